Context: an optimization exercise on an open-source flow, tuned for small area, a short achievable clock period and few clock cycles per item. The choices shown serve that exercise and are no tape-out recipe. RTL that was checked went through simulation tests only; none was proved equivalent to the original. Runs are listed by start time; runs that overlapped did not see each other's results, and the first one shown may already differ from the original design. Some runs may be left out. An edit can pass the tests and still lose a function that they never use. Only the layout flow was run in runs 6, 10 and 11; the RTL was not checked for function there. No activity file was given, so power comes from the tool's default toggle rates.

--- flow/config.mk ---
export PLATFORM = sky130hd
export DESIGN_NAME = intermittent_compression_mode_controller
export DESIGN_NICKNAME = intermittent_compression_mode_controller
export VERILOG_FILES = /design/flow/design.v
export SDC_FILE = /design/flow/constraint.sdc
export NUM_CORES = 4
export LEC_CHECK = 0
export CAP_MARGIN = 20
export CORE_MARGIN = 2
export CORE_UTILIZATION = 40
export SLEW_MARGIN = 20
--- flow/constraint.sdc ---
create_clock -name core_clock -period 10.0 [get_ports {i_clk}]
set_input_delay 2.0000 -clock core_clock [delete_from_list [all_inputs] [get_ports {i_clk}]]
set_output_delay 2.0000 -clock core_clock [all_outputs]
set_load 0.01 [all_outputs]
--- flow/design.v ---
package icmc_pkg;
    localparam int HistoryLenDef = 12;
    localparam int ThetaDef      = 37;
    localparam int CountWidthDef = 32;
    localparam int CfgIdxW  = 3;
    localparam int CfgDataW = 32;
    localparam int ThrW     = 32;
    localparam int SumW     = 15;
    localparam logic [1:0] EV_MEMOPS = 2'd0;
    localparam logic [1:0] EV_EVICT  = 2'd1;
    localparam logic [1:0] EV_PWROFF = 2'd2;
    localparam logic [1:0] EV_REBOOT = 2'd3;
    localparam logic [CfgIdxW-1:0] REG_INIT_THR   = 3'd0;
    localparam logic [CfgIdxW-1:0] REG_CONF_INIT  = 3'd1;
    localparam logic [CfgIdxW-1:0] REG_CLOSE_FRAC = 3'd2;
    localparam logic [CfgIdxW-1:0] REG_AIMD_EN    = 3'd3;
    localparam logic [CfgIdxW-1:0] REG_CAP_FRAC   = 3'd4;
    localparam logic [CfgIdxW-1:0] REG_CONF_MIN   = 3'd5;
    localparam logic [CfgIdxW-1:0] REG_PRED_EN    = 3'd6;
    localparam logic [CfgIdxW-1:0] REG_PRED_VOL   = 3'd7;
    typedef struct packed {
        logic load;      
        logic phase2;    
        logic walk;      
        logic walk_init;
        logic done;      
    } t_cmd;
    typedef struct packed {
        logic walk_last;
        logic need_walk;
    } t_status;
endpackage
module icmc_ctrl (
    input  logic              i_clk,
    input  logic              i_rst_n,
    input  logic              i_valid,
    output logic              o_ready,
    output logic              o_valid,
    input  logic              i_ready,
    input  icmc_pkg::t_status i_status,
    output icmc_pkg::t_cmd    o_cmd
);
    localparam logic [1:0] S_IDLE = 2'd0;
    localparam logic [1:0] S_PH2  = 2'd1;
    localparam logic [1:0] S_WALK = 2'd2;
    logic [1:0] r_state, n_state;
    logic       r_ovalid, n_ovalid;
    logic       accept, fin;
    assign o_ready = (r_state == S_IDLE) && (!r_ovalid || i_ready);
    assign accept  = i_valid && o_ready;
    assign o_valid = r_ovalid;
    always_comb begin
        n_state = r_state;
        fin     = 1'b0;
        o_cmd   = '0;
        case (r_state)
            S_IDLE: begin
                if (accept) begin
                    o_cmd.load = 1'b1;
                    n_state    = S_PH2;
                end
            end
            S_PH2: begin
                o_cmd.phase2 = 1'b1;
                if (i_status.need_walk) begin
                    o_cmd.walk_init = 1'b1;
                    n_state = S_WALK;
                end else begin
                    fin     = 1'b1;
                    n_state = S_IDLE;
                end
            end
            S_WALK: begin
                o_cmd.walk = 1'b1;
                if (i_status.walk_last) begin
                    fin     = 1'b1;
                    n_state = S_IDLE;
                end
            end
            default: n_state = S_IDLE;
        endcase
        o_cmd.done = fin;
    end
    always_comb begin
        n_ovalid = r_ovalid;
        if (r_ovalid && i_ready) n_ovalid = 1'b0;
        if (fin) n_ovalid = 1'b1;
    end
    always_ff @(posedge i_clk) begin
        if (!i_rst_n) begin
            r_state  <= S_IDLE;
            r_ovalid <= 1'b0;
        end else begin
            r_state  <= n_state;
            r_ovalid <= n_ovalid;
        end
    end
endmodule
module icmc_dp #(
    parameter int HISTORY_LEN = icmc_pkg::HistoryLenDef,
    parameter int THETA       = icmc_pkg::ThetaDef,
    parameter int COUNT_WIDTH = icmc_pkg::CountWidthDef
) (
    input  logic                          i_clk,
    input  logic                          i_rst_n,
    input  logic                          i_cfg_we,
    input  logic [icmc_pkg::CfgIdxW-1:0]  i_cfg_idx,
    input  logic [icmc_pkg::CfgDataW-1:0] i_cfg_data,
    input  logic [1:0]                    i_mode,
    input  logic [3:0]                    i_op_count,
    input  icmc_pkg::t_cmd                i_cmd,
    output icmc_pkg::t_status             o_status,
    output logic                          o_regular_active,
    output logic                          o_mode_changed,
    output logic                          o_gate_vetoed,
    output logic [icmc_pkg::ThrW-1:0]     o_threshold_now,
    output logic [1:0]                    o_confidence_now,
    output logic signed [icmc_pkg::SumW-1:0] o_predictor_out
);
    localparam int CW = COUNT_WIDTH;
    localparam int SW = icmc_pkg::SumW;
    localparam int TW = icmc_pkg::ThrW;
    localparam int HW = (HISTORY_LEN > 1) ? $clog2(HISTORY_LEN + 1) : 1;
    localparam logic [CW-1:0] CMAX = {CW{1'b1}};
    localparam logic [CW+3:0] RECIP_FULL =
        ({1'b1, {(CW+3){1'b0}}} + (CW+4)'(9)) / (CW+4)'(10);
    localparam logic [CW-1:0] RECIP10 = RECIP_FULL[CW-1:0];
    logic [31:0] r_init_thr;
    logic [1:0]  r_conf_init, r_conf_min;
    logic [7:0]  r_close_frac, r_cap_frac;
    logic        r_aimd_en, r_pred_en, r_pred_vol;
    logic [CW-1:0]        r_mem, r_prev, r_thr, r_evict;
    logic signed [CW:0]   r_adj;
    logic [1:0]           r_conf;
    logic                 r_reg, r_hval, r_gate;
    logic signed [7:0]    r_w [HISTORY_LEN+1];
    logic signed [1:0]    r_hist [HISTORY_LEN];
    logic signed [icmc_pkg::SumW-1:0] r_sum;
    logic [1:0]           r_ev;
    logic [3:0]           r_ops;
    logic                 r_changed;
    logic                 r_close;      
    logic                 r_train;      
    logic [HW-1:0]        r_widx;
    logic signed [icmc_pkg::SumW-1:0] r_acc;
    logic [CW+7:0]        r_prod;       
    logic [CW-1:0]        r_err;
    logic                 r_pof_go;
    logic [CW-1:0]        r_thr_tenth;  
    logic [2*CW-1:0]      tenth_prod;
    logic                 r_o_reg, r_o_chg, r_o_gate;
    logic [icmc_pkg::ThrW-1:0]      r_o_thr;
    logic [1:0]           r_o_conf;
    logic signed [icmc_pkg::SumW-1:0] r_o_sum;
    function automatic logic [CW-1:0] sat_add(input logic [CW-1:0] a,
                                             input logic [CW-1:0] b);
        logic [CW:0] s;
        s = {1'b0, a} + {1'b0, b};
        sat_add = s[CW] ? CMAX : s[CW-1:0];
    endfunction
    function automatic logic [CW-1:0] load_thr(input logic [31:0] v);
        logic [CW-1:0] t;
        if (v == 32'd0) t = CW'(1);
        else if (CW < 32 && (v >> CW) != 32'd0) t = CMAX;
        else t = CW'(v);
        load_thr = t;
    endfunction
    logic [CW-1:0]      mem_new;
    logic signed [CW+1:0] diff;
    logic               hit, veto;
    logic signed [CW:0] adj_new;
    logic [CW-1:0]      err_abs;
    logic [CW-1:0]      prev_mc;
    logic [CW-1:0]      thr_half, thr_tenth, thr_step;
    logic [CW-1:0]      thr_aimd;
    logic [CW+7:0]      prod_src;
    assign mem_new = sat_add(r_mem, CW'(r_ops));
    assign diff    = $signed({2'b00, r_prev}) - $signed({2'b00, mem_new});
    assign hit     = diff <= $signed({2'b00, r_thr});
    assign veto    = (r_pred_en && r_sum < 0) ||
                     (r_conf_min != 2'd0 && r_conf < r_conf_min);
    assign adj_new = $signed({1'b0, r_mem}) - $signed({1'b0, r_prev});
    assign err_abs = adj_new < 0 ? CW'(-adj_new) : CW'(adj_new);
    always_comb begin
        prev_mc = r_mem;
        if (r_conf <= 2'd1) begin
            if (r_adj < 0) begin
                prev_mc = ($unsigned(-r_adj) >= {1'b0, r_mem}) ? '0 :
                          r_mem - CW'($unsigned(-r_adj));
            end else begin
                prev_mc = (r_adj[CW] || r_adj[CW-1:0] > CMAX - r_mem) ? CMAX :
                          r_mem + r_adj[CW-1:0];
            end
        end
    end
    assign tenth_prod = (2*CW)'(r_thr) * (2*CW)'(RECIP10);
    assign thr_half  = r_thr >> 1;
    assign thr_tenth = r_thr_tenth;
    assign thr_step  = (thr_tenth == '0) ? CW'(1) : thr_tenth;
    assign thr_aimd  = (r_evict > thr_half) ?
                       ((thr_half == '0) ? CW'(1) : thr_half) : sat_add(r_thr, thr_step);
    assign prod_src = (i_mode == icmc_pkg::EV_PWROFF) ? ({8'd0, r_prev} * {{CW{1'b0}}, r_close_frac})
                                            : ({8'd0, prev_mc} * {{CW{1'b0}}, r_cap_frac});
    logic [CW-1:0] frac_res, cap;
    logic          close_c, train_c;
    logic signed [icmc_pkg::SumW-1:0] mag;
    assign frac_res = r_prod[CW+7:8];
    assign close_c  = r_err <= frac_res;
    assign cap      = (frac_res == '0) ? CW'(1) : frac_res;
    assign mag      = (r_sum < 0) ? -r_sum : r_sum;
    assign train_c  = ((r_sum >= 0) != close_c) || (mag <= SW'(THETA));
    logic [CW-1:0] thr_new;
    logic [1:0]    conf_new;
    assign thr_new  = (r_cap_frac != 8'd0 && thr_aimd > cap) ? cap : thr_aimd;
    assign conf_new = close_c ? ((r_conf != 2'd3) ? r_conf + 2'd1 : r_conf)
                              : ((r_conf != 2'd0) ? r_conf - 2'd1 : r_conf);
    logic last;
    assign last = (r_widx == HW'(HISTORY_LEN));
    assign o_status.walk_last = last;
    assign o_status.need_walk = r_pred_en && ((r_ev == icmc_pkg::EV_PWROFF && r_pof_go) ||
                                              r_ev == icmc_pkg::EV_REBOOT);
    logic signed [8:0] w_cur, w_inc;
    logic signed [1:0] h_cur;
    always_comb begin
        h_cur = (r_widx == '0) ? 2'sd1 : r_hist[r_widx - HW'(1)];
        w_cur = 9'(r_w[r_widx]);
        if (r_close) w_inc = w_cur + 9'(h_cur);
        else         w_inc = w_cur - 9'(h_cur);
        if (w_inc > 9'sd127) w_inc = 9'sd127;
        if (w_inc < -9'sd127) w_inc = -9'sd127;
    end
    logic signed [icmc_pkg::SumW-1:0] term;
    always_comb begin
        case (h_cur)
            2'sd1:   term = SW'(r_w[r_widx]);
            -2'sd1:  term = -(SW'(r_w[r_widx]));
            default: term = '0;
        endcase
    end
    always_ff @(posedge i_clk) begin
        if (!i_rst_n) begin
            r_init_thr   <= 32'd16;
            r_conf_init  <= 2'd2;
            r_close_frac <= 8'd26;
            r_aimd_en    <= 1'b1;
            r_cap_frac   <= 8'd0;
            r_conf_min   <= 2'd0;
            r_pred_en    <= 1'b0;
            r_pred_vol   <= 1'b0;
            r_mem   <= '0;
            r_prev  <= '0;
            r_thr   <= load_thr(32'd16);
            r_evict <= '0;
            r_adj   <= '0;
            r_conf  <= 2'd2;
            r_reg   <= 1'b0;
            r_hval  <= 1'b0;
            r_gate  <= 1'b0;
            r_sum   <= '0;
            for (int i = 0; i <= HISTORY_LEN; i++) r_w[i] <= '0;
            for (int i = 0; i < HISTORY_LEN; i++) r_hist[i] <= '0;
        end else begin
            if (i_cfg_we) begin
                case (i_cfg_idx)
                    icmc_pkg::REG_INIT_THR: begin
                        r_init_thr <= i_cfg_data;
                        r_thr      <= load_thr(i_cfg_data);
                    end
                    icmc_pkg::REG_CONF_INIT: begin
                        r_conf_init <= i_cfg_data[1:0];
                        r_conf      <= i_cfg_data[1:0];
                    end
                    icmc_pkg::REG_CLOSE_FRAC: r_close_frac <= i_cfg_data[7:0];
                    icmc_pkg::REG_AIMD_EN:    r_aimd_en    <= i_cfg_data[0];
                    icmc_pkg::REG_CAP_FRAC:   r_cap_frac   <= i_cfg_data[7:0];
                    icmc_pkg::REG_CONF_MIN:   r_conf_min   <= i_cfg_data[1:0];
                    icmc_pkg::REG_PRED_EN:    r_pred_en    <= i_cfg_data[0];
                    icmc_pkg::REG_PRED_VOL:   r_pred_vol   <= i_cfg_data[0];
                    default: ;
                endcase
            end
            if (i_cmd.phase2) begin
                case (r_ev)
                    icmc_pkg::EV_MEMOPS: begin
                        r_mem <= mem_new;
                        if (!r_reg && r_hval && !r_gate && hit) begin
                            if (veto) r_gate <= 1'b1;
                            else      r_reg  <= 1'b1;
                        end
                    end
                    icmc_pkg::EV_EVICT: if (r_reg) r_evict <= sat_add(r_evict, CW'(1));
                    icmc_pkg::EV_PWROFF: begin
                        if (!r_hval) begin
                            r_adj  <= '0;
                            r_hval <= 1'b1;
                        end else begin
                            r_adj  <= adj_new;
                            r_conf <= conf_new;
                        end
                    end
                    default: begin
                        r_prev  <= prev_mc;
                        r_mem   <= '0;
                        r_evict <= '0;
                        r_gate  <= 1'b0;
                        r_reg   <= 1'b0;
                        if (r_aimd_en && !r_gate) r_thr <= thr_new;
                        if (r_pred_en && r_pred_vol) begin
                            for (int i = 0; i <= HISTORY_LEN; i++) r_w[i] <= '0;
                            for (int i = 0; i < HISTORY_LEN; i++) r_hist[i] <= '0;
                        end
                    end
                endcase
            end
            if (i_cmd.walk) begin
                if (r_ev == icmc_pkg::EV_PWROFF) begin
                    if (r_train) r_w[r_widx] <= 8'(w_inc);
                    if (last) begin
                        for (int i = HISTORY_LEN - 1; i > 0; i--) r_hist[i] <= r_hist[i-1];
                        r_hist[0] <= r_close ? 2'sd1 : -2'sd1;
                    end
                end else if (last) begin
                    r_sum <= r_acc + term;
                end
            end
        end
    end
    always_ff @(posedge i_clk) begin
        if (i_cmd.load) begin
            r_ev        <= i_mode;
            r_ops       <= i_op_count;
            r_changed   <= 1'b0;
            r_err       <= err_abs;
            r_pof_go    <= r_hval;
            r_thr_tenth <= CW'(tenth_prod[2*CW-1:CW+3]);
        end
        if (i_cmd.load) r_prod <= prod_src;
        if (i_cmd.phase2) begin
            r_close <= close_c;
            r_train <= train_c;
            r_changed <= (r_ev == icmc_pkg::EV_MEMOPS) ?
                         (!r_reg && r_hval && !r_gate && hit && !veto) :
                         (r_ev == icmc_pkg::EV_REBOOT) ? r_reg : 1'b0;
        end
        if (i_cmd.walk_init) begin
            r_widx <= '0;
            r_acc  <= '0;
        end else if (i_cmd.walk) begin
            r_widx <= r_widx + HW'(1);
            r_acc  <= r_acc + term;
        end
        if (i_cmd.done) begin
            r_o_reg  <= (i_cmd.phase2 && r_ev == icmc_pkg::EV_MEMOPS) ?
                        (r_reg || (!r_reg && r_hval && !r_gate && hit && !veto)) :
                        (i_cmd.phase2 && r_ev == icmc_pkg::EV_REBOOT) ? 1'b0 : r_reg;
            r_o_chg  <= i_cmd.phase2 ? ((r_ev == icmc_pkg::EV_MEMOPS) ?
                        (!r_reg && r_hval && !r_gate && hit && !veto) :
                        (r_ev == icmc_pkg::EV_REBOOT) ? r_reg : 1'b0) : r_changed;
            r_o_gate <= (i_cmd.phase2 && r_ev == icmc_pkg::EV_MEMOPS) ?
                        (r_gate || (!r_reg && r_hval && hit && veto)) :
                        (i_cmd.phase2 && r_ev == icmc_pkg::EV_REBOOT) ? 1'b0 : r_gate;
            r_o_thr  <= (i_cmd.phase2 && r_ev == icmc_pkg::EV_REBOOT && r_aimd_en && !r_gate) ?
                        TW'(thr_new) : TW'(r_thr);
            r_o_conf <= (i_cmd.phase2 && r_ev == icmc_pkg::EV_PWROFF && r_hval) ? conf_new : r_conf;
            r_o_sum  <= (i_cmd.walk && r_ev == icmc_pkg::EV_REBOOT) ? r_acc + term : r_sum;
        end
    end
    assign o_regular_active = r_o_reg;
    assign o_mode_changed   = r_o_chg;
    assign o_gate_vetoed    = r_o_gate;
    assign o_threshold_now  = r_o_thr;
    assign o_confidence_now = r_o_conf;
    assign o_predictor_out  = r_o_sum;
endmodule
module intermittent_compression_mode_controller #(
    parameter int HISTORY_LEN = icmc_pkg::HistoryLenDef,
    parameter int THETA       = icmc_pkg::ThetaDef,
    parameter int COUNT_WIDTH = 16
) (
    input  logic                          i_clk,
    input  logic                          i_rst_n,
    input  logic                          i_cfg_we,
    input  logic [icmc_pkg::CfgIdxW-1:0]  i_cfg_idx,
    input  logic [icmc_pkg::CfgDataW-1:0] i_cfg_data,
    input  logic                          i_valid,
    output logic                          o_ready,
    input  logic [1:0]                    i_mode,
    input  logic [3:0]                    i_op_count,
    output logic                          o_valid,
    input  logic                          i_ready,
    output logic                          o_regular_active,
    output logic                          o_mode_changed,
    output logic                          o_gate_vetoed,
    output logic [icmc_pkg::ThrW-1:0]     o_threshold_now,
    output logic [1:0]                    o_confidence_now,
    output logic signed [icmc_pkg::SumW-1:0] o_predictor_out
);
    icmc_pkg::t_cmd    cmd;
    icmc_pkg::t_status status;
    icmc_ctrl u_ctrl (
        .i_clk, .i_rst_n, .i_valid, .o_ready, .o_valid, .i_ready,
        .i_status(status), .o_cmd(cmd)
    );
    icmc_dp #(
        .HISTORY_LEN(HISTORY_LEN), .THETA(THETA), .COUNT_WIDTH(COUNT_WIDTH)
    ) u_dp (
        .i_clk, .i_rst_n, .i_cfg_we, .i_cfg_idx, .i_cfg_data,
        .i_mode, .i_op_count, .i_cmd(cmd), .o_status(status),
        .o_regular_active, .o_mode_changed, .o_gate_vetoed,
        .o_threshold_now, .o_confidence_now, .o_predictor_out
    );
endmodule
--- flow/run.sh ---
#!/bin/bash
# synth_recipe.tcl (not shown) runs the flow's synth.tcl, then flattens the netlist and writes it again
# the make line also repeats each setting of config.mk as NAME=value (left out here)
make -C /OpenROAD-flow-scripts/flow DESIGN_CONFIG=/design/flow/config.mk WORK_HOME=/design/flow/orfs CLKGATE_MAP_FILE= SYNTH_SCRIPT=/design/flow/synth_recipe.tcl finish
==> impl_metrics.toml, run 1 <==
[synth]
synth.distinct_cells = 92
synth_comb_area_leader = "adder cells"
synth_edf_count = 219
synth-seq-cells = 391
ys.warnings.count = 3
synth.avg_cell_area_um2 = 9.075
synth_compound_area_share_pct = 13.83
synthCells = 4113
postSynth.asyncResetShare_pct = 0
synthSimpleGateAreaFrac_pct = 16.64
synthFlopType = "edfxtp_1"
synthMuxAreaShare_pct = 3.701
synth_fa_ha_area_share_pct = 27.89
yosysSeqAreaShare_pct = 26.84
synthXorXnorAreaFrac_pct = 3.727
netlist_area_mm2 = 0.03733

[placement]
port_buffers = 83
dpl.hpwl_um = 83370
gp_congestion = 0.9527
dpl_worst_slack_ps = 566.2

[timing]
setup_tns_ps = 0
worstMarginPinSlew_ps = 1012
setup_ws_ps = 614.9
skew_ps = 47.90
hold_viol_final = 0
rsz0062_at_grt = "no"
slew-limit-headroom_pct = 32.05
clock.fmax_ghz = 0.1066
final-setup-viol-count = 0
min_period_ps = 9385
maxSlewViolCount = 0
hold_slack_ps = 476.4
fin_crit_sh_pct = 93.85

[worst_hold_path]
holdCritPathClass = "reg -> reg"

[drt]
drc = 0
num_vias = 29640
avgViaCountPerCell = 5.483
ant_nets = 0
drt_iter0_drc = 2179
wl_per_cell_um = 19.91
wl_um = 107700
detailedRoute.firstPassIterationCount = 5

[die]
dieArea_mm2 = 0.09578
core_area_mm2 = 0.09291
die_w_um = 309.5
row_count = 112
start_util_pct = 40.18
die_h_um = 309.5
num_io_pins = 100

[clocking]
cts_inserted_buffers = 48
insertion_delay_ps = 630
clk_pin_slew_ps = 60
clockRootBuffer = "clkbuf_16"
cts_tree = "done"
ctsHoldBuffers = 0
clock_sinks = 391
cts.path.max_buffers = 3
post-cts-setup-buffers = 0
cts_resized = 0
h-tree-depth = 2

[power_and_ir_drop]
ir_worst_vdd_uv = 134.8
leakagePower_nw = 18.34
powerDensity_mw_per_mm2 = 135.3
power.total_mw = 5.534

[run_status]
status = "no timing/DRC/antenna violations"

[finish]
area_growth_pct = 9.593
nFillCells = 9156
nNetsFinal = 4836
reg_top3 = "u_dp.r_w x128, u_dp.r_hist x24, u_dp.r_adj x17"
drive_gt1_share_pct = 5.059
largest_reg_flops = 128
top_register = "u_dp.r_w"

[setup_path]
path_max_fanout = 10
worstSetupPathType = "reg -> reg"
cp.arrival_ps = 9730
slowest_stage = "fa_1"
required_ps = 10350
slowest_delay_ps = 550
ff2ff_setup_slack_ps = 610
end_kind = "flip-flop"
crit_path_start_kind = "flip-flop"

[global_routing]
grt_pass1_wl_um = 166000
grt_usage_pct = 22.32
grt_overflow = 0
antenna_found_initial = 1
grt_max_degree = 58
grt_pass1_vias = 28540

[run]
drv_cap = 0
-- through the flow --
step | cell area, um2 | util, % | instances
2_1_floorplan | 37380 | - | 4128
3_3_place_gp | 39310 | 42.31 | 5313
3_5_place_dp | 39320 | 42.32 | 5314
4_1_cts | 40890 | 44.01 | 5404
5_1_grt | 40910 | 44.03 | 5405
6_report | 40910 | 44.03 | 5406
-- final cells by class --
cell class	count	area (um2)	area share, %
antenna	1	2.502	0.006117
clock buffer	57	1235	3.019
clock inverter	33	332.8	0.8136
inverter	522	1961	4.793
multi-input combinational	3024	24650	60.26
sequential	391	10020	24.50
tap	1254	1569	3.835
timing repair buffer	124	1137	2.780
-- cell usage in the layout, fill, tap and decap left out, types with 16 or more instances in the layout --
cell,instances
nand2_1,376
fa_1,255
o211ai_1,23
and3_1,36
or3_1,36
edfxtp_1,219
ha_1,424
buf_4,40
dfxtp_1,171
nor3_1,67
nand2b_1,29
conb_1,16
and2_1,145
o31ai_1,26
nor2_1,356
o21ai_1,36
a21oi_1,232
o21ai_0,94
a21o_1,59
o221ai_1,17
nand3_1,75
a22o_1,16
clkdlybuf4s50_1,82
mux2i_1,30
nand4_1,48
mux4_2,40
o21a_1,49
a211oi_1,43
nor2b_1,45
clkbuf_16,48
xor2_1,48
xnor2_1,109
inv_1,508
nor4_1,25
a22oi_1,22
a31oi_1,34
-- metal layers --
layer / routed length [um] / vias up / track usage (%)
met5: 0 / - / 0
met1: 48280 / 14390 / 31.08
met4: 3770 / 0 / 7.643
met2: 48350 / 923 / 35.57
li1: - / 14130 / -
met3: 7256 / 201 / 3.081
-- path summary, 6_finish.rpt --
| check | depth (start not counted) | to | startpoint |
|---|---|---|---|
| hold / removal | 2 | u_dp.r_conf_min[1] | u_dp.r_conf_min[1] |
| setup reg to reg | 34 | u_dp.r_prod[23] | u_dp.r_adj[2] |
| setup / recovery | 34 | u_dp.r_prod[23] | u_dp.r_adj[2] |
| hold reg to reg | 2 | u_dp.r_conf_min[1] | u_dp.r_conf_min[1] |
-- worst max-delay path: cells and delay by family (launching register included) --
| kind | cells | cell delay, ps |
|---|---|---|
| AOI/OAI and AO/OA | 12 | 2470 |
| buffers and inverters | 2 | 100 |
| muxes | 1 | 90 |
| DFF | 1 | 370 |
| and+or+nand+nor | 11 | 2950 |
| xor gates and xnor gates | 2 | 300 |
| adders and majority gates | 6 | 2800 |
-- power breakdown --
part	internal [mW]	leakage, nW	total (mW)	switching, mW
Sequential	1.82	3.52	1.90	0.0797
Combinational	0.725	14.1	1.89	1.16
Clock	0.979	0.758	1.74	0.765
-- Yosys cell counts, types with 40 or more instances --
library cell	instances	share of area, %
a211oi_1	44	0.88
clkbuf_1	163	1.6
nor2b_1	45	0.75
xnor2_1	109	2.6
ha_1	424	14
inv_1	511	5.1
xor2_1	48	1.1
dfxtp_1	172	9.2
o21a_1	49	0.99
mux4_2	40	2.4
fa_1	255	14
nand4_1	48	0.80
and2_1	145	2.4
nand3_1	75	1.0
o21ai_0	94	1.3
a21oi_1	232	3.1
edfxtp_1	219	18
nor3_1	69	0.93
nand2_1	376	3.8
a21o_1	59	1.2
nor2_1	356	3.6
-- cell families (layout without fill, tap and decap cells) --
group	Yosys count	count (layout)
AOI/OAI and AO/OA	786	786
xor gates and xnor gates	158	158
adders and majority gates	679	679
buffers and inverters	713	736
DFF	391	391
muxes	86	86
other	1	17
and+or+nand+nor	1299	1299
Testbench counts, summed over its fixed seeds: cycles 19,936, items 4,829.
==> inputs of run 2 (changes only) <==
==> flow/design.v (replaced) <==
package icmc_pkg;
    localparam int HistoryLenDef = 12;
    localparam int ThetaDef      = 37;
    localparam int CountWidthDef = 16;
    localparam int CfgIdxW  = 3;
    localparam int CfgDataW = 32;
    localparam int ThrW     = 32;
    localparam int SumW     = 15;
    localparam logic [1:0] EV_MEMOPS = 2'd0;
    localparam logic [1:0] EV_EVICT  = 2'd1;
    localparam logic [1:0] EV_PWROFF = 2'd2;
    localparam logic [1:0] EV_REBOOT = 2'd3;
    localparam logic [CfgIdxW-1:0] REG_INIT_THR   = 3'd0;
    localparam logic [CfgIdxW-1:0] REG_CONF_INIT  = 3'd1;
    localparam logic [CfgIdxW-1:0] REG_CLOSE_FRAC = 3'd2;
    localparam logic [CfgIdxW-1:0] REG_AIMD_EN    = 3'd3;
    localparam logic [CfgIdxW-1:0] REG_CAP_FRAC   = 3'd4;
    localparam logic [CfgIdxW-1:0] REG_CONF_MIN   = 3'd5;
    localparam logic [CfgIdxW-1:0] REG_PRED_EN    = 3'd6;
    localparam logic [CfgIdxW-1:0] REG_PRED_VOL   = 3'd7;
endpackage
module icmc_ctrl (
    input  logic       i_clk,
    input  logic       i_rst_n,
    input  logic       i_valid,
    output logic       o_ready,
    output logic       o_valid,
    input  logic       i_ready,
    input  logic [1:0] i_mode,
    input  logic       i_need_cap,   
    input  logic       i_qc_v,       
    input  logic       i_tinc_v,     
    output logic       o_acc,        
    output logic       o_cap         
);
    logic r_ovalid, r_cap, stall, is_reboot;
    assign is_reboot = (i_mode == icmc_pkg::EV_REBOOT);
    assign stall   = ((i_mode == icmc_pkg::EV_PWROFF) && !i_qc_v) || (is_reboot && !i_tinc_v);
    assign o_ready = !r_cap && (!r_ovalid || i_ready) && !stall;
    assign o_acc   = i_valid && o_ready;
    assign o_valid = r_ovalid;
    assign o_cap   = r_cap;
    always_ff @(posedge i_clk) begin
        if (!i_rst_n) begin
            r_ovalid <= 1'b0;
            r_cap    <= 1'b0;
        end else begin
            r_cap    <= o_acc && is_reboot && i_need_cap;
            r_ovalid <= (o_acc && !(is_reboot && i_need_cap)) || r_cap || (r_ovalid && !i_ready);
        end
    end
endmodule
module icmc_dp #(
    parameter int HISTORY_LEN = icmc_pkg::HistoryLenDef,
    parameter int THETA       = icmc_pkg::ThetaDef,
    parameter int COUNT_WIDTH = icmc_pkg::CountWidthDef
) (
    input  logic                          i_clk,
    input  logic                          i_rst_n,
    input  logic                          i_cfg_we,
    input  logic [icmc_pkg::CfgIdxW-1:0]  i_cfg_idx,
    input  logic [icmc_pkg::CfgDataW-1:0] i_cfg_data,
    input  logic                          i_acc,
    input  logic                          i_cap,
    input  logic [1:0]                    i_mode,
    input  logic [3:0]                    i_op_count,
    output logic                          o_need_cap,
    output logic                          o_qc_v,
    output logic                          o_tinc_v,
    output logic                          o_regular_active,
    output logic                          o_mode_changed,
    output logic                          o_gate_vetoed,
    output logic [icmc_pkg::ThrW-1:0]     o_threshold_now,
    output logic [1:0]                    o_confidence_now,
    output logic signed [icmc_pkg::SumW-1:0] o_predictor_out
);
    localparam int CW = COUNT_WIDTH;
    localparam int HL = HISTORY_LEN;
    localparam int PW = 12;                  
    localparam logic [CW-1:0] CMAX = {CW{1'b1}};
    logic [7:0] r_close_frac, r_cap_frac;
    logic [1:0] r_conf_min;
    logic       r_aimd_en, r_pred_en, r_pred_vol;
    logic [CW-1:0]        r_mem, r_prev, r_thr, r_evict;
    logic signed [CW:0]   r_adj;
    logic [1:0]           r_conf;
    logic                 r_reg, r_hval, r_gate, r_chg;
    logic signed [7:0]    r_w [HL+1];
    logic [HL-1:0]        r_hn;              
    logic [HL-1:0]        r_hs;              
    logic signed [PW-1:0] r_sum;
    logic [CW-1:0]        r_qc, r_tinc;
    logic                 r_qc_v, r_tinc_v;
    wire ev_mem  = (i_mode == icmc_pkg::EV_MEMOPS);
    wire ev_evi  = (i_mode == icmc_pkg::EV_EVICT);
    wire ev_pof  = (i_mode == icmc_pkg::EV_PWROFF);
    wire ev_rbt  = (i_mode == icmc_pkg::EV_REBOOT);
    logic [4:0]    lo_sum;
    logic [CW-1:0] mem_new;
    assign lo_sum = {1'b0, r_mem[3:0]} + {1'b0, i_op_count};
    always_comb begin
        if (!lo_sum[4])                mem_new = {r_mem[CW-1:4], lo_sum[3:0]};
        else if (&r_mem[CW-1:4])       mem_new = CMAX;
        else                           mem_new = {r_mem[CW-1:4] + (CW-4)'(1), lo_sum[3:0]};
    end
    logic signed [CW+1:0] e_gap;
    logic                 hit, veto, enter;
    assign e_gap = $signed({2'b00, r_prev}) - $signed({2'b00, r_thr}) - $signed({2'b00, r_mem});
    assign hit   = e_gap <= $signed({{(CW-2){1'b0}}, i_op_count});
    assign veto  = (r_pred_en && r_sum < 0) || (r_conf_min != 2'd0 && r_conf < r_conf_min);
    assign enter = !r_reg && r_hval && !r_gate && hit;
    logic signed [CW:0] adj_new;
    logic               close;
    logic [1:0]         conf_new;
    assign adj_new = $signed({1'b0, r_mem}) - $signed({1'b0, r_prev});
    assign close   = ($signed({1'b0, r_mem}) - $signed({1'b0, r_prev}) <= $signed({1'b0, r_qc})) &&
                     ($signed({1'b0, r_prev}) - $signed({1'b0, r_mem}) <= $signed({1'b0, r_qc}));
    assign conf_new = close ? ((r_conf != 2'd3) ? r_conf + 2'd1 : r_conf)
                            : ((r_conf != 2'd0) ? r_conf - 2'd1 : r_conf);
    logic signed [PW-1:0] mag;
    logic                 sum_small, train_c, train_f;
    assign mag     = r_sum[PW-1] ? -r_sum : r_sum;
    assign sum_small   = mag <= PW'(THETA);
    assign train_c = r_sum[PW-1] || sum_small;      
    assign train_f = !r_sum[PW-1] || sum_small;     
    logic signed [7:0] w_cl [HL+1];              
    logic signed [7:0] w_fa [HL+1];              
    for (genvar i = 0; i <= HL; i++) begin : g_w
        logic              nz, neg;
        logic signed [7:0] w_up, w_dn;
        if (i == 0) begin : g_bias
            assign nz  = 1'b1;
            assign neg = 1'b0;
        end else begin : g_hist
            assign nz  = r_hn[i-1];
            assign neg = r_hs[i-1];
        end
        assign w_up = (r_w[i] == 8'sd127)  ? r_w[i] : r_w[i] + 8'sd1;
        assign w_dn = (r_w[i] == -8'sd127) ? r_w[i] : r_w[i] - 8'sd1;
        assign w_cl[i] = (train_c && nz) ? (neg ? w_dn : w_up) : r_w[i];
        assign w_fa[i] = (train_f && nz) ? (neg ? w_up : w_dn) : r_w[i];
    end
    logic signed [CW+1:0] prev_sum;
    logic [CW-1:0]        prev_mc;
    assign prev_sum = $signed({2'b00, r_mem}) + $signed({r_adj[CW], r_adj});
    always_comb begin
        if (r_conf > 2'd1)          prev_mc = r_mem;
        else if (prev_sum[CW+1])    prev_mc = '0;
        else if (prev_sum[CW])      prev_mc = CMAX;
        else                        prev_mc = prev_sum[CW-1:0];
    end
    logic [CW-1:0] thr_half, thr_dec, thr_aimd;
    logic          aimd_go;
    assign thr_half = r_thr >> 1;
    assign thr_dec  = (thr_half == '0) ? CW'(1) : thr_half;
    assign thr_aimd = (r_evict > thr_half) ? thr_dec : r_tinc;
    assign aimd_go  = r_aimd_en && !r_gate;
    assign o_need_cap = aimd_go && (r_cap_frac != 8'd0);
    logic signed [PW-1:0] psum;
    always_comb begin
        psum = PW'(r_w[0]);
        for (int i = 0; i < HL; i++)
            if (r_hn[i]) psum = r_hs[i] ? psum - PW'(r_w[i+1]) : psum + PW'(r_w[i+1]);
    end
    logic [CW+7:0] prod;
    logic [CW-1:0] prod_q, cap_v;
    assign prod   = {8'd0, r_prev} * {{CW{1'b0}}, (i_cap ? r_cap_frac : r_close_frac)};
    assign prod_q = prod[CW+7:8];
    assign cap_v  = (prod_q == '0) ? CW'(1) : prod_q;
    logic [CW-1:0] d1, d2, d3, dq, tdiv, tstep;
    logic [CW+3:0] drem;
    logic [CW:0]   tsum;
    always_comb begin
        d1   = (r_thr >> 1) + (r_thr >> 2);
        d2   = d1 + (d1 >> 4);
        d3   = d2 + (d2 >> 8);
        dq   = d3 >> 3;
        drem = {4'd0, r_thr} - (({4'd0, dq} << 3) + ({4'd0, dq} << 1));
        tdiv = (drem > (CW+4)'(9)) ? dq + CW'(1) : dq;
        tstep = (tdiv == '0) ? CW'(1) : tdiv;
        tsum = {1'b0, r_thr} + {1'b0, tstep};
    end
    logic thr_chg, prev_chg;
    assign prev_chg = i_acc && ev_rbt;
    assign thr_chg  = (i_acc && ev_rbt && aimd_go) || i_cap ||
                      (i_cfg_we && i_cfg_idx == icmc_pkg::REG_INIT_THR);
    always_ff @(posedge i_clk) begin
        r_qc   <= prod_q;
        r_tinc <= tsum[CW] ? CMAX : tsum[CW-1:0];
        if (!i_rst_n) begin
            r_qc_v   <= 1'b0;
            r_tinc_v <= 1'b0;
        end else begin
            r_qc_v   <= !i_cap && !prev_chg &&
                        !(i_cfg_we && i_cfg_idx == icmc_pkg::REG_CLOSE_FRAC);
            r_tinc_v <= !thr_chg;
        end
    end
    assign o_qc_v   = r_qc_v;
    assign o_tinc_v = r_tinc_v;
    always_ff @(posedge i_clk) begin
        if (!i_rst_n) begin
            r_close_frac <= 8'd26;
            r_aimd_en    <= 1'b1;
            r_cap_frac   <= 8'd0;
            r_conf_min   <= 2'd0;
            r_pred_en    <= 1'b0;
            r_pred_vol   <= 1'b0;
            r_mem   <= '0;
            r_prev  <= '0;
            r_thr   <= CW'(16);
            r_evict <= '0;
            r_adj   <= '0;
            r_conf  <= 2'd2;
            r_reg   <= 1'b0;
            r_hval  <= 1'b0;
            r_gate  <= 1'b0;
            r_chg   <= 1'b0;
            r_sum   <= '0;
            r_hn    <= '0;
            r_hs    <= '0;
            for (int i = 0; i <= HL; i++) r_w[i] <= '0;
        end else begin
            if (i_cfg_we) begin
                case (i_cfg_idx)
                    icmc_pkg::REG_INIT_THR: begin
                        if (i_cfg_data == 32'd0)           r_thr <= CW'(1);
                        else if (i_cfg_data[31:CW] != '0)  r_thr <= CMAX;
                        else                               r_thr <= i_cfg_data[CW-1:0];
                    end
                    icmc_pkg::REG_CONF_INIT:  r_conf       <= i_cfg_data[1:0];
                    icmc_pkg::REG_CLOSE_FRAC: r_close_frac <= i_cfg_data[7:0];
                    icmc_pkg::REG_AIMD_EN:    r_aimd_en    <= i_cfg_data[0];
                    icmc_pkg::REG_CAP_FRAC:   r_cap_frac   <= i_cfg_data[7:0];
                    icmc_pkg::REG_CONF_MIN:   r_conf_min   <= i_cfg_data[1:0];
                    icmc_pkg::REG_PRED_EN:    r_pred_en    <= i_cfg_data[0];
                    default:                  r_pred_vol   <= i_cfg_data[0];
                endcase
            end
            if (i_cap && r_thr > cap_v) r_thr <= cap_v;
            if (i_acc) begin
                r_chg <= (ev_mem && enter && !veto) || (ev_rbt && r_reg);
                if (ev_mem) begin
                    r_mem <= mem_new;
                    if (enter) begin
                        if (veto) r_gate <= 1'b1;
                        else      r_reg  <= 1'b1;
                    end
                end
                if (ev_evi && r_reg && r_evict != CMAX) r_evict <= r_evict + CW'(1);
                if (ev_pof) begin
                    if (!r_hval) begin
                        r_adj  <= '0;
                        r_hval <= 1'b1;
                    end else begin
                        r_adj  <= adj_new;
                        r_conf <= conf_new;
                        if (r_pred_en) begin
                            for (int i = 0; i <= HL; i++) r_w[i] <= close ? w_cl[i] : w_fa[i];
                            r_hn <= {r_hn[HL-2:0], 1'b1};
                            r_hs <= {r_hs[HL-2:0], !close};
                        end
                    end
                end
                if (ev_rbt) begin
                    r_prev  <= prev_mc;
                    r_mem   <= '0;
                    r_evict <= '0;
                    r_gate  <= 1'b0;
                    r_reg   <= 1'b0;
                    if (aimd_go) r_thr <= thr_aimd;
                    if (r_pred_en) begin
                        if (r_pred_vol) begin
                            for (int i = 0; i <= HL; i++) r_w[i] <= '0;
                            r_hn  <= '0;
                            r_hs  <= '0;
                            r_sum <= '0;
                        end else begin
                            r_sum <= psum;
                        end
                    end
                end
            end
        end
    end
    assign o_regular_active = r_reg;
    assign o_mode_changed   = r_chg;
    assign o_gate_vetoed    = r_gate;
    assign o_threshold_now  = {{(icmc_pkg::ThrW-CW){1'b0}}, r_thr};
    assign o_confidence_now = r_conf;
    assign o_predictor_out  = {{(icmc_pkg::SumW-PW){r_sum[PW-1]}}, r_sum};
endmodule
module intermittent_compression_mode_controller #(
    parameter int HISTORY_LEN = icmc_pkg::HistoryLenDef,
    parameter int THETA       = icmc_pkg::ThetaDef,
    parameter int COUNT_WIDTH = 16
) (
    input  logic                          i_clk,
    input  logic                          i_rst_n,
    input  logic                          i_cfg_we,
    input  logic [icmc_pkg::CfgIdxW-1:0]  i_cfg_idx,
    input  logic [icmc_pkg::CfgDataW-1:0] i_cfg_data,
    input  logic                          i_valid,
    output logic                          o_ready,
    input  logic [1:0]                    i_mode,
    input  logic [3:0]                    i_op_count,
    output logic                          o_valid,
    input  logic                          i_ready,
    output logic                          o_regular_active,
    output logic                          o_mode_changed,
    output logic                          o_gate_vetoed,
    output logic [icmc_pkg::ThrW-1:0]     o_threshold_now,
    output logic [1:0]                    o_confidence_now,
    output logic signed [icmc_pkg::SumW-1:0] o_predictor_out
);
    logic acc, cap, need_cap, qc_v, tinc_v;
    icmc_ctrl u_ctrl (
        .i_clk, .i_rst_n, .i_valid, .o_ready, .o_valid, .i_ready, .i_mode,
        .i_need_cap(need_cap), .i_qc_v(qc_v), .i_tinc_v(tinc_v),
        .o_acc(acc), .o_cap(cap)
    );
    icmc_dp #(
        .HISTORY_LEN(HISTORY_LEN), .THETA(THETA), .COUNT_WIDTH(COUNT_WIDTH)
    ) u_dp (
        .i_clk, .i_rst_n, .i_cfg_we, .i_cfg_idx, .i_cfg_data,
        .i_acc(acc), .i_cap(cap), .i_mode, .i_op_count,
        .o_need_cap(need_cap), .o_qc_v(qc_v), .o_tinc_v(tinc_v),
        .o_regular_active, .o_mode_changed, .o_gate_vetoed,
        .o_threshold_now, .o_confidence_now, .o_predictor_out
    );
endmodule
==> run 2 against run 1 <==
Against the previous run: now fails the layout checks on setup timing; cell count up 54%; clock power down 6%; routed wire length up 50%; highest routed layer is now met5; critical path depth up 55; die area up 15%; total power up 9.3%; worst hold slack worse by 20 ps; maximum frequency down 39%; final area up 36%; combinational power up 69%; core utilization up 8.0 points; clock-buffer cell count up 7.
==> impl_metrics.toml, run 2 <==
[run_status]
status = "failed layout checks"
violations = "setup timing"

[timing]
min_period_ps = 15270
maxSlewViolCount = 0
slew-limit-headroom_pct = 22.51
setup_ws_ps = -5269
skew_ps = 35.69
clock.fmax_ghz = 0.06549
rsz0062_at_grt = "yes"
hold_slack_ps = 455.9
hold_viol_final = 0
worstMarginPinSlew_ps = 1153
fin_crit_sh_pct = 152.7
final-setup-viol-count = 27

[synth]
synth_commonest_cells = "nor2_1 (623), nand2_1 (593), a21oi_1 (509)"
postSynth.asyncResetShare_pct = 0
synth.distinct_cells = 109
synthMuxAreaShare_pct = 3.004
synthFlopType = "dfxtp_1"
synthXorXnorAreaFrac_pct = 7.922
yosys.area.top_type = "dfxtp_1"
yosysSeqAreaShare_pct = 13.25
synth_compound_area_share_pct = 26.63
ys.warnings.count = 5
synth_fa_ha_area_share_pct = 18.11
synth.most_common_cell = "nor2_1"
synthSimpleGateAreaFrac_pct = 23.73
synth-seq-cells = 284
ys_top_cells_by_area = "dfxtp_1 (13%), ha_1 (13%), a21oi_1 (5.9%)"
synth_comb_area_leader = "compound AO/OA/AOI/OAI gates"
synthCells = 6080
synth.avg_cell_area_um2 = 7.056
netlist_area_mm2 = 0.04290
synth_edf_count = 0
synth_top_area_share_pct = 13.25

[setup_path]
crit_path_start_kind = "flip-flop"
worstSetupPathType = "reg -> reg"
path_max_fanout = 5
ff2ff_setup_slack_ps = -5270
r2r-end = "u_dp.r_sum[11]"
reg2regPathDepth = 89
cpMostUsedCell = "buf_4"
cp.arrival_ps = 15750
end_kind = "flip-flop"
required_ps = 10480
slowest_stage = "or4_4"
slowest_delay_ps = 550
r2r_start = "u_dp.r_w[1][0]"

[global_routing]
use_met1_pct = 37.86
grt_max_degree = 133
grt_overflow = 0
grt_pass1_vias = 44480
grt_pass1_wl_um = 249700
use_met3_pct = 3.829
grt_use_met2_pct = 45.49
grt_usage_pct = 28.05
antenna_found_initial = 12
top_usage_layer = "met2"

[worst_hold_path]
holdCritPathClass = "reg -> reg"
hold-path-endpoint = "u_dp.r_close_frac[0]"
hold_path_depth = 2
min_from = "u_dp.r_close_frac[0]"

[drt]
avgViaCountPerCell = 5.760
ant_nets = 0
drt_iter0_drc = 4337
wl_per_cell_um = 19.46
drc = 0
detailedRoute.firstPassIterationCount = 6
wl_um = 161900
num_vias = 47910

[run]
drv_cap = 0

[power_and_ir_drop]
leakagePower_nw = 23.71
power.share.switching_pct = 38.38
share_comb_of_total_power_pct = 52.9
seqPwrFrac_pct = 20.0
intPower_mw = 3.728
powerDensity_mw_per_mm2 = 109.0
p_switching_mw = 2.322
clock_power_share_pct = 27.1
ir_worst_vdd_uv = 449.7

[finish]
nNetsFinal = 7478
design_area_mm2 = 0.05550
largest_reg_flops = 104
final_cell_mix = "buf_4 (1,010), nor2_1 (608), nand2_1 (578), a21oi_1 (448), ha_1 (413)"
drive_gt1_share_pct = 22.34
area_growth_pct = 29.38
final_common_cell = "buf_4"
top_register = "u_dp.r_w"
reg_top3 = "u_dp.r_w x104, u_dp.r_adj x17"

[placement]
gp_congestion = 0.9396
dpl_worst_slack_ps = -5375
dpl-instance-area_mm2 = 0.05142
dpl.hpwl_um = 119400
port_buffers = 83

[die]
die_h_um = 331.5
die_w_um = 331.5
start_util_pct = 40.19
dieArea_mm2 = 0.1099
num_io_pins = 100
core_area_mm2 = 0.1068
row_count = 120

[clocking]
cts.path.max_buffers = 3
clockRootBuffer = "clkbuf_16"
clk_pin_slew_ps = 60
clock_sinks = 284
ctsHoldBuffers = 0
cts_inserted_buffers = 41
h-tree-depth = 2
insertion_delay_ps = 610
cts_tree = "done"
==> run 2: cell types whose count changed after synthesis, sizes merged, moves of 155 or more <==
cell and change:
o21ai +323, nand2 +217, nor2 +267, edfxtp -219
a21oi +279, xnor2 +155
==> run 2: cells by family (layout without fill, tap and decap cells) <==
kind of cell | count (synthesis) | after routing
AOI/OAI and AO/OA | 1789 | 1789
xor gates and xnor gates | 378 | 378
adders and majority gates | 558 | 558
buffers and inverters | 813 | 1624
DFF | 284 | 284
muxes | 115 | 115
other | 1 | 24
and+or+nand+nor | 2142 | 2143
==> run 2: worst max path at each step <==
stage          slack [ps]             end  depth (start not counted)      startpoint
2_1_floorplan       -4800  u_dp.r_sum[11]                         77  u_dp.r_w[1][1]
3_3_place_gp        -5210  u_dp.r_sum[11]                         76  u_dp.r_w[1][0]
3_5_place_dp        -5380  u_dp.r_sum[11]                         76  u_dp.r_w[1][0]
4_1_cts             -5020  u_dp.r_sum[11]                         75  u_dp.r_w[1][0]
5_1_grt             -5900  u_dp.r_sum[11]                         76  u_dp.r_w[1][0]
6_report            -5270  u_dp.r_sum[11]                         89  u_dp.r_w[1][0]
==> run 2: power groups by stage <==
| stage | Clock [mW] | Sequential (mW) | Combinational [mW] |
|---|---|---|---|
| global placement | 0 | 1.23 | 2.87 |
| global route | 1.71 | 1.21 | 3.53 |
| floorplan | 0 | 1.23 | 1.83 |
| finish | 1.64 | 1.21 | 3.20 |
| detailed placement | 0 | 1.23 | 2.93 |
| CTS | 1.67 | 1.21 | 3.05 |
==> run 2: metrics by stage <==
stage / setup TNS, ps / total power, mW / utilization, % / cells
after CTS: -63020 / 5.930 / 50.67 / 8246
after floorplan: -43730 / 3.058 / - / 6095
after global placement: -74650 / 4.102 / 48.17 / 8079
after detailed placement: -81680 / 4.164 / 48.17 / 8079
after global routing: -83400 / 6.450 / 51.99 / 8318
final: -65500 / 6.050 / 51.99 / 8318
==> run 2: worst max-delay path: cells and delay by family (launching register included) <==
kind            cells  cell delay, ps
mux                 2             530
simple gates       19            3910
buf+inv            43            5210
compound gates     13            2220
flops               1             370
xor+xnor            5             830
fa+ha+maj           7            2080
==> run 2: what timing repair did <==
action                                  4_1_cts  5_1_grt
setup buffers                                92       64
endpoints found under the setup margin       43       43
gates cloned                                  1        0
gates resized for setup                     114      168
pin swaps                                   104       92
==> run 2: metal layers <==
metal / up-vias / share of wire [%] / wire length [um]
li1: 23190 / - / -
met5: - / 0.016 / 26
met3: 280 / 7.3 / 11740
met2: 1792 / 45 / 72920
met4: 4 / 3.8 / 6190
met1: 22650 / 44 / 70990
==> run 2: layout make-up <==
cell class | instances | area, um2
diodes | 8 | 20.02
flip-flops and latches | 284 | 5707
clock buffers | 64 | 1252
fillers | 10310 | 51250
clock inverters | 11 | 235.2
repair buffers | 1114 | 8706
multi-input cells | 4999 | 36180
inverters | 435 | 1643
well taps | 1403 | 1755
Testbench counts for the RTL of run 2, summed over its fixed seeds: cycles 4,926, items 4,829.
==> inputs of run 3 (changes only) <==
--- a/flow/design.v
+++ b/flow/design.v
@@ -89,8 +89,8 @@
     logic [HL-1:0]        r_hn;              
     logic [HL-1:0]        r_hs;              
     logic signed [PW-1:0] r_sum;
-    logic [CW-1:0]        r_qc, r_tinc;
-    logic                 r_qc_v, r_tinc_v;
+    logic [CW-1:0]        r_qc;
+    logic                 r_qc_v;
     wire ev_mem  = (i_mode == icmc_pkg::EV_MEMOPS);
     wire ev_evi  = (i_mode == icmc_pkg::EV_EVICT);
     wire ev_pof  = (i_mode == icmc_pkg::EV_PWROFF);
@@ -118,16 +118,16 @@
     assign conf_new = close ? ((r_conf != 2'd3) ? r_conf + 2'd1 : r_conf)
                             : ((r_conf != 2'd0) ? r_conf - 2'd1 : r_conf);
     logic signed [PW-1:0] mag;
-    logic                 sum_small, train_c, train_f;
-    assign mag     = r_sum[PW-1] ? -r_sum : r_sum;
-    assign sum_small   = mag <= PW'(THETA);
-    assign train_c = r_sum[PW-1] || sum_small;      
-    assign train_f = !r_sum[PW-1] || sum_small;     
-    logic signed [7:0] w_cl [HL+1];              
-    logic signed [7:0] w_fa [HL+1];              
+    logic                 sum_small, train_c, train_f, upd;
+    assign mag       = r_sum[PW-1] ? -r_sum : r_sum;
+    assign sum_small = mag <= $signed({{(PW-6){1'b0}}, 6'(THETA)});
+    assign train_c   = r_sum[PW-1] || sum_small;      
+    assign train_f   = !r_sum[PW-1] || sum_small;     
+    assign upd       = i_acc && ev_pof && r_hval && r_pred_en;
+    logic [7:0] w_flip [HL+1];
     for (genvar i = 0; i <= HL; i++) begin : g_w
-        logic              nz, neg;
-        logic signed [7:0] w_up, w_dn;
+        logic       nz, neg, up, en;
+        logic [7:0] ones, zeros;             
         if (i == 0) begin : g_bias
             assign nz  = 1'b1;
             assign neg = 1'b0;
@@ -135,10 +135,16 @@
             assign nz  = r_hn[i-1];
             assign neg = r_hs[i-1];
         end
-        assign w_up = (r_w[i] == 8'sd127)  ? r_w[i] : r_w[i] + 8'sd1;
-        assign w_dn = (r_w[i] == -8'sd127) ? r_w[i] : r_w[i] - 8'sd1;
-        assign w_cl[i] = (train_c && nz) ? (neg ? w_dn : w_up) : r_w[i];
-        assign w_fa[i] = (train_f && nz) ? (neg ? w_up : w_dn) : r_w[i];
+        assign ones[0]  = 1'b1;
+        assign zeros[0] = 1'b1;
+        for (genvar j = 1; j < 8; j++) begin : g_p
+            assign ones[j]  = ones[j-1] & r_w[i][j-1];
+            assign zeros[j] = zeros[j-1] & !r_w[i][j-1];
+        end
+        assign up = close ^ neg;
+        assign en = nz && (close ? train_c : train_f) &&
+                    !(up ? (ones[7] && !r_w[i][7]) : (r_w[i] == 8'sh81) );
+        assign w_flip[i] = {8{en && upd}} & (up ? ones : zeros);
     end
     logic signed [CW+1:0] prev_sum;
     logic [CW-1:0]        prev_mc;
@@ -149,55 +155,119 @@
         else if (prev_sum[CW])      prev_mc = CMAX;
         else                        prev_mc = prev_sum[CW-1:0];
     end
-    logic [CW-1:0] thr_half, thr_dec, thr_aimd;
+    logic [CW-1:0] thr_half, thr_dec, thr_aimd, thr_inc;
     logic          aimd_go;
     assign thr_half = r_thr >> 1;
     assign thr_dec  = (thr_half == '0) ? CW'(1) : thr_half;
-    assign thr_aimd = (r_evict > thr_half) ? thr_dec : r_tinc;
+    assign thr_aimd = (r_evict > thr_half) ? thr_dec : thr_inc;
     assign aimd_go  = r_aimd_en && !r_gate;
     assign o_need_cap = aimd_go && (r_cap_frac != 8'd0);
-    logic signed [PW-1:0] psum;
-    always_comb begin
-        psum = PW'(r_w[0]);
-        for (int i = 0; i < HL; i++)
-            if (r_hn[i]) psum = r_hs[i] ? psum - PW'(r_w[i+1]) : psum + PW'(r_w[i+1]);
+    localparam logic [PW-1:0] K = PW'(4096 - 13 * 128);
+    logic [PW-1:0] t [HL+1];
+    for (genvar i = 0; i <= HL; i++) begin : g_t
+        logic [7:0] s;
+        if (i == 0) begin : g_b
+            assign s = r_w[0];
+        end else begin : g_h
+            assign s = r_w[i] ^ {8{r_hs[i-1]}};
+        end
+        assign t[i] = {4'd0, !s[7], s[6:0]};
     end
+    function automatic logic [2*PW-1:0] csa(input logic [PW-1:0] a, input logic [PW-1:0] b,
+                                            input logic [PW-1:0] c, input logic cin);
+        logic [PW-1:0] s, cy;
+        s  = a ^ b ^ c;
+        cy = (a & b) | (a & c) | (b & c);
+        csa = {s, cy[PW-2:0], cin};
+    endfunction
+    logic [PW-1:0] a1 [8];
+    logic [PW-1:0] a2 [6];
+    logic [PW-1:0] a3 [4];
+    logic [PW-1:0] a4 [2];
+    logic [PW-1:0] a5 [2];
+    logic [PW-1:0] a6 [2];
+    logic signed [PW-1:0] psum;
+    assign {a1[0], a1[1]} = csa(t[0], t[1], t[2], r_hs[0]);
+    assign {a1[2], a1[3]} = csa(t[3], t[4], t[5], r_hs[1]);
+    assign {a1[4], a1[5]} = csa(t[6], t[7], t[8], r_hs[2]);
+    assign {a1[6], a1[7]} = csa(t[9], t[10], t[11], r_hs[3]);
+    assign {a2[0], a2[1]} = csa(a1[0], a1[1], a1[2], r_hs[4]);
+    assign {a2[2], a2[3]} = csa(a1[3], a1[4], a1[5], r_hs[5]);
+    assign {a2[4], a2[5]} = csa(a1[6], a1[7], t[12], r_hs[6]);
+    assign {a3[0], a3[1]} = csa(a2[0], a2[1], a2[2], r_hs[7]);
+    assign {a3[2], a3[3]} = csa(a2[3], a2[4], a2[5], r_hs[8]);
+    assign {a4[0], a4[1]} = csa(a3[0], a3[1], a3[2], r_hs[9]);
+    assign {a5[0], a5[1]} = csa(a4[0], a4[1], a3[3], r_hs[10]);
+    assign {a6[0], a6[1]} = csa(a5[0], a5[1], K, r_hs[11]);
+    assign psum = a6[0] + a6[1];
     logic [CW+7:0] prod;
     logic [CW-1:0] prod_q, cap_v;
-    assign prod   = {8'd0, r_prev} * {{CW{1'b0}}, (i_cap ? r_cap_frac : r_close_frac)};
+    logic [7:0] frac;
+    assign frac   = i_cap ? r_cap_frac : r_close_frac;
+    assign prod   = r_prev * frac;
     assign prod_q = prod[CW+7:8];
     assign cap_v  = (prod_q == '0) ? CW'(1) : prod_q;
-    logic [CW-1:0] d1, d2, d3, dq, tdiv, tstep;
-    logic [CW+3:0] drem;
-    logic [CW:0]   tsum;
+    function automatic logic [7:0] div10_step(input logic [7:0] v);    
+        logic [7:0] r;
+        logic [3:0] q;
+        r = v;
+        for (int k = 3; k >= 0; k--) begin
+            if (r >= (8'd10 << k)) begin
+                r    = r - (8'd10 << k);
+                q[k] = 1'b1;
+            end else begin
+                q[k] = 1'b0;
+            end
+        end
+        div10_step = {q, r[3:0]};
+    endfunction
+    logic [12:0] r_tdiv;
+    logic [3:0]  r_trem;
+    logic [2:0]  r_tdiv_n;
+    logic [3:0]  nib;
+    logic [7:0]  dstep;
     always_comb begin
-        d1   = (r_thr >> 1) + (r_thr >> 2);
-        d2   = d1 + (d1 >> 4);
-        d3   = d2 + (d2 >> 8);
-        dq   = d3 >> 3;
-        drem = {4'd0, r_thr} - (({4'd0, dq} << 3) + ({4'd0, dq} << 1));
-        tdiv = (drem > (CW+4)'(9)) ? dq + CW'(1) : dq;
-        tstep = (tdiv == '0) ? CW'(1) : tdiv;
-        tsum = {1'b0, r_thr} + {1'b0, tstep};
+        case (r_tdiv_n[1:0])
+            2'd0:    nib = r_thr[15:12];
+            2'd1:    nib = r_thr[11:8];
+            2'd2:    nib = r_thr[7:4];
+            default: nib = r_thr[3:0];
+        endcase
     end
+    assign dstep = div10_step({r_trem, nib});
+    logic [CW-1:0] tstep;
+    logic [CW:0]   tsum;
+    assign tstep = (r_tdiv == '0) ? CW'(1) : CW'(r_tdiv);
+    assign tsum  = {1'b0, r_thr} + {1'b0, tstep};
+    assign thr_inc = tsum[CW] ? CMAX : tsum[CW-1:0];
     logic thr_chg, prev_chg;
     assign prev_chg = i_acc && ev_rbt;
     assign thr_chg  = (i_acc && ev_rbt && aimd_go) || i_cap ||
                       (i_cfg_we && i_cfg_idx == icmc_pkg::REG_INIT_THR);
     always_ff @(posedge i_clk) begin
-        r_qc   <= prod_q;
-        r_tinc <= tsum[CW] ? CMAX : tsum[CW-1:0];
+        if (!i_cap) r_qc <= prod_q;
+        if (!i_rst_n || thr_chg) begin
+            r_tdiv_n <= '0;
+            r_trem   <= '0;
+        end else if (!r_tdiv_n[2]) begin
+            r_tdiv_n <= r_tdiv_n + 3'd1;
+            r_trem   <= dstep[3:0];
+            r_tdiv   <= {r_tdiv[8:0], dstep[7:4]};
+        end
         if (!i_rst_n) begin
             r_qc_v   <= 1'b0;
-            r_tinc_v <= 1'b0;
         end else begin
             r_qc_v   <= !i_cap && !prev_chg &&
                         !(i_cfg_we && i_cfg_idx == icmc_pkg::REG_CLOSE_FRAC);
-            r_tinc_v <= !thr_chg;
         end
     end
     assign o_qc_v   = r_qc_v;
-    assign o_tinc_v = r_tinc_v;
+    assign o_tinc_v = r_tdiv_n[2];
+    logic w_clr;
+    assign w_clr = !i_rst_n || (i_acc && ev_rbt && r_pred_en && r_pred_vol);
+    always_ff @(posedge i_clk) begin
+        for (int i = 0; i <= HL; i++) r_w[i] <= w_clr ? 8'sd0 : (r_w[i] ^ w_flip[i]);
+    end
     always_ff @(posedge i_clk) begin
         if (!i_rst_n) begin
             r_close_frac <= 8'd26;
@@ -219,7 +289,6 @@
             r_sum   <= '0;
             r_hn    <= '0;
             r_hs    <= '0;
-            for (int i = 0; i <= HL; i++) r_w[i] <= '0;
         end else begin
             if (i_cfg_we) begin
                 case (i_cfg_idx)
@@ -256,8 +325,7 @@
                         r_adj  <= adj_new;
                         r_conf <= conf_new;
                         if (r_pred_en) begin
-                            for (int i = 0; i <= HL; i++) r_w[i] <= close ? w_cl[i] : w_fa[i];
-                            r_hn <= {r_hn[HL-2:0], 1'b1};
+                                                        r_hn <= {r_hn[HL-2:0], 1'b1};
                             r_hs <= {r_hs[HL-2:0], !close};
                         end
                     end
@@ -271,7 +339,6 @@
                     if (aimd_go) r_thr <= thr_aimd;
                     if (r_pred_en) begin
                         if (r_pred_vol) begin
-                            for (int i = 0; i <= HL; i++) r_w[i] <= '0;
                             r_hn  <= '0;
                             r_hs  <= '0;
                             r_sum <= '0;
==> run 3 against run 2 <==
Against the previous run: sequential power up 5%; clock skew decreased by 15 ps; routed wire length decreased by 45%; worst hold slack better by 4.1 ps; now clean on timing, DRC and antenna; clock power fell by 11%.
==> impl_metrics.toml, run 3 <==
[worst_hold_path]
hold_path_depth = 2
holdCritPathClass = "reg -> reg"

[drt]
avgViaCountPerCell = 5.620
wl_per_cell_um = 19.18
ant_nets = 0
wl_um = 88780
drc = 0
drt_iter0_drc = 2134
detailedRoute.firstPassIterationCount = 17
num_vias = 26020

[finish]
antennaDiodeCount = 0
area_growth_pct = 9.536
top_register = "u_dp.r_w"
nNetsFinal = 4119
post_layout_nonfiller_instances = 4629
drive_gt1_share_pct = 5.368
final_common_cell = "inv_1"
reg_top3 = "u_dp.r_w x104, u_dp.r_adj x17"
largest_reg_flops = 104
nFillCells = 7342
final_cell_mix = "inv_1 (393), nor2_1 (371), nand2_1 (281), a21oi_1 (260), dfxtp_1 (258)"

[power_and_ir_drop]
ir_worst_vdd_uv = 154.5
clock_power_share_pct = 32.2
powerDensity_mw_per_mm2 = 139.8
intPower_mw = 2.792
p_switching_mw = 1.733
power.total_mw = 4.524
seqPwrFrac_pct = 28.1
leakagePower_nw = 13.62
share_comb_of_total_power_pct = 39.7
power.share.switching_pct = 38.30

[synth]
synth_edf_count = 29
synth_top_area_share_pct = 17.48
synth-seq-cells = 287
synth_commonest_cells = "inv_1 (393), nor2_1 (371), nand2_1 (281)"
postSynth.asyncResetShare_pct = 0
yosysSeqAreaShare_pct = 20.43
synthCells = 3669
synthFlopType = "dfxtp_1"
ys.warnings.count = 11
netlist_area_mm2 = 0.02955
synth.distinct_cells = 109
yosys.area.top_type = "dfxtp_1"
synth.avg_cell_area_um2 = 8.053
synth.most_common_cell = "inv_1"
ys_top_cells_by_area = "dfxtp_1 (17%), fa_1 (12%), ha_1 (11%)"

[global_routing]
antenna_found_initial = 1
use_met1_pct = 33.49
grt_max_degree = 80
use_met3_pct = 4.628
grt_use_met2_pct = 35.42
grt_pass1_wl_um = 140100
grt_overflow = 0
top_usage_layer = "met2"
grt_usage_pct = 23.35
grt_pass1_vias = 24720

[clocking]
clk_pin_slew_ps = 60
cts.path.max_buffers = 3
cts_resized = 0
ctsHoldBuffers = 0
cts_tree = "done"
post-cts-setup-buffers = 0
h-tree-depth = 2
insertion_delay_ps = 580
clock_sinks = 287
cts_inserted_buffers = 38
clockRootBuffer = "clkbuf_16"

[timing]
setup_tns_ps = 0
clock.fmax_ghz = 0.1077
slew-limit-headroom_pct = 31.01
setup_ws_ps = 714.8
min_period_ps = 9285
maxSlewViolCount = 0
hold_viol_final = 0
final-setup-viol-count = 0
hold_slack_ps = 460.0
skew_ps = 21.08
rsz0062_at_grt = "no"
worstMarginPinSlew_ps = 1031
fin_crit_sh_pct = 92.85

[die]
dieArea_mm2 = 0.07606
num_io_pins = 100
die_h_um = 275.8
start_util_pct = 40.43
row_count = 99
die_w_um = 275.8
core_area_mm2 = 0.07308

[setup_path]
required_ps = 10430
cpMostUsedCell = "fa_1"
end_kind = "flip-flop"
ff2ff_setup_slack_ps = 710
worstSetupPathType = "reg -> reg"
crit_family = "compound AO/OA/AOI/OAI gates"
reg2regPathDepth = 31
cp.arrival_ps = 9710
cp.depth = 31
path_max_fanout = 17
crit_path_start_kind = "flip-flop"
slowest_stage = "dfxtp_1"
slowest_delay_ps = 720
path_buf_inv = 2

[placement]
gp_congestion = 0.9284
dpl.hpwl_um = 68000
placed_cells = 4558
port_buffers = 83
dpl_worst_slack_ps = 989.9

[run_status]
status = "no timing/DRC/antenna violations"

[run]
drv_cap = 0
[run 3: cell types whose count changed in the layout (fill, tap and decap cells not counted), moves of 47 or more]
| cell | previous run | this run |
|---|---|---|
| and2_1 | 69 | 15 |
| a22oi_1 | 94 | 30 |
| a221oi_1 | 62 | 15 |
| xnor2_1 | 234 | 168 |
| o21ai_0 | 411 | 135 |
| ha_1 | 413 | 249 |
| nor2_1 | 608 | 371 |
| fa_1 | 101 | 184 |
| buf_4 | 1010 | 34 |
| nor3_1 | 178 | 83 |
| a21oi_2 | 52 | 2 |
| a21oi_1 | 448 | 260 |
| nand2_1 | 578 | 281 |
| o22ai_1 | 66 | 19 |
[run 3: per-layer routing]
layer | share of wire, % | vias up | wire length (um)
met1 | 47 | 12450 | 41560
met3 | 7.4 | 155 | 6603
met2 | 43 | 803 | 37990
met5 | 0 | - | 0
li1 | - | 12610 | -
met4 | 3.0 | 0 | 2628
[run 3: worst min-delay path, stage by stage, from the launching register on]
cell	delay, ps
dfxtp_1	310
nand2_1	50
a21oi_1	50
[run 3: kinds of logic (layout without fill, tap and decap cells)]
family          Yosys count  after routing  share of synthesized area, %
fa+ha+maj               433            433                         23.01
simple gates           1186           1186                         19.38
buf+inv                 609            595                         8.202
flops                   287            287                         20.43
xor+xnor                238            238                         7.055
mux                      72             72                         2.596
other cells               1             16                       0.01269
compound gates          843            843                         19.32
[run 3: cell type report]
cell class              instances  area [um2]  share of cell area [%]
repair buffers                118        1101                   3.402
clock inverters                12       157.7                  0.4871
well taps                     959        1200                   3.707
multi-input cells            2788       21190                   65.49
clock buffers                  58        1147                   3.545
flip-flops and latches        287        6036                   18.65
inverters                     407        1529                   4.724
[run 3: power by group through the flow]
stage,clock network (mW),logic [mW],registers [mW]
6_report,1.46,1.79,1.27
5_1_grt,1.53,2.00,1.28
4_1_cts,1.49,1.77,1.27
3_5_place_dp,0,1.76,1.30
3_3_place_gp,0,1.75,1.30
2_1_floorplan,0,1.36,1.27
[run 3: final timing paths]
path,startpoint,to
setup / recovery,u_ctrl.r_cap,u_dp.r_thr[11]
hold / removal,u_dp.r_close_frac[5],u_dp.r_close_frac[5]
setup reg to reg,u_ctrl.r_cap,u_dp.r_thr[11]
hold reg to reg,u_dp.r_close_frac[5],u_dp.r_close_frac[5]
[run 3: per-stage QoR]
stage | area (um2) | utilization, %
floorplan | 29600 | -
global placement | 31030 | 42.46
detailed placement | 31030 | 42.46
CTS | 32340 | 44.25
global route | 32360 | 44.29
finish | 32360 | 44.29
Testbench counts for the RTL of run 3, summed over its fixed seeds: cycles 4,936, items 4,829.
==> inputs of run 4 (changes only) <==
--- a/flow/design.v
+++ b/flow/design.v
@@ -31,22 +31,30 @@
     input  logic       i_qc_v,       
     input  logic       i_tinc_v,     
     output logic       o_acc,        
-    output logic       o_cap         
+    output logic       o_cap1,       
+    output logic       o_cap2,       
+    output logic       o_cap3        
 );
-    logic r_ovalid, r_cap, stall, is_reboot;
+    logic r_ovalid, r_cap1, r_cap2, r_cap3, stall, is_reboot;
     assign is_reboot = (i_mode == icmc_pkg::EV_REBOOT);
     assign stall   = ((i_mode == icmc_pkg::EV_PWROFF) && !i_qc_v) || (is_reboot && !i_tinc_v);
-    assign o_ready = !r_cap && (!r_ovalid || i_ready) && !stall;
+    assign o_ready = !r_cap1 && !r_cap2 && !r_cap3 && (!r_ovalid || i_ready) && !stall;
     assign o_acc   = i_valid && o_ready;
     assign o_valid = r_ovalid;
-    assign o_cap   = r_cap;
+    assign o_cap1  = r_cap1;
+    assign o_cap2  = r_cap2;
+    assign o_cap3  = r_cap3;
     always_ff @(posedge i_clk) begin
         if (!i_rst_n) begin
             r_ovalid <= 1'b0;
-            r_cap    <= 1'b0;
+            r_cap1   <= 1'b0;
+            r_cap2   <= 1'b0;
+            r_cap3   <= 1'b0;
         end else begin
-            r_cap    <= o_acc && is_reboot && i_need_cap;
-            r_ovalid <= (o_acc && !(is_reboot && i_need_cap)) || r_cap || (r_ovalid && !i_ready);
+            r_cap1   <= o_acc && is_reboot && i_need_cap;
+            r_cap2   <= r_cap1;
+            r_cap3   <= r_cap2;
+            r_ovalid <= (o_acc && !(is_reboot && i_need_cap)) || r_cap3 || (r_ovalid && !i_ready);
         end
     end
 endmodule
@@ -61,7 +69,9 @@
     input  logic [icmc_pkg::CfgIdxW-1:0]  i_cfg_idx,
     input  logic [icmc_pkg::CfgDataW-1:0] i_cfg_data,
     input  logic                          i_acc,
-    input  logic                          i_cap,
+    input  logic                          i_cap1,
+    input  logic                          i_cap2,
+    input  logic                          i_cap3,
     input  logic [1:0]                    i_mode,
     input  logic [3:0]                    i_op_count,
     output logic                          o_need_cap,
@@ -88,6 +98,7 @@
     logic signed [7:0]    r_w [HL+1];
     logic [HL-1:0]        r_hn;              
     logic [HL-1:0]        r_hs;              
+    logic [PW-1:0]        r_sa, r_sb;        
     logic signed [PW-1:0] r_sum;
     logic [CW-1:0]        r_qc;
     logic                 r_qc_v;
@@ -186,7 +197,6 @@
     logic [PW-1:0] a4 [2];
     logic [PW-1:0] a5 [2];
     logic [PW-1:0] a6 [2];
-    logic signed [PW-1:0] psum;
     assign {a1[0], a1[1]} = csa(t[0], t[1], t[2], r_hs[0]);
     assign {a1[2], a1[3]} = csa(t[3], t[4], t[5], r_hs[1]);
     assign {a1[4], a1[5]} = csa(t[6], t[7], t[8], r_hs[2]);
@@ -199,14 +209,33 @@
     assign {a4[0], a4[1]} = csa(a3[0], a3[1], a3[2], r_hs[9]);
     assign {a5[0], a5[1]} = csa(a4[0], a4[1], a3[3], r_hs[10]);
     assign {a6[0], a6[1]} = csa(a5[0], a5[1], K, r_hs[11]);
-    assign psum = a6[0] + a6[1];
-    logic [CW+7:0] prod;
-    logic [CW-1:0] prod_q, cap_v;
-    logic [7:0] frac;
-    assign frac   = i_cap ? r_cap_frac : r_close_frac;
-    assign prod   = r_prev * frac;
-    assign prod_q = prod[CW+7:8];
-    assign cap_v  = (prod_q == '0) ? CW'(1) : prod_q;
+    assign r_sum = r_sa + r_sb;
+    logic          m_a, m_b, r_qa, r_qb;
+    logic [7:0]    frac;
+    logic [3:0]    fn;
+    logic [19:0]   mpp [5];
+    logic [19:0]   m1 [4];
+    logic [19:0]   m2 [2];
+    logic [19:0]   m3 [2];
+    logic [19:0]   msum;
+    logic [CW-1:0] cap_v;
+    assign m_a  = r_qa || i_cap1;
+    assign m_b  = r_qb || i_cap2;
+    assign frac = (i_cap1 || i_cap2) ? r_cap_frac : r_close_frac;
+    assign fn   = m_b ? frac[7:4] : frac[3:0];
+    for (genvar k = 0; k < 4; k++) begin : g_pp
+        assign mpp[k] = {4'd0, r_prev & {CW{fn[k]}}} << k;
+    end
+    assign mpp[4] = m_b ? {4'd0, r_qc} : 20'd0;
+    function automatic logic [39:0] csa20(input logic [19:0] a, input logic [19:0] b,
+                                          input logic [19:0] c);
+        csa20 = {a ^ b ^ c, ((a & b) | (a & c) | (b & c)) << 1};
+    endfunction
+    assign {m1[0], m1[1]} = csa20(mpp[0], mpp[1], mpp[2]);
+    assign {m2[0], m2[1]} = csa20(m1[0], m1[1], mpp[3]);
+    assign {m3[0], m3[1]} = csa20(m2[0], m2[1], mpp[4]);
+    assign msum  = m3[0] + m3[1];
+    assign cap_v = (r_qc == '0) ? CW'(1) : r_qc;
     function automatic logic [7:0] div10_step(input logic [7:0] v);    
         logic [7:0] r;
         logic [3:0] q;
@@ -240,12 +269,14 @@
     assign tstep = (r_tdiv == '0) ? CW'(1) : CW'(r_tdiv);
     assign tsum  = {1'b0, r_thr} + {1'b0, tstep};
     assign thr_inc = tsum[CW] ? CMAX : tsum[CW-1:0];
-    logic thr_chg, prev_chg;
+    logic thr_chg, prev_chg, close_we, qc_start;
     assign prev_chg = i_acc && ev_rbt;
-    assign thr_chg  = (i_acc && ev_rbt && aimd_go) || i_cap ||
+    assign close_we = i_cfg_we && i_cfg_idx == icmc_pkg::REG_CLOSE_FRAC;
+    assign qc_start = (prev_chg && !o_need_cap) || i_cap2 || close_we;
+    assign thr_chg  = (i_acc && ev_rbt && aimd_go) || i_cap3 ||
                       (i_cfg_we && i_cfg_idx == icmc_pkg::REG_INIT_THR);
     always_ff @(posedge i_clk) begin
-        if (!i_cap) r_qc <= prod_q;
+        if (m_a || m_b) r_qc <= msum[19:4];
         if (!i_rst_n || thr_chg) begin
             r_tdiv_n <= '0;
             r_trem   <= '0;
@@ -255,10 +286,13 @@
             r_tdiv   <= {r_tdiv[8:0], dstep[7:4]};
         end
         if (!i_rst_n) begin
-            r_qc_v   <= 1'b0;
+            r_qa   <= 1'b1;
+            r_qb   <= 1'b0;
+            r_qc_v <= 1'b0;
         end else begin
-            r_qc_v   <= !i_cap && !prev_chg &&
-                        !(i_cfg_we && i_cfg_idx == icmc_pkg::REG_CLOSE_FRAC);
+            r_qa   <= qc_start;
+            r_qb   <= r_qa && !prev_chg && !close_we;
+            r_qc_v <= (r_qb || r_qc_v) && !qc_start && !prev_chg;
         end
     end
     assign o_qc_v   = r_qc_v;
@@ -286,7 +320,8 @@
             r_hval  <= 1'b0;
             r_gate  <= 1'b0;
             r_chg   <= 1'b0;
-            r_sum   <= '0;
+            r_sa    <= '0;
+            r_sb    <= '0;
             r_hn    <= '0;
             r_hs    <= '0;
         end else begin
@@ -306,7 +341,7 @@
                     default:                  r_pred_vol   <= i_cfg_data[0];
                 endcase
             end
-            if (i_cap && r_thr > cap_v) r_thr <= cap_v;
+            if (i_cap3 && r_thr > cap_v) r_thr <= cap_v;
             if (i_acc) begin
                 r_chg <= (ev_mem && enter && !veto) || (ev_rbt && r_reg);
                 if (ev_mem) begin
@@ -341,9 +376,11 @@
                         if (r_pred_vol) begin
                             r_hn  <= '0;
                             r_hs  <= '0;
-                            r_sum <= '0;
+                            r_sa  <= '0;
+                            r_sb  <= '0;
                         end else begin
-                            r_sum <= psum;
+                            r_sa  <= a6[0];
+                            r_sb  <= a6[1];
                         end
                     end
                 end
@@ -380,17 +417,17 @@
     output logic [1:0]                    o_confidence_now,
     output logic signed [icmc_pkg::SumW-1:0] o_predictor_out
 );
-    logic acc, cap, need_cap, qc_v, tinc_v;
+    logic acc, cap1, cap2, cap3, need_cap, qc_v, tinc_v;
     icmc_ctrl u_ctrl (
         .i_clk, .i_rst_n, .i_valid, .o_ready, .o_valid, .i_ready, .i_mode,
         .i_need_cap(need_cap), .i_qc_v(qc_v), .i_tinc_v(tinc_v),
-        .o_acc(acc), .o_cap(cap)
+        .o_acc(acc), .o_cap1(cap1), .o_cap2(cap2), .o_cap3(cap3)
     );
     icmc_dp #(
         .HISTORY_LEN(HISTORY_LEN), .THETA(THETA), .COUNT_WIDTH(COUNT_WIDTH)
     ) u_dp (
         .i_clk, .i_rst_n, .i_cfg_we, .i_cfg_idx, .i_cfg_data,
-        .i_acc(acc), .i_cap(cap), .i_mode, .i_op_count,
+        .i_acc(acc), .i_cap1(cap1), .i_cap2(cap2), .i_cap3(cap3), .i_mode, .i_op_count,
         .o_need_cap(need_cap), .o_qc_v(qc_v), .o_tinc_v(tinc_v),
         .o_regular_active, .o_mode_changed, .o_gate_vetoed,
         .o_threshold_now, .o_confidence_now, .o_predictor_out
--- a/flow/config.mk
+++ b/flow/config.mk
@@ -5,7 +5,9 @@
 export SDC_FILE = /design/flow/constraint.sdc
 export NUM_CORES = 4
 export LEC_CHECK = 0
+export ABC_AREA = 1
 export CAP_MARGIN = 20
 export CORE_MARGIN = 2
 export CORE_UTILIZATION = 40
+export SETUP_SLACK_MARGIN = 5
 export SLEW_MARGIN = 20
==> run 4 against run 3 <==
Against the previous run: sequential cell count increased by 16; synthesized area decreased by 2.5%; sequential share of layout area increased by 1.1 points; routed wire length decreased by 1.1%; clock skew increased by 9.5 ps; core utilization increased by 0.95 points; via count increased by 2.8%; still clean; largest cell class unchanged; final area decreased by 0.26%; critical path depth decreased by 24.
==> impl_metrics.toml, run 4 <==
[timing]
slew-limit-headroom_pct = 41.07
maxSlewViolCount = 0
fin_crit_sh_pct = 49.38
rsz0062_at_grt = "yes"
skew_ps = 30.56
hold_viol_final = 0
setup_tns_ps = 0
clock.fmax_ghz = 0.2025
min_period_ps = 4938
worstMarginPinSlew_ps = 881.8
final-setup-viol-count = 0

[global_routing]
grt_overflow = 0
grt_pass1_wl_um = 134300
grt_max_degree = 75
grt_pass1_vias = 24380
grt_usage_pct = 22.55
antenna_found_initial = 2

[placement]
port_buffers = 83
gp_congestion = 0.9254
dpl.hpwl_um = 65000

[synth]
synth_top_area_share_pct = 19.05
synth.most_common_cell = "nand2_1"
ys.warnings.count = 15
yosys.area.top_type = "dfxtp_1"
synthCells = 4060
synth_commonest_cells = "nand2_1 (809), inv_1 (612), nor2_1 (346)"
yosysSeqAreaShare_pct = 22.07
synth.distinct_cells = 69
synthFlopType = "dfxtp_1"
synth-seq-cells = 303
synth.avg_cell_area_um2 = 7.093
postSynth.asyncResetShare_pct = 0
ys_top_cells_by_area = "dfxtp_1 (19%), nand2_1 (11%), ha_1 (10%)"
netlist_area_mm2 = 0.02880
synth_edf_count = 29

[setup_path]
path_max_fanout = 3
critPathLaunch = "i_mode[0]"
required_ps = 8000
worstSetupPathType = "in -> out"
reg2regPathDepth = 24
crit_path_start_kind = "primary input"
ff2ff_setup_slack_ps = 5210
cp.arrival_ps = 2940
r2r_start = "u_dp.r_prev[5]"
end_kind = "primary output"

[drt]
drt_iter0_drc = 2374
num_vias = 26750
detailedRoute.firstPassIterationCount = 6
ant_nets = 0
wl_per_cell_um = 17.28
avgViaCountPerCell = 5.266
wl_um = 87760
drc = 0

[finish]
utilization_pct = 45.23
final_common_cell = "nand2_1"
top_register = "u_dp.r_w"
drive_gt1_share_pct = 6.755
final_cell_mix = "nand2_1 (803), inv_1 (606), nor2_1 (342), a21oi_1 (311), dfxtp_1 (267)"
antennaDiodeCount = 0
reg_top3 = "u_dp.r_w x104, u_dp.r_adj x17"
largest_reg_flops = 104
nNetsFinal = 4522
area_growth_pct = 12.09

[clocking]
clock_sinks = 303
cts.path.max_buffers = 3
clockRootBuffer = "clkbuf_16"
cts_tree = "done"
insertion_delay_ps = 570
ctsHoldBuffers = 0
clk_pin_slew_ps = 60
h-tree-depth = 2
cts_inserted_buffers = 39

[die]
die_w_um = 272.3
row_count = 98
dieArea_mm2 = 0.07416
core_area_mm2 = 0.07136
num_io_pins = 100
die_h_um = 272.3
start_util_pct = 40.36

[worst_hold_path]
min_from = "u_ctrl.r_cap1"
holdCritPathClass = "reg -> reg"
hold_path_depth = 2

[power_and_ir_drop]
share_comb_of_total_power_pct = 42.2
clock_power_share_pct = 29.4
power.share.switching_pct = 41.29
leakagePower_nw = 14.16
p_switching_mw = 1.980
power.total_mw = 4.796
ir_worst_vdd_uv = 162.6
seqPwrFrac_pct = 28.3
intPower_mw = 2.816
powerDensity_mw_per_mm2 = 148.6

[run]
drv_cap = 0

[run_status]
status = "no timing/DRC/antenna violations"
-- run 4: changes by cell type after synthesis, sizes merged, moves of 62 or more --
cell   delta
nand2   +548
inv     +227
nand3   +104
o21ai   +103
nand4    +78
a21o     -71
mux2i    -62
xnor2    -62
-- run 4: repair_timing --
action,4_1_cts,5_1_grt
resized for setup,49,80
cloned,2,9
pin swaps,7,16
setup buffers,10,26
setup endpoints to repair,190,151
-- run 4: cell type report --
class	count	area, um2
Clock buffer	59	1172
Fill cell	7368	39080
Sequential cell	303	6365
Tap cell	950	1189
Inverter	636	2432
Timing Repair Buffer	136	1366
Multi-Input combinational cell	2984	19680
Clock inverter	12	80.08
-- run 4: power by group through the flow --
| stage | registers (mW) | logic, mW | clock network [mW] |
|---|---|---|---|
| after detailed placement | 1.38 | 1.81 | 0 |
| after global placement | 1.38 | 1.81 | 0 |
| after CTS | 1.36 | 1.86 | 1.44 |
| after global routing | 1.36 | 2.27 | 1.48 |
| after floorplan | 1.35 | 1.45 | 0 |
| final | 1.36 | 2.03 | 1.41 |
-- run 4: metal layers --
| metal | vias to the layer above | part of all wire, % | wire length, um | track usage [%] |
|---|---|---|---|---|
| li1 | 13300 | - | - | - |
| met1 | 12510 | 48 | 42360 | 33.16 |
| met4 | 0 | 2.4 | 2103 | 6.087 |
| met2 | 817 | 43 | 37390 | 34.04 |
| met3 | 129 | 6.7 | 5907 | 3.535 |
| met5 | - | 0 | 0 | 0 |
-- run 4: path summary, 6_finish.rpt --
check | to
worst max-delay path | o_ready
worst max register to register | u_dp.r_w[0][7]
worst min register to register | u_ctrl.r_cap2
worst min-delay path | u_ctrl.r_cap2
-- run 4: worst max-delay path, cell delays in order --
cell	delay, ps
buf_2	140
inv_2	60
ha_4	160
inv_2	70
o21ai_2	70
a2111oi_4	230
buf_4	210
-- run 4: logic make-up after synthesis --
group | synth area share (%)
adder cells (fa/ha/maj) | 20.06
flip-flops | 22.07
AO/OA/AOI/OAI | 14.23
XOR/XNOR | 7.642
AND/OR/NAND/NOR | 24.69
other | 0.01302
buffers and inverters | 11.29
-- run 4: per-stage QoR --
step                      worst slack (ps)  cells  area [um2]  hold slack [ps]
final                                 5062   5080       32280            452.0
after global routing                  4934   5080       32280            481.6
after CTS                             4996   5045       31590            459.8
after detailed placement              3763   4962       30130            427.3
after global placement                3876   4962       30130            424.7
after floorplan                       5285   4075       28860            418.4
Testbench counts for the RTL of run 4, summed over its fixed seeds: cycles 5,099, items 4,829.
==> inputs of run 5 (changes only) <==
--- a/flow/design.v
+++ b/flow/design.v
@@ -88,6 +88,7 @@
     localparam int HL = HISTORY_LEN;
     localparam int PW = 12;                  
     localparam logic [CW-1:0] CMAX = {CW{1'b1}};
+    localparam logic signed [11:0] THETA_S = THETA;
     logic [7:0] r_close_frac, r_cap_frac;
     logic [1:0] r_conf_min;
     logic       r_aimd_en, r_pred_en, r_pred_vol;
@@ -117,21 +118,20 @@
     logic signed [CW+1:0] e_gap;
     logic                 hit, veto, enter;
     assign e_gap = $signed({2'b00, r_prev}) - $signed({2'b00, r_thr}) - $signed({2'b00, r_mem});
-    assign hit   = e_gap <= $signed({{(CW-2){1'b0}}, i_op_count});
-    assign veto  = (r_pred_en && r_sum < 0) || (r_conf_min != 2'd0 && r_conf < r_conf_min);
+    assign hit   = e_gap[CW+1] || (e_gap[CW:4] == '0 && e_gap[3:0] <= i_op_count);
+    assign veto  = (r_pred_en && r_sum[PW-1]) || (r_conf_min != 2'd0 && r_conf < r_conf_min);
     assign enter = !r_reg && r_hval && !r_gate && hit;
     logic signed [CW:0] adj_new;
     logic               close;
     logic [1:0]         conf_new;
     assign adj_new = $signed({1'b0, r_mem}) - $signed({1'b0, r_prev});
-    assign close   = ($signed({1'b0, r_mem}) - $signed({1'b0, r_prev}) <= $signed({1'b0, r_qc})) &&
-                     ($signed({1'b0, r_prev}) - $signed({1'b0, r_mem}) <= $signed({1'b0, r_qc}));
+    logic signed [CW+1:0] adj_pq;
+    assign adj_pq  = $signed({adj_new[CW], adj_new}) + $signed({2'b00, r_qc});
+    assign close   = (adj_new <= $signed({1'b0, r_qc})) && !adj_pq[CW+1];
     assign conf_new = close ? ((r_conf != 2'd3) ? r_conf + 2'd1 : r_conf)
                             : ((r_conf != 2'd0) ? r_conf - 2'd1 : r_conf);
-    logic signed [PW-1:0] mag;
     logic                 sum_small, train_c, train_f, upd;
-    assign mag       = r_sum[PW-1] ? -r_sum : r_sum;
-    assign sum_small = mag <= $signed({{(PW-6){1'b0}}, 6'(THETA)});
+    assign sum_small = r_sum[PW-1] ? (r_sum >= -THETA_S) : (r_sum <= THETA_S);
     assign train_c   = r_sum[PW-1] || sum_small;      
     assign train_f   = !r_sum[PW-1] || sum_small;     
     assign upd       = i_acc && ev_pof && r_hval && r_pred_en;
==> run 5 against run 4 <==
Against the previous run: setup slack worse by 44 ps; clock power up 6%; combinational power is 8% higher; first-iteration DRC count decreased by 14%; die area down 1.4%; cell count increased by 1.5%; global-route usage grew 0.38 points; synthesized cell count grew 0.79%; non-clock buffer count increased by 43; highest routed layer unchanged.
==> impl_metrics.toml, run 5 <==
[run_status]
status = "no timing/DRC/antenna violations"

[power_and_ir_drop]
ir_worst_vdd_uv = 106.8
power.total_mw = 5.056
share_comb_of_total_power_pct = 43.3
clock_power_share_pct = 29.8
intPower_mw = 3.017
powerDensity_mw_per_mm2 = 154.2
p_switching_mw = 2.039
seqPwrFrac_pct = 27.0
leakagePower_nw = 14.65
power.share.switching_pct = 40.33

[run]
drv_cap = 0

[clocking]
insertion_delay_ps = 590
cts.path.max_buffers = 3
clk_pin_slew_ps = 60
clock_sinks = 303
cts_tree = "done"
h-tree-depth = 2
cts_inserted_buffers = 41
clockRootBuffer = "clkbuf_16"

[synth]
ys_top_cells_by_area = "dfxtp_1 (19%), nand2_1 (11%), fa_1 (10%)"
netlist_area_mm2 = 0.02838
synthFlopType = "dfxtp_1"
yosys.area.top_type = "dfxtp_1"
synth.avg_cell_area_um2 = 6.936
yosysSeqAreaShare_pct = 22.40
synth_edf_count = 29
synth-seq-cells = 303
synthCells = 4092
synth_top_area_share_pct = 19.33
ys.warnings.count = 15
synth.distinct_cells = 66
synth.most_common_cell = "nand2_1"
synth_commonest_cells = "nand2_1 (843), inv_1 (647), nor2_1 (412)"
postSynth.asyncResetShare_pct = 0

[drt]
drt_iter0_drc = 2048
detailedRoute.firstPassIterationCount = 5
wl_um = 86360
ant_nets = 0
wl_per_cell_um = 16.75
num_vias = 26940
avgViaCountPerCell = 5.226
drc = 0

[setup_path]
reg2regPathDepth = 35
cpMostUsedCell = "nand2_1"
crit_path_start_kind = "flip-flop"
slowest_stage = "fa_2"
worstSetupPathType = "reg -> reg"
required_ps = 10450
slowest_delay_ps = 410
end_kind = "flip-flop"
r2r-end = "u_dp.r_w[2][1]"
cp.arrival_ps = 5430
ff2ff_setup_slack_ps = 5020
path_max_fanout = 5
r2r_start = "u_dp.r_mem[0]"

[finish]
area_growth_pct = 15.54
top_register = "u_dp.r_w"
final_common_cell = "nand2_1"
design_area_mm2 = 0.03279
antennaDiodeCount = 0
drive_gt1_share_pct = 9.181
final_cell_mix = "nand2_1 (816), inv_1 (636), nor2_1 (392), a21oi_1 (297), nand3_1 (273)"
nFillCells = 7141
largest_reg_flops = 104
nNetsFinal = 4589
reg_top3 = "u_dp.r_w x104, u_dp.r_adj x17"

[placement]
gp_congestion = 0.9360
dpl.hpwl_um = 63520
port_buffers = 83
dpl-instance-area_mm2 = 0.02974

[die]
dieArea_mm2 = 0.07310
num_io_pins = 100
row_count = 97
die_w_um = 270.4
die_h_um = 270.4
start_util_pct = 40.46
core_area_mm2 = 0.07015

[global_routing]
grt_usage_pct = 22.93
grt_max_degree = 73
grt_pass1_vias = 24670
grt_overflow = 0
grt_pass1_wl_um = 135600
antenna_found_initial = 2

[timing]
slew-limit-headroom_pct = 31.39
rsz0062_at_grt = "yes"
worstMarginPinSlew_ps = 1024
maxSlewViolCount = 0
skew_ps = 38.77
hold_viol_final = 0
min_period_ps = 4983
clock.fmax_ghz = 0.2007
final-setup-viol-count = 0
setup_tns_ps = 0
fin_crit_sh_pct = 49.83

[worst_hold_path]
holdCritPathClass = "reg -> reg"
min_from = "u_dp.r_qa"
hold_path_depth = 2
hold-path-endpoint = "u_dp.r_qb"
==> run 5: cell types whose count changed after synthesis, sizes merged, moves of 25 or more <==
cell	delta
nand3	+99
nand2	+36
o21ai	-60
xor2	-25
inv	+29
nand4	-45
nor2	+63
==> run 5: per-layer routing <==
metal,up-vias,track usage [%],routed length (um),share of wire [%]
li1,13390,-,-,-
met5,-,0,0,0
met3,130,3.378,5237,6.1
met4,0,6.034,2166,2.5
met2,730,35.41,37680,44
met1,12700,33.25,41280,48
==> run 5: timing repair <==
item | CTS | global route
setup endpoints to repair | 199 | 157
pin swaps | 28 | 57
gates cloned | 4 | 4
resized for setup | 92 | 147
setup buffers | 48 | 33
hold buffers | 0 | 0
==> run 5: worst max path at each step <==
stage | start | end | slack (ps) | cells past startpoint
finish | u_dp.r_mem[0] | u_dp.r_w[2][1] | 5020 | 35
global route | u_dp.r_mem[0] | u_dp.r_w[2][2] | 4750 | 34
CTS | u_dp.r_mem[0] | u_dp.r_w[2][2] | 4950 | 35
detailed placement | u_dp.r_mem[1] | u_dp.r_w[2][2] | 3130 | 32
global placement | u_dp.r_mem[1] | u_dp.r_w[2][1] | 3340 | 32
floorplan | i_mode[0] | o_ready | 5210 | 4
==> run 5: final cells by class <==
cell class / count / area (um2) / area share [%]
Inverter: 659 / 2501 / 7.628
Clock buffer: 57 / 1187 / 3.621
Sequential cell: 303 / 6382 / 19.46
Timing Repair Buffer: 179 / 1809 / 5.518
Clock inverter: 13 / 155.1 / 0.4732
Tap cell: 940 / 1176 / 3.587
Multi-Input combinational cell: 3004 / 19580 / 59.71
==> run 5: power by group through the flow <==
stage / logic (mW) / registers (mW) / clock network (mW)
detailed placement: 1.73 / 1.39 / 0
global placement: 1.72 / 1.39 / 0
finish: 2.19 / 1.36 / 1.50
CTS: 1.94 / 1.36 / 1.54
global route: 2.44 / 1.37 / 1.58
floorplan: 1.39 / 1.35 / 0
==> run 5: critical path, delay by kind of cell (launching register included) <==
family | cells | cell delay, ps
flip-flops | 1 | 370
buffers and inverters | 6 | 690
adder cells (fa/ha/maj) | 3 | 770
XOR/XNOR | 1 | 230
AND/OR/NAND/NOR | 16 | 1550
AO/OA/AOI/OAI | 9 | 1180
==> run 5: logic make-up after synthesis <==
| family | after synthesis | share of synthesized area [%] |
|---|---|---|
| AND/OR/NAND/NOR | 1790 | 27.74 |
| flip-flops | 303 | 22.40 |
| buffers and inverters | 803 | 11.51 |
| adder cells (fa/ha/maj) | 355 | 19.41 |
| AO/OA/AOI/OAI | 636 | 12.64 |
| XOR/XNOR | 204 | 6.295 |
| other | 1 | 0.01321 |
==> run 5: stage by stage <==
stage	hold WS [ps]	worst slack, ps	instances	utilization (%)
floorplan	424.6	5206	4107	-
global placement	439.3	3339	4996	42.40
detailed placement	440.5	3129	4996	42.40
CTS	459.4	4953	5118	45.44
global route	471.5	4755	5155	46.74
finish	442.6	5017	5155	46.74
Testbench counts for the RTL of run 5, summed over its fixed seeds: cycles 5,099, items 4,829.
==> inputs of run 6 (changes only) <==
--- a/flow/design.v
+++ b/flow/design.v
@@ -27,36 +27,52 @@
     output logic       o_valid,
     input  logic       i_ready,
     input  logic [1:0] i_mode,
+    input  logic [3:0] i_op_count,
     input  logic       i_need_cap,   
     input  logic       i_qc_v,       
     input  logic       i_tinc_v,     
     output logic       o_acc,        
+    output logic [1:0] o_mode,       
+    output logic [3:0] o_op_count,
     output logic       o_cap1,       
     output logic       o_cap2,       
     output logic       o_cap3        
 );
-    logic r_ovalid, r_cap1, r_cap2, r_cap3, stall, is_reboot;
-    assign is_reboot = (i_mode == icmc_pkg::EV_REBOOT);
-    assign stall   = ((i_mode == icmc_pkg::EV_PWROFF) && !i_qc_v) || (is_reboot && !i_tinc_v);
-    assign o_ready = !r_cap1 && !r_cap2 && !r_cap3 && (!r_ovalid || i_ready) && !stall;
-    assign o_acc   = i_valid && o_ready;
+    logic       r_ovalid, r_cap1, r_cap2, r_cap3, stall, is_reboot, push;
+    logic [1:0] r_cnt;               
+    logic [5:0] r_q0, r_q1;          
+    assign o_mode     = r_q0[5:4];
+    assign o_op_count = r_q0[3:0];
+    assign is_reboot  = (o_mode == icmc_pkg::EV_REBOOT);
+    assign stall   = ((o_mode == icmc_pkg::EV_PWROFF) && !i_qc_v) || (is_reboot && !i_tinc_v);
+    assign o_acc   = (r_cnt != 2'd0) && !r_cap1 && !r_cap2 && !r_cap3 &&
+                     (!r_ovalid || i_ready) && !stall;
+    assign o_ready = !r_cnt[1];
+    assign push    = i_valid && !r_cnt[1];
     assign o_valid = r_ovalid;
     assign o_cap1  = r_cap1;
     assign o_cap2  = r_cap2;
     assign o_cap3  = r_cap3;
     always_ff @(posedge i_clk) begin
         if (!i_rst_n) begin
+            r_cnt    <= 2'd0;
             r_ovalid <= 1'b0;
             r_cap1   <= 1'b0;
             r_cap2   <= 1'b0;
             r_cap3   <= 1'b0;
         end else begin
+            r_cnt    <= r_cnt + {1'b0, push} - {1'b0, o_acc};
             r_cap1   <= o_acc && is_reboot && i_need_cap;
             r_cap2   <= r_cap1;
             r_cap3   <= r_cap2;
             r_ovalid <= (o_acc && !(is_reboot && i_need_cap)) || r_cap3 || (r_ovalid && !i_ready);
         end
     end
+    always_ff @(posedge i_clk) begin
+        if (r_cnt == 2'd0 || (r_cnt == 2'd1 && o_acc)) r_q0 <= {i_mode, i_op_count};
+        else if (o_acc)                                  r_q0 <= r_q1;
+        if (r_cnt == 2'd1 && !o_acc)                     r_q1 <= {i_mode, i_op_count};
+    end
 endmodule
 module icmc_dp #(
     parameter int HISTORY_LEN = icmc_pkg::HistoryLenDef,
@@ -418,8 +434,11 @@
     output logic signed [icmc_pkg::SumW-1:0] o_predictor_out
 );
     logic acc, cap1, cap2, cap3, need_cap, qc_v, tinc_v;
+    logic [1:0] mode;
+    logic [3:0] op_count;
     icmc_ctrl u_ctrl (
-        .i_clk, .i_rst_n, .i_valid, .o_ready, .o_valid, .i_ready, .i_mode,
+        .i_clk, .i_rst_n, .i_valid, .o_ready, .o_valid, .i_ready, .i_mode, .i_op_count,
+        .o_mode(mode), .o_op_count(op_count),
         .i_need_cap(need_cap), .i_qc_v(qc_v), .i_tinc_v(tinc_v),
         .o_acc(acc), .o_cap1(cap1), .o_cap2(cap2), .o_cap3(cap3)
     );
@@ -427,7 +446,7 @@
         .HISTORY_LEN(HISTORY_LEN), .THETA(THETA), .COUNT_WIDTH(COUNT_WIDTH)
     ) u_dp (
         .i_clk, .i_rst_n, .i_cfg_we, .i_cfg_idx, .i_cfg_data,
-        .i_acc(acc), .i_cap1(cap1), .i_cap2(cap2), .i_cap3(cap3), .i_mode, .i_op_count,
+        .i_acc(acc), .i_cap1(cap1), .i_cap2(cap2), .i_cap3(cap3), .i_mode(mode), .i_op_count(op_count),
         .o_need_cap(need_cap), .o_qc_v(qc_v), .o_tinc_v(tinc_v),
         .o_regular_active, .o_mode_changed, .o_gate_vetoed,
         .o_threshold_now, .o_confidence_now, .o_predictor_out
==> flow/flow/run.sh (new file) <==
#!/bin/bash
export SETUP_SLACK_MARGIN=6
bash standard.sh > standard.log 2>&1
==> flow/standard.sh (new file) <==
#!/bin/bash
# synth_recipe.tcl (not shown) runs the flow's synth.tcl, then flattens the netlist and writes it again
# the make line also repeats each setting of config.mk as NAME=value (left out here)
make -C /OpenROAD-flow-scripts/flow DESIGN_CONFIG=/design/flow/config.mk WORK_HOME=/design/flow/orfs CLKGATE_MAP_FILE= SYNTH_SCRIPT=/design/flow/synth_recipe.tcl "${@:-finish}"
--- a/flow/config.mk
+++ b/flow/config.mk
@@ -9,5 +9,4 @@
 export CAP_MARGIN = 20
 export CORE_MARGIN = 2
 export CORE_UTILIZATION = 40
-export SETUP_SLACK_MARGIN = 5
 export SLEW_MARGIN = 20
removed: flow/run.sh
==> run 6 against run 5 <==
Against the previous run: worst hold slack better by 12 ps; global-route usage rose by 1.9 points; first-iteration DRC count increased by 39%; critical path depth decreased by 12; critical path type unchanged; highest routed layer is now met5.
==> impl_metrics.toml, run 6 <==
[run_status]
status = "no timing/DRC/antenna violations"

[setup_path]
slowest_stage = "fa_1"
r2r_start = "u_ctrl.r_cap2"
path_max_fanout = 7
crit_family = "adder cells"
cp.arrival_ps = 4860
crit_path_start_kind = "flip-flop"
r2r-end = "u_dp.r_qc[13]"
required_ps = 10320
reg2regPathDepth = 23
end_kind = "flip-flop"
worstSetupPathType = "reg -> reg"
ff2ff_setup_slack_ps = 5460
slowest_delay_ps = 540
worstPathCellList = "nor2_4 > buf_6 > o211ai_1 > nand2_4 > nor2_4 > fa_1 > inv_1 > fa_1 > fa_1 > inv_2 > ha_4 > nand2_4 > o31ai_4 > a21oi_2 > o21ai_2 > a21o_1 > nand2_1 > nand2_2 > nand2_1 > nand2_2 > nand3_2 > nand3_2 > nand2_1"
path_buf_inv = 3

[synth]
synth.most_common_cell = "nand2_1"
synthFlopType = "dfxtp_1"
postSynth.asyncResetShare_pct = 0
ys_top_cells_by_area = "dfxtp_1 (19%), nand2_1 (12%), fa_1 (9.9%)"
synth_commonest_cells = "nand2_1 (893), inv_1 (636), a21oi_1 (377)"
netlist_area_mm2 = 0.02883
yosys.area.top_type = "dfxtp_1"
ys.warnings.count = 15
yosysSeqAreaShare_pct = 23.43
synth.avg_cell_area_um2 = 6.998
synth_top_area_share_pct = 19.16
synth.distinct_cells = 69
synth_edf_count = 41
synthCells = 4120
synth-seq-cells = 317

[finish]
drive_gt1_share_pct = 26.37
utilization_pct = 54.93
top_register = "u_dp.r_w"
final_cell_mix = "nand2_1 (743), inv_1 (552), a21oi_1 (319), nor2_1 (275), buf_4 (219)"
nNetsFinal = 4874
largest_reg_flops = 104
area_growth_pct = 36.19
reg_top3 = "u_dp.r_w x104, u_dp.r_adj x17"
antennaDiodeCount = 0
design_area_mm2 = 0.03927
nFillCells = 6350
final_common_cell = "nand2_1"

[placement]
gp_congestion = 0.8760
dpl.hpwl_um = 63120
port_buffers = 83
dpl-instance-area_mm2 = 0.03044

[drt]
num_vias = 29340
drt_iter0_drc = 2852
avgViaCountPerCell = 5.382
drc = 0
detailedRoute.firstPassIterationCount = 6
wl_um = 99650
wl_per_cell_um = 18.28
ant_nets = 0

[run]
drv_cap = 0

[die]
start_util_pct = 40.33
die_h_um = 272.5
dieArea_mm2 = 0.07425
row_count = 98
core_area_mm2 = 0.07149
num_io_pins = 100
die_w_um = 272.5

[timing]
hold_viol_final = 0
min_period_ps = 4536
rsz0062_at_grt = "yes"
setup_tns_ps = 0
clock.fmax_ghz = 0.2205
final-setup-viol-count = 0
slew-limit-headroom_pct = 30.64
skew_ps = 33.28
hold_slack_ps = 454.6
maxSlewViolCount = 0
fin_crit_sh_pct = 45.36
worstMarginPinSlew_ps = 1040

[global_routing]
grt_max_degree = 80
grt_usage_pct = 24.87
antenna_found_initial = 1
grt_pass1_vias = 26880
grt_overflow = 0
grt_pass1_wl_um = 147800

[clocking]
ctsHoldBuffers = 0
h-tree-depth = 2
clk_pin_slew_ps = 60
clock_sinks = 317
cts_inserted_buffers = 43
clockRootBuffer = "clkbuf_16"
cts.path.max_buffers = 3
cts_tree = "done"
insertion_delay_ps = 600

[worst_hold_path]
hold-path-endpoint = "u_dp.r_close_frac[4]"
min_from = "u_dp.r_close_frac[4]"
holdCritPathClass = "reg -> reg"
hold_path_depth = 2
-- run 6: worst max-delay path by stage --
| stage | cells past startpoint | from | slack, ps | endpoint |
|---|---|---|---|---|
| floorplan | 26 | u_ctrl.r_cap2 | 5620 | u_dp.r_qc[13] |
| global placement | 19 | i_ready | 3470 | u_dp.r_w[1][6] |
| detailed placement | 19 | i_ready | 3400 | u_dp.r_w[1][5] |
| CTS | 23 | u_ctrl.r_cap2 | 5490 | u_dp.r_qc[13] |
| global route | 25 | u_ctrl.r_cap2 | 5280 | u_dp.r_qc[13] |
| finish | 23 | u_ctrl.r_cap2 | 5460 | u_dp.r_qc[13] |
-- run 6: worst reg2reg max path, cell delays in order, from the launching register on --
cell,delay [ps]
dfxtp_4,390
nor2_4,190
buf_6,140
o211ai_1,150
nand2_4,160
nor2_4,50
fa_1,540
inv_1,50
fa_1,440
fa_1,500
inv_2,40
ha_4,290
nand2_4,60
o31ai_4,230
a21oi_2,120
o21ai_2,210
a21o_1,190
nand2_1,80
nand2_2,100
nand2_1,70
nand2_2,90
nand3_2,80
nand3_2,70
nand2_1,50
-- run 6: per-layer routing --
layer,GRT usage (%),routed length (um),vias up
li1,-,-,14100
met2,38.94,44670,1081
met1,35.68,44290,13980
met4,5.046,2400,2
met3,4.558,8275,185
met5,0,10,-
-- run 6: timing repair --
item / in CTS / in global routing
pin swaps: 273 / 302
setup endpoints to repair: 228 / 211
resized for setup: 719 / 402
cloned: 31 / 7
setup buffers: 198 / 102
-- run 6: logic make-up (layout without fill, tap and decap cells) --
| group | after synthesis | in the layout | synth area share [%] |
|---|---|---|---|
| compound gates | 731 | 731 | 13.88 |
| simple gates | 1718 | 1731 | 26.15 |
| other cells | 1 | 16 | 0.01301 |
| flops | 317 | 317 | 23.43 |
| buf+inv | 787 | 1141 | 10.91 |
| xor+xnor | 203 | 203 | 6.193 |
| fa+ha+maj | 357 | 357 | 19.19 |
| mux | 6 | 6 | 0.2343 |
-- run 6: final cells by class --
class / count / area (um2) / area share, %
multi-input combinational: 3044 / 22870 / 58.23
sequential: 317 / 6935 / 17.66
timing repair buffer: 413 / 4267 / 10.87
inverter: 645 / 2564 / 6.529
clock buffer: 61 / 1224 / 3.116
tap: 950 / 1189 / 3.027
clock inverter: 15 / 131.4 / 0.3346
timing repair inverter: 7 / 91.34 / 0.2326
-- run 6: through the flow --
| step | worst slack (ps) | cells |
|---|---|---|
| final | 5464 | 5452 |
| after global routing | 5275 | 5452 |
| after CTS | 5494 | 5343 |
| after detailed placement | 3401 | 5038 |
| after global placement | 3473 | 5038 |
| after floorplan | 5618 | 4135 |
Power of run 6 is not shown: the default activity estimate is doubtful for this run.
==> inputs of run 7 (changes only) <==
==> flow/design.v: back to that of run 4 <==
==> flow/run.sh (new file) <==
#!/bin/bash
# synth_recipe.tcl (not shown) runs the flow's synth.tcl, then flattens the netlist and writes it again
# the make line also repeats each setting of config.mk as NAME=value (left out here)
make -C /OpenROAD-flow-scripts/flow DESIGN_CONFIG=/design/flow/config.mk WORK_HOME=/design/flow/orfs CLKGATE_MAP_FILE= SYNTH_SCRIPT=/design/flow/synth_recipe.tcl finish
--- a/flow/config.mk
+++ b/flow/config.mk
@@ -9,4 +9,6 @@
 export CAP_MARGIN = 20
 export CORE_MARGIN = 2
 export CORE_UTILIZATION = 40
+export SETUP_SLACK_MARGIN = 5
 export SLEW_MARGIN = 20
+export TNS_END_PERCENT = 0
removed: flow/flow/run.sh
removed: flow/standard.sh
==> run 7 against run 6 <==
Against the previous run: first-iteration DRC count down 17%; non-clock buffer count down 287; clock skew down 2.8 ps; still clean.
==> impl_metrics.toml, run 7 <==
[setup_path]
r2r_start = "u_dp.r_hs[10]"
path_max_fanout = 3
crit_path_start_kind = "primary input"
end_kind = "primary output"
critPathLaunch = "i_mode[0]"
slowest_stage = "a2111oi_4"
slowest_delay_ps = 250
worstPathCellList = "clkbuf_2 > inv_1 > ha_2 > inv_2 > o21ai_2 > a2111oi_4 > buf_4"
worstSetupPathType = "in -> out"
cp.arrival_ps = 3000
required_ps = 8000

[power_and_ir_drop]
leakagePower_nw = 13.99
ir_worst_vdd_uv = 162.7
power.total_mw = 4.751
powerDensity_mw_per_mm2 = 148.6

[synth]
synth.most_common_cell = "nand2_1"
synth.avg_cell_area_um2 = 7.093
yosysSeqAreaShare_pct = 22.07
ys_top_cells_by_area = "dfxtp_1 (19%), nand2_1 (11%), ha_1 (10%)"
synth_top_area_share_pct = 19.05
synth_edf_count = 29
synth-seq-cells = 303
netlist_area_mm2 = 0.02880
ys.warnings.count = 15
synth_commonest_cells = "nand2_1 (809), inv_1 (612), nor2_1 (346)"
postSynth.asyncResetShare_pct = 0
synthCells = 4060
synth.distinct_cells = 69
synthFlopType = "dfxtp_1"
yosys.area.top_type = "dfxtp_1"

[die]
die_w_um = 272.3
start_util_pct = 40.36
row_count = 98
core_area_mm2 = 0.07136
num_io_pins = 100
die_h_um = 272.3
dieArea_mm2 = 0.07416

[clocking]
cts.path.max_buffers = 3
cts_inserted_buffers = 39
cts_tree = "done"
clockRootBuffer = "clkbuf_16"
clock_sinks = 303
h-tree-depth = 2
insertion_delay_ps = 580
clk_pin_slew_ps = 60

[timing]
hold_slack_ps = 451.1
final-setup-viol-count = 0
fin_crit_sh_pct = 49.95
setup_tns_ps = 0
worstMarginPinSlew_ps = 882.9
skew_ps = 30.44
hold_viol_final = 0
clock.fmax_ghz = 0.2002
rsz0062_at_grt = "yes"
slew-limit-headroom_pct = 41.00
min_period_ps = 4995
maxSlewViolCount = 0

[global_routing]
antenna_found_initial = 2
grt_max_degree = 75
grt_overflow = 0
grt_pass1_vias = 24370
grt_pass1_wl_um = 134100
grt_usage_pct = 22.51

[placement]
gp_congestion = 0.9254
placed_cells = 4962
dpl.hpwl_um = 65000
port_buffers = 83
dpl-instance-area_mm2 = 0.03013

[drt]
wl_um = 86780
detailedRoute.firstPassIterationCount = 6
drt_iter0_drc = 2359
ant_nets = 0
wl_per_cell_um = 17.12
avgViaCountPerCell = 5.269
drc = 0
num_vias = 26710

[finish]
post_layout_nonfiller_instances = 5068
final_cell_mix = "nand2_1 (805), inv_1 (609), nor2_1 (343), a21oi_1 (313), dfxtp_1 (268)"
area_growth_pct = 11.03
final_common_cell = "nand2_1"
largest_reg_flops = 104
top_register = "u_dp.r_w"
reg_top3 = "u_dp.r_w x104, u_dp.r_adj x17"
nNetsFinal = 4509
drive_gt1_share_pct = 5.927
design_area_mm2 = 0.03198

[run]
drv_cap = 0

[run_status]
status = "no timing/DRC/antenna violations"

[worst_hold_path]
holdCritPathClass = "reg -> reg"
min_from = "u_ctrl.r_cap1"
==> run 7: cell count changes in the layout (fill, tap and decap cells not counted), moves of 47 or more <==
cell / previous run / this run
ha_1: 162 / 229
nand2_1: 743 / 805
dfxtp_1: 207 / 268
o21ai_0: 163 / 210
nand2_2: 115 / 18
inv_1: 552 / 609
a21oi_2: 54 / 5
nor2_1: 275 / 343
ha_4: 50 / 1
buf_4: 219 / 36
inv_2: 65 / 13
buf_6: 67 / 1
==> run 7: critical path, delay by kind of cell <==
| kind | cells | cell delay (ps) |
|---|---|---|
| buf+inv | 4 | 480 |
| compound gates | 2 | 320 |
| fa+ha+maj | 1 | 180 |
==> run 7: power by group <==
| group | internal [mW] | switching, mW |
|---|---|---|
| registers | 1.29 | 0.0700 |
| logic | 0.695 | 1.29 |
| clock network | 0.811 | 0.597 |
| total | 2.80 | 1.96 |
==> run 7: what timing repair did <==
item,in CTS,in global routing
gates resized for setup,35,51
endpoints found under the setup margin,190,168
pin swaps,4,11
gates cloned,2,5
hold buffers,0,0
setup buffers,5,22
==> run 7: layer usage <==
layer  track usage, %  vias up  part of all wire (%)
li1                 -    13260                     -
met1            33.06    12490                    48
met2            33.93      821                    42
met3            3.579      136                   7.1
met4            6.174        0                   2.5
met5                0        -                     0
==> run 7: area by class of cell <==
type | instances | area, um2
clock inverter | 12 | 80.08
inverter | 636 | 2414
sequential | 303 | 6364
fill | 7402 | 39390
multi-input combinational | 2981 | 19490
tap | 950 | 1189
clock buffer | 59 | 1172
antenna | 1 | 2.502
timing repair buffer | 126 | 1260
==> run 7: metrics by stage <==
stage | utilization, % | setup slack, ps
after floorplan | - | 5285
after global placement | 42.23 | 3876
after detailed placement | 42.23 | 3763
after CTS | 44.17 | 4859
after global routing | 44.80 | 4879
final | 44.81 | 5005
==> run 7: logic make-up after synthesis <==
kind of cell / synth area share, %
buffers and inverters: 11.29
xor gates and xnor gates: 7.642
and+or+nand+nor: 24.69
other: 0.01302
adders and majority gates: 20.06
AOI/OAI and AO/OA: 14.23
DFF: 22.07
==> run 7: path summary, 6_finish.rpt <==
path              slack (ps)  cells after the start            end
setup / recovery        5000                      7        o_ready
hold / removal           450                      2  u_ctrl.r_cap2
setup reg to reg        5150                     14   u_dp.r_sa[0]
hold reg to reg          450                      2  u_ctrl.r_cap2
Testbench counts for the RTL of run 7, summed over its fixed seeds: cycles 5,099, items 4,829.
==> inputs of run 8 (changes only) <==
--- a/flow/config.mk
+++ b/flow/config.mk
@@ -8,7 +8,7 @@
 export ABC_AREA = 1
 export CAP_MARGIN = 20
 export CORE_MARGIN = 2
-export CORE_UTILIZATION = 40
+export CORE_UTILIZATION = 55
 export SETUP_SLACK_MARGIN = 5
 export SLEW_MARGIN = 20
 export TNS_END_PERCENT = 0
==> run 8 against run 7 <==
Against the previous run: sequential cell count stayed put; combinational power hardly changed; maximum frequency is 0.27% higher; critical endpoint unchanged; synthesized area stayed put; final area is 0.45% lower; clock-buffer cell count is 3 lower; still clean on timing, DRC and antenna; synthesized cell count stayed put; register-to-register slack better by 20 ps; sequential power hardly changed; cell count is 5.1% lower.
==> impl_metrics.toml, run 8 <==
[drt]
wl_per_cell_um = 18.40
ant_nets = 0
num_vias = 26870
drt_iter0_drc = 2405
avgViaCountPerCell = 5.588
wl_um = 88490
detailedRoute.firstPassIterationCount = 5
drc = 0

[worst_hold_path]
min_from = "u_ctrl.r_cap1"
holdCritPathClass = "reg -> reg"

[synth]
synthCells = 4060
ys_top_cells_by_area = "dfxtp_1 (19%), nand2_1 (11%), ha_1 (10%)"
ys.warnings.count = 15
synth.distinct_cells = 69
synth_edf_count = 29
yosysSeqAreaShare_pct = 22.07
postSynth.asyncResetShare_pct = 0
synthFlopType = "dfxtp_1"
netlist_area_mm2 = 0.02880
yosys.area.top_type = "dfxtp_1"
synth.most_common_cell = "nand2_1"
synth-seq-cells = 303
synth_top_area_share_pct = 19.05
synth.avg_cell_area_um2 = 7.093
synth_commonest_cells = "nand2_1 (809), inv_1 (612), nor2_1 (346)"

[timing]
hold_slack_ps = 457.5
setup_ws_ps = 5018
worstMarginPinSlew_ps = 1061
min_period_ps = 4982
fin_crit_sh_pct = 49.82
maxSlewViolCount = 0
hold_viol_final = 0
skew_ps = 16.62
setup_tns_ps = 0
rsz0062_at_grt = "yes"
clock.fmax_ghz = 0.2007
final-setup-viol-count = 0
slew-limit-headroom_pct = 28.90

[placement]
dpl_worst_slack_ps = 3447
dpl.hpwl_um = 65280
port_buffers = 83
gp_congestion = 0.9765

[run_status]
status = "no timing/DRC/antenna violations"

[finish]
largest_reg_flops = 104
antennaDiodeCount = 0
reg_top3 = "u_dp.r_w x104, u_dp.r_adj x17"
nNetsFinal = 4523
area_growth_pct = 10.53
final_cell_mix = "nand2_1 (804), inv_1 (606), nor2_1 (344), a21oi_1 (313), dfxtp_1 (265)"
drive_gt1_share_pct = 6.612
final_common_cell = "nand2_1"
top_register = "u_dp.r_w"

[clocking]
clock_sinks = 303
cts_inserted_buffers = 39
clk_pin_slew_ps = 60
h-tree-depth = 2
insertion_delay_ps = 570
ctsHoldBuffers = 0
cts.path.max_buffers = 3
cts_tree = "done"
clockRootBuffer = "clkbuf_16"

[die]
die_w_um = 232.8
row_count = 83
die_h_um = 232.8
core_area_mm2 = 0.05151
num_io_pins = 100
start_util_pct = 55.91
dieArea_mm2 = 0.05421

[global_routing]
top_usage_layer = "met1"
grt_overflow = 0
grt_use_met2_pct = 46.13
antenna_found_initial = 1
grt_usage_pct = 31.66
grt_pass1_vias = 24280
grt_pass1_wl_um = 135200
use_met1_pct = 46.56
use_met3_pct = 6.900
grt_max_degree = 77

[run]
drv_cap = 0

[power_and_ir_drop]
powerDensity_mw_per_mm2 = 150.0
power.total_mw = 4.774
leakagePower_nw = 14.10
ir_worst_vdd_uv = 100.6

[setup_path]
cp.arrival_ps = 2980
path_max_fanout = 3
required_ps = 8000
crit_path_start_kind = "primary input"
critPathLaunch = "i_mode[0]"
r2r_start = "u_ctrl.r_cap2"
worstSetupPathType = "in -> out"
end_kind = "primary output"
## run 8: changes by cell type in the layout (fill, tap and decap cells not counted), moves of 3 or more
cell      change
inv_4         +4
dfxtp_1       -3
ha_4          +3
inv_1         -3
ha_2          +3
ha_1          -6
buf_4         +8
clkbuf_8      -4
## run 8: logic make-up (layout without fill, tap and decap cells)
family,after synthesis,in the layout,synth area share [%]
XOR/XNOR,235,235,7.642
AND/OR/NAND/NOR,1623,1629,24.69
AO/OA/AOI/OAI,727,727,14.23
flip-flops,303,303,22.07
buffers and inverters,795,843,11.29
adder cells (fa/ha/maj),376,376,20.06
other,1,16,0.01302
## run 8: timing repair
action | 4_1_cts | 5_1_grt
gates cloned | 4 | 5
setup buffers | 3 | 33
endpoints found under the setup margin | 185 | 167
pin swaps | 6 | 16
gates resized for setup | 40 | 73
## run 8: worst paths after layout
path	end	slack, ps	depth (start not counted)
max reg2reg	u_dp.r_qc[13]	5170	22
max	o_ready	5020	7
min reg2reg	u_ctrl.r_cap2	460	2
min	u_ctrl.r_cap2	460	2
## run 8: metal layers
layer	wire length, um	vias to the layer above
li1	-	13270
met1	40980	12460
met2	36760	997
met3	8198	142
met4	2542	0
met5	0	-
## run 8: cell type report
| cell class | instances | area, um2 |
|---|---|---|
| fill | 4893 | 19680 |
| multi-input combinational | 2983 | 19590 |
| sequential | 303 | 6372 |
| clock buffer | 56 | 1125 |
| inverter | 636 | 2417 |
| timing repair buffer | 138 | 1373 |
| tap | 680 | 850.8 |
| clock inverter | 13 | 101.3 |
## run 8: where the power goes
group	internal (mW)	total, mW	switching (mW)
clock network	0.809	1.41	0.599
logic	0.706	2.01	1.30
registers	1.29	1.36	0.0687
total	2.80	4.77	1.97
## run 8: critical path, cell delays in order
cell and delay [ps]:
buf_2 130, inv_1 80, ha_2 190, inv_2 70, o21ai_2 60, a2111oi_4 230, buf_2 210
## run 8: through the flow
step           utilization [%]  std cells  instance area, um2
2_1_floorplan                -       4075               28860
3_3_place_gp             57.88       4694               29810
3_5_place_dp             57.88       4694               29810
4_1_cts                  60.61       4770               31220
5_1_grt                  61.80       4809               31830
6_report                 61.80       4809               31830
==> inputs of run 9 (changes only) <==
--- a/flow/design.v
+++ b/flow/design.v
@@ -88,6 +88,7 @@
     localparam int HL = HISTORY_LEN;
     localparam int PW = 12;                  
     localparam logic [CW-1:0] CMAX = {CW{1'b1}};
+    localparam logic signed [11:0] THETA_S = THETA;
     logic [7:0] r_close_frac, r_cap_frac;
     logic [1:0] r_conf_min;
     logic       r_aimd_en, r_pred_en, r_pred_vol;
@@ -99,6 +100,7 @@
     logic [HL-1:0]        r_hn;              
     logic [HL-1:0]        r_hs;              
     logic [PW-1:0]        r_sa, r_sb;        
+    logic                 r_sc;
     logic signed [PW-1:0] r_sum;
     logic [CW-1:0]        r_qc;
     logic                 r_qc_v;
@@ -117,21 +119,20 @@
     logic signed [CW+1:0] e_gap;
     logic                 hit, veto, enter;
     assign e_gap = $signed({2'b00, r_prev}) - $signed({2'b00, r_thr}) - $signed({2'b00, r_mem});
-    assign hit   = e_gap <= $signed({{(CW-2){1'b0}}, i_op_count});
-    assign veto  = (r_pred_en && r_sum < 0) || (r_conf_min != 2'd0 && r_conf < r_conf_min);
+    assign hit   = e_gap[CW+1] || (e_gap[CW:4] == '0 && e_gap[3:0] <= i_op_count);
+    assign veto  = (r_pred_en && r_sum[PW-1]) || (r_conf_min != 2'd0 && r_conf < r_conf_min);
     assign enter = !r_reg && r_hval && !r_gate && hit;
     logic signed [CW:0] adj_new;
     logic               close;
     logic [1:0]         conf_new;
     assign adj_new = $signed({1'b0, r_mem}) - $signed({1'b0, r_prev});
-    assign close   = ($signed({1'b0, r_mem}) - $signed({1'b0, r_prev}) <= $signed({1'b0, r_qc})) &&
-                     ($signed({1'b0, r_prev}) - $signed({1'b0, r_mem}) <= $signed({1'b0, r_qc}));
+    logic signed [CW+1:0] adj_pq;
+    assign adj_pq  = $signed({adj_new[CW], adj_new}) + $signed({2'b00, r_qc});
+    assign close   = (adj_new <= $signed({1'b0, r_qc})) && !adj_pq[CW+1];
     assign conf_new = close ? ((r_conf != 2'd3) ? r_conf + 2'd1 : r_conf)
                             : ((r_conf != 2'd0) ? r_conf - 2'd1 : r_conf);
-    logic signed [PW-1:0] mag;
     logic                 sum_small, train_c, train_f, upd;
-    assign mag       = r_sum[PW-1] ? -r_sum : r_sum;
-    assign sum_small = mag <= $signed({{(PW-6){1'b0}}, 6'(THETA)});
+    assign sum_small = r_sum[PW-1] ? (r_sum >= -THETA_S) : (r_sum <= THETA_S);
     assign train_c   = r_sum[PW-1] || sum_small;      
     assign train_f   = !r_sum[PW-1] || sum_small;     
     assign upd       = i_acc && ev_pof && r_hval && r_pred_en;
@@ -196,7 +197,6 @@
     logic [PW-1:0] a3 [4];
     logic [PW-1:0] a4 [2];
     logic [PW-1:0] a5 [2];
-    logic [PW-1:0] a6 [2];
     assign {a1[0], a1[1]} = csa(t[0], t[1], t[2], r_hs[0]);
     assign {a1[2], a1[3]} = csa(t[3], t[4], t[5], r_hs[1]);
     assign {a1[4], a1[5]} = csa(t[6], t[7], t[8], r_hs[2]);
@@ -208,25 +208,21 @@
     assign {a3[2], a3[3]} = csa(a2[3], a2[4], a2[5], r_hs[8]);
     assign {a4[0], a4[1]} = csa(a3[0], a3[1], a3[2], r_hs[9]);
     assign {a5[0], a5[1]} = csa(a4[0], a4[1], a3[3], r_hs[10]);
-    assign {a6[0], a6[1]} = csa(a5[0], a5[1], K, r_hs[11]);
-    assign r_sum = r_sa + r_sb;
-    logic          m_a, m_b, r_qa, r_qb;
-    logic [7:0]    frac;
-    logic [3:0]    fn;
+    assign r_sum = r_sa + r_sb + (r_sc ? K + 12'd1 : K);
+    logic          r_qa, r_qb, r_men, r_macc, a_next, b_next;
+    logic [3:0]    r_fn, fn;
+    logic [7:0]    close_src;
     logic [19:0]   mpp [5];
     logic [19:0]   m1 [4];
     logic [19:0]   m2 [2];
     logic [19:0]   m3 [2];
     logic [19:0]   msum;
     logic [CW-1:0] cap_v;
-    assign m_a  = r_qa || i_cap1;
-    assign m_b  = r_qb || i_cap2;
-    assign frac = (i_cap1 || i_cap2) ? r_cap_frac : r_close_frac;
-    assign fn   = m_b ? frac[7:4] : frac[3:0];
+    assign fn   = r_fn;
     for (genvar k = 0; k < 4; k++) begin : g_pp
         assign mpp[k] = {4'd0, r_prev & {CW{fn[k]}}} << k;
     end
-    assign mpp[4] = m_b ? {4'd0, r_qc} : 20'd0;
+    assign mpp[4] = r_macc ? {4'd0, r_qc} : 20'd0;
     function automatic logic [39:0] csa20(input logic [19:0] a, input logic [19:0] b,
                                           input logic [19:0] c);
         csa20 = {a ^ b ^ c, ((a & b) | (a & c) | (b & c)) << 1};
@@ -273,10 +269,19 @@
     assign prev_chg = i_acc && ev_rbt;
     assign close_we = i_cfg_we && i_cfg_idx == icmc_pkg::REG_CLOSE_FRAC;
     assign qc_start = (prev_chg && !o_need_cap) || i_cap2 || close_we;
+    logic cap1_next;
+    assign cap1_next = prev_chg && o_need_cap;
+    assign a_next    = !i_rst_n || qc_start || cap1_next;
+    assign b_next    = i_rst_n && ((r_qa && !prev_chg && !close_we) || i_cap1);
+    assign close_src = close_we ? i_cfg_data[7:0] : (!i_rst_n ? 8'd26 : r_close_frac);
     assign thr_chg  = (i_acc && ev_rbt && aimd_go) || i_cap3 ||
                       (i_cfg_we && i_cfg_idx == icmc_pkg::REG_INIT_THR);
     always_ff @(posedge i_clk) begin
-        if (m_a || m_b) r_qc <= msum[19:4];
+        if (r_men) r_qc <= msum[19:4];
+        r_men  <= a_next || b_next;
+        r_macc <= b_next;
+        r_fn   <= cap1_next ? r_cap_frac[3:0] : i_cap1 ? r_cap_frac[7:4] :
+                  b_next ? close_src[7:4] : close_src[3:0];
         if (!i_rst_n || thr_chg) begin
             r_tdiv_n <= '0;
             r_trem   <= '0;
@@ -320,8 +325,9 @@
             r_hval  <= 1'b0;
             r_gate  <= 1'b0;
             r_chg   <= 1'b0;
-            r_sa    <= '0;
+            r_sa    <= -K;
             r_sb    <= '0;
+            r_sc    <= 1'b0;
             r_hn    <= '0;
             r_hs    <= '0;
         end else begin
@@ -376,11 +382,13 @@
                         if (r_pred_vol) begin
                             r_hn  <= '0;
                             r_hs  <= '0;
-                            r_sa  <= '0;
+                            r_sa  <= -K;
                             r_sb  <= '0;
+                            r_sc  <= 1'b0;
                         end else begin
-                            r_sa  <= a6[0];
-                            r_sb  <= a6[1];
+                            r_sa  <= a5[0];
+                            r_sb  <= a5[1];
+                            r_sc  <= r_hs[11];
                         end
                     end
                 end
--- a/flow/config.mk
+++ b/flow/config.mk
@@ -8,7 +8,6 @@
 export ABC_AREA = 1
 export CAP_MARGIN = 20
 export CORE_MARGIN = 2
-export CORE_UTILIZATION = 55
+export CORE_UTILIZATION = 40
 export SETUP_SLACK_MARGIN = 5
 export SLEW_MARGIN = 20
-export TNS_END_PERCENT = 0
==> run 9 against run 8 <==
Against the previous run: worst hold slack improved by 6.0 ps; largest power group unchanged; highest routed layer unchanged; routed wire length fell by 6.1%; first-iteration DRC count fell by 24%; maximum frequency rose by 2.2%; critical endpoint unchanged; total power rose by 3.4%; clock-buffer cell count fell by 7; register-to-register slack improved by 60 ps.
==> impl_metrics.toml, run 9 <==
[placement]
gp_congestion = 0.9219
dpl.hpwl_um = 63110
port_buffers = 83
placed_cells = 4968

[run]
drv_cap = 0

[synth]
synth-seq-cells = 308
ys.warnings.count = 14
synth_top_area_share_pct = 19.83
synth.avg_cell_area_um2 = 6.943
yosys.area.top_type = "dfxtp_1"
netlist_area_mm2 = 0.02817
synth_edf_count = 29
synthFlopType = "dfxtp_1"
postSynth.asyncResetShare_pct = 0
yosysSeqAreaShare_pct = 22.92
synthCells = 4057
synth.distinct_cells = 68
synth_commonest_cells = "nand2_1 (855), inv_1 (654), nor2_1 (358)"
synth.most_common_cell = "nand2_1"
ys_top_cells_by_area = "dfxtp_1 (20%), nand2_1 (11%), fa_1 (10%)"

[drt]
detailedRoute.firstPassIterationCount = 6
wl_um = 83130
avgViaCountPerCell = 5.094
wl_per_cell_um = 16.30
num_vias = 25980
ant_nets = 0
drt_iter0_drc = 1817
drc = 0

[setup_path]
end_kind = "primary output"
r2r_start = "u_dp.r_prev[6]"
worstSetupPathType = "in -> out"
required_ps = 8000
crit_path_start_kind = "primary input"
cp.arrival_ps = 2870
ff2ff_setup_slack_ps = 5230
worstPathCellList = "clkbuf_2 > inv_1 > ha_2 > inv_2 > o22ai_1 > nor2_4 > buf_6"
slowest_delay_ps = 230
path_max_fanout = 3
slowest_stage = "o22ai_1"
reg2regPathDepth = 29
r2r-end = "u_dp.r_w[8][6]"

[timing]
hold_slack_ps = 463.5
skew_ps = 36.07
setup_tns_ps = 0
clock.fmax_ghz = 0.2052
final-setup-viol-count = 0
hold_viol_final = 0
rsz0062_at_grt = "yes"
worstMarginPinSlew_ps = 1006
slew-limit-headroom_pct = 32.23
min_period_ps = 4873
maxSlewViolCount = 0
fin_crit_sh_pct = 48.73

[die]
start_util_pct = 40.29
num_io_pins = 100
core_area_mm2 = 0.06991
dieArea_mm2 = 0.07256
row_count = 97
die_h_um = 269.4
die_w_um = 269.4

[finish]
nNetsFinal = 4527
area_growth_pct = 13.88
final_cell_mix = "nand2_1 (844), inv_1 (647), nor2_1 (352), a21oi_1 (314), dfxtp_1 (257)"
antennaDiodeCount = 0
drive_gt1_share_pct = 7.933
reg_top3 = "u_dp.r_w x104, u_dp.r_adj x17"
top_register = "u_dp.r_w"
largest_reg_flops = 104
post_layout_nonfiller_instances = 5100
final_common_cell = "nand2_1"

[worst_hold_path]
hold-path-endpoint = "u_dp.r_hn[10]"
holdCritPathClass = "reg -> reg"
hold_path_depth = 2
min_from = "u_dp.r_hn[10]"

[clocking]
cts_tree = "done"
clk_pin_slew_ps = 60
insertion_delay_ps = 590
cts_inserted_buffers = 41
h-tree-depth = 2
ctsHoldBuffers = 0
cts.path.max_buffers = 3
clock_sinks = 308
clockRootBuffer = "clkbuf_16"

[global_routing]
grt_max_degree = 61
antenna_found_initial = 1
grt_pass1_wl_um = 131300
grt_overflow = 0
grt_pass1_vias = 24110
grt_usage_pct = 22.37

[run_status]
status = "no timing/DRC/antenna violations"

[power_and_ir_drop]
powerDensity_mw_per_mm2 = 153.8
leakagePower_nw = 14.50
ir_worst_vdd_uv = 201.1
-- run 9: cell families (layout without fill, tap and decap cells) --
| family | Yosys count | in the layout | synth area share [%] |
|---|---|---|---|
| xor+xnor | 209 | 209 | 6.499 |
| other cells | 1 | 16 | 0.01331 |
| flops | 308 | 308 | 22.92 |
| fa+ha+maj | 354 | 354 | 19.54 |
| simple gates | 1664 | 1667 | 25.68 |
| compound gates | 701 | 701 | 13.87 |
| buf+inv | 820 | 905 | 11.48 |
-- run 9: cell type report --
| type | instances | area, um2 |
|---|---|---|
| fill | 7208 | 37830 |
| multi-input combinational | 2947 | 18930 |
| inverter | 677 | 2564 |
| clock buffer | 49 | 1132 |
| tap | 940 | 1176 |
| clock inverter | 27 | 330.3 |
| sequential | 308 | 6494 |
| timing repair buffer | 152 | 1446 |
-- run 9: power breakdown --
| part | internal (mW) | leakage (nW) | switching (mW) |
|---|---|---|---|
| sequential | 1.31 | 2.56 | 0.0979 |
| combinational | 0.682 | 11.2 | 1.24 |
| clock | 0.991 | 0.723 | 0.613 |
-- run 9: through the flow --
| stage | total power, mW | setup slack [ps] | util (%) | instance area, um2 |
|---|---|---|---|---|
| floorplan | 2.752 | 5418 | - | 28220 |
| global placement | 3.141 | 3720 | 42.44 | 29670 |
| detailed placement | 3.149 | 3630 | 42.44 | 29670 |
| CTS | 4.829 | 4933 | 44.92 | 31400 |
| global route | 5.272 | 4849 | 45.88 | 32080 |
| finish | 4.934 | 5127 | 45.88 | 32080 |
-- run 9: what timing repair did --
item | CTS | global route
hold endpoints to repair | 0 | 0
cloned | 2 | 1
gates resized for setup | 54 | 108
setup buffers | 15 | 38
pin swaps | 13 | 22
setup endpoints to repair | 166 | 167
-- run 9: critical path, delay by kind of cell --
family	cells	cell delay (ps)
adder cells (fa/ha/maj)	1	190
AND/OR/NAND/NOR	1	60
AO/OA/AOI/OAI	1	230
buffers and inverters	4	390
-- run 9: worst max-delay path by stage --
stage / start / end / slack (ps)
2_1_floorplan: i_mode[0] / o_ready / 5420
3_3_place_gp: i_mode[0] / u_dp.r_w[12][1] / 3720
3_5_place_dp: i_mode[0] / u_dp.r_w[12][1] / 3630
4_1_cts: i_mode[0] / o_ready / 4930
5_1_grt: u_dp.r_mem[3] / u_dp.r_w[8][6] / 4850
6_report: i_mode[0] / o_ready / 5130
-- run 9: per-layer routing --
layer  share of wire, %  global-route usage (%)
met5                  0                       0
met2                 44                   34.79
met1                 47                   31.88
met4                2.3                   5.819
met3                7.1                   3.990
Testbench counts for the RTL of run 9, summed over its fixed seeds: cycles 5,099, items 4,829.
==> inputs of run 10 (changes only) <==
--- a/flow/design.v
+++ b/flow/design.v
@@ -27,36 +27,52 @@
     output logic       o_valid,
     input  logic       i_ready,
     input  logic [1:0] i_mode,
+    input  logic [3:0] i_op_count,
     input  logic       i_need_cap,   
     input  logic       i_qc_v,       
     input  logic       i_tinc_v,     
     output logic       o_acc,        
+    output logic [1:0] o_mode,       
+    output logic [3:0] o_op_count,
     output logic       o_cap1,       
     output logic       o_cap2,       
     output logic       o_cap3        
 );
-    logic r_ovalid, r_cap1, r_cap2, r_cap3, stall, is_reboot;
-    assign is_reboot = (i_mode == icmc_pkg::EV_REBOOT);
-    assign stall   = ((i_mode == icmc_pkg::EV_PWROFF) && !i_qc_v) || (is_reboot && !i_tinc_v);
-    assign o_ready = !r_cap1 && !r_cap2 && !r_cap3 && (!r_ovalid || i_ready) && !stall;
-    assign o_acc   = i_valid && o_ready;
+    logic       r_ovalid, r_cap1, r_cap2, r_cap3, stall, is_reboot, push;
+    logic [1:0] r_cnt;               
+    logic [5:0] r_q0, r_q1;          
+    assign o_mode     = r_q0[5:4];
+    assign o_op_count = r_q0[3:0];
+    assign is_reboot  = (o_mode == icmc_pkg::EV_REBOOT);
+    assign stall   = ((o_mode == icmc_pkg::EV_PWROFF) && !i_qc_v) || (is_reboot && !i_tinc_v);
+    assign o_acc   = (r_cnt != 2'd0) && !r_cap1 && !r_cap2 && !r_cap3 &&
+                     (!r_ovalid || i_ready) && !stall;
+    assign o_ready = !r_cnt[1];
+    assign push    = i_valid && !r_cnt[1];
     assign o_valid = r_ovalid;
     assign o_cap1  = r_cap1;
     assign o_cap2  = r_cap2;
     assign o_cap3  = r_cap3;
     always_ff @(posedge i_clk) begin
         if (!i_rst_n) begin
+            r_cnt    <= 2'd0;
             r_ovalid <= 1'b0;
             r_cap1   <= 1'b0;
             r_cap2   <= 1'b0;
             r_cap3   <= 1'b0;
         end else begin
+            r_cnt    <= r_cnt + {1'b0, push} - {1'b0, o_acc};
             r_cap1   <= o_acc && is_reboot && i_need_cap;
             r_cap2   <= r_cap1;
             r_cap3   <= r_cap2;
             r_ovalid <= (o_acc && !(is_reboot && i_need_cap)) || r_cap3 || (r_ovalid && !i_ready);
         end
     end
+    always_ff @(posedge i_clk) begin
+        if (r_cnt == 2'd0 || (r_cnt == 2'd1 && o_acc)) r_q0 <= {i_mode, i_op_count};
+        else if (o_acc)                                  r_q0 <= r_q1;
+        if (r_cnt == 2'd1 && !o_acc)                     r_q1 <= {i_mode, i_op_count};
+    end
 endmodule
 module icmc_dp #(
     parameter int HISTORY_LEN = icmc_pkg::HistoryLenDef,
@@ -426,8 +442,11 @@
     output logic signed [icmc_pkg::SumW-1:0] o_predictor_out
 );
     logic acc, cap1, cap2, cap3, need_cap, qc_v, tinc_v;
+    logic [1:0] mode;
+    logic [3:0] op_count;
     icmc_ctrl u_ctrl (
-        .i_clk, .i_rst_n, .i_valid, .o_ready, .o_valid, .i_ready, .i_mode,
+        .i_clk, .i_rst_n, .i_valid, .o_ready, .o_valid, .i_ready, .i_mode, .i_op_count,
+        .o_mode(mode), .o_op_count(op_count),
         .i_need_cap(need_cap), .i_qc_v(qc_v), .i_tinc_v(tinc_v),
         .o_acc(acc), .o_cap1(cap1), .o_cap2(cap2), .o_cap3(cap3)
     );
@@ -435,7 +454,7 @@
         .HISTORY_LEN(HISTORY_LEN), .THETA(THETA), .COUNT_WIDTH(COUNT_WIDTH)
     ) u_dp (
         .i_clk, .i_rst_n, .i_cfg_we, .i_cfg_idx, .i_cfg_data,
-        .i_acc(acc), .i_cap1(cap1), .i_cap2(cap2), .i_cap3(cap3), .i_mode, .i_op_count,
+        .i_acc(acc), .i_cap1(cap1), .i_cap2(cap2), .i_cap3(cap3), .i_mode(mode), .i_op_count(op_count),
         .o_need_cap(need_cap), .o_qc_v(qc_v), .o_tinc_v(tinc_v),
         .o_regular_active, .o_mode_changed, .o_gate_vetoed,
         .o_threshold_now, .o_confidence_now, .o_predictor_out
==> flow/flow/run.sh (new file) <==
#!/bin/bash
bash standard.sh SETUP_SLACK_MARGIN=6 finish > standard.log 2>&1
==> flow/standard.sh (new file) <==
#!/bin/bash
# synth_recipe.tcl (not shown) runs the flow's synth.tcl, then flattens the netlist and writes it again
# the make line also repeats each setting of config.mk as NAME=value (left out here)
make -C /OpenROAD-flow-scripts/flow DESIGN_CONFIG=/design/flow/config.mk WORK_HOME=/design/flow/orfs CLKGATE_MAP_FILE= SYNTH_SCRIPT=/design/flow/synth_recipe.tcl "${@:-finish}"
--- a/flow/config.mk
+++ b/flow/config.mk
@@ -9,5 +9,5 @@
 export CAP_MARGIN = 20
 export CORE_MARGIN = 2
 export CORE_UTILIZATION = 40
-export SETUP_SLACK_MARGIN = 5
 export SLEW_MARGIN = 20
+export TNS_END_PERCENT = 0
removed: flow/run.sh
==> run 10 against run 9 <==
Against the previous run: still clean; global-route usage grew 0.16 points; routed wire length rose by 3.2%; cell count increased by 0.31%; die area up 1.3%; register-to-register slack improved by 140 ps; largest cell class unchanged.
==> impl_metrics.toml, run 10 <==
[clocking]
clock_sinks = 322
ctsHoldBuffers = 0
cts.path.max_buffers = 3
clockRootBuffer = "clkbuf_16"
clk_pin_slew_ps = 60
cts_tree = "done"
cts_inserted_buffers = 42
insertion_delay_ps = 590
h-tree-depth = 2

[finish]
largest_reg_flops = 104
final_common_cell = "nand2_1"
reg_top3 = "u_dp.r_w x104, u_dp.r_adj x17"
top_register = "u_dp.r_w"
nFillCells = 7180
area_growth_pct = 15.05
antennaDiodeCount = 0
final_cell_mix = "nand2_1 (893), inv_1 (616), a21oi_1 (367), nor2_1 (265), dfxtp_1 (259)"
drive_gt1_share_pct = 8.980
nNetsFinal = 4544

[synth]
synth.avg_cell_area_um2 = 7.036
synth_edf_count = 41
synth-seq-cells = 322
synth_top_area_share_pct = 19.71
netlist_area_mm2 = 0.02854
synth.most_common_cell = "nand2_1"
ys_top_cells_by_area = "dfxtp_1 (20%), nand2_1 (12%), fa_1 (10%)"
yosysSeqAreaShare_pct = 24.02
synthCells = 4057
ys.warnings.count = 14
synth_commonest_cells = "nand2_1 (919), inv_1 (630), a21oi_1 (377)"
synth.distinct_cells = 73
postSynth.asyncResetShare_pct = 0
synthFlopType = "dfxtp_1"
yosys.area.top_type = "dfxtp_1"

[die]
core_area_mm2 = 0.07039
row_count = 97
dieArea_mm2 = 0.07351
die_h_um = 271.1
num_io_pins = 100
start_util_pct = 40.55
die_w_um = 271.1

[worst_hold_path]
holdCritPathClass = "reg -> reg"

[timing]
worstMarginPinSlew_ps = 1066
clock.fmax_ghz = 0.2096
min_period_ps = 4771
maxSlewViolCount = 0
rsz0062_at_grt = "yes"
slew-limit-headroom_pct = 28.43
hold_viol_final = 0
setup_tns_ps = 0
fin_crit_sh_pct = 47.71
final-setup-viol-count = 0
skew_ps = 29.13

[placement]
gp_congestion = 0.9151
dpl.hpwl_um = 64010
port_buffers = 83

[global_routing]
use_met1_pct = 30.89
use_met3_pct = 3.680
top_usage_layer = "met2"
grt_use_met2_pct = 36.44
antenna_found_initial = 1
grt_overflow = 0
grt_pass1_wl_um = 132600
grt_pass1_vias = 24350
grt_usage_pct = 22.54
grt_max_degree = 95

[setup_path]
required_ps = 8000
path_max_fanout = 3
worstSetupPathType = "reg -> out"
crit_path_start_kind = "flip-flop"
end_kind = "primary output"
cp.arrival_ps = 2770

[drt]
detailedRoute.firstPassIterationCount = 6
avgViaCountPerCell = 5.126
wl_per_cell_um = 16.77
ant_nets = 0
num_vias = 26230
drt_iter0_drc = 1860
drc = 0
wl_um = 85800

[run]
drv_cap = 0

[run_status]
status = "no timing/DRC/antenna violations"
[run 10: critical path, stage by stage, from the launching register on]
cell and delay (ps):
dfxtp_4 360, ha_4 270, ha_4 120, inv_2 30, fa_2 360, buf_4 150
xnor2_2 270, clkdlybuf4s50_1 610
[run 10: cells by family (layout without fill, tap and decap cells)]
kind of cell               Yosys count  count (layout)  synth area share (%)
AOI/OAI and AO/OA                  772             772                 15.04
xor gates and xnor gates           204             204                 6.259
adders and majority gates          356             356                 19.37
buffers and inverters              788             884                 10.97
DFF                                322             322                 24.02
other                                1              16               0.01314
and+or+nand+nor                   1614            1622                 24.34
[run 10: repair_timing]
item,CTS,global route
cloned,5,5
setup endpoints to repair,227,243
setup buffers,18,40
gates resized for setup,91,116
pin swaps,18,45
[run 10: worst paths after layout]
check | from | end | slack (ps) | depth (start not counted)
max reg2reg | u_dp.r_mem[0] | u_dp.r_w[8][2] | 5370 | 27
min | u_dp.r_hn[9] | u_dp.r_hn[9] | 460 | 2
min reg2reg | u_dp.r_hn[9] | u_dp.r_hn[9] | 460 | 2
max | u_dp.r_sb[1] | o_predictor_out[3] | 5230 | 7
[run 10: through the flow]
| stage | util, % | std cells | setup WS [ps] | instance area (um2) | hold slack [ps] |
|---|---|---|---|---|---|
| after detailed placement | 42.84 | 4970 | 4131 | 30150 | 448.4 |
| after floorplan | - | 4072 | 5969 | 28800 | 428.5 |
| final | 46.65 | 5116 | 5229 | 32840 | 459.4 |
| after global routing | 46.65 | 5116 | 5062 | 32840 | 479.7 |
| after CTS | 45.49 | 5071 | 5194 | 32020 | 463.1 |
| after global placement | 42.83 | 4970 | 4248 | 30150 | 444.8 |
[run 10: area by class of cell]
cell class | instances | area (um2) | area share, %
Inverter | 654 | 2504 | 7.624
Tap cell | 940 | 1176 | 3.581
Sequential cell | 322 | 6912 | 21.05
Multi-Input combinational cell | 2970 | 19410 | 59.10
Timing Repair inverter | 2 | 15.01 | 0.04572
Clock buffer | 59 | 1226 | 3.734
Clock inverter | 19 | 165.2 | 0.5029
Timing Repair Buffer | 150 | 1433 | 4.362
[run 10: routing by layer]
layer	routed length (um)	vias to the layer above
met4	2475	0
li1	-	13300
met2	38640	663
met3	5244	131
met5	0	-
met1	39440	12130
Power of run 10 is not shown: the default activity estimate is doubtful for this run.
==> inputs of run 11 (changes only) <==
--- a/flow/design.v
+++ b/flow/design.v
@@ -116,7 +116,6 @@
     logic [HL-1:0]        r_hn;              
     logic [HL-1:0]        r_hs;              
     logic [PW-1:0]        r_sa, r_sb;        
-    logic                 r_sc;
     logic signed [PW-1:0] r_sum;
     logic [CW-1:0]        r_qc;
     logic                 r_qc_v;
@@ -213,6 +212,7 @@
     logic [PW-1:0] a3 [4];
     logic [PW-1:0] a4 [2];
     logic [PW-1:0] a5 [2];
+    logic [PW-1:0] a6 [2];
     assign {a1[0], a1[1]} = csa(t[0], t[1], t[2], r_hs[0]);
     assign {a1[2], a1[3]} = csa(t[3], t[4], t[5], r_hs[1]);
     assign {a1[4], a1[5]} = csa(t[6], t[7], t[8], r_hs[2]);
@@ -224,7 +224,8 @@
     assign {a3[2], a3[3]} = csa(a2[3], a2[4], a2[5], r_hs[8]);
     assign {a4[0], a4[1]} = csa(a3[0], a3[1], a3[2], r_hs[9]);
     assign {a5[0], a5[1]} = csa(a4[0], a4[1], a3[3], r_hs[10]);
-    assign r_sum = r_sa + r_sb + (r_sc ? K + 12'd1 : K);
+    assign {a6[0], a6[1]} = csa(a5[0], a5[1], K, r_hs[11]);
+    assign r_sum = r_sa + r_sb;
     logic          r_qa, r_qb, r_men, r_macc, a_next, b_next;
     logic [3:0]    r_fn, fn;
     logic [7:0]    close_src;
@@ -341,9 +342,8 @@
             r_hval  <= 1'b0;
             r_gate  <= 1'b0;
             r_chg   <= 1'b0;
-            r_sa    <= -K;
+            r_sa    <= '0;
             r_sb    <= '0;
-            r_sc    <= 1'b0;
             r_hn    <= '0;
             r_hs    <= '0;
         end else begin
@@ -398,13 +398,11 @@
                         if (r_pred_vol) begin
                             r_hn  <= '0;
                             r_hs  <= '0;
-                            r_sa  <= -K;
+                            r_sa  <= '0;
                             r_sb  <= '0;
-                            r_sc  <= 1'b0;
                         end else begin
-                            r_sa  <= a5[0];
-                            r_sb  <= a5[1];
-                            r_sc  <= r_hs[11];
+                            r_sa  <= a6[0];
+                            r_sb  <= a6[1];
                         end
                     end
                 end
==> run 11 against run 10 <==
Against the previous run: core utilization increased by 0.10 points; synthesized area increased by 0.72%; synthesized cell count increased by 0.25%; cell count increased by 0.76%; critical path type is now reg -> reg; via count increased by 1.5%; die area increased by 0.71%; routed wire length increased by 1.7%.
==> impl_metrics.toml, run 11 <==
[global_routing]
antenna_found_initial = 1
top_usage_layer = "met2"
grt_usage_pct = 23.13
use_met1_pct = 32.89
grt_pass1_wl_um = 136900
use_met3_pct = 3.773
grt_pass1_vias = 24800
grt_overflow = 0
grt_max_degree = 77
grt_use_met2_pct = 36.27

[timing]
fin_crit_sh_pct = 47.25
hold_viol_final = 0
setup_tns_ps = 0
final-setup-viol-count = 0
clock.fmax_ghz = 0.2116
worstMarginPinSlew_ps = 986.2
maxSlewViolCount = 0
rsz0062_at_grt = "yes"
slew-limit-headroom_pct = 33.65
min_period_ps = 4725
skew_ps = 28.03

[synth]
synth-seq-cells = 323
ys.warnings.count = 15
synth.most_common_cell = "nand2_1"
yosysSeqAreaShare_pct = 23.92
synth_commonest_cells = "nand2_1 (890), inv_1 (640), a21oi_1 (372)"
synth_top_area_share_pct = 19.64
synth_edf_count = 41
postSynth.asyncResetShare_pct = 0
synthFlopType = "dfxtp_1"
synth.avg_cell_area_um2 = 7.069
yosys.area.top_type = "dfxtp_1"
ys_top_cells_by_area = "dfxtp_1 (20%), nand2_1 (12%), fa_1 (9.9%)"
netlist_area_mm2 = 0.02875
synthCells = 4067
synth.distinct_cells = 63

[finish]
post_layout_nonfiller_instances = 5155
drive_gt1_share_pct = 10.13
area_growth_pct = 16.05
top_register = "u_dp.r_w"
reg_top3 = "u_dp.r_w x104, u_dp.r_adj x17"
final_common_cell = "nand2_1"
largest_reg_flops = 104
final_cell_mix = "nand2_1 (860), inv_1 (629), a21oi_1 (360), dfxtp_1 (258), nor2_1 (256)"
nNetsFinal = 4574

[die]
die_h_um = 272.1
dieArea_mm2 = 0.07404
row_count = 98
die_w_um = 272.1
num_io_pins = 100
core_area_mm2 = 0.07136
start_util_pct = 40.29

[setup_path]
cp.arrival_ps = 5170
end_kind = "flip-flop"
slowest_delay_ps = 410
r2r_start = "u_dp.r_prev[1]"
required_ps = 10440
slowest_stage = "dfxtp_4"
path_max_fanout = 8
ff2ff_setup_slack_ps = 5270
crit_path_end = "u_dp.r_w[11][5]"
worstSetupPathType = "reg -> reg"
crit_path_start_kind = "flip-flop"
cpMostUsedCell = "nand2_1"
reg2regPathDepth = 33
r2r-end = "u_dp.r_w[11][5]"
critPathLaunch = "u_dp.r_prev[1]"

[run]
drv_cap = 0

[drt]
drc = 0
wl_per_cell_um = 16.92
detailedRoute.firstPassIterationCount = 7
ant_nets = 0
wl_um = 87220
num_vias = 26620
avgViaCountPerCell = 5.163
drt_iter0_drc = 2030

[clocking]
clk_pin_slew_ps = 60
cts_inserted_buffers = 43
clockRootBuffer = "clkbuf_16"
insertion_delay_ps = 580
cts.path.max_buffers = 3
cts_tree = "done"
clock_sinks = 323
h-tree-depth = 2

[placement]
gp_congestion = 0.9109
port_buffers = 83
dpl.hpwl_um = 63680
placed_cells = 4982

[run_status]
status = "no timing/DRC/antenna violations"

[worst_hold_path]
holdCritPathClass = "reg -> reg"
[run 11: worst min path at each step]
stage	startpoint	cells after the start	slack, ps	endpoint
floorplan	u_dp.r_tdiv[0]	0	430	u_dp.r_tdiv[4]
global placement	u_dp.r_aimd_en	2	440	u_dp.r_aimd_en
detailed placement	u_dp.r_tdiv[0]	0	450	u_dp.r_tdiv[4]
CTS	u_dp.r_tdiv[0]	0	460	u_dp.r_tdiv[4]
global route	u_ctrl.r_cap2	2	470	u_ctrl.r_cap3
finish	u_dp.r_tdiv[0]	0	450	u_dp.r_tdiv[4]
[run 11: what timing repair did]
action                     CTS  global route
setup buffers               46            35
gates resized for setup     95           112
hold buffers                 0             0
setup endpoints to repair  242           274
cloned                       7             5
pin swaps                   28            44
[run 11: per-layer routing]
metal  vias to the layer above  share of wire, %
met5                         -                 0
met4                         0               2.4
met3                       118               6.7
met2                       787                44
met1                     12370                47
li1                      13350                 -
[run 11: through the flow]
stage	cell area (um2)	setup WS, ps	hold WS (ps)	utilization, %
floorplan	28850	5845	428.5	-
global placement	30190	4155	440.6	42.30
detailed placement	30190	4085	445.8	42.30
CTS	32500	5304	458.2	45.55
global route	33360	4977	471.4	46.75
finish	33360	5275	454.7	46.75
[run 11: cells by family (layout without fill, tap and decap cells)]
kind of cell / Yosys count / after routing / synth area share, %
AO/OA/AOI/OAI: 757 / 757 / 14.43
XOR/XNOR: 216 / 216 / 6.580
adder cells (fa/ha/maj): 357 / 357 / 19.24
buffers and inverters: 804 / 918 / 11.25
flip-flops: 323 / 323 / 23.92
other: 1 / 17 / 0.01304
AND/OR/NAND/NOR: 1609 / 1617 / 24.57
[run 11: area by class of cell]
type | instances | area (um2)
diodes | 1 | 2.502
well taps | 950 | 1189
fillers | 7167 | 38000
inverters | 660 | 2500
multi-input cells | 2963 | 19530
flip-flops and latches | 323 | 6939
clock inverters | 15 | 167.7
repair inverters | 1 | 5.005
clock buffers | 63 | 1252
repair buffers | 179 | 1784
[run 11: critical path, delay by kind of cell (launching register included)]
family	cells	cell delay, ps
DFF	1	410
and+or+nand+nor	16	1640
AOI/OAI and AO/OA	8	1020
buffers and inverters	6	720
xor gates and xnor gates	1	150
adders and majority gates	2	620
Power of run 11 is not shown: the default activity estimate is doubtful for this run.
==> inputs of run 12 (changes only) <==
==> flow/design.v: back to that of run 9 <==
==> flow/run.sh (new file) <==
#!/bin/bash
# synth_recipe.tcl (not shown) runs the flow's synth.tcl, then flattens the netlist and writes it again
# the make line also repeats each setting of config.mk as NAME=value (left out here)
make -C /OpenROAD-flow-scripts/flow DESIGN_CONFIG=/design/flow/config.mk WORK_HOME=/design/flow/orfs CLKGATE_MAP_FILE= SYNTH_SCRIPT=/design/flow/synth_recipe.tcl finish
--- a/flow/config.mk
+++ b/flow/config.mk
@@ -9,5 +9,6 @@
 export CAP_MARGIN = 20
 export CORE_MARGIN = 2
 export CORE_UTILIZATION = 40
+export CTS_BUF_LIST = sky130_fd_sc_hd__clkbuf_8
+export SETUP_SLACK_MARGIN = 5
 export SLEW_MARGIN = 20
-export TNS_END_PERCENT = 0
removed: flow/flow/run.sh
removed: flow/standard.sh
==> run 12 against run 11 <==
Against the previous run: maximum frequency decreased by 4.4%; setup slack lost 220 ps; still clean on timing, DRC and antenna; core utilization is 0.79 points lower; sequential share of layout area is 0.56 points lower; die area is 2.0% lower; routed wire length fell by 4.1%; worst hold slack improved by 11 ps; synthesized cell count down 0.25%; via count fell by 1.6%; critical path type is now reg -> out; global-route usage decreased by 0.78 points; sequential cell count down 15; non-clock buffer count fell by 14.
==> impl_metrics.toml, run 12 <==
[finish]
area_growth_pct = 14.09
largest_reg_flops = 104
reg_top3 = "u_dp.r_w x104, u_dp.r_adj x17"
top_register = "u_dp.r_w"
design_area_mm2 = 0.03213
drive_gt1_share_pct = 9.171
final_common_cell = "nand2_1"
nNetsFinal = 4561
final_cell_mix = "nand2_1 (841), inv_1 (667), nor2_1 (350), a21oi_1 (311), dfxtp_1 (254)"
utilization_pct = 45.97
post_layout_nonfiller_instances = 5150

[setup_path]
worstSetupPathType = "reg -> out"
path_buf_inv = 3
end_kind = "primary output"
slowest_delay_ps = 380
required_ps = 8000
cp.arrival_ps = 2940
crit_path_start_kind = "flip-flop"
worstPathCellList = "ha_4 > ha_4 > inv_2 > fa_2 > o21ai_2 > nand4_1 > nand2_1 > nand2_2 > nand2_2 > a21oi_2 > xnor2_2 > inv_2 > buf_6"
slowest_stage = "fa_2"
path_max_fanout = 5
crit_family = "adder cells"

[timing]
setup_tns_ps = 0
setup_ws_ps = 5058
min_period_ps = 4942
worstMarginPinSlew_ps = 1048
rsz0062_at_grt = "yes"
slew-limit-headroom_pct = 29.41
hold_viol_final = 0
final-setup-viol-count = 0
fin_crit_sh_pct = 49.42
maxSlewViolCount = 0
clock.fmax_ghz = 0.2023
skew_ps = 32.08
hold_slack_ps = 466.0

[global_routing]
grt_pass1_vias = 24200
antenna_found_initial = 3
grt_pass1_wl_um = 131200
grt_usage_pct = 22.35
grt_overflow = 0
grt_max_degree = 61

[synth]
synth_commonest_cells = "nand2_1 (855), inv_1 (654), nor2_1 (358)"
yosys.area.top_type = "dfxtp_1"
synth_top_area_share_pct = 19.83
ys_top_cells_by_area = "dfxtp_1 (20%), nand2_1 (11%), fa_1 (10%)"
yosysSeqAreaShare_pct = 22.92
synth.avg_cell_area_um2 = 6.943
synthCells = 4057
synthFlopType = "dfxtp_1"
postSynth.asyncResetShare_pct = 0
synth_edf_count = 29
netlist_area_mm2 = 0.02817
synth-seq-cells = 308
ys.warnings.count = 14
synth.most_common_cell = "nand2_1"
synth.distinct_cells = 68

[run_status]
status = "no timing/DRC/antenna violations"

[drt]
detailedRoute.firstPassIterationCount = 6
drc = 0
drt_iter0_drc = 1849
ant_nets = 0
avgViaCountPerCell = 5.085
wl_um = 83660
wl_per_cell_um = 16.24
num_vias = 26190

[die]
die_w_um = 269.4
dieArea_mm2 = 0.07256
row_count = 97
die_h_um = 269.4
num_io_pins = 100
start_util_pct = 40.29
core_area_mm2 = 0.06991

[power_and_ir_drop]
leakagePower_nw = 14.62
powerDensity_mw_per_mm2 = 147.9
power.total_mw = 4.753
ir_worst_vdd_uv = 201.2

[clocking]
clock_sinks = 308
cts_tree = "done"
clk_pin_slew_ps = 60
cts.path.max_buffers = 3
clockRootBuffer = "clkbuf_8"
cts_inserted_buffers = 60
ctsHoldBuffers = 0
insertion_delay_ps = 690
h-tree-depth = 2

[placement]
dpl-instance-area_mm2 = 0.02967
dpl.hpwl_um = 63110
port_buffers = 83
placed_cells = 4968
gp_congestion = 0.9219
dpl_worst_slack_ps = 3630

[run]
drv_cap = 0

[worst_hold_path]
holdCritPathClass = "reg -> reg"
## run 12: cell count changes after synthesis, moves of 10 or more
| cell | previous run | this run |
|---|---|---|
| nand2_1 | 890 | 855 |
| inv_1 | 640 | 654 |
| nor2_1 | 262 | 358 |
| o21ai_0 | 232 | 214 |
| edfxtp_1 | 41 | 29 |
| a211oi_1 | 21 | 10 |
| nand4_1 | 54 | 74 |
| a31oi_1 | 23 | 33 |
| nand3_1 | 190 | 205 |
| a21oi_1 | 372 | 320 |
## run 12: cell type report
cell class                      instances  area (um2)
Sequential cell                       308        6502
Clock buffer                           77        1060
Tap cell                              940        1176
Timing Repair Buffer                  165        1550
Antenna cell                            1       2.502
Fill cell                            7202       37770
Inverter                              677        2561
Clock inverter                         33       231.5
Multi-Input combinational cell       2949       19050
## run 12: repair_timing
action                                  CTS  global route
setup buffers                            15            51
gates cloned                              2             3
endpoints found under the setup margin  169           171
resized for setup                        62           129
pin swaps                                14            37
## run 12: cell families (layout without fill, tap and decap cells)
| logic type | count (synthesis) | after routing | synth area share, % |
|---|---|---|---|
| fa+ha+maj | 354 | 354 | 19.54 |
| xor+xnor | 209 | 209 | 6.499 |
| compound gates | 701 | 701 | 13.87 |
| buf+inv | 820 | 952 | 11.48 |
| other cells | 1 | 17 | 0.01331 |
| simple gates | 1664 | 1669 | 25.68 |
| flops | 308 | 308 | 22.92 |
## run 12: layer usage
metal  vias up  share of wire [%]  global-route usage [%]
met3       147                7.3                   4.471
met2       700                 43                   34.57
met4         2                2.5                   6.111
met5         -              0.014                       0
li1      13260                  -                       -
met1     12080                 47                   31.58
## run 12: where the power goes
part / switching (mW) / total, mW / leakage (nW) / internal, mW
clock network: 0.605 / 1.37 / 0.737 / 0.767
registers: 0.0972 / 1.41 / 2.56 / 1.31
logic: 1.26 / 1.97 / 11.3 / 0.715
## run 12: worst paths after layout
path | endpoint | cells after the start | slack (ps) | start
setup / recovery | o_predictor_out[14] | 13 | 5060 | u_dp.r_sa[1]
hold / removal | u_dp.r_hn[10] | 2 | 470 | u_dp.r_hn[10]
setup reg to reg | u_dp.r_w[1][1] | 28 | 5120 | u_dp.r_prev[0]
hold reg to reg | u_dp.r_hn[10] | 2 | 470 | u_dp.r_hn[10]
## run 12: worst register-to-register path: cells and delay by family, from the launching register on
family	cells	cell delay, ps
fa+ha+maj	3	930
buf+inv	4	570
compound gates	7	1090
simple gates	13	1540
flops	1	390
xor+xnor	1	280
Testbench counts for the RTL of run 12, summed over its fixed seeds: cycles 5,099, items 4,829.

==> afterwards: timing with drivers on the ports <==
The flow's constraints put no driver on any port. The routed layouts listed below were extracted and timed again, unchanged, in two steps. Step 1 (the two cells are an assumption about what drives the block):
set clk [get_ports {i_clk}]
set_driving_cell -lib_cell sky130_fd_sc_hd__clkbuf_16 $clk
set_driving_cell -lib_cell sky130_fd_sc_hd__buf_2 [delete_from_list [all_inputs] $clk]
Step 2, shift: input delay + t, output delay - t, t = (earliest + latest rising clock arrival at the registers) / 2. This alone moves slack from input paths to output paths. a / b / c = no drivers / after step 1 / after step 2; a / b = the first two.
run	t, ns	setup WS [ns]	worst hold slack (ns)	pins driven straight from the clock port
run 1	0.675	0.615 / 0.615 / 0.615	0.476 / 0.476 / 0.476	1
run 2	0.663	-5.269 / -5.269 / -5.269	0.456 / 0.456 / 0.456	1
run 3	0.632	0.715 / 0.715 / 0.715	0.460 / 0.460 / 0.460	1
run 4	0.625	5.062 / 4.979 / 4.592	0.452 / 0.452 / 0.452	1
run 5	0.633	5.017 / 4.938 / 4.662	0.443 / 0.443 / 0.443	1
run 6	0.637	5.464 / 5.427 / 5.464	0.455 / 0.455 / 0.455	1
run 7	0.625	5.005 / 4.919 / 4.690	0.451 / 0.451 / 0.451	1
run 8	0.623	5.018 / 4.993 / 4.590	0.458 / 0.458 / 0.458	1
run 9	0.629	5.127 / 5.068 / 4.693	0.464 / 0.464 / 0.464	1
run 10	0.637	5.229 / 5.166 / 4.818	0.459 / 0.459 / 0.459	1
run 11	0.630	5.275 / 5.275 / 4.810	0.455 / 0.455 / 0.455	1
run 12	0.736	5.058 / 4.995 / 4.497	0.466 / 0.466 / 0.466	1
For run 12, which loses most, drivers alone change the setup slack by -0.063 ns; drivers and shift together by -0.561 ns.
